Context: an optimization exercise on an open-source flow, tuned for small area, a short achievable clock period and few clock cycles. The choices shown serve that exercise and are no tape-out recipe.
Where RTL was checked, it was by simulation tests only, not by an equivalence proof against the original.
Runs are listed by start time; runs that overlapped did not see each other's results, and the first one shown may already differ from the original design.
Some runs may be left out. An edit can pass the tests and still lose a function that they never use.
No functional check of the RTL was part of run 5.
Power and IR drop assume default switching activity.

--- design/flow/run.sh ---
#!/bin/bash
# synth_recipe.tcl (not shown) runs the flow's synth.tcl, then flattens the netlist and writes it again
# the make line also repeats each setting of config.mk as NAME=value (left out here)
make -C /OpenROAD-flow-scripts/flow DESIGN_CONFIG=/design/flow/config.mk WORK_HOME=/design/flow/orfs CLKGATE_MAP_FILE= SYNTH_SCRIPT=/design/flow/synth_recipe.tcl finish
--- design/flow/config.mk ---
export PLATFORM = sky130hd
export DESIGN_NAME = matmul_top
export DESIGN_NICKNAME = matmul_top
export VERILOG_FILES = /design/flow/design.v
export SDC_FILE = /design/flow/constraint.sdc
export NUM_CORES = 4
export LEC_CHECK = 0
export CAP_MARGIN = 20
export CORE_MARGIN = 2
export CORE_UTILIZATION = 40
export SLEW_MARGIN = 20
--- design/flow/constraint.sdc ---
create_clock -name core_clock -period 10.0 [get_ports {clk}]
set_input_delay 2.0000 -clock core_clock [delete_from_list [all_inputs] [get_ports {clk}]]
set_output_delay 2.0000 -clock core_clock [all_outputs]
set_load 0.01 [all_outputs]
--- design/flow/design.v ---
`default_nettype none
package matmul_pkg;
  parameter int DATA_W = 32;   
  parameter int ADDR_W = 12;
  parameter int DIM_W  = 16;   
  typedef logic [DATA_W-1:0] data_t;
  typedef logic [ADDR_W-1:0] addr_t;
  typedef logic [DIM_W-1:0]  dim_t;
  typedef struct packed {
    dim_t rows;
    dim_t cols;
  } mat_dims_t;
  typedef struct packed {
    logic valid;
    logic first;      
    logic last;       
    logic is_final;   
  } mac_tag_t;
  typedef struct packed {
    mac_tag_t tag;
    data_t    a;
    data_t    b;
  } mac_op_t;
  typedef struct packed {
    logic  valid;
    logic  is_final;
    data_t value;
  } result_t;
  typedef enum logic [1:0] {
    idle,
    dims,
    run,
    drain
  } seq_state_t;
endpackage
`default_nettype wire
`timescale 1ns/1ps
`default_nettype none
module operand_sequencer #(
  parameter int DATA_W = 32,
  parameter int ADDR_W = 12
) (
  input  logic              clk,
  input  logic              reset_n,
  input  logic              dut_valid,
  output logic              dut_ready,
  output logic [ADDR_W-1:0] input_read_address,
  input  logic [DATA_W-1:0] input_read_data,
  output logic [ADDR_W-1:0] weight_read_address,
  input  logic [DATA_W-1:0] weight_read_data,
  input  logic              job_done,
  output matmul_pkg::mac_op_t           mac_op
);
  matmul_pkg::seq_state_t        state;
  logic              dims_live;    
  matmul_pkg::mat_dims_t         dims_a_q;
  matmul_pkg::mat_dims_t         dims_b_q;
  matmul_pkg::mat_dims_t         dims_a;
  matmul_pkg::mat_dims_t         dims_b;
  matmul_pkg::dim_t              k_idx;        
  matmul_pkg::dim_t              j_idx;        
  matmul_pkg::dim_t              i_idx;        
  logic              k_end;
  logic              j_end;
  logic              i_end;
  logic [ADDR_W-1:0] a_addr;
  logic [ADDR_W-1:0] b_addr;
  logic [ADDR_W-1:0] row_base;     
  matmul_pkg::mac_tag_t          tag_q;
  assign dut_ready = (state == matmul_pkg::idle);
  always_comb
  begin
    dims_a = dims_live ? matmul_pkg::mat_dims_t'(input_read_data) : dims_a_q;
    dims_b = dims_live ? matmul_pkg::mat_dims_t'(weight_read_data) : dims_b_q;
  end
  assign k_end = (k_idx == dims_a.cols - 1'b1);
  assign j_end = (j_idx == dims_b.cols - 1'b1);
  assign i_end = (i_idx == dims_a.rows - 1'b1);
  assign input_read_address  = a_addr;
  assign weight_read_address = b_addr;
  always_comb
  begin
    mac_op.tag = tag_q;
    mac_op.a   = input_read_data;
    mac_op.b   = weight_read_data;
  end
  always_ff @(posedge clk)
  begin
    if (!reset_n)
    begin
      state     <= matmul_pkg::idle;
      dims_live <= 1'b0;
      tag_q     <= '0;
      a_addr    <= '0;
      b_addr    <= '0;
      k_idx     <= '0;
      j_idx     <= '0;
      i_idx     <= '0;
    end
    else
    begin
      dims_live <= 1'b0;
      tag_q     <= '0;
      case (state)
        matmul_pkg::idle:
        begin
          if (dut_valid)
          begin
            state  <= matmul_pkg::dims;
            a_addr <= '0;   
            b_addr <= '0;
          end
        end
        matmul_pkg::dims:
        begin
          state     <= matmul_pkg::run;
          dims_live <= 1'b1;
          a_addr    <= ADDR_W'(1);
          b_addr    <= ADDR_W'(1);
          row_base  <= ADDR_W'(1);
          k_idx     <= '0;
          j_idx     <= '0;
          i_idx     <= '0;
        end
        matmul_pkg::run:
        begin
          if (dims_live)
          begin
            dims_a_q <= dims_a;
            dims_b_q <= dims_b;
          end
          tag_q.valid    <= 1'b1;
          tag_q.first    <= (k_idx == '0);
          tag_q.last     <= k_end;
          tag_q.is_final <= k_end && j_end && i_end;
          if (!k_end)
          begin
            k_idx  <= k_idx + 1'b1;
            a_addr <= a_addr + 1'b1;
            b_addr <= b_addr + 1'b1;
          end
          else
          begin
            k_idx <= '0;
            if (!j_end)
            begin
              j_idx  <= j_idx + 1'b1;
              a_addr <= row_base;        
              b_addr <= b_addr + 1'b1;
            end
            else
            begin
              j_idx <= '0;
              if (!i_end)
              begin
                i_idx    <= i_idx + 1'b1;
                a_addr   <= a_addr + 1'b1;
                row_base <= a_addr + 1'b1;
                b_addr   <= ADDR_W'(1);   
              end
              else
              begin
                state <= matmul_pkg::drain;
              end
            end
          end
        end
        matmul_pkg::drain:
        begin
          if (job_done)
            state <= matmul_pkg::idle;
        end
        default: state <= matmul_pkg::idle;
      endcase
    end
  end
endmodule
`default_nettype wire
`timescale 1ns/1ps
`default_nettype none
module mac_unit #(
  parameter int DATA_W = 32
) (
  input  logic    clk,
  input  logic    reset_n,
  input  matmul_pkg::mac_op_t mac_op,
  output matmul_pkg::result_t result
);
  logic [DATA_W-1:0] prod_q;    
  matmul_pkg::mac_tag_t          tag1_q;
  logic [DATA_W-1:0] acc_q;
  logic              res_valid_q;
  logic              res_final_q;
  always_ff @(posedge clk)
  begin
    if (!reset_n)
    begin
      tag1_q <= '0;
    end
    else
    begin
      tag1_q <= mac_op.tag;
    end
    prod_q <= mac_op.a * mac_op.b;
  end
  always_ff @(posedge clk)
  begin
    if (!reset_n)
    begin
      res_valid_q <= 1'b0;
      res_final_q <= 1'b0;
    end
    else
    begin
      res_valid_q <= tag1_q.valid && tag1_q.last;
      res_final_q <= tag1_q.valid && tag1_q.last && tag1_q.is_final;
    end
    if (tag1_q.valid)
      acc_q <= tag1_q.first ? prod_q : acc_q + prod_q;   
  end
  always_comb
  begin
    result.valid    = res_valid_q;
    result.is_final = res_final_q;
    result.value    = acc_q;
  end
endmodule
`default_nettype wire
`timescale 1ns/1ps
`default_nettype none
module result_writer #(
  parameter int DATA_W = 32,
  parameter int ADDR_W = 12
) (
  input  logic              clk,
  input  logic              reset_n,
  input  matmul_pkg::result_t           result,
  output logic              result_write_enable,
  output logic [ADDR_W-1:0] result_write_address,
  output logic [DATA_W-1:0] result_write_data,
  output logic              job_done
);
  logic [ADDR_W-1:0] next_addr;   
  always_ff @(posedge clk)
  begin
    if (!reset_n)
    begin
      result_write_enable <= 1'b0;
      job_done            <= 1'b0;
      next_addr           <= '0;
    end
    else
    begin
      result_write_enable <= result.valid;
      job_done            <= result.valid && result.is_final;
      if (result.valid)
      begin
        next_addr <= result.is_final ? '0 : next_addr + 1'b1;
      end
    end
    if (result.valid)
    begin
      result_write_address <= next_addr;
      result_write_data    <= result.value;
    end
  end
endmodule
`default_nettype wire
`timescale 1ns/1ps
`default_nettype none
module matmul_top #(
  parameter int DATA_W = 32,
  parameter int ADDR_W = 12
) (
  input  logic              clk,
  input  logic              reset_n,
  input  logic              dut_valid,
  output logic              dut_ready,
  output logic [ADDR_W-1:0] input_read_address,
  input  logic [DATA_W-1:0] input_read_data,
  output logic [ADDR_W-1:0] weight_read_address,
  input  logic [DATA_W-1:0] weight_read_data,
  output logic              result_write_enable,
  output logic [ADDR_W-1:0] result_write_address,
  output logic [DATA_W-1:0] result_write_data
);
  matmul_pkg::mac_op_t mac_op;
  matmul_pkg::result_t result;
  logic    job_done;    
  operand_sequencer #(
    .DATA_W (DATA_W),
    .ADDR_W (ADDR_W)
  ) seq0 (
    .clk                 (clk),
    .reset_n             (reset_n),
    .dut_valid           (dut_valid),
    .dut_ready           (dut_ready),
    .input_read_address  (input_read_address),
    .input_read_data     (input_read_data),
    .weight_read_address (weight_read_address),
    .weight_read_data    (weight_read_data),
    .job_done            (job_done),
    .mac_op              (mac_op)
  );
  mac_unit #(
    .DATA_W (DATA_W)
  ) mac0 (
    .clk     (clk),
    .reset_n (reset_n),
    .mac_op  (mac_op),
    .result  (result)
  );
  result_writer #(
    .DATA_W (DATA_W),
    .ADDR_W (ADDR_W)
  ) wr0 (
    .clk                  (clk),
    .reset_n              (reset_n),
    .result               (result),
    .result_write_enable  (result_write_enable),
    .result_write_address (result_write_address),
    .result_write_data    (result_write_data),
    .job_done             (job_done)
  );
endmodule
`default_nettype wire
==> metrics.md, run 1 <==
| Metric | Value |
|---|---|
| Status | `complete, no violations` |
| Worst-margin pin slew | `1050 ps` |
| Grt total ovfl | `0` |
| Post-synthesis register bit count | `267` |
| Vias in the first global route | `22123` |
| Synth area leader | `fa_1` |
| Post-synth ARST share | `0%` |
| Crit path max fanout | `11` |
| Setup-failing EPs final | `0` |
| Critical path class | `input pin to register` |
| Share of cells above drive strength 1 | `6.17%` |
| Area growth syn-to-layout | `12.3%` |
| Syn avg cell area | `9.37 um^2` |
| Synth warn | `3` |
| I/O Buffers | `136` |
| Final Wtd Congestion | `0.881` |
| Final nets | `3910` |
| RSZ-0062 raised after global routing | `false` |
| Die area | `0.0763 mm^2` |
| Mapped Area | `0.0296 mm^2` |
| Hold Crit Class | `register to register` |
| Main flop type after synthesis | `edfxtp_1` |
| Min Tclk post-route | `8770 ps` |
| I/O pin total | `137` |
| Synth top area share | `27.6%` |
| Drt total wl | `77.5 mm` |
| CP Launch Type | `input pin` |
| Critical Path Sink | `mac0.prod_q[29]` |
| Reg2Reg Capture Point | `seq0.i_idx[14]` |
| Height of the chip | `276 um` |
| Die width | `276 um` |
| Worst R2R Setup Slack | `4860 ps` |
| Post-CTS resize count | `0` |
| Initial Utilization | `40.5%` |
| Mapped Cells | `3162` |
| Number of synthesized flops with an enable pin | `136` |
| CTS Hold Bufs | `0` |
| RR Startpoint | `seq0.dims_live` |
| Synth unique cells | `89` |
| Worst-path clk slew | `60 ps` |
| First-pass GRT wire length | `125 mm` |
| Post-DP HPWL | `61.1 mm` |
| WP data required | `10470 ps` |
| Core area | `0.0732 mm^2` |
| Rows | `99` |
| Endpoints failing hold | `0` |
| TritonCTS clock tree | `built` |
| Placed instance area | `0.0322 mm^2` |
| Post-CTS setup buffers | `0` |
| Critical path launch point | `weight_read_data[2]` |
| Post-DRT Antenna Nets | `0` |
| Worst-case clock buffer depth | `3` |
| Clock Sinks | `267` |
| Slew Viols, Final | `0` |
| Clock root buffer | `clkbuf_16` |
| Tcrit/Tclk final | `87.7%` |
| Critical Path AT | `9240 ps` |
| Number of diodes | `0` |
| Ranking of synthesized cells by area | `fa_1, edfxtp_1, dfxtp_1, ha_1, inv_1` |
| Htree depth | `1` |
| Drt initial violations | `1239` |
| R2R depth | `11` |
| Post-route DRC | `0` |
| CTS Buf Count | `31` |
| Worst setup EP type | `register` |
| Skew final | `18.3 ps` |
| Total Neg Setup Slack | `0 ps` |
| Initial antenna violation count | `10` |
| Gr usage total | `20.5%` |
| Seq/Total Area, Yosys | `22.6%` |
| Largest net degree at the start of global routing | `65` |
| Design area | `0.0333 mm^2` |
| Rel. slew slack | `30.2%` |
| Worst-skew pair later-pin latency | `590 ps` |
| Synth Net Count | `3806` |
| Via count | `21887` |
| DRT Pass-1 Iters | `5` |
| Highest clock rate | `114 MHz` |
| Max-Cap Viols | `0` |
| WL/cell | `18.2 um` |
| Vias per cell | `5.15` |
==> state kept, by name (all words and copies together), names as in the netlist, 4 cells and up <==
name and cells:
wr0.result_write_address 12, wr0.next_addr 12, seq0.dims_b_q 16, seq0.tag_q 4, seq0.row_base 12, seq0.dims_a_q 32, seq0.i_idx 16, mac0.acc_q 32
seq0.a_addr 12, mac0.tag1_q 4, mac0.prod_q 32, seq0.k_idx 16, wr0.result_write_data 32, seq0.b_addr 12, seq0.j_idx 16
==> kinds of logic after synthesis <==
family	synth area share (%)
XOR/XNOR	6.19
adder cells (fa/ha/maj)	34.7
flip-flops	22.6
buffers and inverters	8.18
multiplexers	2.32
AO/OA/AOI/OAI	7.89
AND/OR/NAND/NOR	18.1
==> through the flow <==
stage          setup slack [ps]  cells  util [%]  hold slack [ps]
3_5_place_dp                604   4192      44.0              418
2_1_floorplan              1680   3162         -              406
3_3_place_gp                638   4192      44.0              413
4_1_cts                    1220   4250      45.5              430
5_1_grt                     851   4250      45.5              462
6_report                   1230   4250      45.5              426
==> metal layers <==
metal / share of wire [%] / vias to the layer above / routed length, um / track usage [%]
met2: 45 / 543 / 35100 / 32.6
li1: - / 10349 / - / -
met3: 6.7 / 122 / 5210 / 4.36
met5: 0.16 / - / 125 / 0
met1: 45 / 10855 / 35200 / 28.6
met4: 2.4 / 18 / 1880 / 4.67
==> critical path: stages <==
cell and delay [ps]:
clkdlybuf4s50_1 800, and2_1 390, fa_1 530, inv_1 50, fa_1 490, fa_1 450, fa_1 540, inv_1 40
ha_1 270, ha_1 300, fa_1 500, fa_1 410, ha_1 360, a21o_1 200, a21oi_1 140, o21ai_0 140
o31ai_1 390, a21oi_1 150, o221ai_1 390, o21ai_0 250, o21ai_0 200, nand2_1 80, xor2_1 150
==> final cells by class <==
type                       count  area (um^2)
timing repair buffer         218         2000
multi-input combinational   2272        20500
clock buffer                  47         1000
clock inverter                11         73.8
tap                          959         1200
inverter                     476         1790
fill                        7046        39900
sequential                   267         6710
==> worst min path at each step <==
stage / start / cells past startpoint / slack (ps) / end
6_report: mac0.tag1_q[0] / 1 / 430 / mac0.res_final_q
5_1_grt: seq0.tag_q[1] / 1 / 460 / mac0.tag1_q[1]
2_1_floorplan: mac0.tag1_q[0] / 1 / 410 / mac0.res_final_q
3_3_place_gp: mac0.tag1_q[0] / 1 / 410 / mac0.res_final_q
3_5_place_dp: mac0.tag1_q[0] / 1 / 420 / mac0.res_final_q
4_1_cts: mac0.tag1_q[0] / 1 / 430 / mac0.res_final_q
==> cells in the mapped netlist (all sizes together), types with 47 or more instances <==
cell	number
edfxtp	136
xnor2	137
inv	476
ha	168
dfxtp	131
and2	251
nand2	390
o21ai	103
a21oi	103
xor2	70
nor2	133
nand3	47
fa	409
clkbuf	128
==> layout by cell type (no fill, tap or decap), drive strengths merged, types with 8 or more instances in the layout <==
master,synthesis,layout
mux2i,35,35
nand4,16,16
or4,11,11
or3,15,15
mux2,29,29
and3,46,46
a21o,24,24
xor2,70,70
nor3,40,40
a21oi,103,103
nor3b,16,16
dfxtp,131,131
fa,409,409
a31o,8,8
nand2,390,390
ha,168,168
nand2b,18,18
o22ai,9,9
nor2b,9,9
inv,476,477
nor2,133,133
a31oi,18,18
o21bai,10,10
o21a,11,11
buf,19,82
a211oi,13,13
xnor2,137,137
nand3,47,47
o21ai,103,103
clkbuf,128,47
clkdlybuf4s50,0,136
clkinv,0,10
edfxtp,136,136
and2,251,251
o31ai,11,11
nor4,18,18
nand3b,19,19
Testbench counts, summed over its fixed seeds: cycles 70,067.
Power of run 1 is not shown: default switching activity piles up to over one toggle a cycle in this logic, so the estimate is an artifact.
==> run 2, diff against run 1 <==
==> design/flow/design.v (replaced) <==
module pp_tree (
  input  wire [31:0] a,
  input  wire [15:0] one,
  input  wire [15:0] two,
  input  wire [15:0] neg,
  output wire [95:0] p
);
  wire pp0_0 = ((one[0] & a[0]) | (two[0] & 1'b0)) ^ neg[0];
  wire pp0_1 = ((one[0] & a[1]) | (two[0] & a[0])) ^ neg[0];
  wire pp0_2 = ((one[0] & a[2]) | (two[0] & a[1])) ^ neg[0];
  wire pp0_3 = ((one[0] & a[3]) | (two[0] & a[2])) ^ neg[0];
  wire pp0_4 = ((one[0] & a[4]) | (two[0] & a[3])) ^ neg[0];
  wire pp0_5 = ((one[0] & a[5]) | (two[0] & a[4])) ^ neg[0];
  wire pp0_6 = ((one[0] & a[6]) | (two[0] & a[5])) ^ neg[0];
  wire pp0_7 = ((one[0] & a[7]) | (two[0] & a[6])) ^ neg[0];
  wire pp0_8 = ((one[0] & a[8]) | (two[0] & a[7])) ^ neg[0];
  wire pp0_9 = ((one[0] & a[9]) | (two[0] & a[8])) ^ neg[0];
  wire pp0_10 = ((one[0] & a[10]) | (two[0] & a[9])) ^ neg[0];
  wire pp0_11 = ((one[0] & a[11]) | (two[0] & a[10])) ^ neg[0];
  wire pp0_12 = ((one[0] & a[12]) | (two[0] & a[11])) ^ neg[0];
  wire pp0_13 = ((one[0] & a[13]) | (two[0] & a[12])) ^ neg[0];
  wire pp0_14 = ((one[0] & a[14]) | (two[0] & a[13])) ^ neg[0];
  wire pp0_15 = ((one[0] & a[15]) | (two[0] & a[14])) ^ neg[0];
  wire pp0_16 = ((one[0] & a[16]) | (two[0] & a[15])) ^ neg[0];
  wire pp0_17 = ((one[0] & a[17]) | (two[0] & a[16])) ^ neg[0];
  wire pp0_18 = ((one[0] & a[18]) | (two[0] & a[17])) ^ neg[0];
  wire pp0_19 = ((one[0] & a[19]) | (two[0] & a[18])) ^ neg[0];
  wire pp0_20 = ((one[0] & a[20]) | (two[0] & a[19])) ^ neg[0];
  wire pp0_21 = ((one[0] & a[21]) | (two[0] & a[20])) ^ neg[0];
  wire pp0_22 = ((one[0] & a[22]) | (two[0] & a[21])) ^ neg[0];
  wire pp0_23 = ((one[0] & a[23]) | (two[0] & a[22])) ^ neg[0];
  wire pp0_24 = ((one[0] & a[24]) | (two[0] & a[23])) ^ neg[0];
  wire pp0_25 = ((one[0] & a[25]) | (two[0] & a[24])) ^ neg[0];
  wire pp0_26 = ((one[0] & a[26]) | (two[0] & a[25])) ^ neg[0];
  wire pp0_27 = ((one[0] & a[27]) | (two[0] & a[26])) ^ neg[0];
  wire pp0_28 = ((one[0] & a[28]) | (two[0] & a[27])) ^ neg[0];
  wire pp0_29 = ((one[0] & a[29]) | (two[0] & a[28])) ^ neg[0];
  wire pp0_30 = ((one[0] & a[30]) | (two[0] & a[29])) ^ neg[0];
  wire pp0_31 = ((one[0] & a[31]) | (two[0] & a[30])) ^ neg[0];
  wire pp1_0 = ((one[1] & a[0]) | (two[1] & 1'b0)) ^ neg[1];
  wire pp1_1 = ((one[1] & a[1]) | (two[1] & a[0])) ^ neg[1];
  wire pp1_2 = ((one[1] & a[2]) | (two[1] & a[1])) ^ neg[1];
  wire pp1_3 = ((one[1] & a[3]) | (two[1] & a[2])) ^ neg[1];
  wire pp1_4 = ((one[1] & a[4]) | (two[1] & a[3])) ^ neg[1];
  wire pp1_5 = ((one[1] & a[5]) | (two[1] & a[4])) ^ neg[1];
  wire pp1_6 = ((one[1] & a[6]) | (two[1] & a[5])) ^ neg[1];
  wire pp1_7 = ((one[1] & a[7]) | (two[1] & a[6])) ^ neg[1];
  wire pp1_8 = ((one[1] & a[8]) | (two[1] & a[7])) ^ neg[1];
  wire pp1_9 = ((one[1] & a[9]) | (two[1] & a[8])) ^ neg[1];
  wire pp1_10 = ((one[1] & a[10]) | (two[1] & a[9])) ^ neg[1];
  wire pp1_11 = ((one[1] & a[11]) | (two[1] & a[10])) ^ neg[1];
  wire pp1_12 = ((one[1] & a[12]) | (two[1] & a[11])) ^ neg[1];
  wire pp1_13 = ((one[1] & a[13]) | (two[1] & a[12])) ^ neg[1];
  wire pp1_14 = ((one[1] & a[14]) | (two[1] & a[13])) ^ neg[1];
  wire pp1_15 = ((one[1] & a[15]) | (two[1] & a[14])) ^ neg[1];
  wire pp1_16 = ((one[1] & a[16]) | (two[1] & a[15])) ^ neg[1];
  wire pp1_17 = ((one[1] & a[17]) | (two[1] & a[16])) ^ neg[1];
  wire pp1_18 = ((one[1] & a[18]) | (two[1] & a[17])) ^ neg[1];
  wire pp1_19 = ((one[1] & a[19]) | (two[1] & a[18])) ^ neg[1];
  wire pp1_20 = ((one[1] & a[20]) | (two[1] & a[19])) ^ neg[1];
  wire pp1_21 = ((one[1] & a[21]) | (two[1] & a[20])) ^ neg[1];
  wire pp1_22 = ((one[1] & a[22]) | (two[1] & a[21])) ^ neg[1];
  wire pp1_23 = ((one[1] & a[23]) | (two[1] & a[22])) ^ neg[1];
  wire pp1_24 = ((one[1] & a[24]) | (two[1] & a[23])) ^ neg[1];
  wire pp1_25 = ((one[1] & a[25]) | (two[1] & a[24])) ^ neg[1];
  wire pp1_26 = ((one[1] & a[26]) | (two[1] & a[25])) ^ neg[1];
  wire pp1_27 = ((one[1] & a[27]) | (two[1] & a[26])) ^ neg[1];
  wire pp1_28 = ((one[1] & a[28]) | (two[1] & a[27])) ^ neg[1];
  wire pp1_29 = ((one[1] & a[29]) | (two[1] & a[28])) ^ neg[1];
  wire pp2_0 = ((one[2] & a[0]) | (two[2] & 1'b0)) ^ neg[2];
  wire pp2_1 = ((one[2] & a[1]) | (two[2] & a[0])) ^ neg[2];
  wire pp2_2 = ((one[2] & a[2]) | (two[2] & a[1])) ^ neg[2];
  wire pp2_3 = ((one[2] & a[3]) | (two[2] & a[2])) ^ neg[2];
  wire pp2_4 = ((one[2] & a[4]) | (two[2] & a[3])) ^ neg[2];
  wire pp2_5 = ((one[2] & a[5]) | (two[2] & a[4])) ^ neg[2];
  wire pp2_6 = ((one[2] & a[6]) | (two[2] & a[5])) ^ neg[2];
  wire pp2_7 = ((one[2] & a[7]) | (two[2] & a[6])) ^ neg[2];
  wire pp2_8 = ((one[2] & a[8]) | (two[2] & a[7])) ^ neg[2];
  wire pp2_9 = ((one[2] & a[9]) | (two[2] & a[8])) ^ neg[2];
  wire pp2_10 = ((one[2] & a[10]) | (two[2] & a[9])) ^ neg[2];
  wire pp2_11 = ((one[2] & a[11]) | (two[2] & a[10])) ^ neg[2];
  wire pp2_12 = ((one[2] & a[12]) | (two[2] & a[11])) ^ neg[2];
  wire pp2_13 = ((one[2] & a[13]) | (two[2] & a[12])) ^ neg[2];
  wire pp2_14 = ((one[2] & a[14]) | (two[2] & a[13])) ^ neg[2];
  wire pp2_15 = ((one[2] & a[15]) | (two[2] & a[14])) ^ neg[2];
  wire pp2_16 = ((one[2] & a[16]) | (two[2] & a[15])) ^ neg[2];
  wire pp2_17 = ((one[2] & a[17]) | (two[2] & a[16])) ^ neg[2];
  wire pp2_18 = ((one[2] & a[18]) | (two[2] & a[17])) ^ neg[2];
  wire pp2_19 = ((one[2] & a[19]) | (two[2] & a[18])) ^ neg[2];
  wire pp2_20 = ((one[2] & a[20]) | (two[2] & a[19])) ^ neg[2];
  wire pp2_21 = ((one[2] & a[21]) | (two[2] & a[20])) ^ neg[2];
  wire pp2_22 = ((one[2] & a[22]) | (two[2] & a[21])) ^ neg[2];
  wire pp2_23 = ((one[2] & a[23]) | (two[2] & a[22])) ^ neg[2];
  wire pp2_24 = ((one[2] & a[24]) | (two[2] & a[23])) ^ neg[2];
  wire pp2_25 = ((one[2] & a[25]) | (two[2] & a[24])) ^ neg[2];
  wire pp2_26 = ((one[2] & a[26]) | (two[2] & a[25])) ^ neg[2];
  wire pp2_27 = ((one[2] & a[27]) | (two[2] & a[26])) ^ neg[2];
  wire pp3_0 = ((one[3] & a[0]) | (two[3] & 1'b0)) ^ neg[3];
  wire pp3_1 = ((one[3] & a[1]) | (two[3] & a[0])) ^ neg[3];
  wire pp3_2 = ((one[3] & a[2]) | (two[3] & a[1])) ^ neg[3];
  wire pp3_3 = ((one[3] & a[3]) | (two[3] & a[2])) ^ neg[3];
  wire pp3_4 = ((one[3] & a[4]) | (two[3] & a[3])) ^ neg[3];
  wire pp3_5 = ((one[3] & a[5]) | (two[3] & a[4])) ^ neg[3];
  wire pp3_6 = ((one[3] & a[6]) | (two[3] & a[5])) ^ neg[3];
  wire pp3_7 = ((one[3] & a[7]) | (two[3] & a[6])) ^ neg[3];
  wire pp3_8 = ((one[3] & a[8]) | (two[3] & a[7])) ^ neg[3];
  wire pp3_9 = ((one[3] & a[9]) | (two[3] & a[8])) ^ neg[3];
  wire pp3_10 = ((one[3] & a[10]) | (two[3] & a[9])) ^ neg[3];
  wire pp3_11 = ((one[3] & a[11]) | (two[3] & a[10])) ^ neg[3];
  wire pp3_12 = ((one[3] & a[12]) | (two[3] & a[11])) ^ neg[3];
  wire pp3_13 = ((one[3] & a[13]) | (two[3] & a[12])) ^ neg[3];
  wire pp3_14 = ((one[3] & a[14]) | (two[3] & a[13])) ^ neg[3];
  wire pp3_15 = ((one[3] & a[15]) | (two[3] & a[14])) ^ neg[3];
  wire pp3_16 = ((one[3] & a[16]) | (two[3] & a[15])) ^ neg[3];
  wire pp3_17 = ((one[3] & a[17]) | (two[3] & a[16])) ^ neg[3];
  wire pp3_18 = ((one[3] & a[18]) | (two[3] & a[17])) ^ neg[3];
  wire pp3_19 = ((one[3] & a[19]) | (two[3] & a[18])) ^ neg[3];
  wire pp3_20 = ((one[3] & a[20]) | (two[3] & a[19])) ^ neg[3];
  wire pp3_21 = ((one[3] & a[21]) | (two[3] & a[20])) ^ neg[3];
  wire pp3_22 = ((one[3] & a[22]) | (two[3] & a[21])) ^ neg[3];
  wire pp3_23 = ((one[3] & a[23]) | (two[3] & a[22])) ^ neg[3];
  wire pp3_24 = ((one[3] & a[24]) | (two[3] & a[23])) ^ neg[3];
  wire pp3_25 = ((one[3] & a[25]) | (two[3] & a[24])) ^ neg[3];
  wire pp4_0 = ((one[4] & a[0]) | (two[4] & 1'b0)) ^ neg[4];
  wire pp4_1 = ((one[4] & a[1]) | (two[4] & a[0])) ^ neg[4];
  wire pp4_2 = ((one[4] & a[2]) | (two[4] & a[1])) ^ neg[4];
  wire pp4_3 = ((one[4] & a[3]) | (two[4] & a[2])) ^ neg[4];
  wire pp4_4 = ((one[4] & a[4]) | (two[4] & a[3])) ^ neg[4];
  wire pp4_5 = ((one[4] & a[5]) | (two[4] & a[4])) ^ neg[4];
  wire pp4_6 = ((one[4] & a[6]) | (two[4] & a[5])) ^ neg[4];
  wire pp4_7 = ((one[4] & a[7]) | (two[4] & a[6])) ^ neg[4];
  wire pp4_8 = ((one[4] & a[8]) | (two[4] & a[7])) ^ neg[4];
  wire pp4_9 = ((one[4] & a[9]) | (two[4] & a[8])) ^ neg[4];
  wire pp4_10 = ((one[4] & a[10]) | (two[4] & a[9])) ^ neg[4];
  wire pp4_11 = ((one[4] & a[11]) | (two[4] & a[10])) ^ neg[4];
  wire pp4_12 = ((one[4] & a[12]) | (two[4] & a[11])) ^ neg[4];
  wire pp4_13 = ((one[4] & a[13]) | (two[4] & a[12])) ^ neg[4];
  wire pp4_14 = ((one[4] & a[14]) | (two[4] & a[13])) ^ neg[4];
  wire pp4_15 = ((one[4] & a[15]) | (two[4] & a[14])) ^ neg[4];
  wire pp4_16 = ((one[4] & a[16]) | (two[4] & a[15])) ^ neg[4];
  wire pp4_17 = ((one[4] & a[17]) | (two[4] & a[16])) ^ neg[4];
  wire pp4_18 = ((one[4] & a[18]) | (two[4] & a[17])) ^ neg[4];
  wire pp4_19 = ((one[4] & a[19]) | (two[4] & a[18])) ^ neg[4];
  wire pp4_20 = ((one[4] & a[20]) | (two[4] & a[19])) ^ neg[4];
  wire pp4_21 = ((one[4] & a[21]) | (two[4] & a[20])) ^ neg[4];
  wire pp4_22 = ((one[4] & a[22]) | (two[4] & a[21])) ^ neg[4];
  wire pp4_23 = ((one[4] & a[23]) | (two[4] & a[22])) ^ neg[4];
  wire pp5_0 = ((one[5] & a[0]) | (two[5] & 1'b0)) ^ neg[5];
  wire pp5_1 = ((one[5] & a[1]) | (two[5] & a[0])) ^ neg[5];
  wire pp5_2 = ((one[5] & a[2]) | (two[5] & a[1])) ^ neg[5];
  wire pp5_3 = ((one[5] & a[3]) | (two[5] & a[2])) ^ neg[5];
  wire pp5_4 = ((one[5] & a[4]) | (two[5] & a[3])) ^ neg[5];
  wire pp5_5 = ((one[5] & a[5]) | (two[5] & a[4])) ^ neg[5];
  wire pp5_6 = ((one[5] & a[6]) | (two[5] & a[5])) ^ neg[5];
  wire pp5_7 = ((one[5] & a[7]) | (two[5] & a[6])) ^ neg[5];
  wire pp5_8 = ((one[5] & a[8]) | (two[5] & a[7])) ^ neg[5];
  wire pp5_9 = ((one[5] & a[9]) | (two[5] & a[8])) ^ neg[5];
  wire pp5_10 = ((one[5] & a[10]) | (two[5] & a[9])) ^ neg[5];
  wire pp5_11 = ((one[5] & a[11]) | (two[5] & a[10])) ^ neg[5];
  wire pp5_12 = ((one[5] & a[12]) | (two[5] & a[11])) ^ neg[5];
  wire pp5_13 = ((one[5] & a[13]) | (two[5] & a[12])) ^ neg[5];
  wire pp5_14 = ((one[5] & a[14]) | (two[5] & a[13])) ^ neg[5];
  wire pp5_15 = ((one[5] & a[15]) | (two[5] & a[14])) ^ neg[5];
  wire pp5_16 = ((one[5] & a[16]) | (two[5] & a[15])) ^ neg[5];
  wire pp5_17 = ((one[5] & a[17]) | (two[5] & a[16])) ^ neg[5];
  wire pp5_18 = ((one[5] & a[18]) | (two[5] & a[17])) ^ neg[5];
  wire pp5_19 = ((one[5] & a[19]) | (two[5] & a[18])) ^ neg[5];
  wire pp5_20 = ((one[5] & a[20]) | (two[5] & a[19])) ^ neg[5];
  wire pp5_21 = ((one[5] & a[21]) | (two[5] & a[20])) ^ neg[5];
  wire pp6_0 = ((one[6] & a[0]) | (two[6] & 1'b0)) ^ neg[6];
  wire pp6_1 = ((one[6] & a[1]) | (two[6] & a[0])) ^ neg[6];
  wire pp6_2 = ((one[6] & a[2]) | (two[6] & a[1])) ^ neg[6];
  wire pp6_3 = ((one[6] & a[3]) | (two[6] & a[2])) ^ neg[6];
  wire pp6_4 = ((one[6] & a[4]) | (two[6] & a[3])) ^ neg[6];
  wire pp6_5 = ((one[6] & a[5]) | (two[6] & a[4])) ^ neg[6];
  wire pp6_6 = ((one[6] & a[6]) | (two[6] & a[5])) ^ neg[6];
  wire pp6_7 = ((one[6] & a[7]) | (two[6] & a[6])) ^ neg[6];
  wire pp6_8 = ((one[6] & a[8]) | (two[6] & a[7])) ^ neg[6];
  wire pp6_9 = ((one[6] & a[9]) | (two[6] & a[8])) ^ neg[6];
  wire pp6_10 = ((one[6] & a[10]) | (two[6] & a[9])) ^ neg[6];
  wire pp6_11 = ((one[6] & a[11]) | (two[6] & a[10])) ^ neg[6];
  wire pp6_12 = ((one[6] & a[12]) | (two[6] & a[11])) ^ neg[6];
  wire pp6_13 = ((one[6] & a[13]) | (two[6] & a[12])) ^ neg[6];
  wire pp6_14 = ((one[6] & a[14]) | (two[6] & a[13])) ^ neg[6];
  wire pp6_15 = ((one[6] & a[15]) | (two[6] & a[14])) ^ neg[6];
  wire pp6_16 = ((one[6] & a[16]) | (two[6] & a[15])) ^ neg[6];
  wire pp6_17 = ((one[6] & a[17]) | (two[6] & a[16])) ^ neg[6];
  wire pp6_18 = ((one[6] & a[18]) | (two[6] & a[17])) ^ neg[6];
  wire pp6_19 = ((one[6] & a[19]) | (two[6] & a[18])) ^ neg[6];
  wire pp7_0 = ((one[7] & a[0]) | (two[7] & 1'b0)) ^ neg[7];
  wire pp7_1 = ((one[7] & a[1]) | (two[7] & a[0])) ^ neg[7];
  wire pp7_2 = ((one[7] & a[2]) | (two[7] & a[1])) ^ neg[7];
  wire pp7_3 = ((one[7] & a[3]) | (two[7] & a[2])) ^ neg[7];
  wire pp7_4 = ((one[7] & a[4]) | (two[7] & a[3])) ^ neg[7];
  wire pp7_5 = ((one[7] & a[5]) | (two[7] & a[4])) ^ neg[7];
  wire pp7_6 = ((one[7] & a[6]) | (two[7] & a[5])) ^ neg[7];
  wire pp7_7 = ((one[7] & a[7]) | (two[7] & a[6])) ^ neg[7];
  wire pp7_8 = ((one[7] & a[8]) | (two[7] & a[7])) ^ neg[7];
  wire pp7_9 = ((one[7] & a[9]) | (two[7] & a[8])) ^ neg[7];
  wire pp7_10 = ((one[7] & a[10]) | (two[7] & a[9])) ^ neg[7];
  wire pp7_11 = ((one[7] & a[11]) | (two[7] & a[10])) ^ neg[7];
  wire pp7_12 = ((one[7] & a[12]) | (two[7] & a[11])) ^ neg[7];
  wire pp7_13 = ((one[7] & a[13]) | (two[7] & a[12])) ^ neg[7];
  wire pp7_14 = ((one[7] & a[14]) | (two[7] & a[13])) ^ neg[7];
  wire pp7_15 = ((one[7] & a[15]) | (two[7] & a[14])) ^ neg[7];
  wire pp7_16 = ((one[7] & a[16]) | (two[7] & a[15])) ^ neg[7];
  wire pp7_17 = ((one[7] & a[17]) | (two[7] & a[16])) ^ neg[7];
  wire pp8_0 = ((one[8] & a[0]) | (two[8] & 1'b0)) ^ neg[8];
  wire pp8_1 = ((one[8] & a[1]) | (two[8] & a[0])) ^ neg[8];
  wire pp8_2 = ((one[8] & a[2]) | (two[8] & a[1])) ^ neg[8];
  wire pp8_3 = ((one[8] & a[3]) | (two[8] & a[2])) ^ neg[8];
  wire pp8_4 = ((one[8] & a[4]) | (two[8] & a[3])) ^ neg[8];
  wire pp8_5 = ((one[8] & a[5]) | (two[8] & a[4])) ^ neg[8];
  wire pp8_6 = ((one[8] & a[6]) | (two[8] & a[5])) ^ neg[8];
  wire pp8_7 = ((one[8] & a[7]) | (two[8] & a[6])) ^ neg[8];
  wire pp8_8 = ((one[8] & a[8]) | (two[8] & a[7])) ^ neg[8];
  wire pp8_9 = ((one[8] & a[9]) | (two[8] & a[8])) ^ neg[8];
  wire pp8_10 = ((one[8] & a[10]) | (two[8] & a[9])) ^ neg[8];
  wire pp8_11 = ((one[8] & a[11]) | (two[8] & a[10])) ^ neg[8];
  wire pp8_12 = ((one[8] & a[12]) | (two[8] & a[11])) ^ neg[8];
  wire pp8_13 = ((one[8] & a[13]) | (two[8] & a[12])) ^ neg[8];
  wire pp8_14 = ((one[8] & a[14]) | (two[8] & a[13])) ^ neg[8];
  wire pp8_15 = ((one[8] & a[15]) | (two[8] & a[14])) ^ neg[8];
  wire pp9_0 = ((one[9] & a[0]) | (two[9] & 1'b0)) ^ neg[9];
  wire pp9_1 = ((one[9] & a[1]) | (two[9] & a[0])) ^ neg[9];
  wire pp9_2 = ((one[9] & a[2]) | (two[9] & a[1])) ^ neg[9];
  wire pp9_3 = ((one[9] & a[3]) | (two[9] & a[2])) ^ neg[9];
  wire pp9_4 = ((one[9] & a[4]) | (two[9] & a[3])) ^ neg[9];
  wire pp9_5 = ((one[9] & a[5]) | (two[9] & a[4])) ^ neg[9];
  wire pp9_6 = ((one[9] & a[6]) | (two[9] & a[5])) ^ neg[9];
  wire pp9_7 = ((one[9] & a[7]) | (two[9] & a[6])) ^ neg[9];
  wire pp9_8 = ((one[9] & a[8]) | (two[9] & a[7])) ^ neg[9];
  wire pp9_9 = ((one[9] & a[9]) | (two[9] & a[8])) ^ neg[9];
  wire pp9_10 = ((one[9] & a[10]) | (two[9] & a[9])) ^ neg[9];
  wire pp9_11 = ((one[9] & a[11]) | (two[9] & a[10])) ^ neg[9];
  wire pp9_12 = ((one[9] & a[12]) | (two[9] & a[11])) ^ neg[9];
  wire pp9_13 = ((one[9] & a[13]) | (two[9] & a[12])) ^ neg[9];
  wire pp10_0 = ((one[10] & a[0]) | (two[10] & 1'b0)) ^ neg[10];
  wire pp10_1 = ((one[10] & a[1]) | (two[10] & a[0])) ^ neg[10];
  wire pp10_2 = ((one[10] & a[2]) | (two[10] & a[1])) ^ neg[10];
  wire pp10_3 = ((one[10] & a[3]) | (two[10] & a[2])) ^ neg[10];
  wire pp10_4 = ((one[10] & a[4]) | (two[10] & a[3])) ^ neg[10];
  wire pp10_5 = ((one[10] & a[5]) | (two[10] & a[4])) ^ neg[10];
  wire pp10_6 = ((one[10] & a[6]) | (two[10] & a[5])) ^ neg[10];
  wire pp10_7 = ((one[10] & a[7]) | (two[10] & a[6])) ^ neg[10];
  wire pp10_8 = ((one[10] & a[8]) | (two[10] & a[7])) ^ neg[10];
  wire pp10_9 = ((one[10] & a[9]) | (two[10] & a[8])) ^ neg[10];
  wire pp10_10 = ((one[10] & a[10]) | (two[10] & a[9])) ^ neg[10];
  wire pp10_11 = ((one[10] & a[11]) | (two[10] & a[10])) ^ neg[10];
  wire pp11_0 = ((one[11] & a[0]) | (two[11] & 1'b0)) ^ neg[11];
  wire pp11_1 = ((one[11] & a[1]) | (two[11] & a[0])) ^ neg[11];
  wire pp11_2 = ((one[11] & a[2]) | (two[11] & a[1])) ^ neg[11];
  wire pp11_3 = ((one[11] & a[3]) | (two[11] & a[2])) ^ neg[11];
  wire pp11_4 = ((one[11] & a[4]) | (two[11] & a[3])) ^ neg[11];
  wire pp11_5 = ((one[11] & a[5]) | (two[11] & a[4])) ^ neg[11];
  wire pp11_6 = ((one[11] & a[6]) | (two[11] & a[5])) ^ neg[11];
  wire pp11_7 = ((one[11] & a[7]) | (two[11] & a[6])) ^ neg[11];
  wire pp11_8 = ((one[11] & a[8]) | (two[11] & a[7])) ^ neg[11];
  wire pp11_9 = ((one[11] & a[9]) | (two[11] & a[8])) ^ neg[11];
  wire pp12_0 = ((one[12] & a[0]) | (two[12] & 1'b0)) ^ neg[12];
  wire pp12_1 = ((one[12] & a[1]) | (two[12] & a[0])) ^ neg[12];
  wire pp12_2 = ((one[12] & a[2]) | (two[12] & a[1])) ^ neg[12];
  wire pp12_3 = ((one[12] & a[3]) | (two[12] & a[2])) ^ neg[12];
  wire pp12_4 = ((one[12] & a[4]) | (two[12] & a[3])) ^ neg[12];
  wire pp12_5 = ((one[12] & a[5]) | (two[12] & a[4])) ^ neg[12];
  wire pp12_6 = ((one[12] & a[6]) | (two[12] & a[5])) ^ neg[12];
  wire pp12_7 = ((one[12] & a[7]) | (two[12] & a[6])) ^ neg[12];
  wire pp13_0 = ((one[13] & a[0]) | (two[13] & 1'b0)) ^ neg[13];
  wire pp13_1 = ((one[13] & a[1]) | (two[13] & a[0])) ^ neg[13];
  wire pp13_2 = ((one[13] & a[2]) | (two[13] & a[1])) ^ neg[13];
  wire pp13_3 = ((one[13] & a[3]) | (two[13] & a[2])) ^ neg[13];
  wire pp13_4 = ((one[13] & a[4]) | (two[13] & a[3])) ^ neg[13];
  wire pp13_5 = ((one[13] & a[5]) | (two[13] & a[4])) ^ neg[13];
  wire pp14_0 = ((one[14] & a[0]) | (two[14] & 1'b0)) ^ neg[14];
  wire pp14_1 = ((one[14] & a[1]) | (two[14] & a[0])) ^ neg[14];
  wire pp14_2 = ((one[14] & a[2]) | (two[14] & a[1])) ^ neg[14];
  wire pp14_3 = ((one[14] & a[3]) | (two[14] & a[2])) ^ neg[14];
  wire pp15_0 = ((one[15] & a[0]) | (two[15] & 1'b0)) ^ neg[15];
  wire pp15_1 = ((one[15] & a[1]) | (two[15] & a[0])) ^ neg[15];
  wire s1, c2;
  assign {c2, s1} = {1'b0, neg[3]} + {1'b0, pp0_6} + {1'b0, pp1_4};
  wire s3, c4;
  assign {c4, s3} = {1'b0, pp0_7} + {1'b0, pp1_5} + {1'b0, pp2_3};
  wire s5, c6;
  assign {c6, s5} = {1'b0, neg[4]} + {1'b0, pp0_8} + {1'b0, pp1_6};
  wire s7, c8;
  assign {c8, s7} = {1'b0, pp2_4} + {1'b0, pp3_2} + {1'b0, pp4_0};
  wire s9, c10;
  assign {c10, s9} = {1'b0, pp0_9} + {1'b0, pp1_7} + {1'b0, pp2_5};
  wire s11, c12;
  assign {c12, s11} = {1'b0, pp3_3} + {1'b0, pp4_1} + {1'b0, c6};
  wire s13, c14;
  assign {c14, s13} = {1'b0, neg[5]} + {1'b0, pp0_10} + {1'b0, pp1_8};
  wire s15, c16;
  assign {c16, s15} = {1'b0, pp2_6} + {1'b0, pp3_4} + {1'b0, pp4_2};
  wire s17, c18;
  assign {c18, s17} = {1'b0, pp5_0} + {1'b0, c10} + {1'b0, s13};
  wire s19, c20;
  assign {c20, s19} = {1'b0, pp0_11} + {1'b0, pp1_9} + {1'b0, pp2_7};
  wire s21, c22;
  assign {c22, s21} = {1'b0, pp3_5} + {1'b0, pp4_3} + {1'b0, pp5_1};
  wire s23, c24;
  assign {c24, s23} = {1'b0, c14} + {1'b0, c16} + {1'b0, s19};
  wire s25, c26;
  assign {c26, s25} = {1'b0, neg[6]} + {1'b0, pp0_12} + {1'b0, pp1_10};
  wire s27, c28;
  assign {c28, s27} = {1'b0, pp2_8} + {1'b0, pp3_6} + {1'b0, pp4_4};
  wire s29, c30;
  assign {c30, s29} = {1'b0, pp5_2} + {1'b0, pp6_0} + {1'b0, c20};
  wire s31, c32;
  assign {c32, s31} = {1'b0, c22} + {1'b0, s25} + {1'b0, s27};
  wire s33, c34;
  assign {c34, s33} = {1'b0, pp0_13} + {1'b0, pp1_11} + {1'b0, pp2_9};
  wire s35, c36;
  assign {c36, s35} = {1'b0, pp3_7} + {1'b0, pp4_5} + {1'b0, pp5_3};
  wire s37, c38;
  assign {c38, s37} = {1'b0, pp6_1} + {1'b0, c26} + {1'b0, c28};
  wire s39, c40;
  assign {c40, s39} = {1'b0, s33} + {1'b0, s35} + {1'b0, c30};
  wire s41, c42;
  assign {c42, s41} = {1'b0, neg[7]} + {1'b0, pp0_14} + {1'b0, pp1_12};
  wire s43, c44;
  assign {c44, s43} = {1'b0, pp2_10} + {1'b0, pp3_8} + {1'b0, pp4_6};
  wire s45, c46;
  assign {c46, s45} = {1'b0, pp5_4} + {1'b0, pp6_2} + {1'b0, pp7_0};
  wire s47, c48;
  assign {c48, s47} = {1'b0, c34} + {1'b0, c36} + {1'b0, s41};
  wire s49, c50;
  assign {c50, s49} = {1'b0, s43} + {1'b0, s45} + {1'b0, c38};
  wire s51, c52;
  assign {c52, s51} = {1'b0, pp0_15} + {1'b0, pp1_13} + {1'b0, pp2_11};
  wire s53, c54;
  assign {c54, s53} = {1'b0, pp3_9} + {1'b0, pp4_7} + {1'b0, pp5_5};
  wire s55, c56;
  assign {c56, s55} = {1'b0, pp6_3} + {1'b0, pp7_1} + {1'b0, c42};
  wire s57, c58;
  assign {c58, s57} = {1'b0, c44} + {1'b0, c46} + {1'b0, s51};
  wire s59, c60;
  assign {c60, s59} = {1'b0, s53} + {1'b0, c48} + {1'b0, s55};
  wire s61, c62;
  assign {c62, s61} = {1'b0, neg[8]} + {1'b0, pp0_16} + {1'b0, pp1_14};
  wire s63, c64;
  assign {c64, s63} = {1'b0, pp2_12} + {1'b0, pp3_10} + {1'b0, pp4_8};
  wire s65, c66;
  assign {c66, s65} = {1'b0, pp5_6} + {1'b0, pp6_4} + {1'b0, pp7_2};
  wire s67, c68;
  assign {c68, s67} = {1'b0, pp8_0} + {1'b0, c52} + {1'b0, c54};
  wire s69, c70;
  assign {c70, s69} = {1'b0, s61} + {1'b0, s63} + {1'b0, s65};
  wire s71, c72;
  assign {c72, s71} = {1'b0, c56} + {1'b0, c58} + {1'b0, s67};
  wire s73, c74;
  assign {c74, s73} = {1'b0, pp0_17} + {1'b0, pp1_15} + {1'b0, pp2_13};
  wire s75, c76;
  assign {c76, s75} = {1'b0, pp3_11} + {1'b0, pp4_9} + {1'b0, pp5_7};
  wire s77, c78;
  assign {c78, s77} = {1'b0, pp6_5} + {1'b0, pp7_3} + {1'b0, pp8_1};
  wire s79, c80;
  assign {c80, s79} = {1'b0, c62} + {1'b0, c64} + {1'b0, c66};
  wire s81, c82;
  assign {c82, s81} = {1'b0, s73} + {1'b0, s75} + {1'b0, s77};
  wire s83, c84;
  assign {c84, s83} = {1'b0, c68} + {1'b0, c70} + {1'b0, s79};
  wire s85, c86;
  assign {c86, s85} = {1'b0, neg[9]} + {1'b0, pp0_18} + {1'b0, pp1_16};
  wire s87, c88;
  assign {c88, s87} = {1'b0, pp2_14} + {1'b0, pp3_12} + {1'b0, pp4_10};
  wire s89, c90;
  assign {c90, s89} = {1'b0, pp5_8} + {1'b0, pp6_6} + {1'b0, pp7_4};
  wire s91, c92;
  assign {c92, s91} = {1'b0, pp8_2} + {1'b0, pp9_0} + {1'b0, c74};
  wire s93, c94;
  assign {c94, s93} = {1'b0, c76} + {1'b0, c78} + {1'b0, s85};
  wire s95, c96;
  assign {c96, s95} = {1'b0, s87} + {1'b0, s89} + {1'b0, c80};
  wire s97, c98;
  assign {c98, s97} = {1'b0, c82} + {1'b0, s91} + {1'b0, s93};
  wire s99, c100;
  assign {c100, s99} = {1'b0, pp0_19} + {1'b0, pp1_17} + {1'b0, pp2_15};
  wire s101, c102;
  assign {c102, s101} = {1'b0, pp3_13} + {1'b0, pp4_11} + {1'b0, pp5_9};
  wire s103, c104;
  assign {c104, s103} = {1'b0, pp6_7} + {1'b0, pp7_5} + {1'b0, pp8_3};
  wire s105, c106;
  assign {c106, s105} = {1'b0, pp9_1} + {1'b0, c86} + {1'b0, c88};
  wire s107, c108;
  assign {c108, s107} = {1'b0, c90} + {1'b0, s101} + {1'b0, s103};
  wire s109, c110;
  assign {c110, s109} = {1'b0, s99} + {1'b0, c92} + {1'b0, c94};
  wire s111, c112;
  assign {c112, s111} = {1'b0, s105} + {1'b0, s107} + {1'b0, c96};
  wire s113, c114;
  assign {c114, s113} = {1'b0, neg[10]} + {1'b0, pp0_20} + {1'b0, pp10_0};
  wire s115, c116;
  assign {c116, s115} = {1'b0, pp1_18} + {1'b0, pp2_16} + {1'b0, pp3_14};
  wire s117, c118;
  assign {c118, s117} = {1'b0, pp4_12} + {1'b0, pp5_10} + {1'b0, pp6_8};
  wire s119, c120;
  assign {c120, s119} = {1'b0, pp7_6} + {1'b0, pp8_4} + {1'b0, pp9_2};
  wire s121, c122;
  assign {c122, s121} = {1'b0, c100} + {1'b0, c102} + {1'b0, c104};
  wire s123, c124;
  assign {c124, s123} = {1'b0, s113} + {1'b0, s115} + {1'b0, s117};
  wire s125, c126;
  assign {c126, s125} = {1'b0, s119} + {1'b0, c106} + {1'b0, c108};
  wire s127, c128;
  assign {c128, s127} = {1'b0, s121} + {1'b0, s123} + {1'b0, c110};
  wire s129, c130;
  assign {c130, s129} = {1'b0, pp0_21} + {1'b0, pp10_1} + {1'b0, pp1_19};
  wire s131, c132;
  assign {c132, s131} = {1'b0, pp2_17} + {1'b0, pp3_15} + {1'b0, pp4_13};
  wire s133, c134;
  assign {c134, s133} = {1'b0, pp5_11} + {1'b0, pp6_9} + {1'b0, pp7_7};
  wire s135, c136;
  assign {c136, s135} = {1'b0, pp8_5} + {1'b0, pp9_3} + {1'b0, c114};
  wire s137, c138;
  assign {c138, s137} = {1'b0, c116} + {1'b0, c118} + {1'b0, c120};
  wire s139, c140;
  assign {c140, s139} = {1'b0, s129} + {1'b0, s131} + {1'b0, s133};
  wire s141, c142;
  assign {c142, s141} = {1'b0, c122} + {1'b0, c124} + {1'b0, s135};
  wire s143, c144;
  assign {c144, s143} = {1'b0, s137} + {1'b0, s139} + {1'b0, c126};
  wire s145, c146;
  assign {c146, s145} = {1'b0, neg[11]} + {1'b0, pp0_22} + {1'b0, pp10_2};
  wire s147, c148;
  assign {c148, s147} = {1'b0, pp11_0} + {1'b0, pp1_20} + {1'b0, pp2_18};
  wire s149, c150;
  assign {c150, s149} = {1'b0, pp3_16} + {1'b0, pp4_14} + {1'b0, pp5_12};
  wire s151, c152;
  assign {c152, s151} = {1'b0, pp6_10} + {1'b0, pp7_8} + {1'b0, pp8_6};
  wire s153, c154;
  assign {c154, s153} = {1'b0, pp9_4} + {1'b0, c130} + {1'b0, c132};
  wire s155, c156;
  assign {c156, s155} = {1'b0, c134} + {1'b0, s145} + {1'b0, s147};
  wire s157, c158;
  assign {c158, s157} = {1'b0, s149} + {1'b0, s151} + {1'b0, c136};
  wire s159, c160;
  assign {c160, s159} = {1'b0, c138} + {1'b0, c140} + {1'b0, s153};
  wire s161, c162;
  assign {c162, s161} = {1'b0, s155} + {1'b0, c142} + {1'b0, s157};
  wire s163, c164;
  assign {c164, s163} = {1'b0, pp0_23} + {1'b0, pp10_3} + {1'b0, pp11_1};
  wire s165, c166;
  assign {c166, s165} = {1'b0, pp1_21} + {1'b0, pp2_19} + {1'b0, pp3_17};
  wire s167, c168;
  assign {c168, s167} = {1'b0, pp4_15} + {1'b0, pp5_13} + {1'b0, pp6_11};
  wire s169, c170;
  assign {c170, s169} = {1'b0, pp7_9} + {1'b0, pp8_7} + {1'b0, pp9_5};
  wire s171, c172;
  assign {c172, s171} = {1'b0, c146} + {1'b0, c148} + {1'b0, c150};
  wire s173, c174;
  assign {c174, s173} = {1'b0, c152} + {1'b0, s163} + {1'b0, s165};
  wire s175, c176;
  assign {c176, s175} = {1'b0, s167} + {1'b0, s169} + {1'b0, c154};
  wire s177, c178;
  assign {c178, s177} = {1'b0, c156} + {1'b0, s171} + {1'b0, s173};
  wire s179, c180;
  assign {c180, s179} = {1'b0, c158} + {1'b0, c160} + {1'b0, s175};
  wire s181, c182;
  assign {c182, s181} = {1'b0, neg[12]} + {1'b0, pp0_24} + {1'b0, pp10_4};
  wire s183, c184;
  assign {c184, s183} = {1'b0, pp11_2} + {1'b0, pp12_0} + {1'b0, pp1_22};
  wire s185, c186;
  assign {c186, s185} = {1'b0, pp2_20} + {1'b0, pp3_18} + {1'b0, pp4_16};
  wire s187, c188;
  assign {c188, s187} = {1'b0, pp5_14} + {1'b0, pp6_12} + {1'b0, pp7_10};
  wire s189, c190;
  assign {c190, s189} = {1'b0, pp8_8} + {1'b0, pp9_6} + {1'b0, c164};
  wire s191, c192;
  assign {c192, s191} = {1'b0, c166} + {1'b0, c168} + {1'b0, c170};
  wire s193, c194;
  assign {c194, s193} = {1'b0, s181} + {1'b0, s183} + {1'b0, s185};
  wire s195, c196;
  assign {c196, s195} = {1'b0, s187} + {1'b0, c172} + {1'b0, c174};
  wire s197, c198;
  assign {c198, s197} = {1'b0, s189} + {1'b0, s191} + {1'b0, s193};
  wire s199, c200;
  assign {c200, s199} = {1'b0, c176} + {1'b0, c178} + {1'b0, s195};
  wire s201, c202;
  assign {c202, s201} = {1'b0, pp0_25} + {1'b0, pp10_5} + {1'b0, pp11_3};
  wire s203, c204;
  assign {c204, s203} = {1'b0, pp12_1} + {1'b0, pp1_23} + {1'b0, pp2_21};
  wire s205, c206;
  assign {c206, s205} = {1'b0, pp3_19} + {1'b0, pp4_17} + {1'b0, pp5_15};
  wire s207, c208;
  assign {c208, s207} = {1'b0, pp6_13} + {1'b0, pp7_11} + {1'b0, pp8_9};
  wire s209, c210;
  assign {c210, s209} = {1'b0, pp9_7} + {1'b0, c182} + {1'b0, c184};
  wire s211, c212;
  assign {c212, s211} = {1'b0, c186} + {1'b0, c188} + {1'b0, s201};
  wire s213, c214;
  assign {c214, s213} = {1'b0, s203} + {1'b0, s205} + {1'b0, s207};
  wire s215, c216;
  assign {c216, s215} = {1'b0, c190} + {1'b0, c192} + {1'b0, c194};
  wire s217, c218;
  assign {c218, s217} = {1'b0, s209} + {1'b0, s211} + {1'b0, s213};
  wire s219, c220;
  assign {c220, s219} = {1'b0, c196} + {1'b0, c198} + {1'b0, s215};
  wire s221, c222;
  assign {c222, s221} = {1'b0, neg[13]} + {1'b0, pp0_26} + {1'b0, pp10_6};
  wire s223, c224;
  assign {c224, s223} = {1'b0, pp11_4} + {1'b0, pp12_2} + {1'b0, pp13_0};
  wire s225, c226;
  assign {c226, s225} = {1'b0, pp1_24} + {1'b0, pp2_22} + {1'b0, pp3_20};
  wire s227, c228;
  assign {c228, s227} = {1'b0, pp4_18} + {1'b0, pp5_16} + {1'b0, pp6_14};
  wire s229, c230;
  assign {c230, s229} = {1'b0, pp7_12} + {1'b0, pp8_10} + {1'b0, pp9_8};
  wire s231, c232;
  assign {c232, s231} = {1'b0, c202} + {1'b0, c204} + {1'b0, c206};
  wire s233, c234;
  assign {c234, s233} = {1'b0, c208} + {1'b0, s221} + {1'b0, s223};
  wire s235, c236;
  assign {c236, s235} = {1'b0, s225} + {1'b0, s227} + {1'b0, s229};
  wire s237, c238;
  assign {c238, s237} = {1'b0, c210} + {1'b0, c212} + {1'b0, c214};
  wire s239, c240;
  assign {c240, s239} = {1'b0, s231} + {1'b0, s233} + {1'b0, s235};
  wire s241, c242;
  assign {c242, s241} = {1'b0, c216} + {1'b0, c218} + {1'b0, s237};
  wire s243, c244;
  assign {c244, s243} = {1'b0, pp0_27} + {1'b0, pp10_7} + {1'b0, pp11_5};
  wire s245, c246;
  assign {c246, s245} = {1'b0, pp12_3} + {1'b0, pp13_1} + {1'b0, pp1_25};
  wire s247, c248;
  assign {c248, s247} = {1'b0, pp2_23} + {1'b0, pp3_21} + {1'b0, pp4_19};
  wire s249, c250;
  assign {c250, s249} = {1'b0, pp5_17} + {1'b0, pp6_15} + {1'b0, pp7_13};
  wire s251, c252;
  assign {c252, s251} = {1'b0, pp8_11} + {1'b0, pp9_9} + {1'b0, c222};
  wire s253, c254;
  assign {c254, s253} = {1'b0, c224} + {1'b0, c226} + {1'b0, c228};
  wire s255, c256;
  assign {c256, s255} = {1'b0, c230} + {1'b0, s243} + {1'b0, s245};
  wire s257, c258;
  assign {c258, s257} = {1'b0, s247} + {1'b0, s249} + {1'b0, c232};
  wire s259, c260;
  assign {c260, s259} = {1'b0, c234} + {1'b0, c236} + {1'b0, s251};
  wire s261, c262;
  assign {c262, s261} = {1'b0, s253} + {1'b0, s255} + {1'b0, c238};
  wire s263, c264;
  assign {c264, s263} = {1'b0, s257} + {1'b0, c240} + {1'b0, s259};
  wire s265, c266;
  assign {c266, s265} = {1'b0, neg[14]} + {1'b0, pp0_28} + {1'b0, pp10_8};
  wire s267, c268;
  assign {c268, s267} = {1'b0, pp11_6} + {1'b0, pp12_4} + {1'b0, pp13_2};
  wire s269, c270;
  assign {c270, s269} = {1'b0, pp14_0} + {1'b0, pp1_26} + {1'b0, pp2_24};
  wire s271, c272;
  assign {c272, s271} = {1'b0, pp3_22} + {1'b0, pp4_20} + {1'b0, pp5_18};
  wire s273, c274;
  assign {c274, s273} = {1'b0, pp6_16} + {1'b0, pp7_14} + {1'b0, pp8_12};
  wire s275, c276;
  assign {c276, s275} = {1'b0, pp9_10} + {1'b0, c244} + {1'b0, c246};
  wire s277, c278;
  assign {c278, s277} = {1'b0, c248} + {1'b0, c250} + {1'b0, s265};
  wire s279, c280;
  assign {c280, s279} = {1'b0, s267} + {1'b0, s269} + {1'b0, s271};
  wire s281, c282;
  assign {c282, s281} = {1'b0, s273} + {1'b0, c252} + {1'b0, c254};
  wire s283, c284;
  assign {c284, s283} = {1'b0, c256} + {1'b0, s275} + {1'b0, s277};
  wire s285, c286;
  assign {c286, s285} = {1'b0, s279} + {1'b0, c258} + {1'b0, c260};
  wire s287, c288;
  assign {c288, s287} = {1'b0, s281} + {1'b0, s283} + {1'b0, c262};
  wire s289, c290;
  assign {c290, s289} = {1'b0, pp0_29} + {1'b0, pp10_9} + {1'b0, pp11_7};
  wire s291, c292;
  assign {c292, s291} = {1'b0, pp12_5} + {1'b0, pp13_3} + {1'b0, pp14_1};
  wire s293, c294;
  assign {c294, s293} = {1'b0, pp1_27} + {1'b0, pp2_25} + {1'b0, pp3_23};
  wire s295, c296;
  assign {c296, s295} = {1'b0, pp4_21} + {1'b0, pp5_19} + {1'b0, pp6_17};
  wire s297, c298;
  assign {c298, s297} = {1'b0, pp7_15} + {1'b0, pp8_13} + {1'b0, pp9_11};
  wire s299, c300;
  assign {c300, s299} = {1'b0, c266} + {1'b0, c268} + {1'b0, c270};
  wire s301, c302;
  assign {c302, s301} = {1'b0, c272} + {1'b0, c274} + {1'b0, s289};
  wire s303, c304;
  assign {c304, s303} = {1'b0, s291} + {1'b0, s293} + {1'b0, s295};
  wire s305, c306;
  assign {c306, s305} = {1'b0, s297} + {1'b0, c276} + {1'b0, c278};
  wire s307, c308;
  assign {c308, s307} = {1'b0, c280} + {1'b0, s299} + {1'b0, s301};
  wire s309, c310;
  assign {c310, s309} = {1'b0, s303} + {1'b0, c282} + {1'b0, c284};
  wire s311, c312;
  assign {c312, s311} = {1'b0, s305} + {1'b0, s307} + {1'b0, c286};
  wire s313, c314;
  assign {c314, s313} = {1'b0, neg[15]} + {1'b0, pp0_30} + {1'b0, pp10_10};
  wire s315, c316;
  assign {c316, s315} = {1'b0, pp11_8} + {1'b0, pp12_6} + {1'b0, pp13_4};
  wire s317, c318;
  assign {c318, s317} = {1'b0, pp14_2} + {1'b0, pp15_0} + {1'b0, pp1_28};
  wire s319, c320;
  assign {c320, s319} = {1'b0, pp2_26} + {1'b0, pp3_24} + {1'b0, pp4_22};
  wire s321, c322;
  assign {c322, s321} = {1'b0, pp5_20} + {1'b0, pp6_18} + {1'b0, pp7_16};
  wire s323, c324;
  assign {c324, s323} = {1'b0, pp8_14} + {1'b0, pp9_12} + {1'b0, c290};
  wire s325, c326;
  assign {c326, s325} = {1'b0, c292} + {1'b0, c294} + {1'b0, c296};
  wire s327, c328;
  assign {c328, s327} = {1'b0, c298} + {1'b0, s313} + {1'b0, s315};
  wire s329, c330;
  assign {c330, s329} = {1'b0, s317} + {1'b0, s319} + {1'b0, s321};
  wire s331, c332;
  assign {c332, s331} = {1'b0, c300} + {1'b0, c302} + {1'b0, c304};
  wire s333, c334;
  assign {c334, s333} = {1'b0, s323} + {1'b0, s325} + {1'b0, s327};
  wire s335, c336;
  assign {c336, s335} = {1'b0, s329} + {1'b0, c306} + {1'b0, c308};
  wire s337, c338;
  assign {c338, s337} = {1'b0, s331} + {1'b0, s333} + {1'b0, c310};
  wire x339 = pp0_31 ^ pp10_11;
  wire x340 = pp11_9 ^ pp12_7;
  wire x341 = pp13_5 ^ pp14_3;
  wire x342 = pp15_1 ^ pp1_29;
  wire x343 = pp2_27 ^ pp3_25;
  wire x344 = pp4_23 ^ pp5_21;
  wire x345 = pp6_19 ^ pp7_17;
  wire x346 = pp8_15 ^ pp9_13;
  wire x347 = x339 ^ x340;
  wire x348 = x341 ^ x342;
  wire x349 = x343 ^ x344;
  wire x350 = x345 ^ x346;
  wire x351 = x347 ^ x348;
  wire x352 = x349 ^ x350;
  wire x353 = c314 ^ c316;
  wire x354 = c318 ^ c320;
  wire x355 = c322 ^ x351;
  wire x356 = x352 ^ x353;
  wire x357 = x354 ^ x355;
  wire x358 = x356 ^ c324;
  wire x359 = c326 ^ c328;
  wire x360 = c330 ^ x357;
  wire x361 = x358 ^ x359;
  assign p[0] = neg[0];   
  assign p[1] = pp0_0;   
  assign p[2] = pp0_1;   
  assign p[3] = neg[1];   
  assign p[4] = pp0_2;   
  assign p[5] = pp1_0;   
  assign p[6] = pp0_3;   
  assign p[7] = pp1_1;   
  assign p[8] = neg[2];   
  assign p[9] = pp0_4;   
  assign p[10] = pp1_2;   
  assign p[11] = pp2_0;   
  assign p[12] = pp0_5;   
  assign p[13] = pp1_3;   
  assign p[14] = pp2_1;   
  assign p[15] = pp2_2;   
  assign p[16] = pp3_0;   
  assign p[17] = s1;   
  assign p[18] = pp3_1;   
  assign p[19] = c2;   
  assign p[20] = s3;   
  assign p[21] = c4;   
  assign p[22] = s5;   
  assign p[23] = s7;   
  assign p[24] = c8;   
  assign p[25] = s9;   
  assign p[26] = s11;   
  assign p[27] = s15;   
  assign p[28] = c12;   
  assign p[29] = s17;   
  assign p[30] = s21;   
  assign p[31] = c18;   
  assign p[32] = s23;   
  assign p[33] = c24;   
  assign p[34] = s29;   
  assign p[35] = s31;   
  assign p[36] = c32;   
  assign p[37] = s37;   
  assign p[38] = s39;   
  assign p[39] = s47;   
  assign p[40] = c40;   
  assign p[41] = s49;   
  assign p[42] = s57;   
  assign p[43] = c50;   
  assign p[44] = s59;   
  assign p[45] = s69;   
  assign p[46] = c60;   
  assign p[47] = s71;   
  assign p[48] = s81;   
  assign p[49] = c72;   
  assign p[50] = s83;   
  assign p[51] = c84;   
  assign p[52] = s95;   
  assign p[53] = s97;   
  assign p[54] = c98;   
  assign p[55] = s109;   
  assign p[56] = s111;   
  assign p[57] = s125;   
  assign p[58] = c112;   
  assign p[59] = s127;   
  assign p[60] = s141;   
  assign p[61] = c128;   
  assign p[62] = s143;   
  assign p[63] = s159;   
  assign p[64] = c144;   
  assign p[65] = s161;   
  assign p[66] = s177;   
  assign p[67] = c162;   
  assign p[68] = s179;   
  assign p[69] = s197;   
  assign p[70] = c180;   
  assign p[71] = s199;   
  assign p[72] = s217;   
  assign p[73] = c200;   
  assign p[74] = s219;   
  assign p[75] = s239;   
  assign p[76] = c220;   
  assign p[77] = s241;   
  assign p[78] = c242;   
  assign p[79] = s261;   
  assign p[80] = s263;   
  assign p[81] = c264;   
  assign p[82] = s285;   
  assign p[83] = s287;   
  assign p[84] = s309;   
  assign p[85] = c288;   
  assign p[86] = s311;   
  assign p[87] = s335;   
  assign p[88] = c312;   
  assign p[89] = s337;   
  assign p[90] = x360;   
  assign p[91] = x361;   
  assign p[92] = c332;   
  assign p[93] = c334;   
  assign p[94] = c336;   
  assign p[95] = c338;   
endmodule
module acc_tree (
  input  wire [95:0] p,
  input  wire [31:0] as,
  input  wire [31:0] ac,
  input  wire [1:0] ax,
  output wire [31:0] s,
  output wire [31:0] c,
  output wire [1:0] x
);
  wire s362, c363;
  assign {c363, s362} = {1'b0, as[0]} + {1'b0, p[0]} + {1'b0, p[1]};
  wire s364, c365;
  assign {c365, s364} = {1'b0, ac[1]} + {1'b0, as[1]} + {1'b0, p[2]};
  wire s366, c367;
  assign {c367, s366} = {1'b0, ac[2]} + {1'b0, as[2]} + {1'b0, p[3]};
  wire s368, c369;
  assign {c369, s368} = {1'b0, p[4]} + {1'b0, p[5]} + {1'b0, c365};
  wire s370, c371;
  assign {c371, s370} = {1'b0, ac[3]} + {1'b0, as[3]} + {1'b0, p[6]};
  wire s372, c373;
  assign {c373, s372} = {1'b0, p[7]} + {1'b0, c367} + {1'b0, s370};
  wire s374, c375;
  assign {c375, s374} = {1'b0, ac[4]} + {1'b0, as[4]} + {1'b0, p[10]};
  wire s376, c377;
  assign {c377, s376} = {1'b0, p[11]} + {1'b0, p[8]} + {1'b0, p[9]};
  wire s378, c379;
  assign {c379, s378} = {1'b0, c371} + {1'b0, s374} + {1'b0, s376};
  wire s380, c381;
  assign {c381, s380} = {1'b0, ac[5]} + {1'b0, as[5]} + {1'b0, p[12]};
  wire s382, c383;
  assign {c383, s382} = {1'b0, p[13]} + {1'b0, p[14]} + {1'b0, c375};
  wire s384, c385;
  assign {c385, s384} = {1'b0, c377} + {1'b0, s380} + {1'b0, c379};
  wire s386, c387;
  assign {c387, s386} = {1'b0, ac[6]} + {1'b0, as[6]} + {1'b0, p[15]};
  wire s388, c389;
  assign {c389, s388} = {1'b0, p[16]} + {1'b0, p[17]} + {1'b0, c381};
  wire s390, c391;
  assign {c391, s390} = {1'b0, s386} + {1'b0, c383} + {1'b0, s388};
  wire s392, c393;
  assign {c393, s392} = {1'b0, ac[7]} + {1'b0, as[7]} + {1'b0, p[18]};
  wire s394, c395;
  assign {c395, s394} = {1'b0, p[19]} + {1'b0, p[20]} + {1'b0, c387};
  wire s396, c397;
  assign {c397, s396} = {1'b0, s392} + {1'b0, c389} + {1'b0, s394};
  wire s398, c399;
  assign {c399, s398} = {1'b0, ac[8]} + {1'b0, as[8]} + {1'b0, p[21]};
  wire s400, c401;
  assign {c401, s400} = {1'b0, p[22]} + {1'b0, p[23]} + {1'b0, c393};
  wire s402, c403;
  assign {c403, s402} = {1'b0, s398} + {1'b0, c395} + {1'b0, s400};
  wire s404, c405;
  assign {c405, s404} = {1'b0, ac[9]} + {1'b0, as[9]} + {1'b0, p[24]};
  wire s406, c407;
  assign {c407, s406} = {1'b0, p[25]} + {1'b0, p[26]} + {1'b0, c399};
  wire s408, c409;
  assign {c409, s408} = {1'b0, s404} + {1'b0, c401} + {1'b0, s406};
  wire s410, c411;
  assign {c411, s410} = {1'b0, ac[10]} + {1'b0, as[10]} + {1'b0, p[27]};
  wire s412, c413;
  assign {c413, s412} = {1'b0, p[28]} + {1'b0, p[29]} + {1'b0, c405};
  wire s414, c415;
  assign {c415, s414} = {1'b0, s410} + {1'b0, c407} + {1'b0, s412};
  wire s416, c417;
  assign {c417, s416} = {1'b0, ac[11]} + {1'b0, as[11]} + {1'b0, p[30]};
  wire s418, c419;
  assign {c419, s418} = {1'b0, p[31]} + {1'b0, p[32]} + {1'b0, c411};
  wire s420, c421;
  assign {c421, s420} = {1'b0, s416} + {1'b0, c413} + {1'b0, s418};
  wire s422, c423;
  assign {c423, s422} = {1'b0, ac[12]} + {1'b0, as[12]} + {1'b0, p[33]};
  wire s424, c425;
  assign {c425, s424} = {1'b0, p[34]} + {1'b0, p[35]} + {1'b0, c417};
  wire s426, c427;
  assign {c427, s426} = {1'b0, s422} + {1'b0, c419} + {1'b0, s424};
  wire s428, c429;
  assign {c429, s428} = {1'b0, ac[13]} + {1'b0, as[13]} + {1'b0, p[36]};
  wire s430, c431;
  assign {c431, s430} = {1'b0, p[37]} + {1'b0, p[38]} + {1'b0, c423};
  wire s432, c433;
  assign {c433, s432} = {1'b0, s428} + {1'b0, c425} + {1'b0, s430};
  wire s434, c435;
  assign {c435, s434} = {1'b0, ac[14]} + {1'b0, as[14]} + {1'b0, p[39]};
  wire s436, c437;
  assign {c437, s436} = {1'b0, p[40]} + {1'b0, p[41]} + {1'b0, c429};
  wire s438, c439;
  assign {c439, s438} = {1'b0, s434} + {1'b0, c431} + {1'b0, s436};
  wire s440, c441;
  assign {c441, s440} = {1'b0, ac[15]} + {1'b0, as[15]} + {1'b0, p[42]};
  wire s442, c443;
  assign {c443, s442} = {1'b0, p[43]} + {1'b0, p[44]} + {1'b0, c435};
  wire s444, c445;
  assign {c445, s444} = {1'b0, s440} + {1'b0, c437} + {1'b0, s442};
  wire s446, c447;
  assign {c447, s446} = {1'b0, ac[16]} + {1'b0, as[16]} + {1'b0, p[45]};
  wire s448, c449;
  assign {c449, s448} = {1'b0, p[46]} + {1'b0, p[47]} + {1'b0, c441};
  wire s450, c451;
  assign {c451, s450} = {1'b0, s446} + {1'b0, c443} + {1'b0, s448};
  wire s452, c453;
  assign {c453, s452} = {1'b0, ac[17]} + {1'b0, as[17]} + {1'b0, p[48]};
  wire s454, c455;
  assign {c455, s454} = {1'b0, p[49]} + {1'b0, p[50]} + {1'b0, c447};
  wire s456, c457;
  assign {c457, s456} = {1'b0, s452} + {1'b0, c449} + {1'b0, s454};
  wire s458, c459;
  assign {c459, s458} = {1'b0, ac[18]} + {1'b0, as[18]} + {1'b0, p[51]};
  wire s460, c461;
  assign {c461, s460} = {1'b0, p[52]} + {1'b0, p[53]} + {1'b0, c453};
  wire s462, c463;
  assign {c463, s462} = {1'b0, s458} + {1'b0, c455} + {1'b0, s460};
  wire s464, c465;
  assign {c465, s464} = {1'b0, ac[19]} + {1'b0, as[19]} + {1'b0, p[54]};
  wire s466, c467;
  assign {c467, s466} = {1'b0, p[55]} + {1'b0, p[56]} + {1'b0, c459};
  wire s468, c469;
  assign {c469, s468} = {1'b0, s464} + {1'b0, c461} + {1'b0, s466};
  wire s470, c471;
  assign {c471, s470} = {1'b0, ac[20]} + {1'b0, as[20]} + {1'b0, p[57]};
  wire s472, c473;
  assign {c473, s472} = {1'b0, p[58]} + {1'b0, p[59]} + {1'b0, c465};
  wire s474, c475;
  assign {c475, s474} = {1'b0, s470} + {1'b0, c467} + {1'b0, s472};
  wire s476, c477;
  assign {c477, s476} = {1'b0, ac[21]} + {1'b0, as[21]} + {1'b0, p[60]};
  wire s478, c479;
  assign {c479, s478} = {1'b0, p[61]} + {1'b0, p[62]} + {1'b0, c471};
  wire s480, c481;
  assign {c481, s480} = {1'b0, s476} + {1'b0, c473} + {1'b0, s478};
  wire s482, c483;
  assign {c483, s482} = {1'b0, ac[22]} + {1'b0, as[22]} + {1'b0, p[63]};
  wire s484, c485;
  assign {c485, s484} = {1'b0, p[64]} + {1'b0, p[65]} + {1'b0, c477};
  wire s486, c487;
  assign {c487, s486} = {1'b0, s482} + {1'b0, c479} + {1'b0, s484};
  wire s488, c489;
  assign {c489, s488} = {1'b0, ac[23]} + {1'b0, as[23]} + {1'b0, p[66]};
  wire s490, c491;
  assign {c491, s490} = {1'b0, p[67]} + {1'b0, p[68]} + {1'b0, c483};
  wire s492, c493;
  assign {c493, s492} = {1'b0, s488} + {1'b0, c485} + {1'b0, s490};
  wire s494, c495;
  assign {c495, s494} = {1'b0, ac[24]} + {1'b0, as[24]} + {1'b0, p[69]};
  wire s496, c497;
  assign {c497, s496} = {1'b0, p[70]} + {1'b0, p[71]} + {1'b0, c489};
  wire s498, c499;
  assign {c499, s498} = {1'b0, s494} + {1'b0, c491} + {1'b0, s496};
  wire s500, c501;
  assign {c501, s500} = {1'b0, ac[25]} + {1'b0, as[25]} + {1'b0, p[72]};
  wire s502, c503;
  assign {c503, s502} = {1'b0, p[73]} + {1'b0, p[74]} + {1'b0, c495};
  wire s504, c505;
  assign {c505, s504} = {1'b0, s500} + {1'b0, c497} + {1'b0, s502};
  wire s506, c507;
  assign {c507, s506} = {1'b0, ac[26]} + {1'b0, as[26]} + {1'b0, p[75]};
  wire s508, c509;
  assign {c509, s508} = {1'b0, p[76]} + {1'b0, p[77]} + {1'b0, c501};
  wire s510, c511;
  assign {c511, s510} = {1'b0, s506} + {1'b0, c503} + {1'b0, s508};
  wire s512, c513;
  assign {c513, s512} = {1'b0, ac[27]} + {1'b0, as[27]} + {1'b0, p[78]};
  wire s514, c515;
  assign {c515, s514} = {1'b0, p[79]} + {1'b0, p[80]} + {1'b0, c507};
  wire s516, c517;
  assign {c517, s516} = {1'b0, s512} + {1'b0, c509} + {1'b0, s514};
  wire s518, c519;
  assign {c519, s518} = {1'b0, ac[28]} + {1'b0, as[28]} + {1'b0, p[81]};
  wire s520, c521;
  assign {c521, s520} = {1'b0, p[82]} + {1'b0, p[83]} + {1'b0, c513};
  wire s522, c523;
  assign {c523, s522} = {1'b0, s518} + {1'b0, c515} + {1'b0, s520};
  wire s524, c525;
  assign {c525, s524} = {1'b0, ac[29]} + {1'b0, as[29]} + {1'b0, p[84]};
  wire s526, c527;
  assign {c527, s526} = {1'b0, p[85]} + {1'b0, p[86]} + {1'b0, c519};
  wire s528, c529;
  assign {c529, s528} = {1'b0, s524} + {1'b0, c521} + {1'b0, s526};
  wire s530, c531;
  assign {c531, s530} = {1'b0, ac[30]} + {1'b0, as[30]} + {1'b0, p[87]};
  wire s532, c533;
  assign {c533, s532} = {1'b0, p[88]} + {1'b0, p[89]} + {1'b0, c525};
  wire s534, c535;
  assign {c535, s534} = {1'b0, s530} + {1'b0, c527} + {1'b0, s532};
  wire x536 = as[31] ^ ax[0];
  wire x537 = ax[1] ^ p[90];
  wire x538 = p[91] ^ p[92];
  wire x539 = p[93] ^ p[94];
  wire x540 = p[95] ^ x536;
  wire x541 = x537 ^ x538;
  wire x542 = x539 ^ x540;
  wire x543 = x541 ^ c531;
  wire x544 = x542 ^ x543;
  assign s[0] = s362;
  assign c[0] = 1'b0;
  assign s[1] = c363;
  assign c[1] = s364;
  assign s[2] = s366;
  assign c[2] = s368;
  assign s[3] = c369;
  assign c[3] = s372;
  assign s[4] = c373;
  assign c[4] = s378;
  assign s[5] = s382;
  assign c[5] = s384;
  assign s[6] = c385;
  assign c[6] = s390;
  assign s[7] = c391;
  assign c[7] = s396;
  assign s[8] = c397;
  assign c[8] = s402;
  assign s[9] = c403;
  assign c[9] = s408;
  assign s[10] = c409;
  assign c[10] = s414;
  assign s[11] = c415;
  assign c[11] = s420;
  assign s[12] = c421;
  assign c[12] = s426;
  assign s[13] = c427;
  assign c[13] = s432;
  assign s[14] = c433;
  assign c[14] = s438;
  assign s[15] = c439;
  assign c[15] = s444;
  assign s[16] = c445;
  assign c[16] = s450;
  assign s[17] = c451;
  assign c[17] = s456;
  assign s[18] = c457;
  assign c[18] = s462;
  assign s[19] = c463;
  assign c[19] = s468;
  assign s[20] = c469;
  assign c[20] = s474;
  assign s[21] = c475;
  assign c[21] = s480;
  assign s[22] = c481;
  assign c[22] = s486;
  assign s[23] = c487;
  assign c[23] = s492;
  assign s[24] = c493;
  assign c[24] = s498;
  assign s[25] = c499;
  assign c[25] = s504;
  assign s[26] = c505;
  assign c[26] = s510;
  assign s[27] = c511;
  assign c[27] = s516;
  assign s[28] = c517;
  assign c[28] = s522;
  assign s[29] = c523;
  assign c[29] = s528;
  assign s[30] = c529;
  assign c[30] = s534;
  assign s[31] = x544;
  assign c[31] = 1'b0;
  assign x[0] = c533;
  assign x[1] = c535;
endmodule
`timescale 1ns/1ps
`default_nettype none
module matmul_top (
  input  wire        clk,
  input  wire        reset_n,
  input  wire        dut_valid,
  output wire        dut_ready,
  output wire [11:0] input_read_address,
  input  wire [31:0] input_read_data,
  output wire [11:0] weight_read_address,
  input  wire [31:0] weight_read_data,
  output wire        result_write_enable,
  output wire [11:0] result_write_address,
  output wire [31:0] result_write_data
);
  reg         ready_q;    
  reg         wait_q;     
  reg         load_q;     
  reg         run_q;      
  reg  [11:0] a_addr, b_addr, row_base;
  reg  [11:0] n_q, p_q;
  reg  [11:0] k_cnt, j_cnt, i_cnt;
  reg         k_last, j_last, i_last;    
  reg         n_one, p_one;               
  reg         v_d, f_d, l_d, e_d;
  reg         f_t, l_t, v_t, e_t;
  reg         f_u, l_u, v_u, e_u;
  reg         l_r, e_r;
  reg         we_q, wend_q;
  reg  [11:0] wr_addr;
  wire start    = ready_q & dut_valid;
  wire job_last = k_last & j_last & i_last;
  assign dut_ready           = ready_q;
  assign input_read_address  = a_addr;
  assign weight_read_address = b_addr;
  always @(posedge clk) begin
    if (!reset_n) begin
      ready_q <= 1'b1;
      wait_q  <= 1'b0;
      load_q  <= 1'b0;
      run_q   <= 1'b0;
    end else begin
      wait_q <= start;
      load_q <= wait_q;
      if (load_q)
        run_q <= 1'b1;
      else if (job_last)
        run_q <= 1'b0;
      if (start)
        ready_q <= 1'b0;
      else if (wend_q)
        ready_q <= 1'b1;
    end
  end
  always @(posedge clk) begin
    if (load_q) begin
      n_q      <= input_read_data[11:0];
      p_q      <= weight_read_data[11:0];
      n_one    <= (input_read_data[11:0] == 12'd1);
      p_one    <= (weight_read_data[11:0] == 12'd1);
      k_cnt    <= input_read_data[11:0];
      j_cnt    <= weight_read_data[11:0];
      i_cnt    <= input_read_data[27:16];
      k_last   <= (input_read_data[11:0] == 12'd1);
      j_last   <= (weight_read_data[11:0] == 12'd1);
      i_last   <= (input_read_data[27:16] == 12'd1);
      a_addr   <= 12'd1;
      b_addr   <= 12'd1;
      row_base <= 12'd1;
    end else if (run_q) begin
      if (!k_last) begin
        k_cnt  <= k_cnt - 12'd1;
        k_last <= (k_cnt == 12'd2);
        a_addr <= a_addr + 12'd1;
        b_addr <= b_addr + 12'd1;
      end else begin
        k_cnt  <= n_q;
        k_last <= n_one;
        if (!j_last) begin
          j_cnt  <= j_cnt - 12'd1;
          j_last <= (j_cnt == 12'd2);
          a_addr <= row_base;
          b_addr <= b_addr + 12'd1;
        end else begin
          j_cnt  <= p_q;
          j_last <= p_one;
          if (!i_last) begin
            i_cnt    <= i_cnt - 12'd1;
            i_last   <= (i_cnt == 12'd2);
            a_addr   <= a_addr + 12'd1;
            row_base <= a_addr + 12'd1;
            b_addr   <= 12'd1;
          end else begin
            a_addr <= 12'd0;
            b_addr <= 12'd0;
          end
        end
      end
    end else if (ready_q) begin
      a_addr <= 12'd0;
      b_addr <= 12'd0;
    end
  end
  reg k_first;
  always @(posedge clk) begin
    if (load_q)
      k_first <= 1'b1;
    else if (run_q)
      k_first <= k_last;
    f_d <= k_first;
    l_d <= k_last;
    f_t <= f_d;
    l_t <= l_d;
    f_u <= f_t;
    l_u <= l_t;
  end
  reg  [31:0] a_q;
  reg  [15:0] one_q, two_q, neg_q;
  reg  [31:0] acc_s, acc_c;
  reg  [1:0]  acc_x;         
  reg  [95:0] pr_q;         
  reg  [31:0] res_q;
  wire [32:0] bx = {weight_read_data, 1'b0};
  wire [31:0] ts, tc;
  wire [1:0]  tx;
  wire [95:0] pp;
  integer d;
  always @(posedge clk) begin
    a_q <= input_read_data;
    for (d = 0; d < 16; d = d + 1) begin
      one_q[d] <= bx[2*d+1] ^ bx[2*d];
      two_q[d] <= (bx[2*d+2] & ~bx[2*d+1] & ~bx[2*d]) | (~bx[2*d+2] & bx[2*d+1] & bx[2*d]);
      neg_q[d] <= bx[2*d+2];
    end
  end
  pp_tree tree1 (
    .a   (a_q),
    .one (one_q),
    .two (two_q),
    .neg (neg_q),
    .p   (pp)
  );
  acc_tree tree2 (
    .p   (pr_q),
    .as  (f_u ? 32'd0 : acc_s),
    .ac  (f_u ? 32'd0 : acc_c),
    .ax  (f_u ? 2'd0 : acc_x),
    .s   (ts),
    .c   (tc),
    .x   (tx)
  );
  always @(posedge clk) begin
    pr_q  <= pp;
    acc_s <= ts;
    acc_c <= tc;
    acc_x <= tx;
    res_q <= acc_s + acc_c + {^acc_x, 31'd0};
  end
  always @(posedge clk) begin
    if (!reset_n) begin
      v_d    <= 1'b0;
      e_d    <= 1'b0;
      v_t    <= 1'b0;
      e_t    <= 1'b0;
      v_u    <= 1'b0;
      e_u    <= 1'b0;
      l_r    <= 1'b0;
      e_r    <= 1'b0;
      we_q   <= 1'b0;
      wend_q <= 1'b0;
    end else begin
      v_d    <= run_q;
      e_d    <= run_q & job_last;
      v_t    <= v_d;
      e_t    <= e_d;
      v_u    <= v_t;
      e_u    <= e_t;
      l_r    <= v_u & l_u;
      e_r    <= e_u;
      we_q   <= l_r;
      wend_q <= e_r;
    end
  end
  always @(posedge clk) begin
    if (load_q)
      wr_addr <= 12'd0;
    else if (we_q)
      wr_addr <= wr_addr + 12'd1;
  end
  assign result_write_enable  = we_q;
  assign result_write_address = wr_addr;
  assign result_write_data    = res_q;
endmodule
`default_nettype wire
==> design/flow/flow/run.sh (new file) <==
#!/bin/bash
# Standard ORFS layout, with repair_timing aiming for extra setup slack (and
# free to change cell footprints) so the resizer sizes the datapath for a
# shorter period than the 10 ns constraint.
set -euo pipefail
bash standard.sh synth > synth.log 2>&1
bash standard.sh SETUP_SLACK_MARGIN=6.6 MATCH_CELL_FOOTPRINT=0 finish > layout.log 2>&1
==> design/flow/standard.sh (new file) <==
#!/bin/bash
# synth_recipe.tcl (not shown) runs the flow's synth.tcl, then flattens the netlist and writes it again
# the make line also repeats each setting of config.mk as NAME=value (left out here)
make -C /OpenROAD-flow-scripts/flow DESIGN_CONFIG=/design/flow/config.mk WORK_HOME=/design/flow/orfs CLKGATE_MAP_FILE= SYNTH_SCRIPT=/design/flow/synth_recipe.tcl "${@:-finish}"
removed: design/flow/run.sh
==> metrics.md, run 2 <==
| Metric | Value |
|---|---|
| Fillers | `5839` |
| CP Launch Type | `register` |
| TritonCTS clock tree | `built` |
| Status | `complete, no violations` |
| RR Startpoint | `a_q[4]` |
| Min Tclk post-route | `3350 ps` |
| Vias in the first global route | `18528` |
| Initial antenna violation count | `1` |
| Share of cells above drive strength 1 | `8.20%` |
| Post-route DRC | `0` |
| Synth area leader | `dfxtp_1` |
| Total Neg Setup Slack | `0 ps` |
| Post-CTS setup buffers | `0` |
| Worst-margin pin slew | `941 ps` |
| Setup-failing EPs final | `0` |
| Endpoints failing hold | `0` |
| Number of diodes | `0` |
| RSZ-0062 raised after global routing | `false` |
| I/O pin total | `137` |
| CP Buf/Inv Count | `4` |
| Syn avg cell area | `10.1 um^2` |
| Hold Crit Class | `register to register` |
| Synth Net Count | `2884` |
| Area taken by multi-input logic gates | `0.0148 mm^2` |
| Worst hold endpoint | `f_t` |
| R2R depth | `11` |
| Crit path max fanout | `28` |
| Design area | `0.0297 mm^2` |
| DRT Pass-1 Iters | `9` |
| WP data required | `10470 ps` |
| Ranking of synthesized cells by area | `dfxtp_1, fa_1, xor2_1, a22oi_1, edfxtp_1` |
| Synth warn | `1` |
| Cell mode on critical path | `fa_1` |
| Largest Register | `pr_q` |
| Worst-path clk slew | `60 ps` |
| Clock Sinks | `406` |
| Max reg flops | `96` |
| Largest net degree at the start of global routing | `80` |
| Slowest stage delay, CP | `500 ps` |
| Final total power | `8.45 mW` |
| Mapped Area | `0.0254 mm^2` |
| Worst path top cell family by delay | `adder cells` |
| Slowest-stage cell, CP | `fa_1` |
| Die area | `0.0654 mm^2` |
| Synth top area share | `26.9%` |
| Gr usage total | `19.9%` |
| Post-synth ARST share | `0%` |
| Post-synthesis register bit count | `406` |
| Drt total wl | `65.7 mm` |
| Critical Path AT | `3820 ps` |
| Drt initial violations | `1478` |
| Final Wtd Congestion | `0.855` |
| Critical Path, Cell by Cell | `buf_12 > a22oi_1 > xor2_1 > fa_1 > fa_1 > fa_1 > inv_1 > fa_1 > inv_1 > fa_1 > inv_1` |
| Most common cell after layout, fill and taps aside | `inv_1` |
| Core area | `0.0629 mm^2` |
| Highest clock rate | `299 MHz` |
| Worst Hold Depth | `0` |
| Vias per cell | `5.17` |
| Synth unique cells | `63` |
| Initial Utilization | `40.3%` |
| Post-DRT Antenna Nets | `0` |
| Peak VDD IR | `0.000123 V` |
| Hold_sp | `f_d` |
| Most frequent cells in the layout | `inv_1, dfxtp_1, fa_1, a22oi_1, xor2_1` |
| Placed instance area | `0.0274 mm^2` |
| Post-DP HPWL | `46.0 mm` |
| Worst-case clock buffer depth | `3` |
| Worst setup EP type | `register` |
| Synth cell count leaders | `dfxtp_1, inv_1, a22oi_1` |
| Area growth syn-to-layout | `17.1%` |
| Number of synthesized flops with an enable pin | `65` |
| Seq/Total Area, Yosys | `34.6%` |
| Critical path class | `register to register` |
| Main flop type after synthesis | `dfxtp_1` |
| Final nets | `2937` |
| Max-Cap Viols | `0` |
| Grt total ovfl | `0` |
| Via count | `17857` |
| CTS Buf Count | `44` |
| WL/cell | `19.0 um` |
| Leakage Power | `13.0 nW` |
| Skew final | `17.6 ps` |
| Worst R2R Setup Slack | `6650 ps` |
| Total power per unit cell area | `285 mW/mm^2` |
| Rows | `92` |
| Rel. slew slack | `37.1%` |
| Die width | `256 um` |
| Fin util | `47.3%` |
| Mapped Cells | `2522` |
| I/O Buffers | `136` |
| Height of the chip | `256 um` |
| First-pass GRT wire length | `104 mm` |
| Slew Viols, Final | `0` |
| Reg2Reg Capture Point | `pr_q[83]` |
| Sequential cell area | `0.00887 mm^2` |
| Tcrit/Tclk final | `33.5%` |
| Most numerous cell in the Yosys netlist | `dfxtp_1` |
| Worst-skew pair later-pin latency | `590 ps` |
| Htree depth | `2` |
| Clock root buffer | `clkbuf_16` |
-- run 2: power breakdown --
group          leakage, nW  total [mW]  switching (mW)  internal (mW)
logic                 8.75        4.23            2.36           1.87
clock network        0.800        1.80           0.701           1.10
registers             3.47        2.43           0.233           2.20
-- run 2: what timing repair did --
item                                    CTS  global route
gates cloned                              0             2
resized for setup                       120            87
pin swaps                                 0             7
hold buffers                              0             0
endpoints found under the setup margin   82             7
-- run 2: logic make-up after synthesis --
| group | synth area share, % |
|---|---|
| compound gates | 13.9 |
| xor+xnor | 13.6 |
| fa+ha+maj | 22.1 |
| buf+inv | 7.44 |
| flops | 34.6 |
| mux | 0.291 |
| simple gates | 8.03 |
-- run 2: final cells by class --
| cell class | count | area share, % |
|---|---|---|
| multi-input combinational | 1617 | 49.8 |
| sequential | 406 | 29.9 |
| timing repair buffer | 179 | 7.10 |
| clock buffer | 60 | 4.36 |
| inverter | 327 | 4.13 |
| tap | 846 | 3.56 |
| clock inverter | 21 | 1.14 |
-- run 2: metal layers --
metal / vias up / GRT usage [%] / wire length [um]
met4: 0 / 7.36 / 2040
met5: - / 0 / 0
met1: 8726 / 26.1 / 28300
met2: 686 / 31.9 / 30500
met3: 139 / 4.82 / 4800
li1: 8306 / - / -
-- run 2: worst register-to-register path, cell delays in order, from the launching register on --
cell,delay (ps)
dfxtp_1,330
buf_12,170
a22oi_1,270
xor2_1,270
fa_1,500
fa_1,470
fa_1,380
inv_1,90
fa_1,170
inv_1,50
fa_1,500
inv_1,40
-- run 2: worst max-delay path by stage --
stage | start | slack, ps | endpoint | depth (start not counted)
after CTS | ready_q | 6430 | dut_ready | 1
after detailed placement | one_q[6] | 6290 | pr_q[83] | 10
after global routing | a_q[4] | 6590 | pr_q[83] | 11
final | a_q[4] | 6650 | pr_q[83] | 11
after global placement | one_q[6] | 6320 | pr_q[83] | 10
after floorplan | neg_q[2] | 6590 | pr_q[83] | 11
-- run 2: through the flow --
stage                     hold slack, ps  instances  setup slack, ps
after floorplan                      310       2522             6590
after global placement               312       3373             6320
after detailed placement             312       3373             6290
after CTS                            327       3454             6430
after global routing                 330       3456             6590
final                                325       3456             6650
Testbench counts for the RTL of run 2, summed over its fixed seeds: cycles 70,323.
==> run 3, diff against run 2 <==
==> design/flow/flow/run.sh (replaced) <==
#!/bin/bash
# Standard ORFS layout, with repair_timing aiming for extra setup slack (and
# free to change cell footprints) so the resizer sizes the datapath for a
# shorter period than the 10 ns constraint.
set -euo pipefail
bash standard.sh synth > synth.log 2>&1
bash standard.sh SETUP_SLACK_MARGIN=6.9 MATCH_CELL_FOOTPRINT=0 finish > layout.log 2>&1
==> metrics.md, run 3 <==
| Metric | Value |
|---|---|
| Total Neg Setup Slack | `0 ps` |
| Fin cells | `3533` |
| Rel. slew slack | `34.6%` |
| P_int | `5.21 mW` |
| Largest net degree at the start of global routing | `79` |
| Synth Net Count | `2884` |
| RSZ-0062 raised after global routing | `true` |
| Number of diodes | `0` |
| Area growth syn-to-layout | `21.8%` |
| Drt initial violations | `1529` |
| WL/cell | `20.0 um` |
| Synth warn | `1` |
| Placed Cells | `3369` |
| Post-DRT Antenna Nets | `0` |
| Synth area leader | `dfxtp_1` |
| Post-synthesis register bit count | `406` |
| Gr usage total | `21.3%` |
| Mapped Cells | `2522` |
| Rows | `92` |
| Leakage Power | `12.8 nW` |
| TritonCTS clock tree | `built` |
| I/O Buffers | `136` |
| Final Wtd Congestion | `0.867` |
| Skew final | `48.0 ps` |
| Post-route DRC | `0` |
| Clock root buffer | `clkbuf_16` |
| Syn avg cell area | `10.1 um^2` |
| Synth cell count leaders | `dfxtp_1, inv_1, a22oi_1` |
| I/O pin total | `137` |
| Largest Register | `pr_q` |
| Seq/Total Area, Yosys | `34.6%` |
| Setup-failing EPs final | `0` |
| Die area | `0.0654 mm^2` |
| Tcrit/Tclk final | `32.2%` |
| Total power per unit cell area | `278 mW/mm^2` |
| Max-Cap Viols | `0` |
| Post-DP HPWL | `46.7 mm` |
| Number of synthesized flops with an enable pin | `65` |
| Most common cell after layout, fill and taps aside | `inv_1` |
| Die width | `256 um` |
| CTS Hold Bufs | `0` |
| Critical Path AT | `3680 ps` |
| Crit path max fanout | `13` |
| Max reg flops | `96` |
| Sequential cell area | `0.00902 mm^2` |
| CP Launch Type | `register` |
| Initial antenna violation count | `1` |
| Via count | `18456` |
| Highest clock rate | `310 MHz` |
| Worst-path clk slew | `60 ps` |
| Status | `complete, no violations` |
| WP data required | `10460 ps` |
| Final worst setup slack | `6780 ps` |
| Htree depth | `2` |
| Slew Viols, Final | `0` |
| Peak VDD IR | `0.000130 V` |
| Critical path class | `register to register` |
| Vias per cell | `5.22` |
| Share of cells above drive strength 1 | `17.8%` |
| P_sw | `3.38 mW` |
| Worst-margin pin slew | `979 ps` |
| First-pass GRT wire length | `110 mm` |
| Final nets | `3011` |
| Most numerous cell in the Yosys netlist | `dfxtp_1` |
| Post-synth ARST share | `0%` |
| CTS Buf Count | `46` |
| Vias in the first global route | `19121` |
| Synth top area share | `26.9%` |
| Pre-CTS setup slack | `6270 ps` |
| Final hold slack | `327 ps` |
| Most frequent cells in the layout | `inv_1, dfxtp_1, xor2_1, fa_1, a22oi_1` |
| Seq pwr share | `28.4%` |
| Grt total ovfl | `0` |
| Initial Utilization | `40.3%` |
| Power share of the clock group | `21.1%` |
| Drt total wl | `70.7 mm` |
| Height of the chip | `256 um` |
| Mapped Area | `0.0254 mm^2` |
| Worst-case clock buffer depth | `3` |
| Fillers | `5721` |
| Core area | `0.0629 mm^2` |
| Clock Sinks | `406` |
| Worst setup EP type | `register` |
| DRT Pass-1 Iters | `6` |
| Endpoints failing hold | `0` |
| Min Tclk post-route | `3220 ps` |
| Ranking of synthesized cells by area | `dfxtp_1, fa_1, xor2_1, a22oi_1, edfxtp_1` |
| Hold Crit Class | `register to register` |
| Worst-skew pair later-pin latency | `610 ps` |
| Comb power frac | `50.5%` |
| Main flop type after synthesis | `dfxtp_1` |
| Area taken by multi-input logic gates | `0.0152 mm^2` |
| Synth unique cells | `63` |
| Sw Share | `39.3%` |
==> run 3: cell count changes in the layout (fill, tap and decap cells not counted), moves of 19 or more <==
cell            delta
dlymetal6s2s_1    -59
fa_1              -26
buf_4             +55
clkbuf_2          +19
fa_2              +26
dfxtp_4           +40
a22oi_1           -42
buf_6             +29
a22oi_2           +42
dfxtp_1           -39
==> run 3: path summary, 6_finish.rpt <==
path          start        to  slack, ps  depth (start not counted)
max          a_q[6]  pr_q[89]       6780                         10
min             f_t       f_u        330                          0
max reg2reg  a_q[6]  pr_q[89]       6780                         10
min reg2reg     f_t       f_u        330                          0
==> run 3: critical path: stages (launching register included) <==
cell,delay [ps]
dfxtp_2,350
buf_12,170
a22oi_2,210
xor2_2,200
fa_1,480
fa_1,550
inv_1,50
fa_1,480
inv_1,50
fa_1,470
inv_1,50
==> run 3: logic make-up after synthesis <==
kind of cell,count (synthesis),share of synthesized area (%)
compound gates,518,13.9
xor+xnor,392,13.6
fa+ha+maj,295,22.1
buf+inv,499,7.44
flops,406,34.6
mux,7,0.291
simple gates,405,8.03
==> run 3: area by class of cell <==
| type | instances | area share [%] |
|---|---|---|
| Multi-Input combinational cell | 1617 | 49.2 |
| Sequential cell | 406 | 29.2 |
| Timing Repair Buffer | 251 | 8.76 |
| Clock buffer | 70 | 4.64 |
| Inverter | 327 | 3.97 |
| Tap cell | 846 | 3.43 |
| Clock inverter | 16 | 0.802 |
==> run 3: power by group through the flow <==
stage               Clock (mW)  Sequential [mW]  Combinational (mW)
floorplan                    0             2.40                3.15
global placement             0             2.47                4.20
detailed placement           0             2.48                4.31
CTS                       1.86             2.44                4.40
global route              1.93             2.49                4.99
finish                    1.81             2.44                4.34
==> run 3: per-layer routing <==
layer	vias up	share of wire (%)	global-route usage [%]
met3	170	7.8	4.80
met2	732	47	35.1
met4	2	4.0	7.89
met5	-	0.018	0
met1	9081	42	27.5
li1	8471	-	-
==> run 3: through the flow <==
step	power, mW	utilization, %	cell area (um^2)
2_1_floorplan	5.55	-	25700
3_3_place_gp	6.67	43.7	27500
3_5_place_dp	6.79	43.7	27500
4_1_cts	8.71	48.7	30600
5_1_grt	9.42	49.1	30900
6_report	8.59	49.1	30900
==> run 3: what timing repair did <==
action	4_1_cts	5_1_grt
pin swaps	45	34
endpoints found under the setup margin	108	74
resized for setup	428	87
cloned	10	2
setup buffers	61	5
==> run 4, diff against run 3 <==
==> design/flow/flow/run.sh (replaced) <==
#!/bin/bash
# Standard ORFS layout, with repair_timing aiming for extra setup slack (and
# free to change cell footprints) so the resizer sizes the datapath for a
# shorter period than the 10 ns constraint; port buffers use buf_1.
set -euo pipefail
bash standard.sh synth > synth.log 2>&1
bash standard.sh SETUP_SLACK_MARGIN=6.9 MATCH_CELL_FOOTPRINT=0 \
  "BUFFER_PORTS_ARGS=-buffer_cell sky130_fd_sc_hd__buf_1" finish > layout.log 2>&1
==> metrics.md, run 4 <==
| Metric | Value |
|---|---|
| Worst setup EP type | `register` |
| Fillers | `5887` |
| Main flop type after synthesis | `dfxtp_1` |
| Min Tclk post-route | `3230 ps` |
| Total Neg Setup Slack | `0 ps` |
| Post-synth ARST share | `0%` |
| Cell mode on critical path | `fa_1` |
| Die width | `256 um` |
| Gr usage total | `21.1%` |
| Htree depth | `2` |
| Hold Crit Class | `register to register` |
| Max-Cap Viols | `0` |
| Slew Viols, Final | `0` |
| Syn avg cell area | `10.1 um^2` |
| Seq/Total Area, Yosys | `34.6%` |
| DRT Pass-1 Iters | `7` |
| Highest clock rate | `310 MHz` |
| Peak VDD IR | `0.000145 V` |
| Skew final | `55.1 ps` |
| Most numerous cell in the Yosys netlist | `dfxtp_1` |
| Met2 Routed Length | `33.1 mm` |
| Final Wtd Congestion | `0.856` |
| Share of cells above drive strength 1 | `17.5%` |
| Post-synthesis register bit count | `406` |
| Clock root buffer | `clkbuf_16` |
| Rel. slew slack | `35.0%` |
| Worst-path clk slew | `60 ps` |
| Vias in the first global route | `19060` |
| Sequential cell area | `0.00902 mm^2` |
| Drt total wl | `70.4 mm` |
| Routed wl met3 | `5.69 mm` |
| Total power per unit cell area | `281 mW/mm^2` |
| Synth warn | `1` |
| Area taken by multi-input logic gates | `0.0151 mm^2` |
| Slowest stage delay, CP | `550 ps` |
| Mapped Area | `0.0254 mm^2` |
| Crit path max fanout | `8` |
| CTS Buf Count | `46` |
| Leakage Power | `12.4 nW` |
| I/O Buffers | `136` |
| Endpoints failing hold | `0` |
| Mapped Cells | `2522` |
| Synth top area share | `26.9%` |
| CP Buf/Inv Count | `4` |
| Initial Utilization | `40.3%` |
| Synth cell count leaders | `dfxtp_1, inv_1, a22oi_1` |
| CTS Hold Bufs | `0` |
| Die area | `0.0654 mm^2` |
| Initial antenna violation count | `3` |
| TritonCTS clock tree | `built` |
| Largest Register | `pr_q` |
| Final nets | `3010` |
| Drt initial violations | `1475` |
| Wl on met1 | `29.3 mm` |
| I/O pin total | `137` |
| Vias per cell | `5.21` |
| Slowest-stage cell, CP | `fa_1` |
| Final worst setup slack | `6770 ps` |
| WL/cell | `19.9 um` |
| Worst path top cell family by delay | `adder cells` |
| Tcrit/Tclk final | `32.3%` |
| Critical Path AT | `3720 ps` |
| Critical path class | `register to register` |
| Status | `complete, no violations` |
| Setup-failing EPs final | `0` |
| Worst-skew pair later-pin latency | `630 ps` |
| First-pass GRT wire length | `109 mm` |
| Most frequent cells in the layout | `inv_1, dfxtp_1, xor2_1, fa_1, a22oi_1` |
| Grt total ovfl | `0` |
| Highest routed layer | `met5` |
| RSZ-0062 raised after global routing | `true` |
| Most common cell after layout, fill and taps aside | `inv_1` |
| Number of synthesized flops with an enable pin | `65` |
| Critical Path, Cell by Cell | `buf_12 > a22oi_2 > xor2_1 > fa_1 > fa_1 > inv_1 > fa_1 > inv_2 > fa_1 > inv_1` |
| WP data required | `10490 ps` |
| Ranking of synthesized cells by area | `dfxtp_1, fa_1, xor2_1, a22oi_1, edfxtp_1` |
| Worst-margin pin slew | `973 ps` |
| Core area | `0.0629 mm^2` |
| Area growth syn-to-layout | `19.3%` |
| Post-DRT Antenna Nets | `0` |
| Pre-CTS setup slack | `6140 ps` |
| Via count | `18411` |
| CP Launch Type | `register` |
| Post-DP HPWL | `46.8 mm` |
| Max reg flops | `96` |
| Synth Net Count | `2884` |
| Worst-case clock buffer depth | `3` |
| Synth area leader | `dfxtp_1` |
| Height of the chip | `256 um` |
| Largest net degree at the start of global routing | `80` |
| Rows | `92` |
| Synth unique cells | `63` |
| Clock Sinks | `406` |
| Post-route DRC | `0` |
-- run 4: cell count changes in the layout (fill, tap and decap cells not counted), moves of 7 or more --
cell | before | now
a22oi_1 | 210 | 217
a22oi_2 | 56 | 49
buf_1 | 0 | 73
dlymetal6s2s_1 | 11 | 0
clkdlybuf4s50_1 | 66 | 0
-- run 4: path summary, 6_finish.rpt --
path                                  to  startpoint  slack [ps]  cells after the start
worst min-delay path                 f_t         f_d         330                      0
worst min register to register       f_t         f_d         330                      0
worst max register to register  pr_q[89]      a_q[4]        6770                     10
worst max-delay path            pr_q[89]      a_q[4]        6770                     10
-- run 4: cells by family (layout without fill, tap and decap cells) --
logic type	after synthesis	in the layout	synth area share [%]
AO/OA/AOI/OAI	518	518	13.9
buffers and inverters	499	663	7.44
flip-flops	406	406	34.6
AND/OR/NAND/NOR	405	405	8.03
XOR/XNOR	392	392	13.6
adder cells (fa/ha/maj)	295	295	22.1
multiplexers	7	7	0.291
other	0	1	0
-- run 4: layout make-up --
type                       count  area share, %
tap                          846           3.50
clock inverter                23           1.06
timing repair buffer         250           7.21
antenna                        1        0.00827
inverter                     327           4.06
sequential                   406           29.8
clock buffer                  63           4.42
multi-input combinational   1617           50.0
-- run 4: worst register-to-register path: cells and delay by family, from the launching register on --
kind / cells / cell delay [ps]
buffers and inverters: 4 / 280
XOR/XNOR: 1 / 250
AO/OA/AOI/OAI: 1 / 210
adder cells (fa/ha/maj): 4 / 2020
flip-flops: 1 / 350
-- run 4: timing repair --
action                                  in CTS  in global routing
setup buffers                               48                 20
cloned                                       7                  3
endpoints found under the setup margin      93                 78
hold endpoints to repair                     0                  0
gates resized for setup                    340                 93
pin swaps                                   28                 34
-- run 4: where the power goes --
| part | switching (mW) | internal (mW) | leakage [nW] |
|---|---|---|---|
| registers | 0.255 | 2.19 | 3.49 |
| clock network | 0.739 | 1.06 | 0.801 |
| logic | 2.38 | 1.87 | 8.15 |
-- run 4: metal layers --
layer,vias to the layer above,track usage (%)
met3,147,4.32
li1,8460,-
met2,782,34.5
met1,9020,27.6
met4,2,7.83
met5,-,0
-- run 4: stage by stage --
stage          hold slack, ps  power, mW  cells  cell area (um^2)  util [%]
4_1_cts                   328       8.56   3509             29700      47.3
2_1_floorplan             310       5.55   2522             25700         -
3_3_place_gp              314       6.58   3368             26600      42.4
6_report                  326       8.49   3533             30300      48.1
3_5_place_dp              315       6.67   3368             26600      42.4
5_1_grt                   335       9.33   3533             30300      48.1
==> run 5, diff against run 4 <==
==> design/flow/design.v (replaced) <==
module pp_tree (
  input  wire [31:0] a,
  input  wire [15:0] one,
  input  wire [15:0] two,
  input  wire [15:0] neg,
  output wire [91:0] p
);
  wire pp0_0 = ((one[0] & a[0]) | (two[0] & 1'b0)) ^ neg[0];
  wire pp0_1 = ((one[0] & a[1]) | (two[0] & a[0])) ^ neg[0];
  wire pp0_2 = ((one[0] & a[2]) | (two[0] & a[1])) ^ neg[0];
  wire pp0_3 = ((one[0] & a[3]) | (two[0] & a[2])) ^ neg[0];
  wire pp0_4 = ((one[0] & a[4]) | (two[0] & a[3])) ^ neg[0];
  wire pp0_5 = ((one[0] & a[5]) | (two[0] & a[4])) ^ neg[0];
  wire pp0_6 = ((one[0] & a[6]) | (two[0] & a[5])) ^ neg[0];
  wire pp0_7 = ((one[0] & a[7]) | (two[0] & a[6])) ^ neg[0];
  wire pp0_8 = ((one[0] & a[8]) | (two[0] & a[7])) ^ neg[0];
  wire pp0_9 = ((one[0] & a[9]) | (two[0] & a[8])) ^ neg[0];
  wire pp0_10 = ((one[0] & a[10]) | (two[0] & a[9])) ^ neg[0];
  wire pp0_11 = ((one[0] & a[11]) | (two[0] & a[10])) ^ neg[0];
  wire pp0_12 = ((one[0] & a[12]) | (two[0] & a[11])) ^ neg[0];
  wire pp0_13 = ((one[0] & a[13]) | (two[0] & a[12])) ^ neg[0];
  wire pp0_14 = ((one[0] & a[14]) | (two[0] & a[13])) ^ neg[0];
  wire pp0_15 = ((one[0] & a[15]) | (two[0] & a[14])) ^ neg[0];
  wire pp0_16 = ((one[0] & a[16]) | (two[0] & a[15])) ^ neg[0];
  wire pp0_17 = ((one[0] & a[17]) | (two[0] & a[16])) ^ neg[0];
  wire pp0_18 = ((one[0] & a[18]) | (two[0] & a[17])) ^ neg[0];
  wire pp0_19 = ((one[0] & a[19]) | (two[0] & a[18])) ^ neg[0];
  wire pp0_20 = ((one[0] & a[20]) | (two[0] & a[19])) ^ neg[0];
  wire pp0_21 = ((one[0] & a[21]) | (two[0] & a[20])) ^ neg[0];
  wire pp0_22 = ((one[0] & a[22]) | (two[0] & a[21])) ^ neg[0];
  wire pp0_23 = ((one[0] & a[23]) | (two[0] & a[22])) ^ neg[0];
  wire pp0_24 = ((one[0] & a[24]) | (two[0] & a[23])) ^ neg[0];
  wire pp0_25 = ((one[0] & a[25]) | (two[0] & a[24])) ^ neg[0];
  wire pp0_26 = ((one[0] & a[26]) | (two[0] & a[25])) ^ neg[0];
  wire pp0_27 = ((one[0] & a[27]) | (two[0] & a[26])) ^ neg[0];
  wire pp0_28 = ((one[0] & a[28]) | (two[0] & a[27])) ^ neg[0];
  wire pp0_29 = ((one[0] & a[29]) | (two[0] & a[28])) ^ neg[0];
  wire pp0_30 = ((one[0] & a[30]) | (two[0] & a[29])) ^ neg[0];
  wire pp0_31 = ((one[0] & a[31]) | (two[0] & a[30])) ^ neg[0];
  wire pp1_0 = ((one[1] & a[0]) | (two[1] & 1'b0)) ^ neg[1];
  wire pp1_1 = ((one[1] & a[1]) | (two[1] & a[0])) ^ neg[1];
  wire pp1_2 = ((one[1] & a[2]) | (two[1] & a[1])) ^ neg[1];
  wire pp1_3 = ((one[1] & a[3]) | (two[1] & a[2])) ^ neg[1];
  wire pp1_4 = ((one[1] & a[4]) | (two[1] & a[3])) ^ neg[1];
  wire pp1_5 = ((one[1] & a[5]) | (two[1] & a[4])) ^ neg[1];
  wire pp1_6 = ((one[1] & a[6]) | (two[1] & a[5])) ^ neg[1];
  wire pp1_7 = ((one[1] & a[7]) | (two[1] & a[6])) ^ neg[1];
  wire pp1_8 = ((one[1] & a[8]) | (two[1] & a[7])) ^ neg[1];
  wire pp1_9 = ((one[1] & a[9]) | (two[1] & a[8])) ^ neg[1];
  wire pp1_10 = ((one[1] & a[10]) | (two[1] & a[9])) ^ neg[1];
  wire pp1_11 = ((one[1] & a[11]) | (two[1] & a[10])) ^ neg[1];
  wire pp1_12 = ((one[1] & a[12]) | (two[1] & a[11])) ^ neg[1];
  wire pp1_13 = ((one[1] & a[13]) | (two[1] & a[12])) ^ neg[1];
  wire pp1_14 = ((one[1] & a[14]) | (two[1] & a[13])) ^ neg[1];
  wire pp1_15 = ((one[1] & a[15]) | (two[1] & a[14])) ^ neg[1];
  wire pp1_16 = ((one[1] & a[16]) | (two[1] & a[15])) ^ neg[1];
  wire pp1_17 = ((one[1] & a[17]) | (two[1] & a[16])) ^ neg[1];
  wire pp1_18 = ((one[1] & a[18]) | (two[1] & a[17])) ^ neg[1];
  wire pp1_19 = ((one[1] & a[19]) | (two[1] & a[18])) ^ neg[1];
  wire pp1_20 = ((one[1] & a[20]) | (two[1] & a[19])) ^ neg[1];
  wire pp1_21 = ((one[1] & a[21]) | (two[1] & a[20])) ^ neg[1];
  wire pp1_22 = ((one[1] & a[22]) | (two[1] & a[21])) ^ neg[1];
  wire pp1_23 = ((one[1] & a[23]) | (two[1] & a[22])) ^ neg[1];
  wire pp1_24 = ((one[1] & a[24]) | (two[1] & a[23])) ^ neg[1];
  wire pp1_25 = ((one[1] & a[25]) | (two[1] & a[24])) ^ neg[1];
  wire pp1_26 = ((one[1] & a[26]) | (two[1] & a[25])) ^ neg[1];
  wire pp1_27 = ((one[1] & a[27]) | (two[1] & a[26])) ^ neg[1];
  wire pp1_28 = ((one[1] & a[28]) | (two[1] & a[27])) ^ neg[1];
  wire pp1_29 = ((one[1] & a[29]) | (two[1] & a[28])) ^ neg[1];
  wire pp2_0 = ((one[2] & a[0]) | (two[2] & 1'b0)) ^ neg[2];
  wire pp2_1 = ((one[2] & a[1]) | (two[2] & a[0])) ^ neg[2];
  wire pp2_2 = ((one[2] & a[2]) | (two[2] & a[1])) ^ neg[2];
  wire pp2_3 = ((one[2] & a[3]) | (two[2] & a[2])) ^ neg[2];
  wire pp2_4 = ((one[2] & a[4]) | (two[2] & a[3])) ^ neg[2];
  wire pp2_5 = ((one[2] & a[5]) | (two[2] & a[4])) ^ neg[2];
  wire pp2_6 = ((one[2] & a[6]) | (two[2] & a[5])) ^ neg[2];
  wire pp2_7 = ((one[2] & a[7]) | (two[2] & a[6])) ^ neg[2];
  wire pp2_8 = ((one[2] & a[8]) | (two[2] & a[7])) ^ neg[2];
  wire pp2_9 = ((one[2] & a[9]) | (two[2] & a[8])) ^ neg[2];
  wire pp2_10 = ((one[2] & a[10]) | (two[2] & a[9])) ^ neg[2];
  wire pp2_11 = ((one[2] & a[11]) | (two[2] & a[10])) ^ neg[2];
  wire pp2_12 = ((one[2] & a[12]) | (two[2] & a[11])) ^ neg[2];
  wire pp2_13 = ((one[2] & a[13]) | (two[2] & a[12])) ^ neg[2];
  wire pp2_14 = ((one[2] & a[14]) | (two[2] & a[13])) ^ neg[2];
  wire pp2_15 = ((one[2] & a[15]) | (two[2] & a[14])) ^ neg[2];
  wire pp2_16 = ((one[2] & a[16]) | (two[2] & a[15])) ^ neg[2];
  wire pp2_17 = ((one[2] & a[17]) | (two[2] & a[16])) ^ neg[2];
  wire pp2_18 = ((one[2] & a[18]) | (two[2] & a[17])) ^ neg[2];
  wire pp2_19 = ((one[2] & a[19]) | (two[2] & a[18])) ^ neg[2];
  wire pp2_20 = ((one[2] & a[20]) | (two[2] & a[19])) ^ neg[2];
  wire pp2_21 = ((one[2] & a[21]) | (two[2] & a[20])) ^ neg[2];
  wire pp2_22 = ((one[2] & a[22]) | (two[2] & a[21])) ^ neg[2];
  wire pp2_23 = ((one[2] & a[23]) | (two[2] & a[22])) ^ neg[2];
  wire pp2_24 = ((one[2] & a[24]) | (two[2] & a[23])) ^ neg[2];
  wire pp2_25 = ((one[2] & a[25]) | (two[2] & a[24])) ^ neg[2];
  wire pp2_26 = ((one[2] & a[26]) | (two[2] & a[25])) ^ neg[2];
  wire pp2_27 = ((one[2] & a[27]) | (two[2] & a[26])) ^ neg[2];
  wire pp3_0 = ((one[3] & a[0]) | (two[3] & 1'b0)) ^ neg[3];
  wire pp3_1 = ((one[3] & a[1]) | (two[3] & a[0])) ^ neg[3];
  wire pp3_2 = ((one[3] & a[2]) | (two[3] & a[1])) ^ neg[3];
  wire pp3_3 = ((one[3] & a[3]) | (two[3] & a[2])) ^ neg[3];
  wire pp3_4 = ((one[3] & a[4]) | (two[3] & a[3])) ^ neg[3];
  wire pp3_5 = ((one[3] & a[5]) | (two[3] & a[4])) ^ neg[3];
  wire pp3_6 = ((one[3] & a[6]) | (two[3] & a[5])) ^ neg[3];
  wire pp3_7 = ((one[3] & a[7]) | (two[3] & a[6])) ^ neg[3];
  wire pp3_8 = ((one[3] & a[8]) | (two[3] & a[7])) ^ neg[3];
  wire pp3_9 = ((one[3] & a[9]) | (two[3] & a[8])) ^ neg[3];
  wire pp3_10 = ((one[3] & a[10]) | (two[3] & a[9])) ^ neg[3];
  wire pp3_11 = ((one[3] & a[11]) | (two[3] & a[10])) ^ neg[3];
  wire pp3_12 = ((one[3] & a[12]) | (two[3] & a[11])) ^ neg[3];
  wire pp3_13 = ((one[3] & a[13]) | (two[3] & a[12])) ^ neg[3];
  wire pp3_14 = ((one[3] & a[14]) | (two[3] & a[13])) ^ neg[3];
  wire pp3_15 = ((one[3] & a[15]) | (two[3] & a[14])) ^ neg[3];
  wire pp3_16 = ((one[3] & a[16]) | (two[3] & a[15])) ^ neg[3];
  wire pp3_17 = ((one[3] & a[17]) | (two[3] & a[16])) ^ neg[3];
  wire pp3_18 = ((one[3] & a[18]) | (two[3] & a[17])) ^ neg[3];
  wire pp3_19 = ((one[3] & a[19]) | (two[3] & a[18])) ^ neg[3];
  wire pp3_20 = ((one[3] & a[20]) | (two[3] & a[19])) ^ neg[3];
  wire pp3_21 = ((one[3] & a[21]) | (two[3] & a[20])) ^ neg[3];
  wire pp3_22 = ((one[3] & a[22]) | (two[3] & a[21])) ^ neg[3];
  wire pp3_23 = ((one[3] & a[23]) | (two[3] & a[22])) ^ neg[3];
  wire pp3_24 = ((one[3] & a[24]) | (two[3] & a[23])) ^ neg[3];
  wire pp3_25 = ((one[3] & a[25]) | (two[3] & a[24])) ^ neg[3];
  wire pp4_0 = ((one[4] & a[0]) | (two[4] & 1'b0)) ^ neg[4];
  wire pp4_1 = ((one[4] & a[1]) | (two[4] & a[0])) ^ neg[4];
  wire pp4_2 = ((one[4] & a[2]) | (two[4] & a[1])) ^ neg[4];
  wire pp4_3 = ((one[4] & a[3]) | (two[4] & a[2])) ^ neg[4];
  wire pp4_4 = ((one[4] & a[4]) | (two[4] & a[3])) ^ neg[4];
  wire pp4_5 = ((one[4] & a[5]) | (two[4] & a[4])) ^ neg[4];
  wire pp4_6 = ((one[4] & a[6]) | (two[4] & a[5])) ^ neg[4];
  wire pp4_7 = ((one[4] & a[7]) | (two[4] & a[6])) ^ neg[4];
  wire pp4_8 = ((one[4] & a[8]) | (two[4] & a[7])) ^ neg[4];
  wire pp4_9 = ((one[4] & a[9]) | (two[4] & a[8])) ^ neg[4];
  wire pp4_10 = ((one[4] & a[10]) | (two[4] & a[9])) ^ neg[4];
  wire pp4_11 = ((one[4] & a[11]) | (two[4] & a[10])) ^ neg[4];
  wire pp4_12 = ((one[4] & a[12]) | (two[4] & a[11])) ^ neg[4];
  wire pp4_13 = ((one[4] & a[13]) | (two[4] & a[12])) ^ neg[4];
  wire pp4_14 = ((one[4] & a[14]) | (two[4] & a[13])) ^ neg[4];
  wire pp4_15 = ((one[4] & a[15]) | (two[4] & a[14])) ^ neg[4];
  wire pp4_16 = ((one[4] & a[16]) | (two[4] & a[15])) ^ neg[4];
  wire pp4_17 = ((one[4] & a[17]) | (two[4] & a[16])) ^ neg[4];
  wire pp4_18 = ((one[4] & a[18]) | (two[4] & a[17])) ^ neg[4];
  wire pp4_19 = ((one[4] & a[19]) | (two[4] & a[18])) ^ neg[4];
  wire pp4_20 = ((one[4] & a[20]) | (two[4] & a[19])) ^ neg[4];
  wire pp4_21 = ((one[4] & a[21]) | (two[4] & a[20])) ^ neg[4];
  wire pp4_22 = ((one[4] & a[22]) | (two[4] & a[21])) ^ neg[4];
  wire pp4_23 = ((one[4] & a[23]) | (two[4] & a[22])) ^ neg[4];
  wire pp5_0 = ((one[5] & a[0]) | (two[5] & 1'b0)) ^ neg[5];
  wire pp5_1 = ((one[5] & a[1]) | (two[5] & a[0])) ^ neg[5];
  wire pp5_2 = ((one[5] & a[2]) | (two[5] & a[1])) ^ neg[5];
  wire pp5_3 = ((one[5] & a[3]) | (two[5] & a[2])) ^ neg[5];
  wire pp5_4 = ((one[5] & a[4]) | (two[5] & a[3])) ^ neg[5];
  wire pp5_5 = ((one[5] & a[5]) | (two[5] & a[4])) ^ neg[5];
  wire pp5_6 = ((one[5] & a[6]) | (two[5] & a[5])) ^ neg[5];
  wire pp5_7 = ((one[5] & a[7]) | (two[5] & a[6])) ^ neg[5];
  wire pp5_8 = ((one[5] & a[8]) | (two[5] & a[7])) ^ neg[5];
  wire pp5_9 = ((one[5] & a[9]) | (two[5] & a[8])) ^ neg[5];
  wire pp5_10 = ((one[5] & a[10]) | (two[5] & a[9])) ^ neg[5];
  wire pp5_11 = ((one[5] & a[11]) | (two[5] & a[10])) ^ neg[5];
  wire pp5_12 = ((one[5] & a[12]) | (two[5] & a[11])) ^ neg[5];
  wire pp5_13 = ((one[5] & a[13]) | (two[5] & a[12])) ^ neg[5];
  wire pp5_14 = ((one[5] & a[14]) | (two[5] & a[13])) ^ neg[5];
  wire pp5_15 = ((one[5] & a[15]) | (two[5] & a[14])) ^ neg[5];
  wire pp5_16 = ((one[5] & a[16]) | (two[5] & a[15])) ^ neg[5];
  wire pp5_17 = ((one[5] & a[17]) | (two[5] & a[16])) ^ neg[5];
  wire pp5_18 = ((one[5] & a[18]) | (two[5] & a[17])) ^ neg[5];
  wire pp5_19 = ((one[5] & a[19]) | (two[5] & a[18])) ^ neg[5];
  wire pp5_20 = ((one[5] & a[20]) | (two[5] & a[19])) ^ neg[5];
  wire pp5_21 = ((one[5] & a[21]) | (two[5] & a[20])) ^ neg[5];
  wire pp6_0 = ((one[6] & a[0]) | (two[6] & 1'b0)) ^ neg[6];
  wire pp6_1 = ((one[6] & a[1]) | (two[6] & a[0])) ^ neg[6];
  wire pp6_2 = ((one[6] & a[2]) | (two[6] & a[1])) ^ neg[6];
  wire pp6_3 = ((one[6] & a[3]) | (two[6] & a[2])) ^ neg[6];
  wire pp6_4 = ((one[6] & a[4]) | (two[6] & a[3])) ^ neg[6];
  wire pp6_5 = ((one[6] & a[5]) | (two[6] & a[4])) ^ neg[6];
  wire pp6_6 = ((one[6] & a[6]) | (two[6] & a[5])) ^ neg[6];
  wire pp6_7 = ((one[6] & a[7]) | (two[6] & a[6])) ^ neg[6];
  wire pp6_8 = ((one[6] & a[8]) | (two[6] & a[7])) ^ neg[6];
  wire pp6_9 = ((one[6] & a[9]) | (two[6] & a[8])) ^ neg[6];
  wire pp6_10 = ((one[6] & a[10]) | (two[6] & a[9])) ^ neg[6];
  wire pp6_11 = ((one[6] & a[11]) | (two[6] & a[10])) ^ neg[6];
  wire pp6_12 = ((one[6] & a[12]) | (two[6] & a[11])) ^ neg[6];
  wire pp6_13 = ((one[6] & a[13]) | (two[6] & a[12])) ^ neg[6];
  wire pp6_14 = ((one[6] & a[14]) | (two[6] & a[13])) ^ neg[6];
  wire pp6_15 = ((one[6] & a[15]) | (two[6] & a[14])) ^ neg[6];
  wire pp6_16 = ((one[6] & a[16]) | (two[6] & a[15])) ^ neg[6];
  wire pp6_17 = ((one[6] & a[17]) | (two[6] & a[16])) ^ neg[6];
  wire pp6_18 = ((one[6] & a[18]) | (two[6] & a[17])) ^ neg[6];
  wire pp6_19 = ((one[6] & a[19]) | (two[6] & a[18])) ^ neg[6];
  wire pp7_0 = ((one[7] & a[0]) | (two[7] & 1'b0)) ^ neg[7];
  wire pp7_1 = ((one[7] & a[1]) | (two[7] & a[0])) ^ neg[7];
  wire pp7_2 = ((one[7] & a[2]) | (two[7] & a[1])) ^ neg[7];
  wire pp7_3 = ((one[7] & a[3]) | (two[7] & a[2])) ^ neg[7];
  wire pp7_4 = ((one[7] & a[4]) | (two[7] & a[3])) ^ neg[7];
  wire pp7_5 = ((one[7] & a[5]) | (two[7] & a[4])) ^ neg[7];
  wire pp7_6 = ((one[7] & a[6]) | (two[7] & a[5])) ^ neg[7];
  wire pp7_7 = ((one[7] & a[7]) | (two[7] & a[6])) ^ neg[7];
  wire pp7_8 = ((one[7] & a[8]) | (two[7] & a[7])) ^ neg[7];
  wire pp7_9 = ((one[7] & a[9]) | (two[7] & a[8])) ^ neg[7];
  wire pp7_10 = ((one[7] & a[10]) | (two[7] & a[9])) ^ neg[7];
  wire pp7_11 = ((one[7] & a[11]) | (two[7] & a[10])) ^ neg[7];
  wire pp7_12 = ((one[7] & a[12]) | (two[7] & a[11])) ^ neg[7];
  wire pp7_13 = ((one[7] & a[13]) | (two[7] & a[12])) ^ neg[7];
  wire pp7_14 = ((one[7] & a[14]) | (two[7] & a[13])) ^ neg[7];
  wire pp7_15 = ((one[7] & a[15]) | (two[7] & a[14])) ^ neg[7];
  wire pp7_16 = ((one[7] & a[16]) | (two[7] & a[15])) ^ neg[7];
  wire pp7_17 = ((one[7] & a[17]) | (two[7] & a[16])) ^ neg[7];
  wire pp8_0 = ((one[8] & a[0]) | (two[8] & 1'b0)) ^ neg[8];
  wire pp8_1 = ((one[8] & a[1]) | (two[8] & a[0])) ^ neg[8];
  wire pp8_2 = ((one[8] & a[2]) | (two[8] & a[1])) ^ neg[8];
  wire pp8_3 = ((one[8] & a[3]) | (two[8] & a[2])) ^ neg[8];
  wire pp8_4 = ((one[8] & a[4]) | (two[8] & a[3])) ^ neg[8];
  wire pp8_5 = ((one[8] & a[5]) | (two[8] & a[4])) ^ neg[8];
  wire pp8_6 = ((one[8] & a[6]) | (two[8] & a[5])) ^ neg[8];
  wire pp8_7 = ((one[8] & a[7]) | (two[8] & a[6])) ^ neg[8];
  wire pp8_8 = ((one[8] & a[8]) | (two[8] & a[7])) ^ neg[8];
  wire pp8_9 = ((one[8] & a[9]) | (two[8] & a[8])) ^ neg[8];
  wire pp8_10 = ((one[8] & a[10]) | (two[8] & a[9])) ^ neg[8];
  wire pp8_11 = ((one[8] & a[11]) | (two[8] & a[10])) ^ neg[8];
  wire pp8_12 = ((one[8] & a[12]) | (two[8] & a[11])) ^ neg[8];
  wire pp8_13 = ((one[8] & a[13]) | (two[8] & a[12])) ^ neg[8];
  wire pp8_14 = ((one[8] & a[14]) | (two[8] & a[13])) ^ neg[8];
  wire pp8_15 = ((one[8] & a[15]) | (two[8] & a[14])) ^ neg[8];
  wire pp9_0 = ((one[9] & a[0]) | (two[9] & 1'b0)) ^ neg[9];
  wire pp9_1 = ((one[9] & a[1]) | (two[9] & a[0])) ^ neg[9];
  wire pp9_2 = ((one[9] & a[2]) | (two[9] & a[1])) ^ neg[9];
  wire pp9_3 = ((one[9] & a[3]) | (two[9] & a[2])) ^ neg[9];
  wire pp9_4 = ((one[9] & a[4]) | (two[9] & a[3])) ^ neg[9];
  wire pp9_5 = ((one[9] & a[5]) | (two[9] & a[4])) ^ neg[9];
  wire pp9_6 = ((one[9] & a[6]) | (two[9] & a[5])) ^ neg[9];
  wire pp9_7 = ((one[9] & a[7]) | (two[9] & a[6])) ^ neg[9];
  wire pp9_8 = ((one[9] & a[8]) | (two[9] & a[7])) ^ neg[9];
  wire pp9_9 = ((one[9] & a[9]) | (two[9] & a[8])) ^ neg[9];
  wire pp9_10 = ((one[9] & a[10]) | (two[9] & a[9])) ^ neg[9];
  wire pp9_11 = ((one[9] & a[11]) | (two[9] & a[10])) ^ neg[9];
  wire pp9_12 = ((one[9] & a[12]) | (two[9] & a[11])) ^ neg[9];
  wire pp9_13 = ((one[9] & a[13]) | (two[9] & a[12])) ^ neg[9];
  wire pp10_0 = ((one[10] & a[0]) | (two[10] & 1'b0)) ^ neg[10];
  wire pp10_1 = ((one[10] & a[1]) | (two[10] & a[0])) ^ neg[10];
  wire pp10_2 = ((one[10] & a[2]) | (two[10] & a[1])) ^ neg[10];
  wire pp10_3 = ((one[10] & a[3]) | (two[10] & a[2])) ^ neg[10];
  wire pp10_4 = ((one[10] & a[4]) | (two[10] & a[3])) ^ neg[10];
  wire pp10_5 = ((one[10] & a[5]) | (two[10] & a[4])) ^ neg[10];
  wire pp10_6 = ((one[10] & a[6]) | (two[10] & a[5])) ^ neg[10];
  wire pp10_7 = ((one[10] & a[7]) | (two[10] & a[6])) ^ neg[10];
  wire pp10_8 = ((one[10] & a[8]) | (two[10] & a[7])) ^ neg[10];
  wire pp10_9 = ((one[10] & a[9]) | (two[10] & a[8])) ^ neg[10];
  wire pp10_10 = ((one[10] & a[10]) | (two[10] & a[9])) ^ neg[10];
  wire pp10_11 = ((one[10] & a[11]) | (two[10] & a[10])) ^ neg[10];
  wire pp11_0 = ((one[11] & a[0]) | (two[11] & 1'b0)) ^ neg[11];
  wire pp11_1 = ((one[11] & a[1]) | (two[11] & a[0])) ^ neg[11];
  wire pp11_2 = ((one[11] & a[2]) | (two[11] & a[1])) ^ neg[11];
  wire pp11_3 = ((one[11] & a[3]) | (two[11] & a[2])) ^ neg[11];
  wire pp11_4 = ((one[11] & a[4]) | (two[11] & a[3])) ^ neg[11];
  wire pp11_5 = ((one[11] & a[5]) | (two[11] & a[4])) ^ neg[11];
  wire pp11_6 = ((one[11] & a[6]) | (two[11] & a[5])) ^ neg[11];
  wire pp11_7 = ((one[11] & a[7]) | (two[11] & a[6])) ^ neg[11];
  wire pp11_8 = ((one[11] & a[8]) | (two[11] & a[7])) ^ neg[11];
  wire pp11_9 = ((one[11] & a[9]) | (two[11] & a[8])) ^ neg[11];
  wire pp12_0 = ((one[12] & a[0]) | (two[12] & 1'b0)) ^ neg[12];
  wire pp12_1 = ((one[12] & a[1]) | (two[12] & a[0])) ^ neg[12];
  wire pp12_2 = ((one[12] & a[2]) | (two[12] & a[1])) ^ neg[12];
  wire pp12_3 = ((one[12] & a[3]) | (two[12] & a[2])) ^ neg[12];
  wire pp12_4 = ((one[12] & a[4]) | (two[12] & a[3])) ^ neg[12];
  wire pp12_5 = ((one[12] & a[5]) | (two[12] & a[4])) ^ neg[12];
  wire pp12_6 = ((one[12] & a[6]) | (two[12] & a[5])) ^ neg[12];
  wire pp12_7 = ((one[12] & a[7]) | (two[12] & a[6])) ^ neg[12];
  wire pp13_0 = ((one[13] & a[0]) | (two[13] & 1'b0)) ^ neg[13];
  wire pp13_1 = ((one[13] & a[1]) | (two[13] & a[0])) ^ neg[13];
  wire pp13_2 = ((one[13] & a[2]) | (two[13] & a[1])) ^ neg[13];
  wire pp13_3 = ((one[13] & a[3]) | (two[13] & a[2])) ^ neg[13];
  wire pp13_4 = ((one[13] & a[4]) | (two[13] & a[3])) ^ neg[13];
  wire pp13_5 = ((one[13] & a[5]) | (two[13] & a[4])) ^ neg[13];
  wire pp14_0 = ((one[14] & a[0]) | (two[14] & 1'b0)) ^ neg[14];
  wire pp14_1 = ((one[14] & a[1]) | (two[14] & a[0])) ^ neg[14];
  wire pp14_2 = ((one[14] & a[2]) | (two[14] & a[1])) ^ neg[14];
  wire pp14_3 = ((one[14] & a[3]) | (two[14] & a[2])) ^ neg[14];
  wire pp15_0 = ((one[15] & a[0]) | (two[15] & 1'b0)) ^ neg[15];
  wire pp15_1 = ((one[15] & a[1]) | (two[15] & a[0])) ^ neg[15];
  wire s1, c2;
  assign {c2, s1} = {1'b0, neg[1]} + {1'b0, pp0_2} + {1'b0, pp1_0};
  wire s3, c4;
  assign {c4, s3} = {1'b0, pp0_3} + {1'b0, pp1_1} + {1'b0, c2};
  wire s5, c6;
  assign {c6, s5} = {1'b0, neg[2]} + {1'b0, pp0_4} + {1'b0, pp1_2};
  wire s7, c8;
  assign {c8, s7} = {1'b0, pp2_0} + {1'b0, s5} + {1'b0, c4};
  wire s9, c10;
  assign {c10, s9} = {1'b0, pp0_5} + {1'b0, pp1_3} + {1'b0, pp2_1};
  wire s11, c12;
  assign {c12, s11} = {1'b0, c6} + {1'b0, s9} + {1'b0, c8};
  wire s13, c14;
  assign {c14, s13} = {1'b0, neg[3]} + {1'b0, pp0_6} + {1'b0, pp1_4};
  wire s15, c16;
  assign {c16, s15} = {1'b0, pp2_2} + {1'b0, pp3_0} + {1'b0, c10};
  wire s17, c18;
  assign {c18, s17} = {1'b0, pp0_7} + {1'b0, pp1_5} + {1'b0, pp2_3};
  wire s19, c20;
  assign {c20, s19} = {1'b0, pp3_1} + {1'b0, c14} + {1'b0, s17};
  wire s21, c22;
  assign {c22, s21} = {1'b0, neg[4]} + {1'b0, pp0_8} + {1'b0, pp1_6};
  wire s23, c24;
  assign {c24, s23} = {1'b0, pp2_4} + {1'b0, pp3_2} + {1'b0, pp4_0};
  wire s25, c26;
  assign {c26, s25} = {1'b0, c18} + {1'b0, s21} + {1'b0, s23};
  wire s27, c28;
  assign {c28, s27} = {1'b0, pp0_9} + {1'b0, pp1_7} + {1'b0, pp2_5};
  wire s29, c30;
  assign {c30, s29} = {1'b0, pp3_3} + {1'b0, pp4_1} + {1'b0, c22};
  wire s31, c32;
  assign {c32, s31} = {1'b0, c24} + {1'b0, s27} + {1'b0, c26};
  wire s33, c34;
  assign {c34, s33} = {1'b0, neg[5]} + {1'b0, pp0_10} + {1'b0, pp1_8};
  wire s35, c36;
  assign {c36, s35} = {1'b0, pp2_6} + {1'b0, pp3_4} + {1'b0, pp4_2};
  wire s37, c38;
  assign {c38, s37} = {1'b0, pp5_0} + {1'b0, c28} + {1'b0, s33};
  wire s39, c40;
  assign {c40, s39} = {1'b0, s35} + {1'b0, c30} + {1'b0, s37};
  wire s41, c42;
  assign {c42, s41} = {1'b0, pp0_11} + {1'b0, pp1_9} + {1'b0, pp2_7};
  wire s43, c44;
  assign {c44, s43} = {1'b0, pp3_5} + {1'b0, pp4_3} + {1'b0, pp5_1};
  wire s45, c46;
  assign {c46, s45} = {1'b0, c34} + {1'b0, c36} + {1'b0, s41};
  wire s47, c48;
  assign {c48, s47} = {1'b0, s43} + {1'b0, c38} + {1'b0, s45};
  wire s49, c50;
  assign {c50, s49} = {1'b0, neg[6]} + {1'b0, pp0_12} + {1'b0, pp1_10};
  wire s51, c52;
  assign {c52, s51} = {1'b0, pp2_8} + {1'b0, pp3_6} + {1'b0, pp4_4};
  wire s53, c54;
  assign {c54, s53} = {1'b0, pp5_2} + {1'b0, pp6_0} + {1'b0, c42};
  wire s55, c56;
  assign {c56, s55} = {1'b0, c44} + {1'b0, s49} + {1'b0, s51};
  wire s57, c58;
  assign {c58, s57} = {1'b0, c46} + {1'b0, s53} + {1'b0, s55};
  wire s59, c60;
  assign {c60, s59} = {1'b0, pp0_13} + {1'b0, pp1_11} + {1'b0, pp2_9};
  wire s61, c62;
  assign {c62, s61} = {1'b0, pp3_7} + {1'b0, pp4_5} + {1'b0, pp5_3};
  wire s63, c64;
  assign {c64, s63} = {1'b0, pp6_1} + {1'b0, c50} + {1'b0, c52};
  wire s65, c66;
  assign {c66, s65} = {1'b0, s59} + {1'b0, s61} + {1'b0, c54};
  wire s67, c68;
  assign {c68, s67} = {1'b0, c56} + {1'b0, s63} + {1'b0, s65};
  wire s69, c70;
  assign {c70, s69} = {1'b0, neg[7]} + {1'b0, pp0_14} + {1'b0, pp1_12};
  wire s71, c72;
  assign {c72, s71} = {1'b0, pp2_10} + {1'b0, pp3_8} + {1'b0, pp4_6};
  wire s73, c74;
  assign {c74, s73} = {1'b0, pp5_4} + {1'b0, pp6_2} + {1'b0, pp7_0};
  wire s75, c76;
  assign {c76, s75} = {1'b0, c60} + {1'b0, c62} + {1'b0, s69};
  wire s77, c78;
  assign {c78, s77} = {1'b0, s71} + {1'b0, s73} + {1'b0, c64};
  wire s79, c80;
  assign {c80, s79} = {1'b0, s75} + {1'b0, c66} + {1'b0, s77};
  wire s81, c82;
  assign {c82, s81} = {1'b0, pp0_15} + {1'b0, pp1_13} + {1'b0, pp2_11};
  wire s83, c84;
  assign {c84, s83} = {1'b0, pp3_9} + {1'b0, pp4_7} + {1'b0, pp5_5};
  wire s85, c86;
  assign {c86, s85} = {1'b0, pp6_3} + {1'b0, pp7_1} + {1'b0, c70};
  wire s87, c88;
  assign {c88, s87} = {1'b0, c72} + {1'b0, c74} + {1'b0, s81};
  wire s89, c90;
  assign {c90, s89} = {1'b0, s83} + {1'b0, c76} + {1'b0, s85};
  wire s91, c92;
  assign {c92, s91} = {1'b0, neg[8]} + {1'b0, pp0_16} + {1'b0, pp1_14};
  wire s93, c94;
  assign {c94, s93} = {1'b0, pp2_12} + {1'b0, pp3_10} + {1'b0, pp4_8};
  wire s95, c96;
  assign {c96, s95} = {1'b0, pp5_6} + {1'b0, pp6_4} + {1'b0, pp7_2};
  wire s97, c98;
  assign {c98, s97} = {1'b0, pp8_0} + {1'b0, c82} + {1'b0, c84};
  wire s99, c100;
  assign {c100, s99} = {1'b0, s91} + {1'b0, s93} + {1'b0, s95};
  wire s101, c102;
  assign {c102, s101} = {1'b0, c86} + {1'b0, c88} + {1'b0, s97};
  wire s103, c104;
  assign {c104, s103} = {1'b0, pp0_17} + {1'b0, pp1_15} + {1'b0, pp2_13};
  wire s105, c106;
  assign {c106, s105} = {1'b0, pp3_11} + {1'b0, pp4_9} + {1'b0, pp5_7};
  wire s107, c108;
  assign {c108, s107} = {1'b0, pp6_5} + {1'b0, pp7_3} + {1'b0, pp8_1};
  wire s109, c110;
  assign {c110, s109} = {1'b0, c92} + {1'b0, c94} + {1'b0, c96};
  wire s111, c112;
  assign {c112, s111} = {1'b0, s103} + {1'b0, s105} + {1'b0, s107};
  wire s113, c114;
  assign {c114, s113} = {1'b0, c98} + {1'b0, c100} + {1'b0, s109};
  wire s115, c116;
  assign {c116, s115} = {1'b0, neg[9]} + {1'b0, pp0_18} + {1'b0, pp1_16};
  wire s117, c118;
  assign {c118, s117} = {1'b0, pp2_14} + {1'b0, pp3_12} + {1'b0, pp4_10};
  wire s119, c120;
  assign {c120, s119} = {1'b0, pp5_8} + {1'b0, pp6_6} + {1'b0, pp7_4};
  wire s121, c122;
  assign {c122, s121} = {1'b0, pp8_2} + {1'b0, pp9_0} + {1'b0, c104};
  wire s123, c124;
  assign {c124, s123} = {1'b0, c106} + {1'b0, c108} + {1'b0, s115};
  wire s125, c126;
  assign {c126, s125} = {1'b0, s117} + {1'b0, s119} + {1'b0, c110};
  wire s127, c128;
  assign {c128, s127} = {1'b0, c112} + {1'b0, s121} + {1'b0, s123};
  wire s129, c130;
  assign {c130, s129} = {1'b0, pp0_19} + {1'b0, pp1_17} + {1'b0, pp2_15};
  wire s131, c132;
  assign {c132, s131} = {1'b0, pp3_13} + {1'b0, pp4_11} + {1'b0, pp5_9};
  wire s133, c134;
  assign {c134, s133} = {1'b0, pp6_7} + {1'b0, pp7_5} + {1'b0, pp8_3};
  wire s135, c136;
  assign {c136, s135} = {1'b0, pp9_1} + {1'b0, c116} + {1'b0, c118};
  wire s137, c138;
  assign {c138, s137} = {1'b0, c120} + {1'b0, s129} + {1'b0, s131};
  wire s139, c140;
  assign {c140, s139} = {1'b0, s133} + {1'b0, c122} + {1'b0, c124};
  wire s141, c142;
  assign {c142, s141} = {1'b0, s135} + {1'b0, s137} + {1'b0, c126};
  wire s143, c144;
  assign {c144, s143} = {1'b0, neg[10]} + {1'b0, pp0_20} + {1'b0, pp10_0};
  wire s145, c146;
  assign {c146, s145} = {1'b0, pp1_18} + {1'b0, pp2_16} + {1'b0, pp3_14};
  wire s147, c148;
  assign {c148, s147} = {1'b0, pp4_12} + {1'b0, pp5_10} + {1'b0, pp6_8};
  wire s149, c150;
  assign {c150, s149} = {1'b0, pp7_6} + {1'b0, pp8_4} + {1'b0, pp9_2};
  wire s151, c152;
  assign {c152, s151} = {1'b0, c130} + {1'b0, c132} + {1'b0, c134};
  wire s153, c154;
  assign {c154, s153} = {1'b0, s143} + {1'b0, s145} + {1'b0, s147};
  wire s155, c156;
  assign {c156, s155} = {1'b0, s149} + {1'b0, c136} + {1'b0, c138};
  wire s157, c158;
  assign {c158, s157} = {1'b0, s151} + {1'b0, s153} + {1'b0, c140};
  wire s159, c160;
  assign {c160, s159} = {1'b0, pp0_21} + {1'b0, pp10_1} + {1'b0, pp1_19};
  wire s161, c162;
  assign {c162, s161} = {1'b0, pp2_17} + {1'b0, pp3_15} + {1'b0, pp4_13};
  wire s163, c164;
  assign {c164, s163} = {1'b0, pp5_11} + {1'b0, pp6_9} + {1'b0, pp7_7};
  wire s165, c166;
  assign {c166, s165} = {1'b0, pp8_5} + {1'b0, pp9_3} + {1'b0, c144};
  wire s167, c168;
  assign {c168, s167} = {1'b0, c146} + {1'b0, c148} + {1'b0, c150};
  wire s169, c170;
  assign {c170, s169} = {1'b0, s159} + {1'b0, s161} + {1'b0, s163};
  wire s171, c172;
  assign {c172, s171} = {1'b0, c152} + {1'b0, c154} + {1'b0, s165};
  wire s173, c174;
  assign {c174, s173} = {1'b0, s167} + {1'b0, s169} + {1'b0, c156};
  wire s175, c176;
  assign {c176, s175} = {1'b0, neg[11]} + {1'b0, pp0_22} + {1'b0, pp10_2};
  wire s177, c178;
  assign {c178, s177} = {1'b0, pp11_0} + {1'b0, pp1_20} + {1'b0, pp2_18};
  wire s179, c180;
  assign {c180, s179} = {1'b0, pp3_16} + {1'b0, pp4_14} + {1'b0, pp5_12};
  wire s181, c182;
  assign {c182, s181} = {1'b0, pp6_10} + {1'b0, pp7_8} + {1'b0, pp8_6};
  wire s183, c184;
  assign {c184, s183} = {1'b0, pp9_4} + {1'b0, c160} + {1'b0, c162};
  wire s185, c186;
  assign {c186, s185} = {1'b0, c164} + {1'b0, s175} + {1'b0, s177};
  wire s187, c188;
  assign {c188, s187} = {1'b0, s179} + {1'b0, s181} + {1'b0, c166};
  wire s189, c190;
  assign {c190, s189} = {1'b0, c168} + {1'b0, c170} + {1'b0, s183};
  wire s191, c192;
  assign {c192, s191} = {1'b0, s185} + {1'b0, c172} + {1'b0, s187};
  wire s193, c194;
  assign {c194, s193} = {1'b0, pp0_23} + {1'b0, pp10_3} + {1'b0, pp11_1};
  wire s195, c196;
  assign {c196, s195} = {1'b0, pp1_21} + {1'b0, pp2_19} + {1'b0, pp3_17};
  wire s197, c198;
  assign {c198, s197} = {1'b0, pp4_15} + {1'b0, pp5_13} + {1'b0, pp6_11};
  wire s199, c200;
  assign {c200, s199} = {1'b0, pp7_9} + {1'b0, pp8_7} + {1'b0, pp9_5};
  wire s201, c202;
  assign {c202, s201} = {1'b0, c176} + {1'b0, c178} + {1'b0, c180};
  wire s203, c204;
  assign {c204, s203} = {1'b0, c182} + {1'b0, s193} + {1'b0, s195};
  wire s205, c206;
  assign {c206, s205} = {1'b0, s197} + {1'b0, s199} + {1'b0, c184};
  wire s207, c208;
  assign {c208, s207} = {1'b0, c186} + {1'b0, s201} + {1'b0, s203};
  wire s209, c210;
  assign {c210, s209} = {1'b0, c188} + {1'b0, c190} + {1'b0, s205};
  wire s211, c212;
  assign {c212, s211} = {1'b0, neg[12]} + {1'b0, pp0_24} + {1'b0, pp10_4};
  wire s213, c214;
  assign {c214, s213} = {1'b0, pp11_2} + {1'b0, pp12_0} + {1'b0, pp1_22};
  wire s215, c216;
  assign {c216, s215} = {1'b0, pp2_20} + {1'b0, pp3_18} + {1'b0, pp4_16};
  wire s217, c218;
  assign {c218, s217} = {1'b0, pp5_14} + {1'b0, pp6_12} + {1'b0, pp7_10};
  wire s219, c220;
  assign {c220, s219} = {1'b0, pp8_8} + {1'b0, pp9_6} + {1'b0, c194};
  wire s221, c222;
  assign {c222, s221} = {1'b0, c196} + {1'b0, c198} + {1'b0, c200};
  wire s223, c224;
  assign {c224, s223} = {1'b0, s211} + {1'b0, s213} + {1'b0, s215};
  wire s225, c226;
  assign {c226, s225} = {1'b0, s217} + {1'b0, c202} + {1'b0, c204};
  wire s227, c228;
  assign {c228, s227} = {1'b0, s219} + {1'b0, s221} + {1'b0, s223};
  wire s229, c230;
  assign {c230, s229} = {1'b0, pp0_25} + {1'b0, pp10_5} + {1'b0, pp11_3};
  wire s231, c232;
  assign {c232, s231} = {1'b0, pp12_1} + {1'b0, pp1_23} + {1'b0, pp2_21};
  wire s233, c234;
  assign {c234, s233} = {1'b0, pp3_19} + {1'b0, pp4_17} + {1'b0, pp5_15};
  wire s235, c236;
  assign {c236, s235} = {1'b0, pp6_13} + {1'b0, pp7_11} + {1'b0, pp8_9};
  wire s237, c238;
  assign {c238, s237} = {1'b0, pp9_7} + {1'b0, c212} + {1'b0, c214};
  wire s239, c240;
  assign {c240, s239} = {1'b0, c216} + {1'b0, c218} + {1'b0, s229};
  wire s241, c242;
  assign {c242, s241} = {1'b0, s231} + {1'b0, s233} + {1'b0, s235};
  wire s243, c244;
  assign {c244, s243} = {1'b0, c220} + {1'b0, c222} + {1'b0, c224};
  wire s245, c246;
  assign {c246, s245} = {1'b0, s237} + {1'b0, s239} + {1'b0, s241};
  wire s247, c248;
  assign {c248, s247} = {1'b0, neg[13]} + {1'b0, pp0_26} + {1'b0, pp10_6};
  wire s249, c250;
  assign {c250, s249} = {1'b0, pp11_4} + {1'b0, pp12_2} + {1'b0, pp13_0};
  wire s251, c252;
  assign {c252, s251} = {1'b0, pp1_24} + {1'b0, pp2_22} + {1'b0, pp3_20};
  wire s253, c254;
  assign {c254, s253} = {1'b0, pp4_18} + {1'b0, pp5_16} + {1'b0, pp6_14};
  wire s255, c256;
  assign {c256, s255} = {1'b0, pp7_12} + {1'b0, pp8_10} + {1'b0, pp9_8};
  wire s257, c258;
  assign {c258, s257} = {1'b0, c230} + {1'b0, c232} + {1'b0, c234};
  wire s259, c260;
  assign {c260, s259} = {1'b0, c236} + {1'b0, s247} + {1'b0, s249};
  wire s261, c262;
  assign {c262, s261} = {1'b0, s251} + {1'b0, s253} + {1'b0, s255};
  wire s263, c264;
  assign {c264, s263} = {1'b0, c238} + {1'b0, c240} + {1'b0, c242};
  wire s265, c266;
  assign {c266, s265} = {1'b0, s257} + {1'b0, s259} + {1'b0, s261};
  wire s267, c268;
  assign {c268, s267} = {1'b0, pp0_27} + {1'b0, pp10_7} + {1'b0, pp11_5};
  wire s269, c270;
  assign {c270, s269} = {1'b0, pp12_3} + {1'b0, pp13_1} + {1'b0, pp1_25};
  wire s271, c272;
  assign {c272, s271} = {1'b0, pp2_23} + {1'b0, pp3_21} + {1'b0, pp4_19};
  wire s273, c274;
  assign {c274, s273} = {1'b0, pp5_17} + {1'b0, pp6_15} + {1'b0, pp7_13};
  wire s275, c276;
  assign {c276, s275} = {1'b0, pp8_11} + {1'b0, pp9_9} + {1'b0, c248};
  wire s277, c278;
  assign {c278, s277} = {1'b0, c250} + {1'b0, c252} + {1'b0, c254};
  wire s279, c280;
  assign {c280, s279} = {1'b0, c256} + {1'b0, s267} + {1'b0, s269};
  wire s281, c282;
  assign {c282, s281} = {1'b0, s271} + {1'b0, s273} + {1'b0, c258};
  wire s283, c284;
  assign {c284, s283} = {1'b0, c260} + {1'b0, c262} + {1'b0, s275};
  wire s285, c286;
  assign {c286, s285} = {1'b0, s277} + {1'b0, s279} + {1'b0, c264};
  wire s287, c288;
  assign {c288, s287} = {1'b0, neg[14]} + {1'b0, pp0_28} + {1'b0, pp10_8};
  wire s289, c290;
  assign {c290, s289} = {1'b0, pp11_6} + {1'b0, pp12_4} + {1'b0, pp13_2};
  wire s291, c292;
  assign {c292, s291} = {1'b0, pp14_0} + {1'b0, pp1_26} + {1'b0, pp2_24};
  wire s293, c294;
  assign {c294, s293} = {1'b0, pp3_22} + {1'b0, pp4_20} + {1'b0, pp5_18};
  wire s295, c296;
  assign {c296, s295} = {1'b0, pp6_16} + {1'b0, pp7_14} + {1'b0, pp8_12};
  wire s297, c298;
  assign {c298, s297} = {1'b0, pp9_10} + {1'b0, c268} + {1'b0, c270};
  wire s299, c300;
  assign {c300, s299} = {1'b0, c272} + {1'b0, c274} + {1'b0, s287};
  wire s301, c302;
  assign {c302, s301} = {1'b0, s289} + {1'b0, s291} + {1'b0, s293};
  wire s303, c304;
  assign {c304, s303} = {1'b0, s295} + {1'b0, c276} + {1'b0, c278};
  wire s305, c306;
  assign {c306, s305} = {1'b0, c280} + {1'b0, s297} + {1'b0, s299};
  wire s307, c308;
  assign {c308, s307} = {1'b0, s301} + {1'b0, c282} + {1'b0, c284};
  wire s309, c310;
  assign {c310, s309} = {1'b0, pp0_29} + {1'b0, pp10_9} + {1'b0, pp11_7};
  wire s311, c312;
  assign {c312, s311} = {1'b0, pp12_5} + {1'b0, pp13_3} + {1'b0, pp14_1};
  wire s313, c314;
  assign {c314, s313} = {1'b0, pp1_27} + {1'b0, pp2_25} + {1'b0, pp3_23};
  wire s315, c316;
  assign {c316, s315} = {1'b0, pp4_21} + {1'b0, pp5_19} + {1'b0, pp6_17};
  wire s317, c318;
  assign {c318, s317} = {1'b0, pp7_15} + {1'b0, pp8_13} + {1'b0, pp9_11};
  wire s319, c320;
  assign {c320, s319} = {1'b0, c288} + {1'b0, c290} + {1'b0, c292};
  wire s321, c322;
  assign {c322, s321} = {1'b0, c294} + {1'b0, c296} + {1'b0, s309};
  wire s323, c324;
  assign {c324, s323} = {1'b0, s311} + {1'b0, s313} + {1'b0, s315};
  wire s325, c326;
  assign {c326, s325} = {1'b0, s317} + {1'b0, c298} + {1'b0, c300};
  wire s327, c328;
  assign {c328, s327} = {1'b0, c302} + {1'b0, s319} + {1'b0, s321};
  wire s329, c330;
  assign {c330, s329} = {1'b0, neg[15]} + {1'b0, pp0_30} + {1'b0, pp10_10};
  wire s331, c332;
  assign {c332, s331} = {1'b0, pp11_8} + {1'b0, pp12_6} + {1'b0, pp13_4};
  wire s333, c334;
  assign {c334, s333} = {1'b0, pp14_2} + {1'b0, pp15_0} + {1'b0, pp1_28};
  wire s335, c336;
  assign {c336, s335} = {1'b0, pp2_26} + {1'b0, pp3_24} + {1'b0, pp4_22};
  wire s337, c338;
  assign {c338, s337} = {1'b0, pp5_20} + {1'b0, pp6_18} + {1'b0, pp7_16};
  wire s339, c340;
  assign {c340, s339} = {1'b0, pp8_14} + {1'b0, pp9_12} + {1'b0, c310};
  wire s341, c342;
  assign {c342, s341} = {1'b0, c312} + {1'b0, c314} + {1'b0, c316};
  wire s343, c344;
  assign {c344, s343} = {1'b0, c318} + {1'b0, s329} + {1'b0, s331};
  wire s345, c346;
  assign {c346, s345} = {1'b0, s333} + {1'b0, s335} + {1'b0, s337};
  wire s347, c348;
  assign {c348, s347} = {1'b0, c320} + {1'b0, c322} + {1'b0, c324};
  wire s349, c350;
  assign {c350, s349} = {1'b0, s339} + {1'b0, s341} + {1'b0, s343};
  wire x351 = pp0_31 ^ pp10_11;
  wire x352 = pp11_9 ^ pp12_7;
  wire x353 = pp13_5 ^ pp14_3;
  wire x354 = pp15_1 ^ pp1_29;
  wire x355 = pp2_27 ^ pp3_25;
  wire x356 = pp4_23 ^ pp5_21;
  wire x357 = pp6_19 ^ pp7_17;
  wire x358 = pp8_15 ^ pp9_13;
  wire x359 = x351 ^ x352;
  wire x360 = x353 ^ x354;
  wire x361 = x355 ^ x356;
  wire x362 = x357 ^ x358;
  wire x363 = x359 ^ x360;
  wire x364 = x361 ^ x362;
  wire x365 = c330 ^ c332;
  wire x366 = c334 ^ c336;
  wire x367 = c338 ^ x363;
  wire x368 = x364 ^ x365;
  wire x369 = x366 ^ x367;
  wire x370 = x368 ^ c340;
  wire x371 = c342 ^ c344;
  assign p[0] = neg[0];   
  assign p[1] = pp0_0;   
  assign p[2] = pp0_1;   
  assign p[3] = s1;   
  assign p[4] = s3;   
  assign p[5] = s7;   
  assign p[6] = s11;   
  assign p[7] = s13;   
  assign p[8] = s15;   
  assign p[9] = c12;   
  assign p[10] = c16;   
  assign p[11] = s19;   
  assign p[12] = c20;   
  assign p[13] = s25;   
  assign p[14] = s29;   
  assign p[15] = s31;   
  assign p[16] = c32;   
  assign p[17] = s39;   
  assign p[18] = c40;   
  assign p[19] = s47;   
  assign p[20] = c48;   
  assign p[21] = s57;   
  assign p[22] = c58;   
  assign p[23] = s67;   
  assign p[24] = c68;   
  assign p[25] = s79;   
  assign p[26] = s87;   
  assign p[27] = c78;   
  assign p[28] = s89;   
  assign p[29] = c80;   
  assign p[30] = s99;   
  assign p[31] = c90;   
  assign p[32] = s101;   
  assign p[33] = s111;   
  assign p[34] = c102;   
  assign p[35] = s113;   
  assign p[36] = c114;   
  assign p[37] = s125;   
  assign p[38] = s127;   
  assign p[39] = c128;   
  assign p[40] = s139;   
  assign p[41] = s141;   
  assign p[42] = s155;   
  assign p[43] = c142;   
  assign p[44] = s157;   
  assign p[45] = s171;   
  assign p[46] = c158;   
  assign p[47] = s173;   
  assign p[48] = s189;   
  assign p[49] = c174;   
  assign p[50] = s191;   
  assign p[51] = s207;   
  assign p[52] = c192;   
  assign p[53] = s209;   
  assign p[54] = c206;   
  assign p[55] = c208;   
  assign p[56] = s225;   
  assign p[57] = s227;   
  assign p[58] = c210;   
  assign p[59] = c226;   
  assign p[60] = c228;   
  assign p[61] = s243;   
  assign p[62] = s245;   
  assign p[63] = c244;   
  assign p[64] = c246;   
  assign p[65] = s263;   
  assign p[66] = s265;   
  assign p[67] = s281;   
  assign p[68] = c266;   
  assign p[69] = s283;   
  assign p[70] = s285;   
  assign p[71] = s303;   
  assign p[72] = s305;   
  assign p[73] = c286;   
  assign p[74] = s307;   
  assign p[75] = s323;   
  assign p[76] = c304;   
  assign p[77] = c306;   
  assign p[78] = s325;   
  assign p[79] = s327;   
  assign p[80] = c308;   
  assign p[81] = s345;   
  assign p[82] = c326;   
  assign p[83] = c328;   
  assign p[84] = s347;   
  assign p[85] = s349;   
  assign p[86] = c346;   
  assign p[87] = x369;   
  assign p[88] = x370;   
  assign p[89] = x371;   
  assign p[90] = c348;   
  assign p[91] = c350;   
endmodule
module acc_tree (
  input  wire [91:0] p,
  input  wire [31:0] as,
  input  wire [31:0] ac,
  input  wire [1:0] ax,
  output wire [31:0] s,
  output wire [31:0] c,
  output wire [1:0] x
);
  wire s372, c373;
  assign {c373, s372} = {1'b0, as[0]} + {1'b0, p[0]} + {1'b0, p[1]};
  wire s374, c375;
  assign {c375, s374} = {1'b0, ac[1]} + {1'b0, as[1]} + {1'b0, p[2]};
  wire s376, c377;
  assign {c377, s376} = {1'b0, ac[2]} + {1'b0, as[2]} + {1'b0, p[3]};
  wire s378, c379;
  assign {c379, s378} = {1'b0, ac[3]} + {1'b0, as[3]} + {1'b0, p[4]};
  wire s380, c381;
  assign {c381, s380} = {1'b0, ac[4]} + {1'b0, as[4]} + {1'b0, p[5]};
  wire s382, c383;
  assign {c383, s382} = {1'b0, ac[5]} + {1'b0, as[5]} + {1'b0, p[6]};
  wire s384, c385;
  assign {c385, s384} = {1'b0, ac[6]} + {1'b0, as[6]} + {1'b0, p[7]};
  wire s386, c387;
  assign {c387, s386} = {1'b0, p[8]} + {1'b0, p[9]} + {1'b0, c383};
  wire s388, c389;
  assign {c389, s388} = {1'b0, ac[7]} + {1'b0, as[7]} + {1'b0, p[10]};
  wire s390, c391;
  assign {c391, s390} = {1'b0, p[11]} + {1'b0, c385} + {1'b0, s388};
  wire s392, c393;
  assign {c393, s392} = {1'b0, ac[8]} + {1'b0, as[8]} + {1'b0, p[12]};
  wire s394, c395;
  assign {c395, s394} = {1'b0, p[13]} + {1'b0, c389} + {1'b0, s392};
  wire s396, c397;
  assign {c397, s396} = {1'b0, ac[9]} + {1'b0, as[9]} + {1'b0, p[14]};
  wire s398, c399;
  assign {c399, s398} = {1'b0, p[15]} + {1'b0, c393} + {1'b0, s396};
  wire s400, c401;
  assign {c401, s400} = {1'b0, ac[10]} + {1'b0, as[10]} + {1'b0, p[16]};
  wire s402, c403;
  assign {c403, s402} = {1'b0, p[17]} + {1'b0, c397} + {1'b0, s400};
  wire s404, c405;
  assign {c405, s404} = {1'b0, ac[11]} + {1'b0, as[11]} + {1'b0, p[18]};
  wire s406, c407;
  assign {c407, s406} = {1'b0, p[19]} + {1'b0, c401} + {1'b0, s404};
  wire s408, c409;
  assign {c409, s408} = {1'b0, ac[12]} + {1'b0, as[12]} + {1'b0, p[20]};
  wire s410, c411;
  assign {c411, s410} = {1'b0, p[21]} + {1'b0, c405} + {1'b0, s408};
  wire s412, c413;
  assign {c413, s412} = {1'b0, ac[13]} + {1'b0, as[13]} + {1'b0, p[22]};
  wire s414, c415;
  assign {c415, s414} = {1'b0, p[23]} + {1'b0, c409} + {1'b0, s412};
  wire s416, c417;
  assign {c417, s416} = {1'b0, ac[14]} + {1'b0, as[14]} + {1'b0, p[24]};
  wire s418, c419;
  assign {c419, s418} = {1'b0, p[25]} + {1'b0, c413} + {1'b0, s416};
  wire s420, c421;
  assign {c421, s420} = {1'b0, ac[15]} + {1'b0, as[15]} + {1'b0, p[26]};
  wire s422, c423;
  assign {c423, s422} = {1'b0, p[27]} + {1'b0, p[28]} + {1'b0, p[29]};
  wire s424, c425;
  assign {c425, s424} = {1'b0, c417} + {1'b0, s420} + {1'b0, s422};
  wire s426, c427;
  assign {c427, s426} = {1'b0, ac[16]} + {1'b0, as[16]} + {1'b0, p[30]};
  wire s428, c429;
  assign {c429, s428} = {1'b0, p[31]} + {1'b0, p[32]} + {1'b0, c421};
  wire s430, c431;
  assign {c431, s430} = {1'b0, c423} + {1'b0, s426} + {1'b0, c425};
  wire s432, c433;
  assign {c433, s432} = {1'b0, ac[17]} + {1'b0, as[17]} + {1'b0, p[33]};
  wire s434, c435;
  assign {c435, s434} = {1'b0, p[34]} + {1'b0, p[35]} + {1'b0, c427};
  wire s436, c437;
  assign {c437, s436} = {1'b0, s432} + {1'b0, c429} + {1'b0, s434};
  wire s438, c439;
  assign {c439, s438} = {1'b0, ac[18]} + {1'b0, as[18]} + {1'b0, p[36]};
  wire s440, c441;
  assign {c441, s440} = {1'b0, p[37]} + {1'b0, p[38]} + {1'b0, c433};
  wire s442, c443;
  assign {c443, s442} = {1'b0, s438} + {1'b0, c435} + {1'b0, s440};
  wire s444, c445;
  assign {c445, s444} = {1'b0, ac[19]} + {1'b0, as[19]} + {1'b0, p[39]};
  wire s446, c447;
  assign {c447, s446} = {1'b0, p[40]} + {1'b0, p[41]} + {1'b0, c439};
  wire s448, c449;
  assign {c449, s448} = {1'b0, s444} + {1'b0, c441} + {1'b0, s446};
  wire s450, c451;
  assign {c451, s450} = {1'b0, ac[20]} + {1'b0, as[20]} + {1'b0, p[42]};
  wire s452, c453;
  assign {c453, s452} = {1'b0, p[43]} + {1'b0, p[44]} + {1'b0, c445};
  wire s454, c455;
  assign {c455, s454} = {1'b0, s450} + {1'b0, c447} + {1'b0, s452};
  wire s456, c457;
  assign {c457, s456} = {1'b0, ac[21]} + {1'b0, as[21]} + {1'b0, p[45]};
  wire s458, c459;
  assign {c459, s458} = {1'b0, p[46]} + {1'b0, p[47]} + {1'b0, c451};
  wire s460, c461;
  assign {c461, s460} = {1'b0, s456} + {1'b0, c453} + {1'b0, s458};
  wire s462, c463;
  assign {c463, s462} = {1'b0, ac[22]} + {1'b0, as[22]} + {1'b0, p[48]};
  wire s464, c465;
  assign {c465, s464} = {1'b0, p[49]} + {1'b0, p[50]} + {1'b0, c457};
  wire s466, c467;
  assign {c467, s466} = {1'b0, s462} + {1'b0, c459} + {1'b0, s464};
  wire s468, c469;
  assign {c469, s468} = {1'b0, ac[23]} + {1'b0, as[23]} + {1'b0, p[51]};
  wire s470, c471;
  assign {c471, s470} = {1'b0, p[52]} + {1'b0, p[53]} + {1'b0, c463};
  wire s472, c473;
  assign {c473, s472} = {1'b0, s468} + {1'b0, c465} + {1'b0, s470};
  wire s474, c475;
  assign {c475, s474} = {1'b0, ac[24]} + {1'b0, as[24]} + {1'b0, p[54]};
  wire s476, c477;
  assign {c477, s476} = {1'b0, p[55]} + {1'b0, p[56]} + {1'b0, p[57]};
  wire s478, c479;
  assign {c479, s478} = {1'b0, p[58]} + {1'b0, c469} + {1'b0, s474};
  wire s480, c481;
  assign {c481, s480} = {1'b0, s476} + {1'b0, c471} + {1'b0, s478};
  wire s482, c483;
  assign {c483, s482} = {1'b0, ac[25]} + {1'b0, as[25]} + {1'b0, p[59]};
  wire s484, c485;
  assign {c485, s484} = {1'b0, p[60]} + {1'b0, p[61]} + {1'b0, p[62]};
  wire s486, c487;
  assign {c487, s486} = {1'b0, c475} + {1'b0, c477} + {1'b0, s482};
  wire s488, c489;
  assign {c489, s488} = {1'b0, s484} + {1'b0, c479} + {1'b0, s486};
  wire s490, c491;
  assign {c491, s490} = {1'b0, ac[26]} + {1'b0, as[26]} + {1'b0, p[63]};
  wire s492, c493;
  assign {c493, s492} = {1'b0, p[64]} + {1'b0, p[65]} + {1'b0, p[66]};
  wire s494, c495;
  assign {c495, s494} = {1'b0, c483} + {1'b0, c485} + {1'b0, s490};
  wire s496, c497;
  assign {c497, s496} = {1'b0, s492} + {1'b0, c487} + {1'b0, s494};
  wire s498, c499;
  assign {c499, s498} = {1'b0, ac[27]} + {1'b0, as[27]} + {1'b0, p[67]};
  wire s500, c501;
  assign {c501, s500} = {1'b0, p[68]} + {1'b0, p[69]} + {1'b0, p[70]};
  wire s502, c503;
  assign {c503, s502} = {1'b0, c491} + {1'b0, c493} + {1'b0, s498};
  wire s504, c505;
  assign {c505, s504} = {1'b0, s500} + {1'b0, c495} + {1'b0, s502};
  wire s506, c507;
  assign {c507, s506} = {1'b0, ac[28]} + {1'b0, as[28]} + {1'b0, p[71]};
  wire s508, c509;
  assign {c509, s508} = {1'b0, p[72]} + {1'b0, p[73]} + {1'b0, p[74]};
  wire s510, c511;
  assign {c511, s510} = {1'b0, c499} + {1'b0, c501} + {1'b0, s506};
  wire s512, c513;
  assign {c513, s512} = {1'b0, s508} + {1'b0, c503} + {1'b0, s510};
  wire s514, c515;
  assign {c515, s514} = {1'b0, ac[29]} + {1'b0, as[29]} + {1'b0, p[75]};
  wire s516, c517;
  assign {c517, s516} = {1'b0, p[76]} + {1'b0, p[77]} + {1'b0, p[78]};
  wire s518, c519;
  assign {c519, s518} = {1'b0, p[79]} + {1'b0, p[80]} + {1'b0, c507};
  wire s520, c521;
  assign {c521, s520} = {1'b0, c509} + {1'b0, s514} + {1'b0, s516};
  wire s522, c523;
  assign {c523, s522} = {1'b0, c511} + {1'b0, s518} + {1'b0, s520};
  wire s524, c525;
  assign {c525, s524} = {1'b0, ac[30]} + {1'b0, as[30]} + {1'b0, p[81]};
  wire s526, c527;
  assign {c527, s526} = {1'b0, p[82]} + {1'b0, p[83]} + {1'b0, p[84]};
  wire s528, c529;
  assign {c529, s528} = {1'b0, p[85]} + {1'b0, c515} + {1'b0, c517};
  wire s530, c531;
  assign {c531, s530} = {1'b0, s524} + {1'b0, s526} + {1'b0, c519};
  wire s532, c533;
  assign {c533, s532} = {1'b0, c521} + {1'b0, s528} + {1'b0, s530};
  wire x534 = as[31] ^ ax[0];
  wire x535 = ax[1] ^ p[86];
  wire x536 = p[87] ^ p[88];
  wire x537 = p[89] ^ p[90];
  wire x538 = p[91] ^ x534;
  wire x539 = x535 ^ x536;
  wire x540 = x537 ^ x538;
  wire x541 = x539 ^ c525;
  wire x542 = c527 ^ x540;
  wire x543 = x541 ^ x542;
  wire x544 = c529 ^ x543;
  assign s[0] = s372;
  assign c[0] = 1'b0;
  assign s[1] = c373;
  assign c[1] = s374;
  assign s[2] = c375;
  assign c[2] = s376;
  assign s[3] = c377;
  assign c[3] = s378;
  assign s[4] = c379;
  assign c[4] = s380;
  assign s[5] = c381;
  assign c[5] = s382;
  assign s[6] = s384;
  assign c[6] = s386;
  assign s[7] = c387;
  assign c[7] = s390;
  assign s[8] = c391;
  assign c[8] = s394;
  assign s[9] = c395;
  assign c[9] = s398;
  assign s[10] = c399;
  assign c[10] = s402;
  assign s[11] = c403;
  assign c[11] = s406;
  assign s[12] = c407;
  assign c[12] = s410;
  assign s[13] = c411;
  assign c[13] = s414;
  assign s[14] = c415;
  assign c[14] = s418;
  assign s[15] = c419;
  assign c[15] = s424;
  assign s[16] = s428;
  assign c[16] = s430;
  assign s[17] = c431;
  assign c[17] = s436;
  assign s[18] = c437;
  assign c[18] = s442;
  assign s[19] = c443;
  assign c[19] = s448;
  assign s[20] = c449;
  assign c[20] = s454;
  assign s[21] = c455;
  assign c[21] = s460;
  assign s[22] = c461;
  assign c[22] = s466;
  assign s[23] = c467;
  assign c[23] = s472;
  assign s[24] = c473;
  assign c[24] = s480;
  assign s[25] = c481;
  assign c[25] = s488;
  assign s[26] = c489;
  assign c[26] = s496;
  assign s[27] = c497;
  assign c[27] = s504;
  assign s[28] = c505;
  assign c[28] = s512;
  assign s[29] = c513;
  assign c[29] = s522;
  assign s[30] = c523;
  assign c[30] = s532;
  assign s[31] = x544;
  assign c[31] = 1'b0;
  assign x[0] = c531;
  assign x[1] = c533;
endmodule
`timescale 1ns/1ps
`default_nettype none
module matmul_top (
  input  wire        clk,
  input  wire        reset_n,
  input  wire        dut_valid,
  output wire        dut_ready,
  output wire [11:0] input_read_address,
  input  wire [31:0] input_read_data,
  output wire [11:0] weight_read_address,
  input  wire [31:0] weight_read_data,
  output wire        result_write_enable,
  output wire [11:0] result_write_address,
  output wire [31:0] result_write_data
);
  reg         ready_q;    
  reg         wait_q;     
  reg         load_q;     
  reg         run_q;      
  reg  [11:0] a_addr, b_addr, row_base;
  reg  [11:0] n_q, p_q;
  reg  [11:0] k_cnt, j_cnt, i_cnt;
  reg         k_last, j_last, i_last;    
  reg         n_one, p_one;               
  reg         v_d, f_d, l_d, e_d;
  reg         f_t, l_t, v_t, e_t;
  reg         f_u, l_u, v_u, e_u;
  reg         l_r, e_r;
  reg         we_q, wend_q;
  reg  [11:0] wr_addr;
  wire start    = ready_q & dut_valid;
  wire job_last = k_last & j_last & i_last;
  assign dut_ready           = ready_q;
  assign input_read_address  = a_addr;
  assign weight_read_address = b_addr;
  always @(posedge clk) begin
    if (!reset_n) begin
      ready_q <= 1'b1;
      wait_q  <= 1'b0;
      load_q  <= 1'b0;
      run_q   <= 1'b0;
    end else begin
      wait_q <= start;
      load_q <= wait_q;
      if (load_q)
        run_q <= 1'b1;
      else if (job_last)
        run_q <= 1'b0;
      if (start)
        ready_q <= 1'b0;
      else if (wend_q)
        ready_q <= 1'b1;
    end
  end
  always @(posedge clk) begin
    if (load_q) begin
      n_q      <= input_read_data[11:0];
      p_q      <= weight_read_data[11:0];
      n_one    <= (input_read_data[11:0] == 12'd1);
      p_one    <= (weight_read_data[11:0] == 12'd1);
      k_cnt    <= input_read_data[11:0];
      j_cnt    <= weight_read_data[11:0];
      i_cnt    <= input_read_data[27:16];
      k_last   <= (input_read_data[11:0] == 12'd1);
      j_last   <= (weight_read_data[11:0] == 12'd1);
      i_last   <= (input_read_data[27:16] == 12'd1);
      a_addr   <= 12'd1;
      b_addr   <= 12'd1;
      row_base <= 12'd1;
    end else if (run_q) begin
      if (!k_last) begin
        k_cnt  <= k_cnt - 12'd1;
        k_last <= (k_cnt == 12'd2);
        a_addr <= a_addr + 12'd1;
        b_addr <= b_addr + 12'd1;
      end else begin
        k_cnt  <= n_q;
        k_last <= n_one;
        if (!j_last) begin
          j_cnt  <= j_cnt - 12'd1;
          j_last <= (j_cnt == 12'd2);
          a_addr <= row_base;
          b_addr <= b_addr + 12'd1;
        end else begin
          j_cnt  <= p_q;
          j_last <= p_one;
          if (!i_last) begin
            i_cnt    <= i_cnt - 12'd1;
            i_last   <= (i_cnt == 12'd2);
            a_addr   <= a_addr + 12'd1;
            row_base <= a_addr + 12'd1;
            b_addr   <= 12'd1;
          end else begin
            a_addr <= 12'd0;
            b_addr <= 12'd0;
          end
        end
      end
    end else if (ready_q) begin
      a_addr <= 12'd0;
      b_addr <= 12'd0;
    end
  end
  reg k_first;
  always @(posedge clk) begin
    if (load_q)
      k_first <= 1'b1;
    else if (run_q)
      k_first <= k_last;
    f_d <= k_first;
    l_d <= k_last;
    f_t <= f_d;
    l_t <= l_d;
    f_u <= f_t;
    l_u <= l_t;
  end
  reg  [31:0] a_q;
  reg  [15:0] one_q, two_q, neg_q;
  reg  [31:0] acc_s, acc_c;
  reg  [1:0]  acc_x;         
  reg  [91:0] pr_q;         
  reg  [31:0] res_q;
  wire [32:0] bx = {weight_read_data, 1'b0};
  wire [31:0] ts, tc;
  wire [1:0]  tx;
  wire [91:0] pp;
  integer d;
  always @(posedge clk) begin
    a_q <= input_read_data;
    for (d = 0; d < 16; d = d + 1) begin
      one_q[d] <= bx[2*d+1] ^ bx[2*d];
      two_q[d] <= (bx[2*d+2] & ~bx[2*d+1] & ~bx[2*d]) | (~bx[2*d+2] & bx[2*d+1] & bx[2*d]);
      neg_q[d] <= bx[2*d+2];
    end
  end
  pp_tree tree1 (
    .a   (a_q),
    .one (one_q),
    .two (two_q),
    .neg (neg_q),
    .p   (pp)
  );
  acc_tree tree2 (
    .p   (pr_q),
    .as  (f_u ? 32'd0 : acc_s),
    .ac  (f_u ? 32'd0 : acc_c),
    .ax  (f_u ? 2'd0 : acc_x),
    .s   (ts),
    .c   (tc),
    .x   (tx)
  );
  always @(posedge clk) begin
    pr_q  <= pp;
    acc_s <= ts;
    acc_c <= tc;
    acc_x <= tx;
    res_q <= acc_s + acc_c + {^acc_x, 31'd0};
  end
  always @(posedge clk) begin
    if (!reset_n) begin
      v_d    <= 1'b0;
      e_d    <= 1'b0;
      v_t    <= 1'b0;
      e_t    <= 1'b0;
      v_u    <= 1'b0;
      e_u    <= 1'b0;
      l_r    <= 1'b0;
      e_r    <= 1'b0;
      we_q   <= 1'b0;
      wend_q <= 1'b0;
    end else begin
      v_d    <= run_q;
      e_d    <= run_q & job_last;
      v_t    <= v_d;
      e_t    <= e_d;
      v_u    <= v_t;
      e_u    <= e_t;
      l_r    <= v_u & l_u;
      e_r    <= e_u;
      we_q   <= l_r;
      wend_q <= e_r;
    end
  end
  always @(posedge clk) begin
    if (load_q)
      wr_addr <= 12'd0;
    else if (we_q)
      wr_addr <= wr_addr + 12'd1;
  end
  assign result_write_enable  = we_q;
  assign result_write_address = wr_addr;
  assign result_write_data    = res_q;
endmodule
`default_nettype wire
==> design/flow/flow/run.sh (replaced) <==
#!/bin/bash
# Standard ORFS layout, with repair_timing aiming for extra setup slack (and
# free to change cell footprints) so the resizer sizes the datapath for a
# shorter period than the 10 ns constraint; port buffers use buf_1; the
# clock tree uses larger sink clusters.
set -euo pipefail
bash standard.sh synth > synth.log 2>&1
bash standard.sh SETUP_SLACK_MARGIN=6.9 MATCH_CELL_FOOTPRINT=0 \
  "BUFFER_PORTS_ARGS=-buffer_cell sky130_fd_sc_hd__buf_1" \
  CTS_CLUSTER_SIZE=25 CTS_CLUSTER_DIAMETER=150 CORE_UTILIZATION=60 finish > layout.log 2>&1
==> metrics.md, run 5 <==
| Metric | Value |
|---|---|
| R2R depth | `6` |
| Hold_sp | `f_t` |
| Slowest-stage cell, CP | `dfxtp_4` |
| WP data required | `8000 ps` |
| Final Wtd Congestion | `0.901` |
| Main flop type after synthesis | `dfxtp_1` |
| Seq/Total Area, Yosys | `34.4%` |
| Synth area leader | `dfxtp_1` |
| Leakage Power | `11.1 nW` |
| Instance count on the critical path | `1` |
| Number of synthesized flops with an enable pin | `65` |
| Rows | `75` |
| WL/cell | `20.7 um` |
| Post-synth ARST share | `0%` |
| Grt total ovfl | `0` |
| Worst path top cell family by delay | `flip-flops` |
| Area growth syn-to-layout | `6.61%` |
| Synth cell count leaders | `dfxtp_1, a22oi_1, inv_1` |
| Reg2Reg Capture Point | `pr_q[53]` |
| Endpoints failing hold | `0` |
| Max reg flops | `92` |
| Gr usage total | `29.3%` |
| Share of cells above drive strength 1 | `8.54%` |
| Synth unique cells | `67` |
| Slew Viols, Final | `0` |
| Clock root buffer | `clkbuf_16` |
| DRT Pass-1 Iters | `5` |
| Vias per cell | `5.87` |
| Max-Cap Viols | `0` |
| Sw Share | `42.2%` |
| CP Launch Type | `register` |
| Post-synthesis register bit count | `402` |
| Clock Sinks | `402` |
| Post-DRT Antenna Nets | `0` |
| I/O pin total | `137` |
| Highest clock rate | `326 MHz` |
| Pre-CTS setup slack | `6370 ps` |
| Initial Utilization | `60.6%` |
| First-pass GRT wire length | `101 mm` |
| Most numerous cell in the Yosys netlist | `dfxtp_1` |
| Worst setup EP type | `output port` |
| Rel. slew slack | `34.7%` |
| Power share of the clock group | `12.4%` |
| Crit path max fanout | `6` |
| CTS Buf Count | `20` |
| Drt initial violations | `1688` |
| Core area | `0.0418 mm^2` |
| P_int | `4.24 mW` |
| Ranking of synthesized cells by area | `dfxtp_1, fa_1, xor2_1, a22oi_1, edfxtp_1` |
| CP Buf/Inv Count | `1` |
| Hold Crit Class | `register to register` |
| Die width | `209 um` |
| Worst-margin pin slew | `979 ps` |
| Synth top area share | `26.7%` |
| Synth Net Count | `2831` |
| RR Startpoint | `neg_q[10]` |
| Most frequent cells in the layout | `dfxtp_1, a22oi_1, inv_1, xor2_1, fa_1` |
| Seq pwr share | `33.8%` |
| P_sw | `3.09 mW` |
| Critical Path AT | `1070 ps` |
| Post-DP HPWL | `44.4 mm` |
| Final nets | `2860` |
| Number of diodes | `0` |
| Syn avg cell area | `10.2 um^2` |
| Worst R2R Setup Slack | `6960 ps` |
| TritonCTS clock tree | `built` |
| Worst-path clk slew | `100 ps` |
| Skew final | `30.5 ps` |
| Largest Register | `pr_q` |
| Synth warn | `1` |
| Worst-case clock buffer depth | `3` |
| Total Neg Setup Slack | `0 ps` |
| Worst hold endpoint | `f_u` |
| Final worst setup slack | `6930 ps` |
| Setup-failing EPs final | `0` |
| Htree depth | `1` |
| Drt total wl | `63.0 mm` |
| Via count | `17873` |
| Status | `complete, no violations` |
| Most common cell after layout, fill and taps aside | `dfxtp_1` |
| Critical path class | `register to output port` |
| Vias in the first global route | `18171` |
| I/O Buffers | `136` |
| Tcrit/Tclk final | `30.7%` |
| Initial antenna violation count | `0` |
| Post-route DRC | `0` |
| Comb power frac | `53.8%` |
| Mapped Cells | `2470` |
| Critical Path, Cell by Cell | `clkbuf_2` |
| Die area | `0.0438 mm^2` |
| Worst Hold Depth | `0` |
| Worst-skew pair later-pin latency | `560 ps` |
| Total power per unit cell area | `272 mW/mm^2` |
| Peak VDD IR | `0.000140 V` |
| Height of the chip | `209 um` |
| Largest net degree at the start of global routing | `103` |
| Mapped Area | `0.0253 mm^2` |
| Slowest stage delay, CP | `380 ps` |
| RSZ-0062 raised after global routing | `true` |
| Min Tclk post-route | `3070 ps` |
## run 5: routing by layer
layer  part of all wire [%]  global-route usage, %
met4                    3.2                   10.6
met5                      0                      0
met1                     43                   41.0
met3                    6.7                   3.74
met2                     47                   47.2
## run 5: how the worst max path moves through the flow
stage                     startpoint                      to  slack, ps
after global placement      two_q[2]                pr_q[53]       6430
after CTS                     a_q[3]                pr_q[25]       6890
after detailed placement    two_q[2]                pr_q[25]       6370
after global routing        two_q[0]                pr_q[23]       6850
final                      b_addr[3]  weight_read_address[3]       6930
after floorplan             one_q[1]                pr_q[23]       6910
## run 5: timing repair
item,4_1_cts,5_1_grt
setup buffers,6,16
cloned,0,0
hold buffers,0,0
setup endpoints to repair,84,41
gates resized for setup,107,48
## run 5: power groups by stage
stage          Sequential [mW]  Clock, mW  Combinational (mW)
2_1_floorplan             2.42          0                3.01
3_3_place_gp              2.51          0                3.82
3_5_place_dp              2.52          0                3.94
4_1_cts                   2.48      0.937                3.96
5_1_grt                   2.53      0.985                4.57
6_report                  2.48      0.908                3.94
## run 5: cell families (layout without fill, tap and decap cells)
family | Yosys count | in the layout | synth area share [%]
xor gates and xnor gates | 395 | 395 | 13.7
adders and majority gates | 294 | 294 | 22.1
muxes | 21 | 21 | 0.850
DFF | 402 | 402 | 34.4
buffers and inverters | 443 | 479 | 6.90
AOI/OAI and AO/OA | 499 | 499 | 13.8
and+or+nand+nor | 416 | 416 | 8.36
## run 5: through the flow
| step | cells | hold slack (ps) | area (um^2) | utilization, % | total power [mW] |
|---|---|---|---|---|---|
| floorplan | 2470 | 310 | 25300 | - | 5.42 |
| global placement | 2994 | 312 | 26000 | 62.2 | 6.33 |
| detailed placement | 2994 | 313 | 26000 | 62.2 | 6.46 |
| CTS | 3029 | 330 | 26700 | 64.0 | 7.38 |
| global route | 3045 | 335 | 27000 | 64.6 | 8.08 |
| finish | 3045 | 334 | 27000 | 64.6 | 7.33 |
## run 5: layout make-up
cell class              instances  area [um^2]
clock buffers                  27          527
clock inverters                 2         46.3
fillers                      3489        14800
inverters                     263          990
multi-input cells            1625        14900
flip-flops and latches        402         8860
well taps                     539          674
repair buffers                187         1020
==> run 6, diff against run 5 <==
--- a/design/flow/design.v
+++ b/design/flow/design.v
@@ -990,6 +990,134 @@
   assign x[0] = c531;
   assign x[1] = c533;
 endmodule
+module cpa32 (
+  input  wire [31:0] a,
+  input  wire [31:0] b,
+  output wire [31:0] y
+);
+  wire [31:0] g = a & b;
+  wire [31:0] p = a ^ b;
+  wire G1 = g[1] | (p[1] & g[0]);
+  wire P1 = p[1] & p[0];
+  wire G2 = g[3] | (p[3] & g[2]);
+  wire P2 = p[3] & p[2];
+  wire G3 = g[5] | (p[5] & g[4]);
+  wire P3 = p[5] & p[4];
+  wire G4 = g[7] | (p[7] & g[6]);
+  wire P4 = p[7] & p[6];
+  wire G5 = g[9] | (p[9] & g[8]);
+  wire P5 = p[9] & p[8];
+  wire G6 = g[11] | (p[11] & g[10]);
+  wire P6 = p[11] & p[10];
+  wire G7 = g[13] | (p[13] & g[12]);
+  wire P7 = p[13] & p[12];
+  wire G8 = g[15] | (p[15] & g[14]);
+  wire P8 = p[15] & p[14];
+  wire G9 = g[17] | (p[17] & g[16]);
+  wire P9 = p[17] & p[16];
+  wire G10 = g[19] | (p[19] & g[18]);
+  wire P10 = p[19] & p[18];
+  wire G11 = g[21] | (p[21] & g[20]);
+  wire P11 = p[21] & p[20];
+  wire G12 = g[23] | (p[23] & g[22]);
+  wire P12 = p[23] & p[22];
+  wire G13 = g[25] | (p[25] & g[24]);
+  wire P13 = p[25] & p[24];
+  wire G14 = g[27] | (p[27] & g[26]);
+  wire P14 = p[27] & p[26];
+  wire G15 = g[29] | (p[29] & g[28]);
+  wire P15 = p[29] & p[28];
+  wire G16 = g[31] | (p[31] & g[30]);
+  wire P16 = p[31] & p[30];
+  wire G17 = G2 | (P2 & G1);
+  wire P17 = P2 & P1;
+  wire G18 = G4 | (P4 & G3);
+  wire P18 = P4 & P3;
+  wire G19 = G6 | (P6 & G5);
+  wire P19 = P6 & P5;
+  wire G20 = G8 | (P8 & G7);
+  wire P20 = P8 & P7;
+  wire G21 = G10 | (P10 & G9);
+  wire P21 = P10 & P9;
+  wire G22 = G12 | (P12 & G11);
+  wire P22 = P12 & P11;
+  wire G23 = G14 | (P14 & G13);
+  wire P23 = P14 & P13;
+  wire G24 = G16 | (P16 & G15);
+  wire P24 = P16 & P15;
+  wire G25 = G18 | (P18 & G17);
+  wire P25 = P18 & P17;
+  wire G26 = G20 | (P20 & G19);
+  wire P26 = P20 & P19;
+  wire G27 = G22 | (P22 & G21);
+  wire P27 = P22 & P21;
+  wire G28 = G24 | (P24 & G23);
+  wire P28 = P24 & P23;
+  wire G29 = G26 | (P26 & G25);
+  wire P29 = P26 & P25;
+  wire G30 = G28 | (P28 & G27);
+  wire P30 = P28 & P27;
+  wire G31 = G30 | (P30 & G29);
+  wire P31 = P30 & P29;
+  wire G32 = G27 | (P27 & G29);
+  wire G33 = G19 | (P19 & G25);
+  wire G34 = G21 | (P21 & G29);
+  wire G35 = G23 | (P23 & G32);
+  wire G36 = G3 | (P3 & G17);
+  wire G37 = G5 | (P5 & G25);
+  wire G38 = G7 | (P7 & G33);
+  wire G39 = G9 | (P9 & G29);
+  wire G40 = G11 | (P11 & G34);
+  wire G41 = G13 | (P13 & G32);
+  wire G42 = G15 | (P15 & G35);
+  wire G43 = g[2] | (p[2] & G1);
+  wire G44 = g[4] | (p[4] & G17);
+  wire G45 = g[6] | (p[6] & G36);
+  wire G46 = g[8] | (p[8] & G25);
+  wire G47 = g[10] | (p[10] & G37);
+  wire G48 = g[12] | (p[12] & G33);
+  wire G49 = g[14] | (p[14] & G38);
+  wire G50 = g[16] | (p[16] & G29);
+  wire G51 = g[18] | (p[18] & G39);
+  wire G52 = g[20] | (p[20] & G34);
+  wire G53 = g[22] | (p[22] & G40);
+  wire G54 = g[24] | (p[24] & G32);
+  wire G55 = g[26] | (p[26] & G41);
+  wire G56 = g[28] | (p[28] & G35);
+  wire G57 = g[30] | (p[30] & G42);
+  assign y[0] = p[0];
+  assign y[1] = p[1] ^ g[0];
+  assign y[2] = p[2] ^ G1;
+  assign y[3] = p[3] ^ G43;
+  assign y[4] = p[4] ^ G17;
+  assign y[5] = p[5] ^ G44;
+  assign y[6] = p[6] ^ G36;
+  assign y[7] = p[7] ^ G45;
+  assign y[8] = p[8] ^ G25;
+  assign y[9] = p[9] ^ G46;
+  assign y[10] = p[10] ^ G37;
+  assign y[11] = p[11] ^ G47;
+  assign y[12] = p[12] ^ G33;
+  assign y[13] = p[13] ^ G48;
+  assign y[14] = p[14] ^ G38;
+  assign y[15] = p[15] ^ G49;
+  assign y[16] = p[16] ^ G29;
+  assign y[17] = p[17] ^ G50;
+  assign y[18] = p[18] ^ G39;
+  assign y[19] = p[19] ^ G51;
+  assign y[20] = p[20] ^ G34;
+  assign y[21] = p[21] ^ G52;
+  assign y[22] = p[22] ^ G40;
+  assign y[23] = p[23] ^ G53;
+  assign y[24] = p[24] ^ G32;
+  assign y[25] = p[25] ^ G54;
+  assign y[26] = p[26] ^ G41;
+  assign y[27] = p[27] ^ G55;
+  assign y[28] = p[28] ^ G35;
+  assign y[29] = p[29] ^ G56;
+  assign y[30] = p[30] ^ G42;
+  assign y[31] = p[31] ^ G57;
+endmodule
 `timescale 1ns/1ps
 `default_nettype none
 module matmul_top (
@@ -1141,12 +1269,14 @@
     .c   (tc),
     .x   (tx)
   );
+  wire [31:0] sum_sc;
+  cpa32 cpa0 (.a(acc_s), .b(acc_c), .y(sum_sc));
   always @(posedge clk) begin
     pr_q  <= pp;
     acc_s <= ts;
     acc_c <= tc;
     acc_x <= tx;
-    res_q <= acc_s + acc_c + {^acc_x, 31'd0};
+    res_q <= sum_sc ^ {^acc_x, 31'd0};
   end
   always @(posedge clk) begin
     if (!reset_n) begin
==> metrics.md, run 6 <==
| Metric | Value |
|---|---|
| Worst-path clk slew | `100 ps` |
| Grt total ovfl | `0` |
| Sequential cell area | `0.00885 mm^2` |
| First-pass GRT wire length | `93.7 mm` |
| Critical Path, Cell by Cell | `clkbuf_2` |
| Drt total wl | `59.1 mm` |
| CTS Buf Count | `20` |
| Fillers | `3392` |
| P_int | `4.11 mW` |
| Power share of the clock group | `13.3%` |
| CTS Hold Bufs | `0` |
| Vias per cell | `5.67` |
| Post-synthesis register bit count | `402` |
| Slowest stage delay, CP | `370 ps` |
| Gr usage total | `28.2%` |
| Clock Sinks | `402` |
| Skew final | `29.3 ps` |
| Synth area leader | `dfxtp_1` |
| Mapped Cells | `2380` |
| Min Tclk post-route | `3070 ps` |
| Largest Register | `pr_q` |
| Tcrit/Tclk final | `30.7%` |
| Status | `complete, no violations` |
| Pre-CTS setup slack | `6420 ps` |
| Worst path top cell family by delay | `flip-flops` |
| Seq pwr share | `36.3%` |
| Comb power frac | `50.4%` |
| Synth cell count leaders | `dfxtp_1, inv_1, fa_1` |
| Post-route DRC | `0` |
| Post-DRT Antenna Nets | `0` |
| Post-synth ARST share | `0%` |
| Setup-failing EPs final | `0` |
| Final Wtd Congestion | `0.858` |
| Critical Path AT | `1070 ps` |
| Rows | `74` |
| Clock root buffer | `clkbuf_16` |
| Area growth syn-to-layout | `8.20%` |
| Post-DP HPWL | `41.4 mm` |
| Leakage Power | `11.0 nW` |
| Synth unique cells | `63` |
| Sw Share | `39.9%` |
| Worst-skew pair later-pin latency | `580 ps` |
| Die area | `0.0428 mm^2` |
| Htree depth | `1` |
| Ranking of synthesized cells by area | `dfxtp_1, fa_1, xor2_1, a22oi_1, edfxtp_1` |
| Most frequent cells in the layout | `inv_1, fa_1, dfxtp_1, a22oi_1, xor2_1` |
| Area taken by multi-input logic gates | `0.0143 mm^2` |
| Worst-case clock buffer depth | `3` |
| Highest clock rate | `326 MHz` |
| Worst setup EP type | `output port` |
| Most numerous cell in the Yosys netlist | `dfxtp_1` |
| Mapped Area | `0.0247 mm^2` |
| Vias in the first global route | `17234` |
| Max-Cap Viols | `0` |
| Height of the chip | `207 um` |
| Drt initial violations | `1354` |
| Crit path max fanout | `2` |
| Via count | `16885` |
| Synth top area share | `27.3%` |
| WP data required | `8000 ps` |
| Peak VDD IR | `0.000152 V` |
| Max reg flops | `92` |
| I/O Buffers | `136` |
| DRT Pass-1 Iters | `9` |
| P_sw | `2.73 mW` |
| Final nets | `2810` |
| Main flop type after synthesis | `dfxtp_1` |
| I/O pin total | `137` |
| Worst-margin pin slew | `966 ps` |
| Rel. slew slack | `35.6%` |
| Syn avg cell area | `10.4 um^2` |
| Initial Utilization | `60.6%` |
| CP Buf/Inv Count | `1` |
| Critical path class | `register to output port` |
| Die width | `207 um` |
| Most common cell after layout, fill and taps aside | `inv_1` |
| Share of cells above drive strength 1 | `9.34%` |
| WL/cell | `19.8 um` |
| TritonCTS clock tree | `built` |
| Synth warn | `1` |
| RSZ-0062 raised after global routing | `true` |
| Slowest-stage cell, CP | `dfxtp_4` |
| Synth Net Count | `2754` |
| Final worst setup slack | `6930 ps` |
| Slew Viols, Final | `0` |
| Number of synthesized flops with an enable pin | `65` |
| Largest net degree at the start of global routing | `96` |
| Total Neg Setup Slack | `0 ps` |
| Core area | `0.0407 mm^2` |
| Total power per unit cell area | `256 mW/mm^2` |
| Initial antenna violation count | `10` |
| Seq/Total Area, Yosys | `35.2%` |
| Hold Crit Class | `register to register` |
| CP Launch Type | `register` |
| Endpoints failing hold | `0` |
[run 6: changes by cell type after synthesis, moves of 8 or more]
| cell | previous run | this run |
|---|---|---|
| buf_2 | 32 | 11 |
| inv_1 | 261 | 281 |
| nor2_1 | 82 | 102 |
| clkbuf_1 | 109 | 126 |
| nand2_1 | 125 | 109 |
| fa_1 | 255 | 269 |
| a21oi_1 | 64 | 51 |
| xor2_1 | 258 | 245 |
| mux2i_1 | 17 | 5 |
| nor2b_1 | 61 | 51 |
| nand2b_1 | 28 | 19 |
| nand4_1 | 15 | 6 |
| o21a_1 | 10 | 1 |
| a21o_1 | 16 | 8 |
[run 6: cell families after synthesis]
logic type / after synthesis / synth area share, %
simple gates: 390 / 7.95
mux: 7 / 0.294
buf+inv: 452 / 6.93
flops: 402 / 35.2
compound gates: 441 / 12.3
xor+xnor: 381 / 13.5
fa+ha+maj: 307 / 23.8
[run 6: timing repair]
item	CTS	global route
gates resized for setup	123	66
setup endpoints to repair	79	37
setup buffers	22	10
[run 6: layout make-up]
cell class              count  share of cell area, %
diodes                      3                 0.0281
clock inverters             2                  0.225
flip-flops and latches    402                   33.1
clock buffers              26                   1.96
repair buffers            204                   4.65
multi-input cells        1526                   53.5
inverters                 282                   3.97
well taps                 532                   2.49
[run 6: metrics by stage]
step	hold slack (ps)	util [%]	cell area, um^2	power (mW)	cells
2_1_floorplan	310	-	24700	5.05	2380
3_3_place_gp	314	62.5	25500	5.89	2914
3_5_place_dp	314	62.5	25500	6.03	2914
4_1_cts	337	64.9	26400	6.96	2964
5_1_grt	344	65.5	26700	7.64	2974
6_report	335	65.5	26700	6.85	2977
[run 6: worst paths after layout]
path / start / end / slack, ps / cells past startpoint
worst max-delay path: wr_addr[4] / result_write_address[4] / 6930 / 1
worst min register to register: f_t / f_u / 330 / 0
worst max register to register: two_q[0] / pr_q[23] / 6940 / 8
worst min-delay path: f_t / f_u / 330 / 0
[run 6: power groups by stage]
stage	Clock [mW]	Sequential, mW	Combinational, mW
after floorplan	0	2.45	2.60
after global placement	0	2.52	3.37
after detailed placement	0	2.53	3.50
after CTS	0.946	2.49	3.53
after global routing	0.995	2.54	4.11
final	0.910	2.48	3.45
[run 6: metal layers]
layer | up-vias | wire length (um) | GRT usage [%]
li1 | 7824 | - | -
met1 | 8308 | 24800 | 38.7
met2 | 626 | 27900 | 46.2
met3 | 113 | 4570 | 4.98
met4 | 14 | 1700 | 8.16
met5 | - | 88 | 0
Testbench counts for the RTL of run 6, summed over its fixed seeds: cycles 70,323.
==> run 7, diff against run 6 <==
--- a/design/flow/flow/run.sh
+++ b/design/flow/flow/run.sh
@@ -7,4 +7,4 @@
 bash standard.sh synth > synth.log 2>&1
 bash standard.sh SETUP_SLACK_MARGIN=6.9 MATCH_CELL_FOOTPRINT=0 \
   "BUFFER_PORTS_ARGS=-buffer_cell sky130_fd_sc_hd__buf_1" \
-  CTS_CLUSTER_SIZE=25 CTS_CLUSTER_DIAMETER=150 CORE_UTILIZATION=60 finish > layout.log 2>&1
+  CTS_CLUSTER_SIZE=25 CTS_CLUSTER_DIAMETER=150 CORE_UTILIZATION=70 finish > layout.log 2>&1
==> metrics.md, run 7 <==
| Metric | Value |
|---|---|
| Status | `complete, no violations` |
| Rel. slew slack | `38.4%` |
| Clock Sinks | `402` |
| WL/cell | `20.3 um` |
| Highest clock rate | `325 MHz` |
| Worst setup EP type | `output port` |
| Synth Net Count | `2754` |
| Syn avg cell area | `10.4 um^2` |
| Post-synthesis register bit count | `402` |
| RSZ-0062 raised after global routing | `false` |
| P_int | `4.13 mW` |
| Synth top area share | `27.3%` |
| Critical Path AT | `1080 ps` |
| Drt initial violations | `1760` |
| Largest Register | `pr_q` |
| Post-DRT Antenna Nets | `0` |
| Critical path class | `register to output port` |
| First-pass GRT wire length | `93.2 mm` |
| Most common cell after layout, fill and taps aside | `inv_1` |
| Mapped Cells | `2380` |
| Vias per cell | `6.02` |
| Core area | `0.0346 mm^2` |
| WP data required | `8000 ps` |
| Largest net degree at the start of global routing | `91` |
| Gr usage total | `32.4%` |
| Ranking of synthesized cells by area | `dfxtp_1, fa_1, xor2_1, a22oi_1, edfxtp_1` |
| Skew final | `31.3 ps` |
| DRT Pass-1 Iters | `7` |
| Worst-margin pin slew | `923 ps` |
| I/O Buffers | `136` |
| Most numerous cell in the Yosys netlist | `dfxtp_1` |
| Clock root buffer | `clkbuf_16` |
| Area growth syn-to-layout | `8.17%` |
| TritonCTS clock tree | `built` |
| Vias in the first global route | `17671` |
| Worst path top cell family by delay | `flip-flops` |
| CP Buf/Inv Count | `1` |
| Peak VDD IR | `0.000217 V` |
| Worst-skew pair later-pin latency | `570 ps` |
| Synth cell count leaders | `dfxtp_1, inv_1, fa_1` |
| Height of the chip | `192 um` |
| Total power per unit cell area | `258 mW/mm^2` |
| Seq/Total Area, Yosys | `35.2%` |
| CTS Buf Count | `20` |
| Share of cells above drive strength 1 | `9.08%` |
| Post-synth ARST share | `0%` |
| Pre-CTS setup slack | `6380 ps` |
| Sw Share | `40.1%` |
| Hold Crit Class | `register to register` |
| Worst-case clock buffer depth | `3` |
| Synth area leader | `dfxtp_1` |
| Worst-path clk slew | `100 ps` |
| Die width | `192 um` |
| Final worst setup slack | `6920 ps` |
| Synth unique cells | `63` |
| Initial antenna violation count | `2` |
| CP Launch Type | `register` |
| Slew Viols, Final | `0` |
| Main flop type after synthesis | `dfxtp_1` |
| Synth warn | `1` |
| Post-DP HPWL | `40.5 mm` |
| Final total power | `6.89 mW` |
| Final nets | `2811` |
| Slowest stage delay, CP | `360 ps` |
| Slowest-stage cell, CP | `dfxtp_2` |
| Grt total ovfl | `0` |
| Min Tclk post-route | `3080 ps` |
| I/O pin total | `137` |
| Setup-failing EPs final | `0` |
| Drt total wl | `59.0 mm` |
| Most frequent cells in the layout | `inv_1, fa_1, dfxtp_1, a22oi_1, xor2_1` |
| Max-Cap Viols | `0` |
| Leakage Power | `11.0 nW` |
| Final Wtd Congestion | `0.941` |
| Comb power frac | `50.8%` |
| P_sw | `2.77 mW` |
| Rows | `68` |
| Endpoints failing hold | `0` |
| Post-route DRC | `0` |
| Power share of the clock group | `13.2%` |
| Via count | `17464` |
| Critical Path, Cell by Cell | `clkbuf_2` |
| Tcrit/Tclk final | `30.8%` |
| Seq pwr share | `36.1%` |
| Number of synthesized flops with an enable pin | `65` |
| Htree depth | `1` |
| Initial Utilization | `71.3%` |
| Total Neg Setup Slack | `0 ps` |
| Max reg flops | `92` |
| Die area | `0.0368 mm^2` |
| Crit path max fanout | `3` |
| Mapped Area | `0.0247 mm^2` |
run 7: cell counts after synthesis:
No cell type changed its count.
run 7: area by class of cell:
cell class                      instances  area, um^2
Antenna cell                            1        2.50
Clock buffer                           28         531
Clock inverter                          2        60.1
Fill cell                            2397        7940
Inverter                              282        1060
Multi-Input combinational cell       1526       14300
Sequential cell                       402        8880
Tap cell                              455         569
Timing Repair Buffer                  205        1300
run 7: cell families after synthesis:
logic type | share of synthesized area [%]
multiplexers | 0.294
XOR/XNOR | 13.5
AND/OR/NAND/NOR | 7.95
adder cells (fa/ha/maj) | 23.8
buffers and inverters | 6.93
flip-flops | 35.2
AO/OA/AOI/OAI | 12.3
run 7: power by group through the flow:
| stage | Clock, mW | Combinational [mW] | Sequential, mW |
|---|---|---|---|
| 6_report | 0.909 | 3.50 | 2.48 |
| 5_1_grt | 0.985 | 4.12 | 2.54 |
| 4_1_cts | 0.929 | 3.55 | 2.49 |
| 3_5_place_dp | 0 | 3.53 | 2.53 |
| 3_3_place_gp | 0 | 3.32 | 2.51 |
| 2_1_floorplan | 0 | 2.60 | 2.45 |
run 7: final timing paths:
path              start                      end  slack (ps)  cells after the start
max          wr_addr[6]  result_write_address[6]        6920                      1
max reg2reg    one_q[0]                 pr_q[23]        6980                      8
min reg2reg         l_d                      l_t         340                      0
min                 l_d                      l_t         340                      0
run 7: per-stage QoR:
stage	utilization, %	cell area [um^2]	cells	hold WS [ps]
after floorplan	-	24700	2380	310
after global placement	73.3	25400	2835	313
after detailed placement	73.3	25400	2835	312
final	77.1	26700	2901	338
after CTS	75.6	26200	2872	341
after global routing	77.1	26700	2900	353
run 7: repair_timing:
item                                    CTS  global route
gates resized for setup                 108            94
gates cloned                              0             1
pin swaps                                 0             1
endpoints found under the setup margin   92            46
hold buffers                              0             0
setup buffers                             7            27
run 7: routing by layer:
metal | up-vias | track usage (%) | wire length, um
li1 | 7832 | - | -
met1 | 8532 | 42.9 | 22400
met2 | 917 | 53.2 | 28000
met3 | 183 | 6.43 | 5810
met4 | 0 | 12.1 | 2720
met5 | - | 0 | 0
==> run 8, diff against run 7 <==
--- a/design/flow/flow/run.sh
+++ b/design/flow/flow/run.sh
@@ -7,4 +7,4 @@
 bash standard.sh synth > synth.log 2>&1
 bash standard.sh SETUP_SLACK_MARGIN=6.9 MATCH_CELL_FOOTPRINT=0 \
   "BUFFER_PORTS_ARGS=-buffer_cell sky130_fd_sc_hd__buf_1" \
-  CTS_CLUSTER_SIZE=25 CTS_CLUSTER_DIAMETER=150 CORE_UTILIZATION=70 finish > layout.log 2>&1
+  CTS_CLUSTER_SIZE=28 CTS_CLUSTER_DIAMETER=150 CORE_UTILIZATION=70 finish > layout.log 2>&1
==> metrics.md, run 8 <==
| Metric | Value |
|---|---|
| Slowest stage delay, CP | `540 ps` |
| Most numerous cell in the Yosys netlist | `dfxtp_1` |
| Placed instance area | `0.0254 mm^2` |
| Worst-skew pair later-pin latency | `570 ps` |
| Slew Viols, Final | `0` |
| Drt initial violations | `1601` |
| CTS Buf Count | `18` |
| Most frequent cells in the layout | `inv_1, fa_1, dfxtp_1, a22oi_1, xor2_1` |
| Total power per unit cell area | `259 mW/mm^2` |
| Mapped Area | `0.0247 mm^2` |
| Final total power | `6.86 mW` |
| Reg2Reg Capture Point | `pr_q[23]` |
| Crit path max fanout | `25` |
| Grt total ovfl | `0` |
| Vias per cell | `6.01` |
| Share of cells above drive strength 1 | `8.49%` |
| Max-Cap Viols | `0` |
| Worst path top cell family by delay | `adder cells` |
| Ranking of synthesized cells by area | `dfxtp_1, fa_1, xor2_1, a22oi_1, edfxtp_1` |
| Placed Cells | `2835` |
| Clock Sinks | `402` |
| Min Tclk post-route | `3090 ps` |
| Most common cell after layout, fill and taps aside | `inv_1` |
| Skew final | `32.6 ps` |
| Design area | `0.0264 mm^2` |
| Post-DP HPWL | `40.5 mm` |
| Synth cell count leaders | `dfxtp_1, inv_1, fa_1` |
| Peak VDD IR | `0.000266 V` |
| CP Buf/Inv Count | `2` |
| First-pass GRT wire length | `93.5 mm` |
| Synth warn | `1` |
| Worst setup EP type | `register` |
| Initial antenna violation count | `2` |
| Total Neg Setup Slack | `0 ps` |
| Main flop type after synthesis | `dfxtp_1` |
| Vias in the first global route | `17672` |
| Largest Register | `pr_q` |
| Clock root buffer | `clkbuf_16` |
| Via count | `17320` |
| I/O pin total | `137` |
| Synth unique cells | `63` |
| Critical Path, Cell by Cell | `buf_12 > a22oi_1 > xor2_1 > fa_1 > fa_1 > fa_1 > fa_1 > inv_1` |
| WP data required | `10460 ps` |
| Area taken by multi-input logic gates | `0.0143 mm^2` |
| Die area | `0.0368 mm^2` |
| Syn avg cell area | `10.4 um^2` |
| WL/cell | `20.4 um` |
| Hold Crit Class | `register to register` |
| Critical Path AT | `3550 ps` |
| Area growth syn-to-layout | `7.16%` |
| Htree depth | `1` |
| Worst-margin pin slew | `903 ps` |
| Pre-CTS setup slack | `6380 ps` |
| Setup-failing EPs final | `0` |
| Seq/Total Area, Yosys | `35.2%` |
| Fin cells | `2882` |
| Worst-case clock buffer depth | `3` |
| TritonCTS clock tree | `built` |
| Number of diodes | `0` |
| Die width | `192 um` |
| Mapped Cells | `2380` |
| Rows | `68` |
| Post-DRT Antenna Nets | `0` |
| CTS Hold Bufs | `0` |
| Number of synthesized flops with an enable pin | `65` |
| Post-route DRC | `0` |
| Largest net degree at the start of global routing | `91` |
| Slowest-stage cell, CP | `fa_1` |
| Final Wtd Congestion | `0.941` |
| Highest clock rate | `324 MHz` |
| Initial Utilization | `71.3%` |
| Leakage Power | `10.9 nW` |
| RR Startpoint | `a_q[6]` |
| Final worst setup slack | `6910 ps` |
| Rel. slew slack | `39.7%` |
| Worst R2R Setup Slack | `6910 ps` |
| Height of the chip | `192 um` |
| Worst Hold Depth | `0` |
| RSZ-0062 raised after global routing | `true` |
| Synth area leader | `dfxtp_1` |
| Tcrit/Tclk final | `30.9%` |
| Gr usage total | `32.7%` |
| Worst hold endpoint | `l_t` |
| Post-synthesis register bit count | `402` |
| Status | `complete, no violations` |
| Hold_sp | `l_d` |
| DRT Pass-1 Iters | `7` |
| CP Launch Type | `register` |
| Cell mode on critical path | `fa_1` |
| Post-synth ARST share | `0%` |
| Synth top area share | `27.3%` |
| I/O Buffers | `136` |
| Core area | `0.0346 mm^2` |
| Critical path class | `register to register` |
| Fillers | `2425` |
| Synth Net Count | `2754` |
| Max reg flops | `92` |
| R2R depth | `8` |
| Endpoints failing hold | `0` |
| Drt total wl | `58.7 mm` |
| Worst-path clk slew | `110 ps` |
| Sequential cell area | `0.00887 mm^2` |
| Final nets | `2795` |
-- run 8: cell type report --
type                            count  share of cell area (%)
Tap cell                          455                    2.15
Multi-Input combinational cell   1526                    54.0
Clock buffer                       24                    1.79
Inverter                          282                    4.01
Clock inverter                      2                   0.189
Sequential cell                   402                    33.5
Timing Repair Buffer              191                    4.31
-- run 8: power breakdown --
group	total (mW)	switching (mW)	internal, mW
combinational	3.51	1.95	1.56
clock	0.862	0.516	0.346
sequential	2.49	0.305	2.19
-- run 8: what timing repair did --
| action | CTS | global route |
|---|---|---|
| gates cloned | 0 | 1 |
| pin swaps | 0 | 1 |
| gates resized for setup | 111 | 75 |
| setup endpoints to repair | 92 | 38 |
| setup buffers | 11 | 9 |
-- run 8: how the worst max path moves through the flow --
stage                     startpoint  endpoint  slack [ps]  depth (start not counted)
after floorplan             two_q[0]  pr_q[23]        6850                          9
after global placement      one_q[1]  pr_q[23]        6450                          7
after detailed placement    one_q[1]  pr_q[23]        6380                          7
after CTS                   one_q[0]  pr_q[23]        6880                          8
after global routing         a_q[11]  pr_q[23]        6840                          8
final                         a_q[6]  pr_q[23]        6910                          8
-- run 8: per-layer routing --
| layer | vias up | wire, um | track usage [%] |
|---|---|---|---|
| met3 | 175 | 5410 | 5.76 |
| li1 | 7787 | - | - |
| met2 | 876 | 28100 | 54.2 |
| met4 | 6 | 2520 | 12.3 |
| met1 | 8476 | 22600 | 43.1 |
| met5 | - | 72 | 0 |
-- run 8: cells by family after synthesis --
logic type               count (synthesis)  share of synthesized area, %
AO/OA/AOI/OAI                          441                          12.3
multiplexers                             7                         0.294
AND/OR/NAND/NOR                        390                          7.95
adder cells (fa/ha/maj)                307                          23.8
XOR/XNOR                               381                          13.5
buffers and inverters                  452                          6.93
flip-flops                             402                          35.2
-- run 8: through the flow --
stage          util, %  hold WS (ps)
2_1_floorplan        -           310
6_report          76.4           312
5_1_grt           76.4           320
4_1_cts           75.5           318
3_5_place_dp      73.3           312
3_3_place_gp      73.3           313
==> run 9, diff against run 8 <==
--- a/design/flow/design.v
+++ b/design/flow/design.v
@@ -1142,14 +1142,16 @@
   reg  [11:0] k_cnt, j_cnt, i_cnt;
   reg         k_last, j_last, i_last;    
   reg         n_one, p_one;               
-  reg         v_d, f_d, l_d, e_d;
-  reg         f_t, l_t, v_t, e_t;
-  reg         f_u, l_u, v_u, e_u;
-  reg         l_r, e_r;
-  reg         we_q, wend_q;
+  reg         v_d, l_d;
+  reg         v_t, l_t;
+  reg         v_u, l_u;
+  reg         nf_q;       
+  reg         l_r;
+  reg         we_q;
   reg  [11:0] wr_addr;
   wire start    = ready_q & dut_valid;
   wire job_last = k_last & j_last & i_last;
+  wire drained  = !(wait_q | load_q | run_q | v_d | v_t | v_u | l_r);
   assign dut_ready           = ready_q;
   assign input_read_address  = a_addr;
   assign weight_read_address = b_addr;
@@ -1168,8 +1170,8 @@
         run_q <= 1'b0;
       if (start)
         ready_q <= 1'b0;
-      else if (wend_q)
-        ready_q <= 1'b1;
+      else if (drained)
+        ready_q <= 1'b1;   
     end
   end
   always @(posedge clk) begin
@@ -1221,19 +1223,13 @@
       b_addr <= 12'd0;
     end
   end
-  reg k_first;
   always @(posedge clk) begin
-    if (load_q)
-      k_first <= 1'b1;
-    else if (run_q)
-      k_first <= k_last;
-    f_d <= k_first;
-    l_d <= k_last;
-    f_t <= f_d;
-    l_t <= l_d;
-    f_u <= f_t;
-    l_u <= l_t;
+    l_d  <= k_last;
+    l_t  <= l_d;
+    l_u  <= l_t;
+    nf_q <= v_u & ~l_u;
   end
+  wire f_u = ~nf_q;
   reg  [31:0] a_q;
   reg  [15:0] one_q, two_q, neg_q;
   reg  [31:0] acc_s, acc_c;
@@ -1281,26 +1277,16 @@
   always @(posedge clk) begin
     if (!reset_n) begin
       v_d    <= 1'b0;
-      e_d    <= 1'b0;
       v_t    <= 1'b0;
-      e_t    <= 1'b0;
       v_u    <= 1'b0;
-      e_u    <= 1'b0;
       l_r    <= 1'b0;
-      e_r    <= 1'b0;
       we_q   <= 1'b0;
-      wend_q <= 1'b0;
     end else begin
       v_d    <= run_q;
-      e_d    <= run_q & job_last;
       v_t    <= v_d;
-      e_t    <= e_d;
       v_u    <= v_t;
-      e_u    <= e_t;
       l_r    <= v_u & l_u;
-      e_r    <= e_u;
       we_q   <= l_r;
-      wend_q <= e_r;
     end
   end
   always @(posedge clk) begin
==> design/flow/flow/run.sh (replaced) <==
#!/bin/bash
# Standard ORFS layout, with repair_timing aiming for extra setup slack (and
# free to change cell footprints) so the resizer sizes the datapath for a
# shorter period than the 10 ns constraint; port buffers use buf_1; the
# clock tree uses larger sink clusters.
set -euo pipefail
bash standard.sh synth > synth.log 2>&1
bash standard.sh SETUP_SLACK_MARGIN=7.0 MATCH_CELL_FOOTPRINT=0 \
  "BUFFER_PORTS_ARGS=-buffer_cell sky130_fd_sc_hd__buf_1" \
  CTS_CLUSTER_SIZE=25 CTS_CLUSTER_DIAMETER=150 CORE_UTILIZATION=70 finish > layout.log 2>&1
==> metrics.md, run 9 <==
| Metric | Value |
|---|---|
| Status | `complete, no violations` |
| Main flop type after synthesis | `dfxtp_1` |
| Endpoints failing hold | `0` |
| Synth top area share | `26.9%` |
| Min Tclk post-route | `3040 ps` |
| Worst-case clock buffer depth | `3` |
| Worst setup EP type | `output port` |
| First-pass GRT wire length | `93.5 mm` |
| CP Launch Type | `register` |
| Vias per cell | `6.01` |
| Critical Path, Cell by Cell | `buf_6` |
| Total power per unit cell area | `230 mW/mm^2` |
| Mapped Cells | `2352` |
| CTS Buf Count | `19` |
| Initial antenna violation count | `3` |
| Core area | `0.0345 mm^2` |
| Critical Path AT | `1040 ps` |
| Slew Viols, Final | `0` |
| Synth Net Count | `2726` |
| Gr usage total | `32.7%` |
| Share of cells above drive strength 1 | `12.6%` |
| P_int | `3.79 mW` |
| Worst-margin pin slew | `958 ps` |
| Drt total wl | `59.7 mm` |
| Final Wtd Congestion | `0.937` |
| Slowest stage delay, CP | `370 ps` |
| Worst path top cell family by delay | `flip-flops` |
| Synth warn | `1` |
| TritonCTS clock tree | `built` |
| Synth unique cells | `65` |
| Synth area leader | `dfxtp_1` |
| Skew final | `18.7 ps` |
| Vias in the first global route | `17589` |
| Peak VDD IR | `0.000204 V` |
| Slowest-stage cell, CP | `dfxtp_4` |
| Leakage Power | `11.3 nW` |
| Most frequent cells in the layout | `inv_1, fa_1, a22oi_1, xor2_1, dfxtp_1` |
| DRT Pass-1 Iters | `8` |
| I/O Buffers | `136` |
| Worst-path clk slew | `100 ps` |
| Most common cell after layout, fill and taps aside | `inv_1` |
| Number of synthesized flops with an enable pin | `65` |
| P_sw | `2.45 mW` |
| RSZ-0062 raised after global routing | `true` |
| Worst R2R Setup Slack | `6980 ps` |
| Seq pwr share | `38.8%` |
| Final nets | `2799` |
| Sw Share | `39.2%` |
| CTS Hold Bufs | `0` |
| I/O pin total | `137` |
| Tcrit/Tclk final | `30.4%` |
| Clock Sinks | `394` |
| Fillers | `2298` |
| Grt total ovfl | `0` |
| Htree depth | `1` |
| Clock root buffer | `clkbuf_16` |
| Via count | `17386` |
| Syn avg cell area | `10.4 um^2` |
| Highest clock rate | `329 MHz` |
| Max-Cap Viols | `0` |
| Seq/Total Area, Yosys | `34.8%` |
| Total Neg Setup Slack | `0 ps` |
| Comb power frac | `47.5%` |
| Largest Register | `pr_q` |
| Pre-CTS setup slack | `6340 ps` |
| Largest net degree at the start of global routing | `77` |
| Crit path max fanout | `4` |
| Ranking of synthesized cells by area | `dfxtp_1, fa_1, xor2_1, a22oi_1, edfxtp_1` |
| Initial Utilization | `71.0%` |
| Post-route DRC | `0` |
| Power share of the clock group | `13.7%` |
| Drt initial violations | `1836` |
| Hold Crit Class | `register to register` |
| Most numerous cell in the Yosys netlist | `dfxtp_1` |
| Post-synth ARST share | `0%` |
| Height of the chip | `191 um` |
| Rows | `68` |
| Post-DP HPWL | `40.3 mm` |
| Max reg flops | `92` |
| Setup-failing EPs final | `0` |
| Post-synthesis register bit count | `394` |
| Final worst setup slack | `6960 ps` |
| Post-DRT Antenna Nets | `0` |
| Worst-skew pair later-pin latency | `550 ps` |
| CP Buf/Inv Count | `1` |
| Die area | `0.0366 mm^2` |
| Synth cell count leaders | `dfxtp_1, inv_1, fa_1` |
| WL/cell | `20.7 um` |
| Rel. slew slack | `36.0%` |
| Die width | `191 um` |
| Mapped Area | `0.0245 mm^2` |
| Critical path class | `register to output port` |
| Area growth syn-to-layout | `10.3%` |
| WP data required | `8000 ps` |
## run 9: cell count changes in the layout (fill, tap and decap cells not counted), sizes merged, moves of 5 or more
cell    change
buf        +62
mux2i       +6
a21o        -6
nor2       -38
nor2b      -47
and3        +8
clkbuf     -30
nor3b       +8
dfxtp       -8
nand3       -5
a311oi      +5
and2       +54
## run 9: cell type report
cell class / instances / area [um^2] / share of cell area (%)
Sequential cell: 394 / 8770 / 32.4
Multi-Input combinational cell: 1507 / 14300 / 53.0
Clock inverter: 2 / 17.5 / 0.0648
Inverter: 283 / 1060 / 3.94
Antenna cell: 3 / 7.51 / 0.0278
Tap cell: 455 / 569 / 2.10
Clock buffer: 27 / 505 / 1.87
Timing Repair Buffer: 220 / 1780 / 6.60
## run 9: final timing paths
kind	startpoint	end	cells after the start
setup / recovery	b_addr[4]	weight_read_address[4]	1
hold / removal	l_t	l_u	0
setup reg to reg	a_q[7]	pr_q[23]	8
hold reg to reg	l_t	l_u	0
## run 9: power groups by stage
stage	Clock (mW)	Sequential (mW)	Combinational (mW)
finish	0.855	2.42	2.96
global route	0.927	2.47	3.43
CTS	0.880	2.41	2.95
detailed placement	0	2.45	2.86
global placement	0	2.43	2.73
floorplan	0	2.36	2.10
## run 9: cells by family (layout without fill, tap and decap cells)
family                   after synthesis  in the layout  synth area share [%]
flip-flops                           394            394                  34.8
AND/OR/NAND/NOR                      368            368                  7.91
other                                  0              3                     0
XOR/XNOR                             384            384                  13.7
multiplexers                          16             16                 0.678
AO/OA/AOI/OAI                        432            432                  12.0
buffers and inverters                451            532                  7.01
adder cells (fa/ha/maj)              307            307                  23.9
## run 9: through the flow
| step | hold WS [ps] | utilization [%] | instance area [um^2] | total power [mW] | instances |
|---|---|---|---|---|---|
| floorplan | 310 | - | 24600 | 4.46 | 2352 |
| global placement | 311 | 72.8 | 25200 | 5.16 | 2802 |
| detailed placement | 314 | 72.8 | 25200 | 5.31 | 2802 |
| CTS | 337 | 76.6 | 26500 | 6.24 | 2864 |
| global route | 345 | 78.3 | 27000 | 6.82 | 2891 |
| finish | 331 | 78.3 | 27000 | 6.23 | 2891 |
## run 9: worst register-to-register path, delay by kind of cell, from the launching register on
| kind | cells | cell delay, ps |
|---|---|---|
| AOI/OAI and AO/OA | 1 | 220 |
| xor gates and xnor gates | 1 | 130 |
| DFF | 1 | 400 |
| buffers and inverters | 2 | 200 |
| adders and majority gates | 4 | 1960 |
## run 9: repair_timing
item / CTS / global route
cloned: 0 / 2
endpoints found under the hold margin: 0 / 0
pin swaps: 0 / 1
endpoints found under the setup margin: 137 / 86
setup buffers: 33 / 22
gates resized for setup: 293 / 95
## run 9: metal layers
| metal | global-route usage (%) | wire length [um] | vias up |
|---|---|---|---|
| met1 | 44.5 | 23500 | 8530 |
| li1 | - | - | 7783 |
| met2 | 53.6 | 28300 | 903 |
| met5 | 0 | 0 | - |
| met4 | 11.6 | 2450 | 0 |
| met3 | 5.34 | 5470 | 170 |
Testbench counts for the RTL of run 9, summed over its fixed seeds: cycles 70,323.
==> run 10, diff against run 9 <==
--- a/design/flow/flow/run.sh
+++ b/design/flow/flow/run.sh
@@ -5,6 +5,6 @@
 # clock tree uses larger sink clusters.
 set -euo pipefail
 bash standard.sh synth > synth.log 2>&1
-bash standard.sh SETUP_SLACK_MARGIN=7.0 MATCH_CELL_FOOTPRINT=0 \
+bash standard.sh SETUP_SLACK_MARGIN=6.8 MATCH_CELL_FOOTPRINT=0 \
   "BUFFER_PORTS_ARGS=-buffer_cell sky130_fd_sc_hd__buf_1" \
   CTS_CLUSTER_SIZE=25 CTS_CLUSTER_DIAMETER=150 CORE_UTILIZATION=70 finish > layout.log 2>&1
==> metrics.md, run 10 <==
| Metric | Value |
|---|---|
| Post-synth ARST share | `0%` |
| Tcrit/Tclk final | `31.5%` |
| Skew final | `22.3 ps` |
| Via count | `16896` |
| Critical path class | `register to output port` |
| Most numerous cell in the Yosys netlist | `dfxtp_1` |
| Slowest-stage cell, CP | `dfxtp_1` |
| Layer with the highest usage | `met2` |
| Syn avg cell area | `10.4 um^2` |
| Post-synthesis compound-gate area fraction | `12.0%` |
| Mapped Cells | `2352` |
| Number of synthesized flops with an enable pin | `65` |
| Share of cells above drive strength 1 | `4.96%` |
| Met2 Usage GRT | `52.3%` |
| CP Launch Type | `register` |
| Final total power | `6.10 mW` |
| Simple-gate share of the synthesized area | `7.91%` |
| Setup-failing EPs final | `0` |
| Initial Utilization | `71.0%` |
| Highest clock rate | `317 MHz` |
| Crit path max fanout | `5` |
| Worst-skew pair later-pin latency | `550 ps` |
| Gr usage total | `32.0%` |
| Synth warn | `1` |
| Htree depth | `1` |
| Peak VDD IR | `0.000191 V` |
| Seq/Total Area, Yosys | `34.8%` |
| Post-synthesis register bit count | `394` |
| Most frequent cells in the layout | `dfxtp_1, inv_1, fa_1, a22oi_1, xor2_1` |
| Height of the chip | `191 um` |
| Post-route DRC | `0` |
| Rows | `68` |
| Clock root buffer | `clkbuf_16` |
| Final nets | `2744` |
| Grt total ovfl | `0` |
| CP Buf/Inv Count | `1` |
| Post-DRT Antenna Nets | `0` |
| TritonCTS clock tree | `built` |
| Mapped Area | `0.0245 mm^2` |
| Synth Net Count | `2726` |
| Main flop type after synthesis | `dfxtp_1` |
| GR Util met3 | `5.45%` |
| Main combinational cell family by area after synthesis | `adder cells` |
| Vias in the first global route | `17368` |
| Status | `complete, no violations` |
| Rel. slew slack | `40.0%` |
| Worst path top cell family by delay | `flip-flops` |
| Synth cell count leaders | `dfxtp_1, inv_1, fa_1` |
| Most common cell after layout, fill and taps aside | `dfxtp_1` |
| Synth top area share | `26.9%` |
| Die width | `191 um` |
| Critical Path AT | `1150 ps` |
| Slew Viols, Final | `0` |
| Synth unique cells | `65` |
| CTS Buf Count | `19` |
| Largest Register | `pr_q` |
| Vias per cell | `5.96` |
| Drt initial violations | `1420` |
| I/O pin total | `137` |
| Critical Path, Cell by Cell | `buf_1` |
| Grt met1 use | `43.8%` |
| Synth area leader | `dfxtp_1` |
| Post-DP HPWL | `40.4 mm` |
| Core area | `0.0345 mm^2` |
| Max reg flops | `92` |
| Initial antenna violation count | `1` |
| Hold Crit Class | `register to register` |
| Worst-case clock buffer depth | `3` |
| Final Wtd Congestion | `0.921` |
| WP data required | `8000 ps` |
| Die area | `0.0366 mm^2` |
| Drt total wl | `56.8 mm` |
| RSZ-0062 raised after global routing | `true` |
| Worst-path clk slew | `100 ps` |
| I/O Buffers | `136` |
| CTS Hold Bufs | `0` |
| Worst setup EP type | `output port` |
| Max-Cap Viols | `0` |
| Clock Sinks | `394` |
| Largest net degree at the start of global routing | `78` |
| Adder-cell share of the synthesized area | `23.9%` |
| First-pass GRT wire length | `91.9 mm` |
| Area growth syn-to-layout | `5.22%` |
| Min Tclk post-route | `3150 ps` |
| Leakage Power | `10.6 nW` |
| Post-synthesis mux area share | `0.678%` |
| Total power per unit cell area | `236 mW/mm^2` |
| Fillers | `2516` |
| Ranking of synthesized cells by area | `dfxtp_1, fa_1, xor2_1, a22oi_1, edfxtp_1` |
| Total Neg Setup Slack | `0 ps` |
| DRT Pass-1 Iters | `7` |
| Slowest stage delay, CP | `420 ps` |
| Worst-margin pin slew | `899 ps` |
| WL/cell | `20.1 um` |
| Endpoints failing hold | `0` |
| XOR/XNOR Fraction of Synth Area | `13.7%` |
run 10: cell counts after synthesis:
No cell type changed its count.
run 10: cells by family after synthesis:
| kind of cell | after synthesis |
|---|---|
| XOR/XNOR | 384 |
| adder cells (fa/ha/maj) | 307 |
| flip-flops | 394 |
| AND/OR/NAND/NOR | 368 |
| AO/OA/AOI/OAI | 432 |
| multiplexers | 16 |
| buffers and inverters | 451 |
run 10: power breakdown:
| group | switching (mW) | internal [mW] |
|---|---|---|
| clock network | 0.494 | 0.356 |
| registers | 0.301 | 2.11 |
| logic | 1.60 | 1.24 |
run 10: worst reg2reg max path: cells and delay by family (launching register included):
family	cells	cell delay (ps)
AOI/OAI and AO/OA	1	170
xor gates and xnor gates	1	190
adders and majority gates	4	2020
buffers and inverters	2	360
DFF	1	320
run 10: per-stage QoR:
| stage | area [um^2] | hold slack, ps | std cells | utilization, % | setup WS [ps] |
|---|---|---|---|---|---|
| after global placement | 25200 | 311 | 2803 | 72.9 | 6380 |
| after CTS | 25700 | 336 | 2831 | 74.5 | 6780 |
| after detailed placement | 25200 | 313 | 2803 | 72.9 | 6420 |
| after floorplan | 24500 | 310 | 2352 | - | 6780 |
| final | 25800 | 336 | 2833 | 74.7 | 6850 |
| after global routing | 25800 | 346 | 2833 | 74.7 | 6770 |
run 10: layout make-up:
| class | instances | area (um^2) | share of cell area, % |
|---|---|---|---|
| Sequential cell | 394 | 8620 | 33.4 |
| Clock buffer | 26 | 502 | 1.94 |
| Antenna cell | 1 | 2.50 | 0.00970 |
| Timing Repair Buffer | 165 | 758 | 2.94 |
| Multi-Input combinational cell | 1507 | 14300 | 55.3 |
| Clock inverter | 2 | 17.5 | 0.0679 |
| Inverter | 283 | 1060 | 4.13 |
| Tap cell | 455 | 569 | 2.21 |
run 10: timing repair:
action / CTS / global route
resized for setup: 30 / 30
setup endpoints to repair: 28 / 21
setup buffers: 0 / 1
cloned: 0 / 0
run 10: final timing paths:
check | from | end | slack (ps) | depth (start not counted)
setup reg to reg | a_q[6] | pr_q[23] | 6850 | 8
hold reg to reg | l_d | l_t | 340 | 0
setup / recovery | b_addr[10] | weight_read_address[10] | 6850 | 1
hold / removal | l_d | l_t | 340 | 0
run 10: per-layer routing:
metal / vias up / part of all wire (%)
met4: 0 / 3.3
met1: 8342 / 40
met5: - / 0
met3: 140 / 8.8
met2: 745 / 48
li1: 7669 / -
==> run 11, diff against run 10 <==
--- a/design/flow/flow/run.sh
+++ b/design/flow/flow/run.sh
@@ -5,6 +5,6 @@
 # clock tree uses larger sink clusters.
 set -euo pipefail
 bash standard.sh synth > synth.log 2>&1
-bash standard.sh SETUP_SLACK_MARGIN=6.8 MATCH_CELL_FOOTPRINT=0 \
+bash standard.sh SETUP_SLACK_MARGIN=6.9 MATCH_CELL_FOOTPRINT=0 \
   "BUFFER_PORTS_ARGS=-buffer_cell sky130_fd_sc_hd__buf_1" \
   CTS_CLUSTER_SIZE=25 CTS_CLUSTER_DIAMETER=150 CORE_UTILIZATION=70 finish > layout.log 2>&1
==> metrics.md, run 11 <==
| Metric | Value |
|---|---|
| Drt initial violations | `1504` |
| Pre-CTS setup slack | `6390 ps` |
| Peak VDD IR | `0.000202 V` |
| Most numerous cell in the Yosys netlist | `dfxtp_1` |
| Clock Sinks | `394` |
| WL/cell | `20.0 um` |
| Main flop type after synthesis | `dfxtp_1` |
| Max reg flops | `92` |
| Worst path top cell family by delay | `flip-flops` |
| Worst setup EP type | `output port` |
| Vias per cell | `5.99` |
| Rel. slew slack | `37.5%` |
| Design area | `0.0260 mm^2` |
| CP Buf/Inv Count | `1` |
| Endpoints failing hold | `0` |
| Ranking of synthesized cells by area | `dfxtp_1, fa_1, xor2_1, a22oi_1, edfxtp_1` |
| Crit path max fanout | `7` |
| Mapped Cells | `2352` |
| Fin cells | `2842` |
| Area growth syn-to-layout | `6.19%` |
| Status | `complete, no violations` |
| Critical Path AT | `1080 ps` |
| Sequential cell area | `0.00869 mm^2` |
| Final Wtd Congestion | `0.923` |
| Synth warn | `1` |
| R2R depth | `8` |
| Leakage Power | `10.8 nW` |
| Post-synthesis register bit count | `394` |
| Die area | `0.0366 mm^2` |
| Slowest stage delay, CP | `390 ps` |
| Height of the chip | `191 um` |
| Slew Viols, Final | `0` |
| Synth unique cells | `65` |
| Share of cells above drive strength 1 | `7.63%` |
| Tcrit/Tclk final | `30.8%` |
| Final nets | `2752` |
| Post-DRT Antenna Nets | `0` |
| RR Startpoint | `a_q[6]` |
| Placed Cells | `2805` |
| Core area | `0.0345 mm^2` |
| Area taken by multi-input logic gates | `0.0143 mm^2` |
| RSZ-0062 raised after global routing | `true` |
| Total power per unit cell area | `236 mW/mm^2` |
| Worst hold endpoint | `l_u` |
| Hold_sp | `l_t` |
| Largest Register | `pr_q` |
| Slowest-stage cell, CP | `dfxtp_4` |
| Post-DP HPWL | `40.2 mm` |
| CTS Buf Count | `19` |
| Hold Crit Class | `register to register` |
| TritonCTS clock tree | `built` |
| Grt total ovfl | `0` |
| Vias in the first global route | `17557` |
| Skew final | `19.8 ps` |
| Synth Net Count | `2726` |
| Reg2Reg Capture Point | `pr_q[23]` |
| Syn avg cell area | `10.4 um^2` |
| Min Tclk post-route | `3080 ps` |
| Via count | `17021` |
| Die width | `191 um` |
| I/O pin total | `137` |
| Clock root buffer | `clkbuf_16` |
| Most common cell after layout, fill and taps aside | `inv_1` |
| I/O Buffers | `136` |
| CP Launch Type | `register` |
| Worst R2R Setup Slack | `6950 ps` |
| Worst Hold Depth | `0` |
| Critical path launch point | `b_addr[9]` |
| Initial antenna violation count | `2` |
| Total Neg Setup Slack | `0 ps` |
| Initial Utilization | `71.0%` |
| Htree depth | `1` |
| Placed instance area | `0.0252 mm^2` |
| Worst-margin pin slew | `936 ps` |
| Critical Path, Cell by Cell | `clkbuf_2` |
| Final total power | `6.14 mW` |
| Post-synth ARST share | `0%` |
| Worst-path clk slew | `100 ps` |
| Gr usage total | `32.1%` |
| Synth cell count leaders | `dfxtp_1, inv_1, fa_1` |
| First-pass GRT wire length | `92.0 mm` |
| Post-route DRC | `0` |
| DRT Pass-1 Iters | `6` |
| Seq/Total Area, Yosys | `34.8%` |
| Synth top area share | `26.9%` |
| Setup-failing EPs final | `0` |
| Largest net degree at the start of global routing | `78` |
| CTS Hold Bufs | `0` |
| Number of synthesized flops with an enable pin | `65` |
| Critical path class | `register to output port` |
| Drt total wl | `57.0 mm` |
| Fillers | `2410` |
| Highest clock rate | `325 MHz` |
| WP data required | `8000 ps` |
| Mapped Area | `0.0245 mm^2` |
| Most frequent cells in the layout | `inv_1, fa_1, a22oi_1, dfxtp_1, xor2_1` |
| Synth area leader | `dfxtp_1` |
| Final worst setup slack | `6920 ps` |
| Max-Cap Viols | `0` |
| Worst-skew pair later-pin latency | `550 ps` |
| Rows | `68` |
| Worst-case clock buffer depth | `3` |
## run 11: cell types whose count changed in the layout (fill, tap and decap cells not counted), sizes merged
cell    before  now
buf        165  143
clkbuf      26   56
diode        1    2
## run 11: how the worst max path moves through the flow
stage | endpoint | slack [ps] | cells past startpoint
3_5_place_dp | pr_q[23] | 6390 | 7
6_report | weight_read_address[9] | 6920 | 1
3_3_place_gp | pr_q[23] | 6390 | 7
5_1_grt | pr_q[23] | 6850 | 8
2_1_floorplan | pr_q[23] | 6890 | 9
4_1_cts | pr_q[23] | 6850 | 7
## run 11: cells by family (layout without fill, tap and decap cells)
family	Yosys count	after routing	synth area share, %
compound gates	432	432	12.0
xor+xnor	384	384	13.7
fa+ha+maj	307	307	23.9
buf+inv	451	484	7.01
flops	394	394	34.8
mux	16	16	0.678
other cells	0	2	0
simple gates	368	368	7.91
## run 11: metal layers
layer / part of all wire [%] / track usage, %
met5: 0 / 0
met4: 3.3 / 11.4
met3: 8.3 / 5.38
met2: 48 / 52.4
met1: 41 / 43.8
## run 11: power by group
| part | internal (mW) | total, mW | switching, mW |
|---|---|---|---|
| Sequential | 2.10 | 2.41 | 0.302 |
| Combinational | 1.26 | 2.88 | 1.62 |
| Clock | 0.356 | 0.852 | 0.496 |
## run 11: per-stage QoR
step           util (%)  hold slack, ps
2_1_floorplan         -             310
3_3_place_gp       72.9             312
3_5_place_dp       72.9             317
4_1_cts            74.8             336
5_1_grt            75.4             355
6_report           75.4             331
## run 11: final cells by class
cell class,count,share of cell area (%)
timing repair buffer,173,3.54
multi-input combinational,1507,54.8
clock buffer,26,1.93
inverter,283,4.09
sequential,394,33.4
clock inverter,2,0.0672
antenna,2,0.0192
tap,455,2.19
## run 11: what timing repair did
item,in CTS,in global routing
pin swaps,0,0
setup buffers,1,6
gates resized for setup,84,67
endpoints found under the hold margin,0,0
endpoints found under the setup margin,81,41

==> what the ideal ports hide <==
In the flow no input, the clock included, has a driving cell. The finished layouts below were timed again as built, in two steps. Step 1 sets driving cells, clkbuf_16 on the clock port and buf_2 on the other inputs (assumed; they add their load-dependent delay and slew). Step 2 times the ports against the registers' clock, not the clock port: input delays grow and output delays shrink by t, the midpoint of the rising clock arrivals with the driver on. Slacks: ideal / step 1 / step 2; pairs: ideal / step 1.
| run | shift t [ns] | slack for setup (ns) | worst setup path after step 2 |
|---|---|---|---|
| run 1 | 0.651 | 1.228 / 1.246 / 0.594 | input to register |
| run 2 | 0.641 | 6.654 / 6.654 / 6.375 | input to register |
| run 3 | 0.644 | 6.779 / 6.779 / 6.435 | input to register |
| run 4 | 0.660 | 6.774 / 6.774 / 6.774 | register to register |
| run 5 | 0.605 | 6.932 / 6.873 / 6.736 | input to register |
| run 6 | 0.617 | 6.931 / 6.874 / 6.841 | input to register |
| run 7 | 0.609 | 6.925 / 6.870 / 6.800 | input to register |
| run 8 | 0.617 | 6.909 / 6.854 / 6.802 | input to register |
| run 9 | 0.601 | 6.959 / 6.901 / 6.968 | input to register |
| run 10 | 0.595 | 6.848 / 6.792 / 6.851 | register to register |
| run 11 | 0.591 | 6.925 / 6.870 / 6.948 | register to register |
After both steps setup and hold are still met in every run listed. The setup slack of run 1, which loses most, moves by +0.018 ns with the drivers and by -0.634 ns with both steps.
